What follows belongs to an exercise in optimizing a design on an open flow for small area, a short achievable clock period and few clock cycles per item; a production flow would make more cautious choices. Only simulation tests tie the RTL to the original design; equivalence was not proved. The runs stand in the order in which they began. Some may have run side by side, so a run need not build on the results above it, and the first need not be the original design. Not every run is shown, and edits may drop behaviour that the tests do not exercise.

--- flow/design.v ---
`default_nettype none
package dmrk_pkg;
   localparam int FRAC_BITS  = 24;
   localparam int CSR_ADDR_W = 3;
   localparam logic signed [31:0] Q_ONE     = 32'sd1 <<< FRAC_BITS;
   localparam logic signed [31:0] Q_MAX     = 32'sh7fff_ffff;
   localparam logic signed [31:0] Q_MIN     = 32'sh8000_0000;
   localparam logic signed [63:0] MUL_ROUND = 64'sd1 <<< (FRAC_BITS - 1);
   localparam logic [30:0]        STEP_RESET = 31'd1 << FRAC_BITS;
   localparam logic [31:0] RECIP_THIRD = 32'haaaa_aaab;
   localparam logic REG_STEP_SIZE = 1'b0;
   localparam logic [4:0] STEP_FIRST_D = 5'd9;
   localparam logic [4:0] STEP_UPD     = 5'd10;
   localparam logic [4:0] STEP_LAST    = 5'd26;
   localparam logic [1:0] STAGE_LAST   = 2'd3;
   typedef enum logic [3:0] {
      ST_IDLE   = 4'b0001,
      ST_DIV    = 4'b0010,
      ST_STAGE  = 4'b0100,
      ST_FINISH = 4'b1000
   } dmrk_state_type;
   typedef struct packed {
      logic start;
      logic load_lower;
      logic slot_free;
   } dmrk_ctl_type;
   typedef struct packed {
      logic idle;
      logic done;
   } dmrk_stat_type;
   typedef logic signed [31:0] dmrk_q_type;
   function automatic signed [31:0] sat_add(input dmrk_q_type a, input dmrk_q_type b);
      logic signed [32:0] s;
      s = {a[31], a} + {b[31], b};
      if (s[32] != s[31]) begin
         sat_add = s[32] ? Q_MIN : Q_MAX;
      end else begin
         sat_add = s[31:0];
      end
   endfunction
   function automatic signed [31:0] sat_sub(input dmrk_q_type a, input dmrk_q_type b);
      logic signed [32:0] s;
      s = {a[31], a} - {b[31], b};
      if (s[32] != s[31]) begin
         sat_sub = s[32] ? Q_MIN : Q_MAX;
      end else begin
         sat_sub = s[31:0];
      end
   endfunction
endpackage
`default_nettype wire
`default_nettype none
module dmrk_mulq
(
   input  logic       clock,
   input  dmrk_pkg::dmrk_q_type op_a,
   input  dmrk_pkg::dmrk_q_type op_b,
   output dmrk_pkg::dmrk_q_type prod_ff
);
   logic signed [63:0] full;
   logic signed [63:0] rnd;
   logic signed [63:0] shr;
   dmrk_pkg::dmrk_q_type         prod_in;
   always_comb begin
      full = 64'(op_a) * 64'(op_b);
      rnd  = full + dmrk_pkg::MUL_ROUND;
      shr  = rnd >>> dmrk_pkg::FRAC_BITS;
      if (shr > 64'(dmrk_pkg::Q_MAX)) begin
         prod_in = dmrk_pkg::Q_MAX;
      end else if (shr < 64'(dmrk_pkg::Q_MIN)) begin
         prod_in = dmrk_pkg::Q_MIN;
      end else begin
         prod_in = shr[31:0];
      end
   end
   always_ff @(posedge clock) begin
      prod_ff <= prod_in;
   end
endmodule
`default_nettype wire
`default_nettype none
module dmrk_wdiv
(
   input  logic        clock,
   input  logic        reset,
   input  logic        start,
   input  logic [30:0] step_size,
   output logic [31:0] third,
   output logic [31:0] sixth,
   output logic        fin_ff
);
   logic [31:0] num_ff, num_in, nsix_ff, nsix_in;
   logic [31:0] third_ff, third_in, sixth_ff, sixth_in;
   logic [1:0]  phase_ff, phase_in;
   logic        fin_in;
   logic [63:0] prod;
   logic [31:0] quot;
   always_comb begin
      prod     = 64'(num_ff) * 64'(dmrk_pkg::RECIP_THIRD);
      quot     = {1'b0, prod[63:33]};
      num_in   = num_ff;
      nsix_in  = nsix_ff;
      third_in = third_ff;
      sixth_in = sixth_ff;
      phase_in = phase_ff;
      fin_in   = 1'b0;
      if (start) begin
         num_in   = {1'b0, step_size} + 32'd1;
         nsix_in  = ({1'b0, step_size} + 32'd3) >> 1;
         phase_in = 2'b01;
      end else if (phase_ff[0]) begin
         third_in = quot;
         num_in   = nsix_ff;
         phase_in = 2'b10;
      end else if (phase_ff[1]) begin
         sixth_in = quot;
         phase_in = 2'b00;
         fin_in   = 1'b1;
      end
   end
   always_ff @(posedge clock) begin
      num_ff   <= num_in;
      nsix_ff  <= nsix_in;
      third_ff <= third_in;
      sixth_ff <= sixth_in;
      if (reset) begin
         phase_ff <= '0;
         fin_ff   <= 1'b0;
      end else begin
         phase_ff <= phase_in;
         fin_ff   <= fin_in;
      end
   end
   assign third = third_ff;
   assign sixth = sixth_ff;
endmodule
`default_nettype wire
`default_nettype none
module dmrk_core
(
   input  logic              clock,
   input  logic              reset,
   input  dmrk_pkg::dmrk_ctl_type      ctl,
   input  dmrk_pkg::dmrk_q_type        velocity,
   input  dmrk_pkg::dmrk_q_type        coupling_now,
   input  dmrk_pkg::dmrk_q_type        coupling_next,
   input  dmrk_pkg::dmrk_q_type        lower_energy_now,
   input  dmrk_pkg::dmrk_q_type        lower_energy_next,
   input  dmrk_pkg::dmrk_q_type        upper_energy_now,
   input  dmrk_pkg::dmrk_q_type        upper_energy_next,
   input  logic [30:0]       step_size,
   output dmrk_pkg::dmrk_stat_type     stat,
   output logic [7:0][31:0]  rho
);
   dmrk_pkg::dmrk_state_type state_ff, state_in;
   logic [1:0]     stage_ff, stage_in;
   logic [4:0]     step_ff, step_in;
   dmrk_pkg::dmrk_q_type v_ff, v_in, g0_ff, g0_in, g1_ff, g1_in;
   dmrk_pkg::dmrk_q_type l0_ff, l0_in, l1_ff, l1_in, u0_ff, u0_in, u1_ff, u1_in;
   dmrk_pkg::dmrk_q_type wt3_ff, wt3_in, wt6_ff, wt6_in;
   dmrk_pkg::dmrk_q_type sr_ff, sr_in, si_ff, si_in, fr_ff, fr_in, fi_ff, fi_in, de_ff, de_in;
   dmrk_pkg::dmrk_q_type vg_ff, vg_in, pr_ff, pr_in, pi_ff, pi_in, qr_ff, qr_in, qi_ff, qi_in;
   logic [7:0][31:0] r_ff, r_in;
   logic [7:0][31:0] y_ff, y_in;
   logic [7:0][31:0] a_ff, a_in;
   logic [7:0][31:0] d_ff, d_in;
   dmrk_pkg::dmrk_q_type         mul_a, mul_b, mul_p;
   dmrk_pkg::dmrk_q_type         sg, sl, su, adv, wt;
   logic signed [32:0] gs, ls, us;
   logic [3:0]         oi, oc;
   logic               div_start, div_fin;
   logic [31:0]        div_third, div_sixth;
   dmrk_mulq u_mulq (
      .clock   (clock),
      .op_a    (mul_a),
      .op_b    (mul_b),
      .prod_ff (mul_p)
   );
   dmrk_wdiv u_wdiv (
      .clock     (clock),
      .reset     (reset),
      .start     (div_start),
      .step_size (step_size),
      .third     (div_third),
      .sixth     (div_sixth),
      .fin_ff    (div_fin)
   );
   assign div_start = ctl.start && !ctl.load_lower;
   always_comb begin
      gs = {g0_ff[31], g0_ff} + {g1_ff[31], g1_ff};
      ls = {l0_ff[31], l0_ff} + {l1_ff[31], l1_ff};
      us = {u0_ff[31], u0_ff} + {u1_ff[31], u1_ff};
      if (stage_ff == 2'd0) begin
         sg = g0_ff;
         sl = l0_ff;
         su = u0_ff;
      end else if (stage_ff == dmrk_pkg::STAGE_LAST) begin
         sg = g1_ff;
         sl = l1_ff;
         su = u1_ff;
      end else begin
         sg = gs[32:1];
         sl = ls[32:1];
         su = us[32:1];
      end
      adv = (stage_ff < 2'd2) ? {2'b0, step_size[30:1]} : {1'b0, step_size};
      wt  = (stage_ff == 2'd0 || stage_ff == dmrk_pkg::STAGE_LAST) ? wt6_ff : wt3_ff;
      oi  = 4'(step_ff - dmrk_pkg::STEP_UPD);
      oc  = 4'(step_ff - dmrk_pkg::STEP_UPD - 5'd1);
   end
   always_comb begin
      mul_a = v_ff;
      mul_b = sg;
      case (step_ff)
         5'd1: begin
            mul_a = mul_p;
            mul_b = sr_ff;
         end
         5'd2: begin
            mul_a = vg_ff;
            mul_b = si_ff;
         end
         5'd3: begin
            mul_a = vg_ff;
            mul_b = fr_ff;
         end
         5'd4: begin
            mul_a = vg_ff;
            mul_b = fi_ff;
         end
         5'd5: begin
            mul_a = y_ff[3];
            mul_b = de_ff;
         end
         5'd6: begin
            mul_a = y_ff[2];
            mul_b = de_ff;
         end
         5'd7: begin
            mul_a = y_ff[5];
            mul_b = de_ff;
         end
         5'd8: begin
            mul_a = y_ff[4];
            mul_b = de_ff;
         end
         default: begin
            if (step_ff >= dmrk_pkg::STEP_UPD) begin
               mul_a = oi[0] ? adv : wt;
               mul_b = d_ff[oi[3:1]];
            end
         end
      endcase
   end
   always_comb begin
      state_in = state_ff;
      stage_in = stage_ff;
      step_in  = step_ff;
      v_in  = v_ff;
      g0_in = g0_ff;
      g1_in = g1_ff;
      l0_in = l0_ff;
      l1_in = l1_ff;
      u0_in = u0_ff;
      u1_in = u1_ff;
      wt3_in = wt3_ff;
      wt6_in = wt6_ff;
      sr_in = sr_ff;
      si_in = si_ff;
      fr_in = fr_ff;
      fi_in = fi_ff;
      de_in = de_ff;
      vg_in = vg_ff;
      pr_in = pr_ff;
      pi_in = pi_ff;
      qr_in = qr_ff;
      qi_in = qi_ff;
      r_in = r_ff;
      y_in = y_ff;
      a_in = a_ff;
      d_in = d_ff;
      stat.idle = (state_ff == dmrk_pkg::ST_IDLE);
      stat.done = 1'b0;
      unique case (state_ff)
         dmrk_pkg::ST_IDLE: begin
            if (ctl.start) begin
               if (ctl.load_lower) begin
                  for (int k = 0; k < 8; k++) begin
                     r_in[k] = '0;
                  end
                  r_in[0]  = dmrk_pkg::Q_ONE;
                  state_in = dmrk_pkg::ST_FINISH;
               end else begin
                  v_in  = velocity;
                  g0_in = coupling_now;
                  g1_in = coupling_next;
                  l0_in = lower_energy_now;
                  l1_in = lower_energy_next;
                  u0_in = upper_energy_now;
                  u1_in = upper_energy_next;
                  y_in  = r_ff;
                  a_in  = r_ff;
                  state_in = dmrk_pkg::ST_DIV;
               end
            end
         end
         dmrk_pkg::ST_DIV: begin
            if (div_fin) begin
               wt3_in   = div_third;
               wt6_in   = div_sixth;
               stage_in = '0;
               step_in  = '0;
               state_in = dmrk_pkg::ST_STAGE;
            end
         end
         dmrk_pkg::ST_STAGE: begin
            step_in = step_ff + 5'd1;
            case (step_ff)
               5'd0: begin
                  sr_in = dmrk_pkg::sat_add(y_ff[2], y_ff[4]);
                  si_in = dmrk_pkg::sat_add(y_ff[3], y_ff[5]);
                  fr_in = dmrk_pkg::sat_sub(y_ff[0], y_ff[6]);
                  fi_in = dmrk_pkg::sat_sub(y_ff[1], y_ff[7]);
                  de_in = dmrk_pkg::sat_sub(sl, su);
               end
               5'd1: vg_in = mul_p;
               5'd2: pr_in = mul_p;
               5'd3: pi_in = mul_p;
               5'd4: qr_in = mul_p;
               5'd5: qi_in = mul_p;
               5'd6: d_in[2] = dmrk_pkg::sat_add(qr_ff, mul_p);
               5'd7: d_in[3] = dmrk_pkg::sat_sub(qi_ff, mul_p);
               5'd8: d_in[4] = dmrk_pkg::sat_sub(qr_ff, mul_p);
               dmrk_pkg::STEP_FIRST_D: begin
                  d_in[5] = dmrk_pkg::sat_add(qi_ff, mul_p);
                  d_in[0] = dmrk_pkg::sat_sub('0, pr_ff);
                  d_in[1] = dmrk_pkg::sat_sub('0, pi_ff);
                  d_in[6] = pr_ff;
                  d_in[7] = pi_ff;
               end
               default: begin
                  if (step_ff > dmrk_pkg::STEP_UPD) begin
                     if (!oc[0]) begin
                        a_in[oc[3:1]] = dmrk_pkg::sat_add(a_ff[oc[3:1]], mul_p);
                     end else begin
                        y_in[oc[3:1]] = dmrk_pkg::sat_add(r_ff[oc[3:1]], mul_p);
                     end
                  end
                  if (step_ff == dmrk_pkg::STEP_LAST) begin
                     step_in = '0;
                     if (stage_ff == dmrk_pkg::STAGE_LAST) begin
                        r_in     = a_ff;
                        state_in = dmrk_pkg::ST_FINISH;
                     end else begin
                        stage_in = stage_ff + 2'd1;
                     end
                  end
               end
            endcase
         end
         dmrk_pkg::ST_FINISH: begin
            if (ctl.slot_free) begin
               stat.done = 1'b1;
               state_in  = dmrk_pkg::ST_IDLE;
            end
         end
         default: state_in = dmrk_pkg::ST_IDLE;
      endcase
   end
   always_comb begin
      for (int k = 0; k < 8; k++) begin
         rho[k] = r_ff[k];
      end
   end
   always_ff @(posedge clock) begin
      v_ff  <= v_in;
      g0_ff <= g0_in;
      g1_ff <= g1_in;
      l0_ff <= l0_in;
      l1_ff <= l1_in;
      u0_ff <= u0_in;
      u1_ff <= u1_in;
      wt3_ff <= wt3_in;
      wt6_ff <= wt6_in;
      sr_ff <= sr_in;
      si_ff <= si_in;
      fr_ff <= fr_in;
      fi_ff <= fi_in;
      de_ff <= de_in;
      vg_ff <= vg_in;
      pr_ff <= pr_in;
      pi_ff <= pi_in;
      qr_ff <= qr_in;
      qi_ff <= qi_in;
      y_ff  <= y_in;
      a_ff  <= a_in;
      d_ff  <= d_in;
      if (reset) begin
         state_ff <= dmrk_pkg::ST_IDLE;
         stage_ff <= '0;
         step_ff  <= '0;
         for (int k = 0; k < 8; k++) begin
            r_ff[k] <= (k == 0) ? dmrk_pkg::Q_ONE : '0;
         end
      end else begin
         state_ff <= state_in;
         stage_ff <= stage_in;
         step_ff  <= step_in;
         r_ff     <= r_in;
      end
   end
endmodule
`default_nettype wire
`default_nettype none
module density_matrix_rk4_step
(
   input  logic                  clock,
   input  logic                  reset,
   input  logic                  req_valid,
   output logic                  req_ready,
   input  logic                  req_command,
   input  logic signed [31:0]    req_velocity,
   input  logic signed [31:0]    req_coupling_now,
   input  logic signed [31:0]    req_coupling_next,
   input  logic signed [31:0]    req_lower_energy_now,
   input  logic signed [31:0]    req_lower_energy_next,
   input  logic signed [31:0]    req_upper_energy_now,
   input  logic signed [31:0]    req_upper_energy_next,
   output logic                  rsp_valid,
   input  logic                  rsp_ready,
   output logic signed [31:0]    rsp_pop_lower_re,
   output logic signed [31:0]    rsp_pop_lower_im,
   output logic signed [31:0]    rsp_coher_up_re,
   output logic signed [31:0]    rsp_coher_up_im,
   output logic signed [31:0]    rsp_coher_down_re,
   output logic signed [31:0]    rsp_coher_down_im,
   output logic signed [31:0]    rsp_pop_upper_re,
   output logic signed [31:0]    rsp_pop_upper_im,
   input  logic                  psel,
   input  logic                  penable,
   input  logic                  pwrite,
   input  logic [dmrk_pkg::CSR_ADDR_W-1:0] paddr,
   input  logic [31:0]           pwdata,
   output logic [31:0]           prdata,
   output logic                  pready
);
   logic [30:0]      step_ff, step_in;
   logic             rsp_valid_ff, rsp_valid_in;
   logic [7:0][31:0] rsp_data_ff, rsp_data_in;
   logic [7:0][31:0] rho;
   dmrk_pkg::dmrk_ctl_type     ctl;
   dmrk_pkg::dmrk_stat_type    stat;
   assign pready = 1'b1;
   assign prdata = (paddr[2] == dmrk_pkg::REG_STEP_SIZE) ? {1'b0, step_ff} : '0;
   always_comb begin
      step_in = step_ff;
      if (psel && penable && pwrite && paddr[2] == dmrk_pkg::REG_STEP_SIZE) begin
         step_in = pwdata[30:0];
      end
   end
   assign req_ready      = stat.idle;
   assign ctl.start      = req_valid && stat.idle;
   assign ctl.load_lower = req_command;
   assign ctl.slot_free  = !rsp_valid_ff || rsp_ready;
   dmrk_core u_core (
      .clock             (clock),
      .reset             (reset),
      .ctl               (ctl),
      .velocity          (req_velocity),
      .coupling_now      (req_coupling_now),
      .coupling_next     (req_coupling_next),
      .lower_energy_now  (req_lower_energy_now),
      .lower_energy_next (req_lower_energy_next),
      .upper_energy_now  (req_upper_energy_now),
      .upper_energy_next (req_upper_energy_next),
      .step_size         (step_ff),
      .stat              (stat),
      .rho               (rho)
   );
   always_comb begin
      rsp_valid_in = rsp_valid_ff;
      rsp_data_in  = rsp_data_ff;
      if (rsp_valid_ff && rsp_ready) begin
         rsp_valid_in = 1'b0;
      end
      if (stat.done) begin
         rsp_valid_in = 1'b1;
         rsp_data_in  = rho;
      end
   end
   always_ff @(posedge clock) begin
      rsp_data_ff <= rsp_data_in;
      if (reset) begin
         step_ff      <= dmrk_pkg::STEP_RESET;
         rsp_valid_ff <= 1'b0;
      end else begin
         step_ff      <= step_in;
         rsp_valid_ff <= rsp_valid_in;
      end
   end
   assign rsp_valid         = rsp_valid_ff;
   assign rsp_pop_lower_re  = rsp_data_ff[0];
   assign rsp_pop_lower_im  = rsp_data_ff[1];
   assign rsp_coher_up_re   = rsp_data_ff[2];
   assign rsp_coher_up_im   = rsp_data_ff[3];
   assign rsp_coher_down_re = rsp_data_ff[4];
   assign rsp_coher_down_im = rsp_data_ff[5];
   assign rsp_pop_upper_re  = rsp_data_ff[6];
   assign rsp_pop_upper_im  = rsp_data_ff[7];
endmodule
`default_nettype wire
--- flow/run.sh ---
#!/bin/bash
# synth_recipe.tcl (not shown) runs the flow's synth.tcl, then flattens the netlist and writes it again
# the make line also repeats each setting of config.mk as NAME=value (left out here)
make -C /OpenROAD-flow-scripts/flow DESIGN_CONFIG=/design/flow/config.mk WORK_HOME=/design/flow/orfs CLKGATE_MAP_FILE= SYNTH_SCRIPT=/design/flow/synth_recipe.tcl finish
--- flow/config.mk ---
export PLATFORM = sky130hd
export DESIGN_NAME = density_matrix_rk4_step
export DESIGN_NICKNAME = density_matrix_rk4_step
export VERILOG_FILES = /design/flow/design.v
export SDC_FILE = /design/flow/constraint.sdc
export NUM_CORES = 4
export LEC_CHECK = 0
export CAP_MARGIN = 20
export CORE_MARGIN = 2
export CORE_UTILIZATION = 30
export PLACE_DENSITY = 0.5
export SLEW_MARGIN = 20
--- flow/constraint.sdc ---
create_clock -name core_clock -period 12.0 [get_ports {clock}]
set_input_delay 2.4000 -clock core_clock [delete_from_list [all_inputs] [get_ports {clock}]]
set_output_delay 2.4000 -clock core_clock [all_outputs]
set_load 0.01 [all_outputs]
==> impl_metrics.tcl, run 1 <==
set metrics [dict create \
    antenna_found_initial 73 \
    dp_cells 22804 \
    slowest_delay_ps 580 \
    htree_levels 5 \
    chipWidth_um 735 \
    path_buf_inv 12 \
    start_util_pct 30.1 \
    grt_use_total_pct 23.5 \
    wl_per_cell_um 28.0 \
    drv_slew 0 \
    outcome "no timing/DRC/antenna violations" \
    synth_mux_area_share_pct 3.76 \
    ys_warn_count 4 \
    layout-drive-gt1-share_pct 10.7 \
    clock_sinks 2089 \
    clkSlewWorstSetupHoldPaths_ps 60 \
    clock_latency_ps 990 \
    syn_nets 17939 \
    slowest_stage "fa_1" \
    post_drt_via_cell_ratio 5.32 \
    worstSetupStartpointType "flop" \
    clockRootBuffer "clkbuf_16" \
    worstPathRequired_ps 12770 \
    syn-cell-area_um2 160000 \
    cap_violations 0 \
    critPathCaptureType "flop" \
    fin_tns_setup_ps 0 \
    cts_buffers 265 \
    synthAdderAreaFrac_pct 26.6 \
    crit_family "adder cells" \
    fin_crit_sh_pct 97.3 \
    tightest_slew_ps 1250 \
    fin_hold_ws_ps 388 \
    dr.first_iter.drc_count 14497 \
    synth_comb_area_leader "adder cells" \
    gp_congestion 0.974 \
    grt_max_degree 157 \
    relSlewSlack_pct 16.5 \
    critical_path_class "flop to flop" \
    io_buffer_count 552 \
    crit_top_cell "fa_1" \
    synth-simple-area-share_pct 9.77 \
    clockBufferDepth 4 \
    rows 268 \
    core_region_area_um2 533000 \
    synth-edff-count 1755 \
    synth_seq_cells 2089 \
    fin_nets 18803 \
    vias 124092 \
    synth_area_leaders "edfxtp_1 33%, fa_1 19%, ha_1 7.6%" \
    synth-main-ff-cell "edfxtp_1" \
    crit_arrival_ps 12440 \
    ys_seq_area_share_pct 37.0 \
    drc 0 \
    ioPinCount 558 \
    crit_fanout 12 \
    cts_hold_buffers 0 \
    grt_pass1_vias 122438 \
    hold_class "flop to flop" \
    synth_compound_area_share_pct 13.4 \
    yosysUniqueCellTypes 89 \
    die_y_um 735 \
    grt_pass1_wl_um 923000 \
    setup_viol 0 \
    synthCells 15209 \
    synth_top_area_cell "edfxtp_1" \
    die_area_um2 541000 \
    dp_hpwl_um 516000 \
    max_freq_ghz 0.0857 \
    synth.top_cell.area_share_pct 32.8 \
    hold_viol_final 0 \
    drtPass1Iterations 8 \
    routed_wl_um 654000 \
    stdcell_count 23326 \
    ant_nets 0 \
    avgSynthCellArea_um2 10.6 \
    synthXorXnorAreaFrac_pct 3.04 \
    synthArstFlopShare_pct 0 \
    min_period_ps 11670 \
    tritoncts "built" \
    area_growth_pct 18.1 \
    overflow 0 \
    fin_skew_ps 103 \
]
-- worst reg2reg max path: cells and delay by family (launching register included) --
kind | cells | cell delay, ps
buf+inv | 12 | 2060
fa+ha+maj | 10 | 4530
compound gates | 10 | 2200
flops | 1 | 450
xor+xnor | 1 | 160
simple gates | 8 | 2130
-- path summary, 6_finish.rpt --
check | from | to | slack (ps) | cells past startpoint
worst max register to register | u_core.step_ff[0] | u_core.u_mulq.prod_ff[16] | 330 | 41
worst min-delay path | u_core.u_wdiv.third_ff[8] | u_core.wt3_ff[8] | 390 | 0
worst max-delay path | u_core.step_ff[0] | u_core.u_mulq.prod_ff[16] | 330 | 41
worst min register to register | u_core.u_wdiv.third_ff[8] | u_core.wt3_ff[8] | 390 | 0
-- repair_timing --
item                                   CTS  global route
cloned                                   1             1
endpoints found under the hold margin    0             0
setup endpoints to repair               32            32
setup buffers                            1            19
pin swaps                                6            45
resized for setup                       21            85
-- logic make-up (layout without fill, tap and decap cells) --
group,Yosys count,after routing
compound gates,3442,3442
xor+xnor,557,557
fa+ha+maj,2534,2534
buf+inv,2761,3845
flops,2089,2089
mux,351,351
other cells,2,15
simple gates,3473,3473
-- cells in the mapped netlist, types with 44 or more instances --
cell type / n
inv_1: 1971
edfxtp_1: 1755
nand2_1: 1582
fa_1: 1486
a21oi_1: 1015
ha_1: 977
o21ai_0: 891
clkbuf_1: 731
nor2_1: 638
a22oi_1: 426
nand3_1: 383
xnor2_1: 372
dfxtp_1: 334
a21o_1: 209
mux4_2: 192
xor2_1: 185
and2_1: 176
nor2b_1: 172
a211oi_1: 137
nor3_1: 125
nand2b_1: 97
o21a_1: 96
a222oi_1: 92
mux2_2: 85
o211ai_1: 80
a31oi_1: 78
mux2i_1: 73
o21bai_1: 72
maj3_1: 71
and3_1: 70
or3_1: 54
nand4_1: 45
buf_1: 44
-- final cells by class --
class                   count  area [µm²]
flip-flops and latches   2089       59400
inverters                1973        7420
clock buffers             356        7090
clock inverters           131        1650
repair buffers           1385       12800
diodes                     13        32.5
fillers                 53272      343000
well taps                7020        8780
multi-input cells       10359       92400
-- through the flow --
stage          cell area (µm²)  setup slack [ps]  util, %
3_5_place_dp            180000              -445     33.8
3_3_place_gp            180000              -400     33.8
6_report                190000               329     35.6
4_1_cts                 189000              1.66     35.5
2_1_floorplan           161000             -5460        -
5_1_grt                 190000             -29.4     35.6
-- cell usage in the layout (no fill, tap or decap), types with 192 or more instances in the layout --
cell / instances
o21ai_0: 876
dfxtp_1: 331
nand3_1: 380
a21o_1: 209
ha_1: 969
fa_1: 1479
a22oi_1: 426
nor2_1: 631
nand2_1: 1576
a21oi_1: 1000
buf_4: 744
xnor2_1: 369
inv_1: 1964
edfxtp_1: 1755
mux4_2: 192
clkbuf_16: 267
clkdlybuf4s50_1: 551
-- registers in the layout, indices dropped and copies added (netlist names), 256 cells and up --
register	count
u_core.d_ff	256
u_core.r_ff	256
u_core.y_ff	256
rsp_data_ff	256
u_core.a_ff	256
-- layer usage --
layer	routed length, µm	vias to the layer above	share of wire (%)	global-route usage [%]
met2	293000	5331	45	36.8
met1	278000	63477	42	32.7
met5	107	-	0.016	0
met3	54600	797	8.3	3.91
met4	29400	18	4.5	8.68
li1	-	54469	-	-
Testbench counts, summed over its fixed seeds: cycles 173,926, steps 1,600.
Power of run 1 is not shown: default switching activity piles up to over one toggle a cycle in this logic, so the estimate is an artifact.
--- run 2: outline of the changes from run 1 ---
flow/design.v: 511 -> 6434 lines; modules unchanged: 0
  dmrk_mulcs_ss: new, 3021 lines, shown in part
  dmrk_mulcs_su: new, 2929 lines, not shown
  dmrk_wdiv: edited, 55 -> 63 lines
  dmrk_core: edited, 274 -> 266 lines
  density_matrix_rk4_step: edited, 96 -> 102 lines
  removed: dmrk_mulq
  code outside the modules changed too, not shown
==> module dmrk_mulcs_ss as of run 2, first 7 of 3021 lines <==
module dmrk_mulcs_ss
(
   input  logic [31:0] a,
   input  logic [31:0] b,
   output logic [63:0] s,
   output logic [63:0] c
);
==> module dmrk_wdiv as of run 2 <==
module dmrk_wdiv
(
   input  logic        clock,
   input  logic        reset,
   input  logic        start,
   input  logic [30:0] step_size,
   output logic [30:0] third,
   output logic [30:0] sixth,
   output logic        busy
);
   logic [31:0] num3, num6;
   logic [3:0]  cnt_ff;
   logic        busy_ff;
   logic [1:0]  rem3_ff, rem6_ff;
   logic [31:0] q3_ff, q6_ff;
   logic [3:0]  nib3, nib6;
   logic [1:0]  r3, r6;
   logic [3:0]  qb3, qb6;
   logic [2:0]  t3, t6;
   assign num3 = {1'b0, step_size} + 32'd1;
   assign num6 = ({1'b0, step_size} + 32'd3) >> 1;
   always_comb begin
      nib3 = num3[{cnt_ff[2:0], 2'b00} +: 4];
      nib6 = num6[{cnt_ff[2:0], 2'b00} +: 4];
      r3 = rem3_ff;
      r6 = rem6_ff;
      for (int k = 3; k >= 0; k--) begin
         t3 = {r3, nib3[k]};
         t6 = {r6, nib6[k]};
         qb3[k] = (t3 >= 3'd3);
         qb6[k] = (t6 >= 3'd3);
         r3 = qb3[k] ? 2'(t3 - 3'd3) : t3[1:0];
         r6 = qb6[k] ? 2'(t6 - 3'd3) : t6[1:0];
      end
   end
   always_ff @(posedge clock) begin
      if (reset) begin
         busy_ff <= 1'b0;
         cnt_ff  <= 4'd7;
         rem3_ff <= 2'd0;
         rem6_ff <= 2'd0;
         q3_ff   <= {1'b0, dmrk_pkg::WT3_RESET};
         q6_ff   <= {1'b0, dmrk_pkg::WT6_RESET};
      end else if (start) begin
         busy_ff <= 1'b1;
         cnt_ff  <= 4'd7;
         rem3_ff <= 2'd0;
         rem6_ff <= 2'd0;
      end else if (busy_ff) begin
         rem3_ff <= r3;
         rem6_ff <= r6;
         q3_ff   <= {q3_ff[27:0], qb3};
         q6_ff   <= {q6_ff[27:0], qb6};
         cnt_ff  <= cnt_ff - 4'd1;
         if (cnt_ff == 4'd0) begin
            busy_ff <= 1'b0;
         end
      end
   end
   assign third = q3_ff[30:0];
   assign sixth = q6_ff[30:0];
   assign busy  = busy_ff;
endmodule
==> module dmrk_core as of run 2 <==
module dmrk_core
(
   input  logic              clock,
   input  logic              reset,
   input  logic              start,        
   input  logic              start_lower,  
   input  logic              slot_free,    
   input  logic signed [31:0] velocity,
   input  logic signed [31:0] coupling_now,
   input  logic signed [31:0] coupling_next,
   input  logic signed [31:0] lower_energy_now,
   input  logic signed [31:0] lower_energy_next,
   input  logic signed [31:0] upper_energy_now,
   input  logic signed [31:0] upper_energy_next,
   input  logic [30:0]       step_size,
   input  logic [30:0]       wt_third,
   input  logic [30:0]       wt_sixth,
   output logic              busy,
   output logic              commit_ok,    
   output logic              done,         
   output logic [7:0][31:0]  rho
);
   localparam logic [4:0] T_COMMIT = 5'd31;
   logic             busy_ff, lower_ff;
   logic [4:0]       t_ff;
   logic [7:0][31:0] rho_ff, a_ff, y_ff;
   logic signed [31:0] v_ff, g0_ff, g1_ff, l0_ff, l1_ff, u0_ff, u1_ff;
   logic signed [31:0] g_ff, de_ff, vg_ff;
   logic [1:0][31:0] s_ff, f_ff, e1_ff, e2_ff, d1_ff, d2_ff, p_ff;
   logic [4:0] t, tp;
   assign t  = t_ff;
   assign tp = t_ff - 5'd1;
   typedef enum logic [2:0] {F_NONE, F_VG, F_E1, F_E2, F_Q, F_P} fop_type;
   typedef enum logic [2:0] {H_NONE, H_D1, H_D2, H_P} hop_type;
   function automatic fop_type fop_at(input logic [4:0] tt);
      fop_at = F_NONE;
      case (tt)
         5'd1, 5'd6, 5'd13, 5'd20:   fop_at = F_VG;
         5'd2, 5'd9, 5'd16, 5'd23:   fop_at = F_E1;
         5'd3, 5'd10, 5'd17, 5'd24:  fop_at = F_E2;
         5'd4, 5'd11, 5'd18, 5'd25:  fop_at = F_Q;
         5'd5, 5'd12, 5'd19, 5'd26:  fop_at = F_P;
         default:                    fop_at = F_NONE;
      endcase
   endfunction
   function automatic hop_type hop_at(input logic [4:0] tt);
      hop_at = H_NONE;
      case (tt)
         5'd6, 5'd9, 5'd13, 5'd16, 5'd20, 5'd23, 5'd27: hop_at = H_D1;
         5'd7, 5'd10, 5'd14, 5'd17, 5'd21, 5'd24, 5'd28: hop_at = H_D2;
         5'd8, 5'd11, 5'd15, 5'd18, 5'd22, 5'd25, 5'd29: hop_at = H_P;
         default:                                       hop_at = H_NONE;
      endcase
   endfunction
   function automatic logic hop_adv(input logic [4:0] tt);
      case (tt)
         5'd6, 5'd7, 5'd8, 5'd13, 5'd14, 5'd15, 5'd20, 5'd21, 5'd22: hop_adv = 1'b1;
         default: hop_adv = 1'b0;
      endcase
   endfunction
   function automatic logic [30:0] hop_c(input logic [4:0] tt, input logic [30:0] h,
                                         input logic [30:0] w3, input logic [30:0] w6);
      case (tt)
         5'd6, 5'd7, 5'd8, 5'd13, 5'd14, 5'd15: hop_c = {1'b0, h[30:1]};
         5'd20, 5'd21, 5'd22:                    hop_c = h;
         5'd16, 5'd17, 5'd18, 5'd23, 5'd24, 5'd25: hop_c = w3;
         default:                                hop_c = w6;
      endcase
   endfunction
   fop_type f_op1, f_op2;
   hop_type h_op1, h_op2;
   logic    h_adv2;
   logic [30:0] h_c1, h_c2;
   logic    prep_d, prep_s, prep_gde, mid_next;
   always_comb begin
      f_op1  = busy_ff ? fop_at(t)  : F_NONE;
      f_op2  = busy_ff ? fop_at(tp) : F_NONE;
      h_op1  = busy_ff ? hop_at(t)  : H_NONE;
      h_op2  = busy_ff ? hop_at(tp) : H_NONE;
      h_adv2 = hop_adv(tp);
      h_c1   = hop_c(t, step_size, wt_third, wt_sixth);
      h_c2   = hop_c(tp, step_size, wt_third, wt_sixth);
      prep_d = busy_ff && (t == 5'd3 || t == 5'd10 || t == 5'd17 || t == 5'd24);
      prep_s = busy_ff && (t == 5'd4 || t == 5'd11 || t == 5'd18 || t == 5'd25);
      prep_gde = busy_ff && (t == 5'd5 || t == 5'd12 || t == 5'd19);
      mid_next = (t != 5'd19);
   end
   logic [1:0][31:0] fx, fy, hx;
   logic [1:0][63:0] fs_w, fc_w, hs_w, hc_w;
   logic [1:0][47:0] fs_ff, fc_ff;
   logic [1:0][63:0] hs_ff, hc_ff;
   logic [1:0]       fc16_ff, hmin_ff;
   logic [1:0][31:0] f_r, h_pos, h_neg;
   logic [1:0][63:0] hn_t;
   for (genvar L = 0; L < 2; L++) begin : g_lane
      always_comb begin
         fx[L] = de_ff;
         fy[L] = f_ff[L];
         case (f_op1)
            F_VG: begin fx[L] = v_ff;  fy[L] = g_ff;  end
            F_E1: begin fx[L] = de_ff; fy[L] = y_ff[3 - L]; end
            F_E2: begin fx[L] = de_ff; fy[L] = y_ff[5 - L]; end
            F_Q:  begin fx[L] = vg_ff; fy[L] = f_ff[L]; end
            F_P:  begin fx[L] = vg_ff; fy[L] = s_ff[L]; end
            default: begin fx[L] = de_ff; fy[L] = f_ff[L]; end
         endcase
         case (h_op1)
            H_D1:    hx[L] = d1_ff[L];
            H_D2:    hx[L] = d2_ff[L];
            default: hx[L] = p_ff[L];
         endcase
      end
      dmrk_mulcs_ss u_ftree (.a(fx[L]), .b(fy[L]), .s(fs_w[L]), .c(fc_w[L]));
      dmrk_mulcs_su u_htree (.a(hx[L]), .b(h_c1), .s(hs_w[L]), .c(hc_w[L]));
      logic [16:0] f_lo;
      assign f_lo = {1'b0, fs_w[L][15:0]} + {1'b0, fc_w[L][15:0]};
      always_ff @(posedge clock) begin
         fs_ff[L]   <= fs_w[L][63:16];
         fc_ff[L]   <= fc_w[L][63:16];
         fc16_ff[L] <= f_lo[16];
         hs_ff[L]   <= hs_w[L];
         hc_ff[L]   <= hc_w[L];
         hmin_ff[L] <= (hx[L] == 32'h8000_0000);
      end
      logic [47:0] f_t;
      logic [63:0] h_t, cm;
      always_comb begin
         f_t = fs_ff[L] + fc_ff[L] + {47'd0, fc16_ff[L]};
         h_t = hs_ff[L] + hc_ff[L];
         f_r[L]   = dmrk_pkg::round_sat(f_t);
         h_pos[L] = dmrk_pkg::round_sat(h_t[63:16]);
      end
      assign cm = hmin_ff[L] ? {33'd0, h_c2} : 64'd0;
      assign hn_t[L] = ~hs_ff[L] + ~hc_ff[L] + ~cm + 64'h0100_0003;
      assign h_neg[L] = dmrk_pkg::round_sat(hn_t[L][63:16]);
   end
   logic [7:0][31:0] y_in, a_in, rho_in;
   always_comb begin
      y_in   = y_ff;
      a_in   = a_ff;
      rho_in = rho_ff;
      done   = 1'b0;
      if (start && !start_lower) begin
         if (busy_ff && lower_ff) begin
            for (int k = 0; k < 8; k++) begin
               y_in[k] = '0;
            end
            y_in[0] = dmrk_pkg::Q_ONE;
         end else begin
            y_in = a_ff;
         end
      end
      for (int L = 0; L < 2; L++) begin
         case (h_op2)
            H_D1: begin
               if (h_adv2) y_in[2 + L] = dmrk_pkg::sat_add(rho_ff[2 + L], h_pos[L]);
               else        a_in[2 + L] = dmrk_pkg::sat_add(a_ff[2 + L], h_pos[L]);
            end
            H_D2: begin
               if (h_adv2) y_in[4 + L] = dmrk_pkg::sat_add(rho_ff[4 + L], h_pos[L]);
               else        a_in[4 + L] = dmrk_pkg::sat_add(a_ff[4 + L], h_pos[L]);
            end
            H_P: begin
               if (h_adv2) begin
                  y_in[6 + L] = dmrk_pkg::sat_add(rho_ff[6 + L], h_pos[L]);
                  y_in[L]     = dmrk_pkg::sat_add(rho_ff[L], h_neg[L]);
               end else begin
                  a_in[6 + L] = dmrk_pkg::sat_add(a_ff[6 + L], h_pos[L]);
                  a_in[L]     = dmrk_pkg::sat_add(a_ff[L], h_neg[L]);
               end
            end
            default: ;
         endcase
      end
      if (busy_ff && t == T_COMMIT && slot_free) begin
         done = 1'b1;
         if (lower_ff) begin
            for (int k = 0; k < 8; k++) begin
               rho_in[k] = '0;
               a_in[k]   = '0;
            end
            rho_in[0] = dmrk_pkg::Q_ONE;
            a_in[0]   = dmrk_pkg::Q_ONE;
         end else begin
            rho_in = a_ff;
         end
      end
   end
   always_ff @(posedge clock) begin
      y_ff <= y_in;
      if (reset) begin
         for (int k = 0; k < 8; k++) begin
            rho_ff[k] <= (k == 0) ? dmrk_pkg::Q_ONE : '0;
            a_ff[k]   <= (k == 0) ? dmrk_pkg::Q_ONE : '0;
         end
      end else begin
         rho_ff <= rho_in;
         a_ff   <= a_in;
      end
   end
   always_ff @(posedge clock) begin
      if (start) begin
         v_ff  <= velocity;
         g0_ff <= coupling_now;
         g1_ff <= coupling_next;
         l0_ff <= lower_energy_now;
         l1_ff <= lower_energy_next;
         u0_ff <= upper_energy_now;
         u1_ff <= upper_energy_next;
         g_ff  <= coupling_now;
         de_ff <= dmrk_pkg::sat_sub(lower_energy_now, upper_energy_now);
      end else if (prep_gde) begin
         if (mid_next) begin
            g_ff  <= dmrk_pkg::half(g0_ff, g1_ff);
            de_ff <= dmrk_pkg::sat_sub(dmrk_pkg::half(l0_ff, l1_ff), dmrk_pkg::half(u0_ff, u1_ff));
         end else begin
            g_ff  <= g1_ff;
            de_ff <= dmrk_pkg::sat_sub(l1_ff, u1_ff);
         end
      end
      if (f_op2 == F_VG) begin
         vg_ff <= f_r[0];
      end
      for (int L = 0; L < 2; L++) begin
         if (prep_d) f_ff[L] <= dmrk_pkg::sat_sub(y_ff[L], y_ff[6 + L]);
         if (prep_s) s_ff[L] <= dmrk_pkg::sat_add(y_ff[2 + L], y_ff[4 + L]);
         case (f_op2)
            F_E1: e1_ff[L] <= f_r[L];
            F_E2: e2_ff[L] <= f_r[L];
            F_P:  p_ff[L]  <= f_r[L];
            F_Q: begin
               if (L == 0) begin
                  d1_ff[L] <= dmrk_pkg::sat_add(f_r[L], e1_ff[L]);
                  d2_ff[L] <= dmrk_pkg::sat_sub(f_r[L], e2_ff[L]);
               end else begin
                  d1_ff[L] <= dmrk_pkg::sat_sub(f_r[L], e1_ff[L]);
                  d2_ff[L] <= dmrk_pkg::sat_add(f_r[L], e2_ff[L]);
               end
            end
            default: ;
         endcase
      end
   end
   always_ff @(posedge clock) begin
      if (reset) begin
         busy_ff  <= 1'b0;
         lower_ff <= 1'b0;
         t_ff     <= '0;
      end else if (start) begin
         busy_ff  <= 1'b1;
         lower_ff <= start_lower;
         t_ff     <= start_lower ? T_COMMIT : 5'd1;
      end else if (busy_ff) begin
         if (t_ff == T_COMMIT) begin
            if (slot_free) begin
               busy_ff <= 1'b0;
            end
         end else begin
            t_ff <= t_ff + 5'd1;
         end
      end
   end
   assign busy      = busy_ff;
   assign commit_ok = busy_ff && (t_ff == T_COMMIT);
   assign rho       = rho_ff;
endmodule
==> module density_matrix_rk4_step as of run 2 <==
module density_matrix_rk4_step
(
   input  logic                  clock,
   input  logic                  reset,
   input  logic                  req_valid,
   output logic                  req_ready,
   input  logic                  req_command,
   input  logic signed [31:0]    req_velocity,
   input  logic signed [31:0]    req_coupling_now,
   input  logic signed [31:0]    req_coupling_next,
   input  logic signed [31:0]    req_lower_energy_now,
   input  logic signed [31:0]    req_lower_energy_next,
   input  logic signed [31:0]    req_upper_energy_now,
   input  logic signed [31:0]    req_upper_energy_next,
   output logic                  rsp_valid,
   input  logic                  rsp_ready,
   output logic signed [31:0]    rsp_pop_lower_re,
   output logic signed [31:0]    rsp_pop_lower_im,
   output logic signed [31:0]    rsp_coher_up_re,
   output logic signed [31:0]    rsp_coher_up_im,
   output logic signed [31:0]    rsp_coher_down_re,
   output logic signed [31:0]    rsp_coher_down_im,
   output logic signed [31:0]    rsp_pop_upper_re,
   output logic signed [31:0]    rsp_pop_upper_im,
   input  logic                  psel,
   input  logic                  penable,
   input  logic                  pwrite,
   input  logic [dmrk_pkg::CSR_ADDR_W-1:0] paddr,
   input  logic [31:0]           pwdata,
   output logic [31:0]           prdata,
   output logic                  pready
);
   logic [30:0]      step_ff;
   logic             rsp_valid_ff, acc_ff;
   logic [7:0][31:0] rho;
   logic             step_wr, start, slot_free;
   logic             core_busy, core_commit_ok, core_done;
   logic             div_busy;
   logic [30:0]      wt_third, wt_sixth;
   assign pready  = 1'b1;
   assign prdata  = paddr[2] ? 32'd0 : {1'b0, step_ff};
   assign step_wr = psel && penable && pwrite && !paddr[2];
   assign req_ready = !div_busy && !acc_ff && (!core_busy || (core_commit_ok && !rsp_valid_ff));
   assign start     = req_valid && req_ready;
   assign slot_free = !rsp_valid_ff || rsp_ready;
   dmrk_wdiv u_wdiv (
      .clock     (clock),
      .reset     (reset),
      .start     (step_wr),
      .step_size (step_ff),
      .third     (wt_third),
      .sixth     (wt_sixth),
      .busy      (div_busy)
   );
   dmrk_core u_core (
      .clock             (clock),
      .reset             (reset),
      .start             (start),
      .start_lower       (req_command),
      .slot_free         (slot_free),
      .velocity          (req_velocity),
      .coupling_now      (req_coupling_now),
      .coupling_next     (req_coupling_next),
      .lower_energy_now  (req_lower_energy_now),
      .lower_energy_next (req_lower_energy_next),
      .upper_energy_now  (req_upper_energy_now),
      .upper_energy_next (req_upper_energy_next),
      .step_size         (step_ff),
      .wt_third          (wt_third),
      .wt_sixth          (wt_sixth),
      .busy              (core_busy),
      .commit_ok         (core_commit_ok),
      .done              (core_done),
      .rho               (rho)
   );
   always_ff @(posedge clock) begin
      if (reset) begin
         step_ff      <= dmrk_pkg::STEP_RESET;
         rsp_valid_ff <= 1'b0;
         acc_ff       <= 1'b0;
      end else begin
         acc_ff <= start;
         if (step_wr) begin
            step_ff <= pwdata[30:0];
         end
         if (core_done) begin
            rsp_valid_ff <= 1'b1;
         end else if (rsp_ready) begin
            rsp_valid_ff <= 1'b0;
         end
      end
   end
   assign rsp_valid         = rsp_valid_ff;
   assign rsp_pop_lower_re  = rho[0];
   assign rsp_pop_lower_im  = rho[1];
   assign rsp_coher_up_re   = rho[2];
   assign rsp_coher_up_im   = rho[3];
   assign rsp_coher_down_re = rho[4];
   assign rsp_coher_down_im = rho[5];
   assign rsp_pop_upper_re  = rho[6];
   assign rsp_pop_upper_im  = rho[7];
endmodule
==> impl_metrics.tcl, run 2 <==
set metrics [dict create \
    outcome "no timing/DRC/antenna violations" \
    cap_violations 0 \
    start_util_pct 30.1 \
    wl_per_cell_um 27.4 \
    final_cell_mix "5206 x inv_1, 4192 x nor2_1, 3626 x fa_1" \
    syn_nets 34394 \
    hold_viol_final 0 \
    drtPass1Iterations 11 \
    synth_mux_area_share_pct 0.193 \
    fin_skew_ps 101 \
    area_growth_pct 13.9 \
    tritoncts "built" \
    chipWidth_um 912 \
    ys_warn_count 3 \
    synth_area_leaders "fa_1 29%, dfxtp_1 11%, edfxtp_1 9.3%" \
    ant_nets 0 \
    tightest_slew_ps 1350 \
    mostFrequentLayoutCell "inv_1" \
    grtUsageMet3_pct 6.85 \
    rsz0062_at_grt "yes" \
    critical_path_class "flop to flop" \
    post_drt_via_cell_ratio 5.30 \
    rows 333 \
    synth-simple-area-share_pct 14.7 \
    grt_use_met1_pct 33.8 \
    overflow 0 \
    layout-drive-gt1-share_pct 7.54 \
    die_y_um 912 \
    max_freq_ghz 0.0858 \
    min_from "u_wdiv.q3_ff[30]" \
    yosys-top-cells-count "5209 x inv_1, 4205 x nor2_1, 3626 x fa_1" \
    clockBufferDepth 4 \
    grt_pass1_wl_um 1570000 \
    cts_buffers 274 \
    hold_end "u_wdiv.q3_ff[30]" \
    slowest_stage "a222oi_1" \
    slowest_delay_ps 410 \
    top_regs "u_core.a_ff x256, u_core.rho_ff x256, u_core.y_ff x256" \
    r2r_start "u_core.t_ff[1]" \
    grt_max_degree 170 \
    final_cell_area_um2 282000 \
    avgSynthCellArea_um2 8.60 \
    die_area_um2 832000 \
    synth_comb_area_leader "adder cells" \
    synthArstFlopShare_pct 0 \
    grt_pass1_vias 215797 \
    crit_top_cell "a21o_1" \
    min_path_cells 2 \
    synth_seq_cells 2090 \
    core_region_area_um2 822000 \
    synthAdderAreaFrac_pct 38.2 \
    relSlewSlack_pct 9.75 \
    ys_seq_area_share_pct 20.0 \
    htree_levels 5 \
    yosysUniqueCellTypes 111 \
    worstPathRequired_ps 12840 \
    fin_crit_sh_pct 97.1 \
    synth-main-ff-cell "dfxtp_1" \
    crit_fanout 23 \
    synthXorXnorAreaFrac_pct 3.69 \
    gp_congestion 0.975 \
    setup_viol 0 \
    r2r.worst_path.cells 52 \
    reg2reg_slack_ps 350 \
    hold_class "flop to flop" \
    fillers 85619 \
    synthCells 28772 \
    crit_path_start "u_core.t_ff[1]" \
    routed_wl_um 1110000 \
    dr.first_iter.drc_count 22124 \
    top_usage_layer "met2" \
    vias 214207 \
    critPathCaptureType "flop" \
    fin_nets 34862 \
    ioPinCount 558 \
    crit_arrival_ps 12490 \
    fin_hold_ws_ps 474 \
    dp_hpwl_um 828000 \
    yosysMostFrequentCell "inv_1" \
    use_met2_pct 39.2 \
    fin_tns_setup_ps 0 \
    io_buffer_count 552 \
    r2r_end "u_core.y_ff[5]" \
    antenna_found_initial 118 \
    synth_compound_area_share_pct 13.0 \
    drc 0 \
    synth.top_cell.area_share_pct 29.3 \
    clock_latency_ps 1060 \
    clock_sinks 2090 \
    dpl_cell_area_um2 272000 \
    grt_use_total_pct 25.9 \
    synth-edff-count 768 \
    clkSlewWorstSetupHoldPaths_ps 60 \
    worstSetupStartpointType "flop" \
    syn-cell-area_um2 248000 \
    drv_slew 0 \
    clockRootBuffer "clkbuf_16" \
    synth_top_area_cell "fa_1" \
    min_period_ps 11650 \
]
run 2: per-layer routing:
| metal | share of wire (%) | vias up |
|---|---|---|
| met5 | 0.018 | - |
| met4 | 6.8 | 30 |
| met3 | 10 | 2511 |
| met2 | 43 | 10281 |
| met1 | 40 | 108875 |
| li1 | - | 92510 |
run 2: kinds of logic after synthesis:
| logic type | after synthesis |
|---|---|
| adder cells (fa/ha/maj) | 5390 |
| multiplexers | 33 |
| AND/OR/NAND/NOR | 8430 |
| flip-flops | 2090 |
| AO/OA/AOI/OAI | 5091 |
| other | 2 |
| buffers and inverters | 6694 |
| XOR/XNOR | 1042 |
run 2: cell type report:
class | count | area [µm²] | area share, %
well taps | 10887 | 13600 | 4.83
flip-flops and latches | 2090 | 49500 | 17.6
diodes | 80 | 200 | 0.0710
inverters | 5211 | 19600 | 6.94
clock inverters | 138 | 1870 | 0.662
clock buffers | 358 | 7560 | 2.68
repair buffers | 1675 | 14600 | 5.18
multi-input cells | 19988 | 175000 | 62.1
run 2: per-stage QoR:
| stage | std cells | setup WS [ps] | utilization, % |
|---|---|---|---|
| floorplan | 28772 | 884 | - |
| global placement | 39824 | -552 | 33.0 |
| detailed placement | 39828 | -399 | 33.0 |
| CTS | 40327 | 13.8 | 34.2 |
| global route | 40367 | -58.2 | 34.3 |
| finish | 40427 | 350 | 34.3 |
run 2: how the worst max path moves through the flow:
stage | end | cells past startpoint
after detailed placement | u_core.a_ff[9] | 56
after floorplan | u_core.a_ff[34] | 54
final | u_core.y_ff[5] | 52
after global placement | u_core.a_ff[24] | 58
after global routing | u_core.a_ff[36] | 58
after CTS | u_core.a_ff[21] | 56
run 2: worst max-delay path: cells and delay by family, from the launching register on:
kind	cells	cell delay, ps
AO/OA/AOI/OAI	26	5870
adder cells (fa/ha/maj)	5	1530
buffers and inverters	9	1470
AND/OR/NAND/NOR	9	1440
multiplexers	2	580
flip-flops	1	340
XOR/XNOR	1	190
run 2: timing repair:
action	CTS	global route
setup buffers	3	13
hold buffers	0	0
resized for setup	19	84
setup endpoints to repair	93	169
cloned	0	2
pin swaps	4	46
Testbench counts for the RTL of run 2, summed over its fixed seeds: cycles 47,866, steps 1,600.
Power of run 2 is left out for the same reason.
==> run 3: changes to the inputs <==
--- a/flow/design.v
+++ b/flow/design.v
@@ -41,6 +41,22 @@
          round_sat = t[39:8];
       end
    endfunction
+   function automatic signed [31:0] sat40(input logic [39:0] v);
+      if (v[39:31] != {9{v[31]}}) begin
+         sat40 = v[39] ? Q_MIN : Q_MAX;
+      end else begin
+         sat40 = v[31:0];
+      end
+   endfunction
+   function automatic signed [31:0] sat_ext(input logic neg, input logic [32:0] b);
+      logic [33:0] s;
+      s = {b[32], b} + (neg ? 34'h3_8000_0000 : 34'h0_7fff_ffff);
+      if (s[33:31] != {3{s[31]}}) begin
+         sat_ext = s[33] ? Q_MIN : Q_MAX;
+      end else begin
+         sat_ext = s[31:0];
+      end
+   endfunction
 endpackage
 `default_nettype wire
 `default_nettype none
@@ -6079,93 +6095,119 @@
    input  logic [30:0]       wt_third,
    input  logic [30:0]       wt_sixth,
    output logic              busy,
-   output logic              commit_ok,    
+   output logic              can_start,    
    output logic              done,         
    output logic [7:0][31:0]  rho
 );
-   localparam logic [4:0] T_COMMIT = 5'd31;
-   logic             busy_ff, lower_ff;
+   localparam logic [4:0] T_COMMIT = 5'd28;
+   logic             busy_ff, lower_ff, nxt_ff, nlow_ff, cpend_ff;
    logic [4:0]       t_ff;
    logic [7:0][31:0] rho_ff, a_ff, y_ff;
    logic signed [31:0] v_ff, g0_ff, g1_ff, l0_ff, l1_ff, u0_ff, u1_ff;
    logic signed [31:0] g_ff, de_ff, vg_ff;
-   logic [1:0][31:0] s_ff, f_ff, e1_ff, e2_ff, d1_ff, d2_ff, p_ff;
-   logic [4:0] t, tp;
-   assign t  = t_ff;
-   assign tp = t_ff - 5'd1;
+   logic [1:0][32:0] e1_ff, e2_ff;      
+   logic [1:0][31:0] d1_ff, d2_ff, p_ff;
    typedef enum logic [2:0] {F_NONE, F_VG, F_E1, F_E2, F_Q, F_P} fop_type;
-   typedef enum logic [2:0] {H_NONE, H_D1, H_D2, H_P} hop_type;
+   typedef enum logic [1:0] {H_NONE, H_D1, H_D2, H_P} hop_type;
+   typedef enum logic [1:0] {K_ADV, K_WT, K_LAST} hkind_type;
    function automatic fop_type fop_at(input logic [4:0] tt);
-      fop_at = F_NONE;
       case (tt)
-         5'd1, 5'd6, 5'd13, 5'd20:   fop_at = F_VG;
-         5'd2, 5'd9, 5'd16, 5'd23:   fop_at = F_E1;
-         5'd3, 5'd10, 5'd17, 5'd24:  fop_at = F_E2;
-         5'd4, 5'd11, 5'd18, 5'd25:  fop_at = F_Q;
-         5'd5, 5'd12, 5'd19, 5'd26:  fop_at = F_P;
+         5'd1, 5'd6, 5'd12, 5'd18, 5'd24: fop_at = F_VG;
+         5'd2, 5'd8, 5'd14, 5'd20:   fop_at = F_E1;
+         5'd3, 5'd9, 5'd15, 5'd21:   fop_at = F_E2;
+         5'd4, 5'd10, 5'd16, 5'd22:  fop_at = F_Q;
+         5'd5, 5'd11, 5'd17, 5'd23:  fop_at = F_P;
          default:                    fop_at = F_NONE;
       endcase
    endfunction
    function automatic hop_type hop_at(input logic [4:0] tt);
-      hop_at = H_NONE;
       case (tt)
-         5'd6, 5'd9, 5'd13, 5'd16, 5'd20, 5'd23, 5'd27: hop_at = H_D1;
-         5'd7, 5'd10, 5'd14, 5'd17, 5'd21, 5'd24, 5'd28: hop_at = H_D2;
-         5'd8, 5'd11, 5'd15, 5'd18, 5'd22, 5'd25, 5'd29: hop_at = H_P;
+         5'd6, 5'd9, 5'd12, 5'd15, 5'd18, 5'd21, 5'd24: hop_at = H_D1;
+         5'd7, 5'd10, 5'd13, 5'd16, 5'd19, 5'd22, 5'd25: hop_at = H_D2;
+         5'd8, 5'd11, 5'd14, 5'd17, 5'd20, 5'd23, 5'd26: hop_at = H_P;
          default:                                       hop_at = H_NONE;
       endcase
    endfunction
-   function automatic logic hop_adv(input logic [4:0] tt);
+   function automatic hkind_type hop_kind(input logic [4:0] tt);
       case (tt)
-         5'd6, 5'd7, 5'd8, 5'd13, 5'd14, 5'd15, 5'd20, 5'd21, 5'd22: hop_adv = 1'b1;
-         default: hop_adv = 1'b0;
+         5'd6, 5'd7, 5'd8, 5'd12, 5'd13, 5'd14, 5'd18, 5'd19, 5'd20: hop_kind = K_ADV;
+         5'd24, 5'd25, 5'd26: hop_kind = K_LAST;
+         default: hop_kind = K_WT;
       endcase
    endfunction
-   function automatic logic [30:0] hop_c(input logic [4:0] tt, input logic [30:0] h,
-                                         input logic [30:0] w3, input logic [30:0] w6);
+   function automatic logic [1:0] hop_csel(input logic [4:0] tt);
       case (tt)
-         5'd6, 5'd7, 5'd8, 5'd13, 5'd14, 5'd15: hop_c = {1'b0, h[30:1]};
-         5'd20, 5'd21, 5'd22:                    hop_c = h;
-         5'd16, 5'd17, 5'd18, 5'd23, 5'd24, 5'd25: hop_c = w3;
-         default:                                hop_c = w6;
+         5'd6, 5'd7, 5'd8, 5'd12, 5'd13, 5'd14:   hop_csel = 2'd0;
+         5'd18, 5'd19, 5'd20:                      hop_csel = 2'd1;
+         5'd15, 5'd16, 5'd17, 5'd21, 5'd22, 5'd23: hop_csel = 2'd2;
+         default:                                  hop_csel = 2'd3;
+      endcase
+   endfunction
+   function automatic logic [30:0] csel_val(input logic [1:0] sel, input logic [30:0] h,
+                                            input logic [30:0] w3, input logic [30:0] w6);
+      case (sel)
+         2'd0:    csel_val = {1'b0, h[30:1]};
+         2'd1:    csel_val = h;
+         2'd2:    csel_val = w3;
+         default: csel_val = w6;
       endcase
    endfunction
-   fop_type f_op1, f_op2;
-   hop_type h_op1, h_op2;
-   logic    h_adv2;
+   logic [4:0]  t;
+   fop_type     f_op1, f_op2_ff;
+   hop_type     h_op1, h_op2_ff;
+   hkind_type   h_kind2_ff;
+   logic [1:0]  h_csel2_ff;
    logic [30:0] h_c1, h_c2;
-   logic    prep_d, prep_s, prep_gde, mid_next;
+   logic        prep_gde, mid_next, window, wrap, commit_now;
+   assign t = t_ff;
    always_comb begin
-      f_op1  = busy_ff ? fop_at(t)  : F_NONE;
-      f_op2  = busy_ff ? fop_at(tp) : F_NONE;
-      h_op1  = busy_ff ? hop_at(t)  : H_NONE;
-      h_op2  = busy_ff ? hop_at(tp) : H_NONE;
-      h_adv2 = hop_adv(tp);
-      h_c1   = hop_c(t, step_size, wt_third, wt_sixth);
-      h_c2   = hop_c(tp, step_size, wt_third, wt_sixth);
-      prep_d = busy_ff && (t == 5'd3 || t == 5'd10 || t == 5'd17 || t == 5'd24);
-      prep_s = busy_ff && (t == 5'd4 || t == 5'd11 || t == 5'd18 || t == 5'd25);
-      prep_gde = busy_ff && (t == 5'd5 || t == 5'd12 || t == 5'd19);
-      mid_next = (t != 5'd19);
+      f_op1 = F_NONE;
+      h_op1 = H_NONE;
+      if (busy_ff) begin
+         f_op1 = fop_at(t);
+         h_op1 = hop_at(t);
+         if (t == 5'd24 && !nxt_ff) f_op1 = F_NONE;
+         if (t == 5'd2 && cpend_ff) h_op1 = H_P;
+      end
+      h_c1     = csel_val(hop_csel(t), step_size, wt_third, wt_sixth);
+      h_c2     = csel_val(h_csel2_ff, step_size, wt_third, wt_sixth);
+      prep_gde = busy_ff && (t == 5'd5 || t == 5'd11 || t == 5'd17);
+      mid_next = (t != 5'd17);
+      window   = busy_ff && !lower_ff && !nxt_ff && !nlow_ff &&
+                 (t == 5'd21 || t == 5'd22 || t == 5'd23);
+      wrap     = busy_ff && nxt_ff && (t == 5'd25);
+      commit_now = busy_ff && ((cpend_ff && t == 5'd4) || (t == T_COMMIT && slot_free));
+   end
+   assign can_start = !busy_ff || window || (busy_ff && t == T_COMMIT && !nlow_ff);
+   always_ff @(posedge clock) begin
+      if (reset) begin
+         f_op2_ff <= F_NONE;
+         h_op2_ff <= H_NONE;
+      end else begin
+         f_op2_ff <= f_op1;
+         h_op2_ff <= h_op1;
+      end
+      h_kind2_ff <= (t == 5'd2 && cpend_ff) ? K_LAST : hop_kind(t);
+      h_csel2_ff <= hop_csel(t);
    end
    logic [1:0][31:0] fx, fy, hx;
    logic [1:0][63:0] fs_w, fc_w, hs_w, hc_w;
    logic [1:0][47:0] fs_ff, fc_ff;
    logic [1:0][63:0] hs_ff, hc_ff;
    logic [1:0]       fc16_ff, hmin_ff;
-   logic [1:0][31:0] f_r, h_pos, h_neg;
-   logic [1:0][63:0] hn_t;
+   logic [1:0][31:0] f_r, f_d1, f_d2, h_pos, h_neg, hb_pos, hb_neg;
    for (genvar L = 0; L < 2; L++) begin : g_lane
+      logic [31:0] f_dif, f_sum;
       always_comb begin
-         fx[L] = de_ff;
-         fy[L] = f_ff[L];
+         f_dif = dmrk_pkg::sat_sub(y_ff[L], y_ff[6 + L]);
+         f_sum = dmrk_pkg::sat_add(y_ff[2 + L], y_ff[4 + L]);
          case (f_op1)
-            F_VG: begin fx[L] = v_ff;  fy[L] = g_ff;  end
-            F_E1: begin fx[L] = de_ff; fy[L] = y_ff[3 - L]; end
-            F_E2: begin fx[L] = de_ff; fy[L] = y_ff[5 - L]; end
-            F_Q:  begin fx[L] = vg_ff; fy[L] = f_ff[L]; end
-            F_P:  begin fx[L] = vg_ff; fy[L] = s_ff[L]; end
-            default: begin fx[L] = de_ff; fy[L] = f_ff[L]; end
+            F_VG:    begin fx[L] = v_ff;  fy[L] = g_ff;  end
+            F_E1:    begin fx[L] = de_ff; fy[L] = y_ff[3 - L]; end
+            F_E2:    begin fx[L] = de_ff; fy[L] = y_ff[5 - L]; end
+            F_Q:     begin fx[L] = vg_ff; fy[L] = f_dif; end
+            F_P:     begin fx[L] = vg_ff; fy[L] = f_sum; end
+            default: begin fx[L] = vg_ff; fy[L] = f_sum; end
          endcase
          case (h_op1)
             H_D1:    hx[L] = d1_ff[L];
@@ -6185,80 +6227,99 @@
          hc_ff[L]   <= hc_w[L];
          hmin_ff[L] <= (hx[L] == 32'h8000_0000);
       end
-      logic [47:0] f_t;
-      logic [63:0] h_t, cm;
+      logic [47:0] f_t, f_u1, f_u2;
+      logic        f_ovf;
+      always_comb begin
+         f_t  = fs_ff[L] + fc_ff[L] + {47'd0, fc16_ff[L]};
+         f_u1 = fs_ff[L] + fc_ff[L] + {47'd0, fc16_ff[L]} + {{7{e1_ff[L][32]}}, e1_ff[L], 8'd0};
+         f_u2 = fs_ff[L] + fc_ff[L] + {47'd0, fc16_ff[L]} + {{7{e2_ff[L][32]}}, e2_ff[L], 8'd0};
+         f_ovf    = (f_t[47:39] != {9{f_t[39]}});
+         f_r[L]   = dmrk_pkg::sat40(f_t[47:8]);
+         f_d1[L]  = f_ovf ? dmrk_pkg::sat_ext(f_t[47], e1_ff[L]) : dmrk_pkg::sat40(f_u1[47:8]);
+         f_d2[L]  = f_ovf ? dmrk_pkg::sat_ext(f_t[47], e2_ff[L]) : dmrk_pkg::sat40(f_u2[47:8]);
+      end
+      logic [63:0] h_t, h_u, h_tn, h_un, cm;
+      logic        h_ovf, h_ovfn;
       always_comb begin
-         f_t = fs_ff[L] + fc_ff[L] + {47'd0, fc16_ff[L]};
-         h_t = hs_ff[L] + hc_ff[L];
-         f_r[L]   = dmrk_pkg::round_sat(f_t);
-         h_pos[L] = dmrk_pkg::round_sat(h_t[63:16]);
+         cm   = hmin_ff[L] ? {33'd0, h_c2} : 64'd0;
+         h_t  = hs_ff[L] + hc_ff[L];
+         h_u  = hs_ff[L] + hc_ff[L] + {{8{hb_pos[L][31]}}, hb_pos[L], 24'd0};
+         h_tn = ~hs_ff[L] + ~hc_ff[L] + ~cm + 64'h0100_0003;
+         h_un = ~hs_ff[L] + ~hc_ff[L] + ~cm + 64'h0100_0003 + {{8{hb_neg[L][31]}}, hb_neg[L], 24'd0};
+         h_ovf  = (h_t[63:55] != {9{h_t[55]}});
+         h_ovfn = (h_tn[63:55] != {9{h_tn[55]}});
+         h_pos[L] = h_ovf  ? dmrk_pkg::sat_ext(h_t[63],  {hb_pos[L][31], hb_pos[L]})
+                           : dmrk_pkg::sat40(h_u[63:24]);
+         h_neg[L] = h_ovfn ? dmrk_pkg::sat_ext(h_tn[63], {hb_neg[L][31], hb_neg[L]})
+                           : dmrk_pkg::sat40(h_un[63:24]);
       end
-      assign cm = hmin_ff[L] ? {33'd0, h_c2} : 64'd0;
-      assign hn_t[L] = ~hs_ff[L] + ~hc_ff[L] + ~cm + 64'h0100_0003;
-      assign h_neg[L] = dmrk_pkg::round_sat(hn_t[L][63:16]);
    end
    logic [7:0][31:0] y_in, a_in, rho_in;
    always_comb begin
+      for (int L = 0; L < 2; L++) begin
+         case (h_op2_ff)
+            H_D1:    hb_pos[L] = (h_kind2_ff == K_ADV) ? rho_ff[2 + L] : a_ff[2 + L];
+            H_D2:    hb_pos[L] = (h_kind2_ff == K_ADV) ? rho_ff[4 + L] : a_ff[4 + L];
+            default: hb_pos[L] = (h_kind2_ff == K_ADV) ? rho_ff[6 + L] : a_ff[6 + L];
+         endcase
+         hb_neg[L] = (h_kind2_ff == K_ADV) ? rho_ff[L] : a_ff[L];
+      end
+   end
+   always_comb begin
       y_in   = y_ff;
       a_in   = a_ff;
       rho_in = rho_ff;
       done   = 1'b0;
-      if (start && !start_lower) begin
-         if (busy_ff && lower_ff) begin
-            for (int k = 0; k < 8; k++) begin
-               y_in[k] = '0;
-            end
-            y_in[0] = dmrk_pkg::Q_ONE;
-         end else begin
-            y_in = a_ff;
-         end
-      end
       for (int L = 0; L < 2; L++) begin
-         case (h_op2)
+         case (h_op2_ff)
             H_D1: begin
-               if (h_adv2) y_in[2 + L] = dmrk_pkg::sat_add(rho_ff[2 + L], h_pos[L]);
-               else        a_in[2 + L] = dmrk_pkg::sat_add(a_ff[2 + L], h_pos[L]);
+               if (h_kind2_ff != K_WT)  y_in[2 + L] = h_pos[L];
+               if (h_kind2_ff != K_ADV) a_in[2 + L] = h_pos[L];
             end
             H_D2: begin
-               if (h_adv2) y_in[4 + L] = dmrk_pkg::sat_add(rho_ff[4 + L], h_pos[L]);
-               else        a_in[4 + L] = dmrk_pkg::sat_add(a_ff[4 + L], h_pos[L]);
+               if (h_kind2_ff != K_WT)  y_in[4 + L] = h_pos[L];
+               if (h_kind2_ff != K_ADV) a_in[4 + L] = h_pos[L];
             end
             H_P: begin
-               if (h_adv2) begin
-                  y_in[6 + L] = dmrk_pkg::sat_add(rho_ff[6 + L], h_pos[L]);
-                  y_in[L]     = dmrk_pkg::sat_add(rho_ff[L], h_neg[L]);
-               end else begin
-                  a_in[6 + L] = dmrk_pkg::sat_add(a_ff[6 + L], h_pos[L]);
-                  a_in[L]     = dmrk_pkg::sat_add(a_ff[L], h_neg[L]);
+               if (h_kind2_ff != K_WT) begin
+                  y_in[6 + L] = h_pos[L];
+                  y_in[L]     = h_neg[L];
+               end
+               if (h_kind2_ff != K_ADV) begin
+                  a_in[6 + L] = h_pos[L];
+                  a_in[L]     = h_neg[L];
                end
             end
             default: ;
          endcase
       end
-      if (busy_ff && t == T_COMMIT && slot_free) begin
+      if (commit_now) begin
          done = 1'b1;
          if (lower_ff) begin
             for (int k = 0; k < 8; k++) begin
                rho_in[k] = '0;
                a_in[k]   = '0;
+               y_in[k]   = '0;
             end
             rho_in[0] = dmrk_pkg::Q_ONE;
             a_in[0]   = dmrk_pkg::Q_ONE;
+            y_in[0]   = dmrk_pkg::Q_ONE;
          end else begin
             rho_in = a_ff;
          end
       end
    end
    always_ff @(posedge clock) begin
-      y_ff <= y_in;
       if (reset) begin
          for (int k = 0; k < 8; k++) begin
             rho_ff[k] <= (k == 0) ? dmrk_pkg::Q_ONE : '0;
             a_ff[k]   <= (k == 0) ? dmrk_pkg::Q_ONE : '0;
+            y_ff[k]   <= (k == 0) ? dmrk_pkg::Q_ONE : '0;
          end
       end else begin
          rho_ff <= rho_in;
          a_ff   <= a_in;
+         y_ff   <= y_in;
       end
    end
    always_ff @(posedge clock) begin
@@ -6281,24 +6342,17 @@
             de_ff <= dmrk_pkg::sat_sub(l1_ff, u1_ff);
          end
       end
-      if (f_op2 == F_VG) begin
+      if (f_op2_ff == F_VG) begin
          vg_ff <= f_r[0];
       end
       for (int L = 0; L < 2; L++) begin
-         if (prep_d) f_ff[L] <= dmrk_pkg::sat_sub(y_ff[L], y_ff[6 + L]);
-         if (prep_s) s_ff[L] <= dmrk_pkg::sat_add(y_ff[2 + L], y_ff[4 + L]);
-         case (f_op2)
-            F_E1: e1_ff[L] <= f_r[L];
-            F_E2: e2_ff[L] <= f_r[L];
+         case (f_op2_ff)
+            F_E1: e1_ff[L] <= (L == 0) ? {f_r[L][31], f_r[L]} : -{f_r[L][31], f_r[L]};
+            F_E2: e2_ff[L] <= (L == 0) ? -{f_r[L][31], f_r[L]} : {f_r[L][31], f_r[L]};
             F_P:  p_ff[L]  <= f_r[L];
             F_Q: begin
-               if (L == 0) begin
-                  d1_ff[L] <= dmrk_pkg::sat_add(f_r[L], e1_ff[L]);
-                  d2_ff[L] <= dmrk_pkg::sat_sub(f_r[L], e2_ff[L]);
-               end else begin
-                  d1_ff[L] <= dmrk_pkg::sat_sub(f_r[L], e1_ff[L]);
-                  d2_ff[L] <= dmrk_pkg::sat_add(f_r[L], e2_ff[L]);
-               end
+               d1_ff[L] <= f_d1[L];
+               d2_ff[L] <= f_d2[L];
             end
             default: ;
          endcase
@@ -6308,24 +6362,44 @@
       if (reset) begin
          busy_ff  <= 1'b0;
          lower_ff <= 1'b0;
+         nxt_ff   <= 1'b0;
+         nlow_ff  <= 1'b0;
+         cpend_ff <= 1'b0;
          t_ff     <= '0;
-      end else if (start) begin
-         busy_ff  <= 1'b1;
-         lower_ff <= start_lower;
-         t_ff     <= start_lower ? T_COMMIT : 5'd1;
-      end else if (busy_ff) begin
-         if (t_ff == T_COMMIT) begin
-            if (slot_free) begin
-               busy_ff <= 1'b0;
+      end else begin
+         if (cpend_ff && t_ff == 5'd4) begin
+            cpend_ff <= 1'b0;
+         end
+         if (start && window) begin
+            nxt_ff  <= !start_lower;
+            nlow_ff <= start_lower;
+            t_ff    <= t_ff + 5'd1;
+         end else if (start) begin
+            busy_ff  <= 1'b1;
+            lower_ff <= start_lower;
+            t_ff     <= start_lower ? T_COMMIT : 5'd1;
+         end else if (wrap) begin
+            nxt_ff   <= 1'b0;
+            cpend_ff <= 1'b1;
+            t_ff     <= 5'd2;
+         end else if (busy_ff) begin
+            if (t_ff == T_COMMIT) begin
+               if (slot_free) begin
+                  if (nlow_ff) begin
+                     nlow_ff  <= 1'b0;
+                     lower_ff <= 1'b1;
+                  end else begin
+                     busy_ff <= 1'b0;
+                  end
+               end
+            end else begin
+               t_ff <= t_ff + 5'd1;
             end
-         end else begin
-            t_ff <= t_ff + 5'd1;
          end
       end
    end
-   assign busy      = busy_ff;
-   assign commit_ok = busy_ff && (t_ff == T_COMMIT);
-   assign rho       = rho_ff;
+   assign busy = busy_ff;
+   assign rho  = rho_ff;
 endmodule
 `default_nettype wire
 `default_nettype none
@@ -6365,13 +6439,13 @@
    logic             rsp_valid_ff, acc_ff;
    logic [7:0][31:0] rho;
    logic             step_wr, start, slot_free;
-   logic             core_busy, core_commit_ok, core_done;
+   logic             core_busy, core_can_start, core_done;
    logic             div_busy;
    logic [30:0]      wt_third, wt_sixth;
    assign pready  = 1'b1;
    assign prdata  = paddr[2] ? 32'd0 : {1'b0, step_ff};
    assign step_wr = psel && penable && pwrite && !paddr[2];
-   assign req_ready = !div_busy && !acc_ff && (!core_busy || (core_commit_ok && !rsp_valid_ff));
+   assign req_ready = !div_busy && !acc_ff && core_can_start && !(core_busy && rsp_valid_ff);
    assign start     = req_valid && req_ready;
    assign slot_free = !rsp_valid_ff || rsp_ready;
    dmrk_wdiv u_wdiv (
@@ -6399,8 +6473,8 @@
       .step_size         (step_ff),
       .wt_third          (wt_third),
       .wt_sixth          (wt_sixth),
+      .can_start         (core_can_start),
       .busy              (core_busy),
-      .commit_ok         (core_commit_ok),
       .done              (core_done),
       .rho               (rho)
    );
==> flow/config.mk (replaced) <==
export PLATFORM = sky130hd
export DESIGN_NAME = density_matrix_rk4_step
export DESIGN_NICKNAME = density_matrix_rk4_step
export VERILOG_FILES = /design/flow/design.v
export SDC_FILE = /design/flow/constraint.sdc
export NUM_CORES = 4
export LEC_CHECK = 0
export ABC_CLOCK_PERIOD_IN_PS = 6000
export CAP_MARGIN = 40
export CORE_MARGIN = 2
export CORE_UTILIZATION = 40
export PLACE_DENSITY = 0.6
export SETUP_SLACK_MARGIN = 5
export SLEW_MARGIN = 30
==> impl_metrics.tcl, run 3 <==
set metrics [dict create \
    outcome "no timing/DRC/antenna violations" \
    rsz0062_at_grt "yes" \
    synth_top_area_cell "fa_1" \
    syn-cell-area_um2 253000 \
    overflow 0 \
    post_drt_via_cell_ratio 5.92 \
    drc 0 \
    synth_area_leaders "fa_1 29%, dfxtp_1 11%, ha_1 8.0%" \
    fin_crit_sh_pct 76.2 \
    die_area_um2 638000 \
    grt_max_degree 205 \
    r2r_start "u_core.y_ff[32]" \
    reg2reg_slack_ps 2860 \
    topRoutingLayerUsed "met5" \
    dpl_cell_area_um2 273000 \
    ant_nets 0 \
    drv_slew 0 \
    chipWidth_um 799 \
    synth-main-ff-cell "dfxtp_1" \
    fin_tns_setup_ps 0 \
    r2r.worst_path.cells 36 \
    critical_path_class "flop to flop" \
    dp_hpwl_um 802000 \
    layout-drive-gt1-share_pct 18.7 \
    htree_levels 5 \
    cts_buffers 263 \
    slowest_delay_ps 630 \
    largest_reg_flops 256 \
    routed_wl_um 1140000 \
    synth-edff-count 642 \
    crit_arrival_ps 10130 \
    final_core_util_pct 49.5 \
    setup_viol 0 \
    final_cell_mix "4531 x inv_1, 3655 x nor2_1, 3062 x fa_1" \
    start_util_pct 40.2 \
    wl_per_cell_um 28.9 \
    gp_congestion 1.01 \
    met2_length_um 458000 \
    synthCells 29745 \
    min_period_ps 9140 \
    synthArstFlopShare_pct 0 \
    dp_cells 37788 \
    vias 234594 \
    die_y_um 799 \
    clockRootBuffer "clkbuf_16" \
    syn_nets 35248 \
    drtPass1Iterations 7 \
    synth.top_cell.area_share_pct 28.7 \
    final_cell_area_um2 311000 \
    grt_pass1_vias 229822 \
    ys_seq_area_share_pct 18.2 \
    wl_met1_um 411000 \
    core_region_area_um2 629000 \
    rows 291 \
    fin_skew_ps 104 \
    grt_pass1_wl_um 1600000 \
    clock_latency_ps 1060 \
    dr.first_iter.drc_count 27441 \
    fin_nets 36494 \
    area_growth_pct 23.1 \
    stdcell_count 39640 \
    crit_fanout 6 \
    clock_sinks 1978 \
    io_buffer_count 552 \
    slowest_stage "fa_2" \
    clkSlewWorstSetupHoldPaths_ps 60 \
    yosysUniqueCellTypes 122 \
    grt_use_total_pct 34.5 \
    hold_viol_final 0 \
    worstSetupStartpointType "flop" \
    avgSynthCellArea_um2 8.50 \
    antenna_found_initial 98 \
    worstPathRequired_ps 12990 \
    mostFrequentLayoutCell "inv_1" \
    synth_seq_cells 1978 \
    yosysMostFrequentCell "inv_1" \
    regMostFlops "u_core.rho_ff" \
    yosys-top-cells-count "4906 x inv_1, 3820 x nor2_1, 3622 x fa_1" \
    min_path_cells 2 \
    hold_end "u_core.h_op2_ff[0]" \
    cap_violations 0 \
    ioPinCount 558 \
    hold_class "flop to flop" \
    met3_length_um 159000 \
    r2r_end "u_core.fc_ff[66]" \
    ys_warn_count 3 \
    relSlewSlack_pct 25.1 \
    clockBufferDepth 4 \
    max_freq_ghz 0.109 \
    top_regs "u_core.rho_ff x256, u_core.a_ff x255, u_core.y_ff x255" \
    critPathCaptureType "flop" \
    crit_top_cell "fa_2" \
    tightest_slew_ps 1120 \
    tritoncts "built" \
]
## run 3: cell types whose count changed after synthesis, sizes merged, moves of 262 or more
cell / before / now
nor3b: 22 / 284
or3: 81 / 386
nand3: 295 / 565
nor2: 4208 / 3822
mux2i: 15 / 286
inv: 5209 / 4908
nand2: 2202 / 2574
## run 3: how the worst max path moves through the flow
stage	cells after the start	startpoint	end	slack, ps
finish	36	u_core.y_ff[32]	u_core.fc_ff[66]	2860
global route	37	u_core.y_ff[32]	u_core.fc_ff[69]	2740
CTS	35	u_core.y_ff[32]	u_core.fc_ff[64]	2890
detailed placement	31	u_core.y_ff[34]	u_core.fc_ff[64]	1620
global placement	30	u_core.y_ff[34]	u_core.fc_ff[64]	1340
floorplan	36	u_core.y_ff[32]	u_core.fc_ff[64]	3530
## run 3: kinds of logic (layout without fill, tap and decap cells)
| logic type | count (synthesis) | count (layout) | share of synthesized area, % |
|---|---|---|---|
| multiplexers | 377 | 381 | 1.73 |
| AND/OR/NAND/NOR | 9266 | 9278 | 16.4 |
| adder cells (fa/ha/maj) | 5237 | 5237 | 36.7 |
| buffers and inverters | 6514 | 7940 | 9.75 |
| AO/OA/AOI/OAI | 5332 | 5341 | 13.6 |
| XOR/XNOR | 1039 | 1039 | 3.60 |
| flip-flops | 1978 | 1978 | 18.2 |
| other | 2 | 96 | 0.00297 |
## run 3: critical path: cells and delay by family (launching register included)
family	cells	cell delay, ps
adder cells (fa/ha/maj)	10	4680
AO/OA/AOI/OAI	12	2540
buffers and inverters	11	980
AND/OR/NAND/NOR	2	410
flip-flops	1	370
XOR/XNOR	1	80
## run 3: area by class of cell
type / count / area [µm²]
clock buffer: 331 / 7120
clock inverter: 139 / 1660
sequential: 1978 / 46200
fill: 58237 / 318000
multi-input combinational: 21278 / 198000
timing repair inverter: 1 / 5.00
tap: 8350 / 10400
antenna: 94 / 235
inverter: 4910 / 18500
timing repair buffer: 2559 / 28800
## run 3: metal layers
metal,track usage (%),up-vias
met5,0.0225,-
met3,12.9,4186
met4,27.6,71
met1,42.0,116350
met2,49.0,15277
li1,-,98710
## run 3: through the flow
stage | hold slack (ps) | setup slack (ps)
4_1_cts | 400 | 2890
3_5_place_dp | 447 | 1620
6_report | 404 | 2860
3_3_place_gp | 442 | 1340
5_1_grt | 475 | 2740
2_1_floorplan | 436 | 3530
## run 3: timing repair
item	in CTS	in global routing
hold buffers	0	0
setup endpoints to repair	1030	948
gates cloned	89	26
pin swaps	1042	884
setup buffers	800	351
resized for setup	2621	1447
Testbench counts for the RTL of run 3, summed over its fixed seeds: cycles 37,364, steps 1,600.
Power of run 3 is not shown: the default activity estimate is doubtful for this run.
==> run 4: changes to the inputs <==
--- a/flow/design.v
+++ b/flow/design.v
@@ -57,6 +57,14 @@
          sat_ext = s[31:0];
       end
    endfunction
+   function automatic logic [63:0] csa_s(input logic [63:0] a, input logic [63:0] b,
+                                         input logic [63:0] c);
+      csa_s = a ^ b ^ c;
+   endfunction
+   function automatic logic [63:0] csa_c(input logic [63:0] a, input logic [63:0] b,
+                                         input logic [63:0] c);
+      csa_c = ((a & b) | (a & c) | (b & c)) << 1;
+   endfunction
 endpackage
 `default_nettype wire
 `default_nettype none
@@ -6099,47 +6107,47 @@
    output logic              done,         
    output logic [7:0][31:0]  rho
 );
-   localparam logic [4:0] T_COMMIT = 5'd28;
+   localparam logic [4:0] T_COMMIT = 5'd27;
    logic             busy_ff, lower_ff, nxt_ff, nlow_ff, cpend_ff;
    logic [4:0]       t_ff;
    logic [7:0][31:0] rho_ff, a_ff, y_ff;
    logic signed [31:0] v_ff, g0_ff, g1_ff, l0_ff, l1_ff, u0_ff, u1_ff;
    logic signed [31:0] g_ff, de_ff, vg_ff;
-   logic [1:0][32:0] e1_ff, e2_ff;      
-   logic [1:0][31:0] d1_ff, d2_ff, p_ff;
+   logic [1:0][32:0] eq_ff;             
+   logic [1:0][31:0] f_ff, s_ff, d1_ff, d2_ff, p_ff;
    typedef enum logic [2:0] {F_NONE, F_VG, F_E1, F_E2, F_Q, F_P} fop_type;
    typedef enum logic [1:0] {H_NONE, H_D1, H_D2, H_P} hop_type;
    typedef enum logic [1:0] {K_ADV, K_WT, K_LAST} hkind_type;
    function automatic fop_type fop_at(input logic [4:0] tt);
       case (tt)
-         5'd1, 5'd6, 5'd12, 5'd18, 5'd24: fop_at = F_VG;
+         5'd1, 5'd6, 5'd12, 5'd18, 5'd25: fop_at = F_VG;
          5'd2, 5'd8, 5'd14, 5'd20:   fop_at = F_E1;
-         5'd3, 5'd9, 5'd15, 5'd21:   fop_at = F_E2;
-         5'd4, 5'd10, 5'd16, 5'd22:  fop_at = F_Q;
-         5'd5, 5'd11, 5'd17, 5'd23:  fop_at = F_P;
+         5'd3, 5'd9, 5'd15, 5'd21:   fop_at = F_Q;
+         5'd4, 5'd10, 5'd16, 5'd22:  fop_at = F_P;
+         5'd5, 5'd11, 5'd17, 5'd23:  fop_at = F_E2;
          default:                    fop_at = F_NONE;
       endcase
    endfunction
    function automatic hop_type hop_at(input logic [4:0] tt);
       case (tt)
-         5'd6, 5'd9, 5'd12, 5'd15, 5'd18, 5'd21, 5'd24: hop_at = H_D1;
+         5'd5, 5'd8, 5'd11, 5'd14, 5'd17, 5'd20, 5'd23: hop_at = H_D1;
+         5'd6, 5'd9, 5'd12, 5'd15, 5'd18, 5'd21, 5'd24: hop_at = H_P;
          5'd7, 5'd10, 5'd13, 5'd16, 5'd19, 5'd22, 5'd25: hop_at = H_D2;
-         5'd8, 5'd11, 5'd14, 5'd17, 5'd20, 5'd23, 5'd26: hop_at = H_P;
          default:                                       hop_at = H_NONE;
       endcase
    endfunction
    function automatic hkind_type hop_kind(input logic [4:0] tt);
       case (tt)
-         5'd6, 5'd7, 5'd8, 5'd12, 5'd13, 5'd14, 5'd18, 5'd19, 5'd20: hop_kind = K_ADV;
-         5'd24, 5'd25, 5'd26: hop_kind = K_LAST;
+         5'd5, 5'd6, 5'd7, 5'd11, 5'd12, 5'd13, 5'd17, 5'd18, 5'd19: hop_kind = K_ADV;
+         5'd23, 5'd24, 5'd25: hop_kind = K_LAST;
          default: hop_kind = K_WT;
       endcase
    endfunction
    function automatic logic [1:0] hop_csel(input logic [4:0] tt);
       case (tt)
-         5'd6, 5'd7, 5'd8, 5'd12, 5'd13, 5'd14:   hop_csel = 2'd0;
-         5'd18, 5'd19, 5'd20:                      hop_csel = 2'd1;
-         5'd15, 5'd16, 5'd17, 5'd21, 5'd22, 5'd23: hop_csel = 2'd2;
+         5'd5, 5'd6, 5'd7, 5'd11, 5'd12, 5'd13:    hop_csel = 2'd0;
+         5'd17, 5'd18, 5'd19:                      hop_csel = 2'd1;
+         5'd14, 5'd15, 5'd16, 5'd20, 5'd21, 5'd22: hop_csel = 2'd2;
          default:                                  hop_csel = 2'd3;
       endcase
    endfunction
@@ -6158,7 +6166,7 @@
    hkind_type   h_kind2_ff;
    logic [1:0]  h_csel2_ff;
    logic [30:0] h_c1, h_c2;
-   logic        prep_gde, mid_next, window, wrap, commit_now;
+   logic        prep_d, prep_s, prep_gde, prep_de0, mid_next, window, wrap, commit_now;
    assign t = t_ff;
    always_comb begin
       f_op1 = F_NONE;
@@ -6166,17 +6174,18 @@
       if (busy_ff) begin
          f_op1 = fop_at(t);
          h_op1 = hop_at(t);
-         if (t == 5'd24 && !nxt_ff) f_op1 = F_NONE;
-         if (t == 5'd2 && cpend_ff) h_op1 = H_P;
+         if (t == 5'd25 && !nxt_ff) f_op1 = F_NONE;
       end
       h_c1     = csel_val(hop_csel(t), step_size, wt_third, wt_sixth);
-      h_c2     = csel_val(h_csel2_ff, step_size, wt_third, wt_sixth);
+      prep_d   = busy_ff && (t == 5'd2 || t == 5'd8 || t == 5'd14 || t == 5'd20);
+      prep_s   = busy_ff && (t == 5'd3 || t == 5'd9 || t == 5'd15 || t == 5'd21);
       prep_gde = busy_ff && (t == 5'd5 || t == 5'd11 || t == 5'd17);
       mid_next = (t != 5'd17);
+      prep_de0 = busy_ff && (t == 5'd1 || (t == 5'd25 && nxt_ff));
       window   = busy_ff && !lower_ff && !nxt_ff && !nlow_ff &&
-                 (t == 5'd21 || t == 5'd22 || t == 5'd23);
+                 (t == 5'd23 || t == 5'd24);
       wrap     = busy_ff && nxt_ff && (t == 5'd25);
-      commit_now = busy_ff && ((cpend_ff && t == 5'd4) || (t == T_COMMIT && slot_free));
+      commit_now = busy_ff && ((cpend_ff && t == 5'd3) || (t == T_COMMIT && slot_free));
    end
    assign can_start = !busy_ff || window || (busy_ff && t == T_COMMIT && !nlow_ff);
    always_ff @(posedge clock) begin
@@ -6187,27 +6196,24 @@
          f_op2_ff <= f_op1;
          h_op2_ff <= h_op1;
       end
-      h_kind2_ff <= (t == 5'd2 && cpend_ff) ? K_LAST : hop_kind(t);
-      h_csel2_ff <= hop_csel(t);
+      h_kind2_ff <= hop_kind(t);
    end
    logic [1:0][31:0] fx, fy, hx;
    logic [1:0][63:0] fs_w, fc_w, hs_w, hc_w;
    logic [1:0][47:0] fs_ff, fc_ff;
    logic [1:0][63:0] hs_ff, hc_ff;
-   logic [1:0]       fc16_ff, hmin_ff;
+   logic [1:0]       fc16_ff;
+   logic [1:0][32:0] hk_ff;
    logic [1:0][31:0] f_r, f_d1, f_d2, h_pos, h_neg, hb_pos, hb_neg;
    for (genvar L = 0; L < 2; L++) begin : g_lane
-      logic [31:0] f_dif, f_sum;
       always_comb begin
-         f_dif = dmrk_pkg::sat_sub(y_ff[L], y_ff[6 + L]);
-         f_sum = dmrk_pkg::sat_add(y_ff[2 + L], y_ff[4 + L]);
          case (f_op1)
             F_VG:    begin fx[L] = v_ff;  fy[L] = g_ff;  end
             F_E1:    begin fx[L] = de_ff; fy[L] = y_ff[3 - L]; end
             F_E2:    begin fx[L] = de_ff; fy[L] = y_ff[5 - L]; end
-            F_Q:     begin fx[L] = vg_ff; fy[L] = f_dif; end
-            F_P:     begin fx[L] = vg_ff; fy[L] = f_sum; end
-            default: begin fx[L] = vg_ff; fy[L] = f_sum; end
+            F_Q:     begin fx[L] = vg_ff; fy[L] = f_ff[L]; end
+            F_P:     begin fx[L] = vg_ff; fy[L] = s_ff[L]; end
+            default: begin fx[L] = vg_ff; fy[L] = s_ff[L]; end
          endcase
          case (h_op1)
             H_D1:    hx[L] = d1_ff[L];
@@ -6225,27 +6231,50 @@
          fc16_ff[L] <= f_lo[16];
          hs_ff[L]   <= hs_w[L];
          hc_ff[L]   <= hc_w[L];
-         hmin_ff[L] <= (hx[L] == 32'h8000_0000);
+         hk_ff[L]   <= 33'h0_0100_0002 - ((hx[L] == 32'h8000_0000) ? {2'b0, h_c1} : 33'd0);
       end
+      logic [63:0] fs64, fc64, fb1, fb2, fs1, fc1, fs2, fc2, fns, fnc;
       logic [47:0] f_t, f_u1, f_u2;
       logic        f_ovf;
+      logic [32:0] f_b2;
       always_comb begin
+         fs64 = {16'd0, fs_ff[L]};
+         fc64 = {16'd0, fc_ff[L]};
          f_t  = fs_ff[L] + fc_ff[L] + {47'd0, fc16_ff[L]};
-         f_u1 = fs_ff[L] + fc_ff[L] + {47'd0, fc16_ff[L]} + {{7{e1_ff[L][32]}}, e1_ff[L], 8'd0};
-         f_u2 = fs_ff[L] + fc_ff[L] + {47'd0, fc16_ff[L]} + {{7{e2_ff[L][32]}}, e2_ff[L], 8'd0};
-         f_ovf    = (f_t[47:39] != {9{f_t[39]}});
-         f_r[L]   = dmrk_pkg::sat40(f_t[47:8]);
-         f_d1[L]  = f_ovf ? dmrk_pkg::sat_ext(f_t[47], e1_ff[L]) : dmrk_pkg::sat40(f_u1[47:8]);
-         f_d2[L]  = f_ovf ? dmrk_pkg::sat_ext(f_t[47], e2_ff[L]) : dmrk_pkg::sat40(f_u2[47:8]);
+         fb1  = {{23{eq_ff[L][32]}}, eq_ff[L], 8'd0};
+         fs1  = dmrk_pkg::csa_s(fs64, fc64, fb1);
+         fc1  = dmrk_pkg::csa_c(fs64, fc64, fb1);
+         f_u1 = fs1[47:0] + fc1[47:0] + {47'd0, fc16_ff[L]};
+         fb2  = {{23{eq_ff[L][32]}}, eq_ff[L], 8'd0} + ((L == 0) ? 64'h100 : 64'd0);
+         fns  = (L == 0) ? ~fs64 : fs64;
+         fnc  = (L == 0) ? ~fc64 : fc64;
+         fs2  = dmrk_pkg::csa_s(fns, fnc, fb2);
+         fc2  = dmrk_pkg::csa_c(fns, fnc, fb2);
+         f_u2 = fs2[47:0] + fc2[47:0] + ((L == 0) ? {47'd0, ~fc16_ff[L]} : {47'd0, fc16_ff[L]});
+         f_ovf   = (f_t[47:39] != {9{f_t[39]}});
+         f_r[L]  = dmrk_pkg::sat40(f_t[47:8]);
+         f_d1[L] = f_ovf ? dmrk_pkg::sat_ext(f_t[47], eq_ff[L]) : dmrk_pkg::sat40(f_u1[47:8]);
+         f_b2    = (L == 0) ? eq_ff[L] + 33'd1 : eq_ff[L];
+         f_d2[L] = f_ovf ? dmrk_pkg::sat_ext((L == 0) ? !f_t[47] : f_t[47], f_b2)
+                         : dmrk_pkg::sat40(f_u2[47:8]);
       end
-      logic [63:0] h_t, h_u, h_tn, h_un, cm;
+      logic [63:0] hbp, hbn, hk, hs1, hc1, hs2, hc2, hs3, hc3;
+      logic [63:0] h_t, h_u, h_tn, h_un;
       logic        h_ovf, h_ovfn;
       always_comb begin
-         cm   = hmin_ff[L] ? {33'd0, h_c2} : 64'd0;
+         hbp  = {{8{hb_pos[L][31]}}, hb_pos[L], 24'd0};
+         hbn  = {{8{hb_neg[L][31]}}, hb_neg[L], 24'd0};
+         hk   = {{31{hk_ff[L][32]}}, hk_ff[L]};
          h_t  = hs_ff[L] + hc_ff[L];
-         h_u  = hs_ff[L] + hc_ff[L] + {{8{hb_pos[L][31]}}, hb_pos[L], 24'd0};
-         h_tn = ~hs_ff[L] + ~hc_ff[L] + ~cm + 64'h0100_0003;
-         h_un = ~hs_ff[L] + ~hc_ff[L] + ~cm + 64'h0100_0003 + {{8{hb_neg[L][31]}}, hb_neg[L], 24'd0};
+         hs1  = dmrk_pkg::csa_s(hs_ff[L], hc_ff[L], hbp);
+         hc1  = dmrk_pkg::csa_c(hs_ff[L], hc_ff[L], hbp);
+         h_u  = hs1 + hc1;
+         hs2  = dmrk_pkg::csa_s(~hs_ff[L], ~hc_ff[L], hk);
+         hc2  = dmrk_pkg::csa_c(~hs_ff[L], ~hc_ff[L], hk);
+         h_tn = hs2 + hc2;
+         hs3  = dmrk_pkg::csa_s(hs2, hc2, hbn);
+         hc3  = dmrk_pkg::csa_c(hs2, hc2, hbn);
+         h_un = hs3 + hc3;
          h_ovf  = (h_t[63:55] != {9{h_t[55]}});
          h_ovfn = (h_tn[63:55] != {9{h_tn[55]}});
          h_pos[L] = h_ovf  ? dmrk_pkg::sat_ext(h_t[63],  {hb_pos[L][31], hb_pos[L]})
@@ -6332,7 +6361,8 @@
          u0_ff <= upper_energy_now;
          u1_ff <= upper_energy_next;
          g_ff  <= coupling_now;
-         de_ff <= dmrk_pkg::sat_sub(lower_energy_now, upper_energy_now);
+      end else if (prep_de0) begin
+         de_ff <= dmrk_pkg::sat_sub(l0_ff, u0_ff);
       end else if (prep_gde) begin
          if (mid_next) begin
             g_ff  <= dmrk_pkg::half(g0_ff, g1_ff);
@@ -6346,14 +6376,16 @@
          vg_ff <= f_r[0];
       end
       for (int L = 0; L < 2; L++) begin
+         if (prep_d) f_ff[L] <= dmrk_pkg::sat_sub(y_ff[L], y_ff[6 + L]);
+         if (prep_s) s_ff[L] <= dmrk_pkg::sat_add(y_ff[2 + L], y_ff[4 + L]);
          case (f_op2_ff)
-            F_E1: e1_ff[L] <= (L == 0) ? {f_r[L][31], f_r[L]} : -{f_r[L][31], f_r[L]};
-            F_E2: e2_ff[L] <= (L == 0) ? -{f_r[L][31], f_r[L]} : {f_r[L][31], f_r[L]};
-            F_P:  p_ff[L]  <= f_r[L];
+            F_E1: eq_ff[L] <= (L == 0) ? {f_r[L][31], f_r[L]} : -{f_r[L][31], f_r[L]};
             F_Q: begin
                d1_ff[L] <= f_d1[L];
-               d2_ff[L] <= f_d2[L];
+               eq_ff[L] <= {f_r[L][31], f_r[L]};
             end
+            F_P:  p_ff[L]  <= f_r[L];
+            F_E2: d2_ff[L] <= f_d2[L];
             default: ;
          endcase
       end
==> impl_metrics.tcl, run 4 <==
set metrics [dict create \
    die_area_um2 659000 \
    clkSlewWorstSetupHoldPaths_ps 70 \
    io_buffer_count 552 \
    cap_violations 0 \
    hold_viol_final 0 \
    relSlewSlack_pct 29.8 \
    ys_warn_count 3 \
    tightest_slew_ps 1050 \
    gp_congestion 1.02 \
    synth_seq_cells 2103 \
    fillers 61827 \
    setup_viol 0 \
    start_util_pct 40.1 \
    drtPass1Iterations 9 \
    top_regs "u_core.a_ff x256, u_core.rho_ff x256, u_core.y_ff x256" \
    drc 0 \
    vias 233560 \
    slowest_delay_ps 560 \
    dp_hpwl_um 830000 \
    mostFrequentLayoutCell "inv_1" \
    post_drt_via_cell_ratio 5.81 \
    avgSynthCellArea_um2 8.56 \
    critical_path_class "flop to flop" \
    synth_area_leaders "fa_1 31%, dfxtp_1 11%, edfxtp_1 8.1%" \
    synth_top_area_cell "fa_1" \
    wl_per_cell_um 28.7 \
    ioPinCount 558 \
    cts_hold_buffers 0 \
    ys_seq_area_share_pct 18.8 \
    crit_fanout 8 \
    rows 296 \
    met2_length_um 473000 \
    crit_arrival_ps 8420 \
    htree_levels 5 \
    topRoutingLayerUsed "met5" \
    clock_latency_ps 1020 \
    reg2reg_slack_ps 4440 \
    r2r.worst_path.cells 36 \
    syn_nets 36397 \
    critPathCaptureType "flop" \
    wl_met1_um 428000 \
    syn-cell-area_um2 261000 \
    hold_end "u_core.y_ff[255]" \
    clockRootBuffer "clkbuf_16" \
    hold_class "flop to flop" \
    clockBufferDepth 4 \
    grt_max_degree 156 \
    yosysUniqueCellTypes 107 \
    fin_skew_ps 75.9 \
    r2r_start "u_core.hk_ff[32]" \
    worstPathRequired_ps 12860 \
    synthCells 30477 \
    min_path_cells 2 \
    grt_pass1_wl_um 1600000 \
    ant_nets 0 \
    grt_pass1_vias 228491 \
    min_from "u_core.y_ff[255]" \
    synth-main-ff-cell "dfxtp_1" \
    slowest_stage "fa_2" \
    dr.first_iter.drc_count 26840 \
    final_cell_mix "5536 x inv_1, 3939 x fa_1, 3597 x nor2_1" \
    antenna_found_initial 128 \
    fin_tns_setup_ps 0 \
    cts_buffers 269 \
    yosys-top-cells-count "5575 x inv_1, 4041 x fa_1, 3680 x nor2_1" \
    outcome "no timing/DRC/antenna violations" \
    clock_sinks 2103 \
    area_growth_pct 17.8 \
    synthArstFlopShare_pct 0 \
    max_freq_ghz 0.132 \
    die_y_um 812 \
    overflow 0 \
    fin_crit_sh_pct 63.0 \
    synth-edff-count 705 \
    fin_nets 37192 \
    min_period_ps 7560 \
    seqCellArea_um2 49300 \
    worstSetupStartpointType "flop" \
    grt_use_total_pct 33.5 \
    yosysMostFrequentCell "inv_1" \
    r2r_end "u_core.a_ff[2]" \
    layout-drive-gt1-share_pct 11.5 \
    fin_hold_ws_ps 456 \
    met3_length_um 156000 \
    synth.top_cell.area_share_pct 31.0 \
    tritoncts "built" \
    drv_slew 0 \
    routed_wl_um 1160000 \
    rsz0062_at_grt "yes" \
    core_region_area_um2 650000 \
    chipWidth_um 812 \
    multiInputGateArea_um2 194000 \
]
[run 4: worst max-delay path, delay by kind of cell, from the launching register on]
kind            cells  cell delay, ps
simple gates        9            1890
compound gates     14            2670
fa+ha+maj           3            1140
buf+inv            10            1370
flops               1             360
[run 4: timing repair]
item                                    in CTS  in global routing
resized for setup                         1088               1018
hold endpoints to repair                     0                  0
setup buffers                              391                354
endpoints found under the setup margin    1018                825
pin swaps                                  246                412
cloned                                      65                 52
[run 4: metrics by stage]
stage | cell area [µm²] | util, % | worst slack [ps] | cells
floorplan | 262000 | - | 3670 | 30477
global route | 307000 | 47.3 | 4180 | 40171
CTS | 299000 | 45.9 | 4470 | 39697
detailed placement | 280000 | 43.1 | 2340 | 38762
finish | 307000 | 47.3 | 4440 | 40215
global placement | 279000 | 42.9 | 2200 | 38689
[run 4: area by class of cell]
class / instances / area share [%]
antenna: 93 / 0.0757
sequential: 2103 / 16.0
inverter: 5580 / 6.83
timing repair inverter: 1 / 0.00285
timing repair buffer: 2045 / 7.44
clock inverter: 138 / 0.521
multi-input combinational: 21272 / 63.2
clock buffer: 341 / 2.40
tap: 8642 / 3.52
[run 4: logic make-up after synthesis]
logic type	Yosys count	synth area share, %
simple gates	8737	14.3
other cells	2	0.00288
buf+inv	7127	10.3
flops	2103	18.8
mux	362	1.48
compound gates	5549	13.2
xor+xnor	928	3.11
fa+ha+maj	5669	38.8
[run 4: how the worst max path moves through the flow]
stage                      end  cells after the start  slack [ps]              from
2_1_floorplan  u_core.de_ff[0]                      3        3670         req_valid
3_3_place_gp   u_core.y_ff[19]                     34        2200  u_core.hk_ff[32]
3_5_place_dp   u_core.a_ff[43]                     32        2340  u_core.hk_ff[65]
4_1_cts         u_core.y_ff[8]                     37        4470  u_core.hk_ff[32]
5_1_grt         u_core.y_ff[6]                     37        4180  u_core.hk_ff[32]
6_report        u_core.a_ff[2]                     36        4440  u_core.hk_ff[32]
[run 4: routing by layer]
metal	vias to the layer above	track usage (%)
met5	-	0.599
met4	119	21.1
met3	3937	11.8
met2	14945	48.7
met1	116296	42.2
li1	98263	-
Testbench counts for the RTL of run 4, summed over its fixed seeds: cycles 37,298, steps 1,600.
Power of run 4 is left out: the tool's default activity adds up to more than one toggle a clock period on the data nets, which glitch-free logic cannot reach.
==> run 5: changes to the inputs <==
--- a/flow/design.v
+++ b/flow/design.v
@@ -6203,7 +6203,9 @@
    logic [1:0][47:0] fs_ff, fc_ff;
    logic [1:0][63:0] hs_ff, hc_ff;
    logic [1:0]       fc16_ff;
-   logic [1:0][32:0] hk_ff;
+   logic [1:0][32:0] hk_ff, h_k;
+   logic [1:0][56:0] hkb_ff;
+   logic [1:0][31:0] hbp_ff, hbn_ff;
    logic [1:0][31:0] f_r, f_d1, f_d2, h_pos, h_neg, hb_pos, hb_neg;
    for (genvar L = 0; L < 2; L++) begin : g_lane
       always_comb begin
@@ -6224,6 +6226,7 @@
       dmrk_mulcs_ss u_ftree (.a(fx[L]), .b(fy[L]), .s(fs_w[L]), .c(fc_w[L]));
       dmrk_mulcs_su u_htree (.a(hx[L]), .b(h_c1), .s(hs_w[L]), .c(hc_w[L]));
       logic [16:0] f_lo;
+      assign h_k[L] = 33'h0_0100_0002 - ((hx[L] == 32'h8000_0000) ? {2'b0, h_c1} : 33'd0);
       assign f_lo = {1'b0, fs_w[L][15:0]} + {1'b0, fc_w[L][15:0]};
       always_ff @(posedge clock) begin
          fs_ff[L]   <= fs_w[L][63:16];
@@ -6231,7 +6234,10 @@
          fc16_ff[L] <= f_lo[16];
          hs_ff[L]   <= hs_w[L];
          hc_ff[L]   <= hc_w[L];
-         hk_ff[L]   <= 33'h0_0100_0002 - ((hx[L] == 32'h8000_0000) ? {2'b0, h_c1} : 33'd0);
+         hk_ff[L]   <= h_k[L];
+         hbp_ff[L]  <= hb_pos[L];
+         hbn_ff[L]  <= hb_neg[L];
+         hkb_ff[L]  <= {{24{h_k[L][32]}}, h_k[L]} + {{1{hb_neg[L][31]}}, hb_neg[L], 24'd0};
       end
       logic [63:0] fs64, fc64, fb1, fb2, fs1, fc1, fs2, fc2, fns, fnc;
       logic [47:0] f_t, f_u1, f_u2;
@@ -6258,13 +6264,13 @@
          f_d2[L] = f_ovf ? dmrk_pkg::sat_ext((L == 0) ? !f_t[47] : f_t[47], f_b2)
                          : dmrk_pkg::sat40(f_u2[47:8]);
       end
-      logic [63:0] hbp, hbn, hk, hs1, hc1, hs2, hc2, hs3, hc3;
+      logic [63:0] hbp, hk, hkb, hs1, hc1, hs2, hc2, hs3, hc3;
       logic [63:0] h_t, h_u, h_tn, h_un;
       logic        h_ovf, h_ovfn;
       always_comb begin
-         hbp  = {{8{hb_pos[L][31]}}, hb_pos[L], 24'd0};
-         hbn  = {{8{hb_neg[L][31]}}, hb_neg[L], 24'd0};
+         hbp  = {{8{hbp_ff[L][31]}}, hbp_ff[L], 24'd0};
          hk   = {{31{hk_ff[L][32]}}, hk_ff[L]};
+         hkb  = {{7{hkb_ff[L][56]}}, hkb_ff[L]};
          h_t  = hs_ff[L] + hc_ff[L];
          hs1  = dmrk_pkg::csa_s(hs_ff[L], hc_ff[L], hbp);
          hc1  = dmrk_pkg::csa_c(hs_ff[L], hc_ff[L], hbp);
@@ -6272,26 +6278,28 @@
          hs2  = dmrk_pkg::csa_s(~hs_ff[L], ~hc_ff[L], hk);
          hc2  = dmrk_pkg::csa_c(~hs_ff[L], ~hc_ff[L], hk);
          h_tn = hs2 + hc2;
-         hs3  = dmrk_pkg::csa_s(hs2, hc2, hbn);
-         hc3  = dmrk_pkg::csa_c(hs2, hc2, hbn);
+         hs3  = dmrk_pkg::csa_s(~hs_ff[L], ~hc_ff[L], hkb);
+         hc3  = dmrk_pkg::csa_c(~hs_ff[L], ~hc_ff[L], hkb);
          h_un = hs3 + hc3;
          h_ovf  = (h_t[63:55] != {9{h_t[55]}});
          h_ovfn = (h_tn[63:55] != {9{h_tn[55]}});
-         h_pos[L] = h_ovf  ? dmrk_pkg::sat_ext(h_t[63],  {hb_pos[L][31], hb_pos[L]})
+         h_pos[L] = h_ovf  ? dmrk_pkg::sat_ext(h_t[63],  {hbp_ff[L][31], hbp_ff[L]})
                            : dmrk_pkg::sat40(h_u[63:24]);
-         h_neg[L] = h_ovfn ? dmrk_pkg::sat_ext(h_tn[63], {hb_neg[L][31], hb_neg[L]})
+         h_neg[L] = h_ovfn ? dmrk_pkg::sat_ext(h_tn[63], {hbn_ff[L][31], hbn_ff[L]})
                            : dmrk_pkg::sat40(h_un[63:24]);
       end
    end
    logic [7:0][31:0] y_in, a_in, rho_in;
+   hkind_type h_kind1;
    always_comb begin
+      h_kind1 = hop_kind(t);
       for (int L = 0; L < 2; L++) begin
-         case (h_op2_ff)
-            H_D1:    hb_pos[L] = (h_kind2_ff == K_ADV) ? rho_ff[2 + L] : a_ff[2 + L];
-            H_D2:    hb_pos[L] = (h_kind2_ff == K_ADV) ? rho_ff[4 + L] : a_ff[4 + L];
-            default: hb_pos[L] = (h_kind2_ff == K_ADV) ? rho_ff[6 + L] : a_ff[6 + L];
+         case (h_op1)
+            H_D1:    hb_pos[L] = (h_kind1 == K_ADV) ? rho_ff[2 + L] : a_ff[2 + L];
+            H_D2:    hb_pos[L] = (h_kind1 == K_ADV) ? rho_ff[4 + L] : a_ff[4 + L];
+            default: hb_pos[L] = (h_kind1 == K_ADV) ? rho_ff[6 + L] : a_ff[6 + L];
          endcase
-         hb_neg[L] = (h_kind2_ff == K_ADV) ? rho_ff[L] : a_ff[L];
+         hb_neg[L] = (h_kind1 == K_ADV) ? rho_ff[L] : a_ff[L];
       end
    end
    always_comb begin
==> impl_metrics.tcl, run 5 <==
set metrics [dict create \
    r2r_start "u_core.hc_ff[6]" \
    clkSlewWorstSetupHoldPaths_ps 60 \
    drtPass1Iterations 9 \
    synthCells 29852 \
    synth_area_leaders "fa_1 31%, dfxtp_1 12%, edfxtp_1 8.2%" \
    htree_levels 5 \
    r2r.worst_path.cells 33 \
    hold_class "flop to flop" \
    top_regs "u_core.a_ff x256, u_core.rho_ff x256, u_core.y_ff x256" \
    slowest_delay_ps 560 \
    setup_viol 0 \
    routed_wl_um 1110000 \
    cap_violations 0 \
    antenna_found_initial 94 \
    drc 0 \
    clockBufferDepth 4 \
    start_util_pct 40.2 \
    outcome "no timing/DRC/antenna violations" \
    crit_path_start "u_core.hc_ff[6]" \
    r2r_end "u_core.a_ff[24]" \
    core_region_area_um2 646000 \
    gp_congestion 1.01 \
    syn-cell-area_um2 260000 \
    slowest_stage "fa_1" \
    wl_met1_um 413000 \
    max_freq_ghz 0.134 \
    relSlewSlack_pct 18.2 \
    min_from "u_core.a_ff[59]" \
    fillers 61729 \
    seqCellArea_um2 53400 \
    grt_pass1_wl_um 1570000 \
    layout-drive-gt1-share_pct 11.0 \
    io_buffer_count 552 \
    crit_end "u_core.a_ff[24]" \
    rows 295 \
    ys_warn_count 3 \
    syn_nets 35750 \
    mostFrequentLayoutCell "inv_1" \
    yosys-top-cells-count "4991 x inv_1, 3999 x fa_1, 3694 x nor2_1" \
    chipWidth_um 810 \
    yosysMostFrequentCell "inv_1" \
    die_y_um 810 \
    fin_tns_setup_ps 0 \
    area_growth_pct 17.2 \
    worstSetupStartpointType "flop" \
    worst_slack_ps 4510 \
    fin_crit_sh_pct 62.4 \
    rsz0062_at_grt "yes" \
    final_cell_mix "4961 x inv_1, 3945 x fa_1, 3643 x nor2_1" \
    synth_top_area_cell "fa_1" \
    crit_top_cell "buf_12" \
    vias 225833 \
    drv_slew 0 \
    reg2reg_slack_ps 4510 \
    ioPinCount 558 \
    yosysUniqueCellTypes 104 \
    min_period_ps 7490 \
    met3_length_um 131000 \
    clock_latency_ps 1030 \
    synth.top_cell.area_share_pct 30.8 \
    fin_nets 36485 \
    clock_sinks 2297 \
    synth_seq_cells 2297 \
    topRoutingLayerUsed "met5" \
    hold_viol_final 0 \
    wl_per_cell_um 28.2 \
    ant_nets 0 \
    critical_path_class "flop to flop" \
    cts_buffers 289 \
    place_ws_ps 2410 \
    die_area_um2 655000 \
    fin_skew_ps 98.2 \
    dr.first_iter.drc_count 24286 \
    grt_pass1_vias 223595 \
    worstPathRequired_ps 12870 \
    grt_use_total_pct 32.9 \
    critPathCaptureType "flop" \
    tritoncts "built" \
    grt_max_degree 210 \
    dp_hpwl_um 816000 \
    clockRootBuffer "clkbuf_16" \
    avgSynthCellArea_um2 8.70 \
    cts_hold_buffers 0 \
    synth-edff-count 705 \
    post_drt_via_cell_ratio 5.72 \
    multiInputGateArea_um2 191000 \
    crit_arrival_ps 8360 \
    ys_seq_area_share_pct 20.4 \
    tightest_slew_ps 1230 \
    synthArstFlopShare_pct 0 \
    met2_length_um 471000 \
    synth-main-ff-cell "dfxtp_1" \
    crit_fanout 6 \
    overflow 0 \
]
## run 5: cell types whose count changed after synthesis, moves of 73 or more
cell and change:
a22o_1 +117, dfxtp_1 +194, inv_1 -584, mux2i_1 -189
nand2_1 +381, nand3_1 -105, nor3_1 -104, o21ai_1 -73
## run 5: cell type report
class,count,share of cell area (%)
Antenna cell,84,0.0691
Timing Repair Buffer,1896,6.82
Inverter,4993,6.18
Clock inverter,155,0.571
Sequential cell,2297,17.5
Clock buffer,367,2.61
Multi-Input combinational cell,21108,62.7
Tap cell,8613,3.54
Timing Repair inverter,2,0.00535
## run 5: cell families after synthesis
kind of cell	count (synthesis)	synth area share (%)
fa+ha+maj	5648	38.8
other cells	2	0.00289
compound gates	5432	13.0
mux	172	0.767
xor+xnor	965	3.26
buf+inv	6469	9.38
simple gates	8867	14.4
flops	2297	20.4
## run 5: critical path: cells and delay by family (launching register included)
| family | cells | cell delay (ps) |
|---|---|---|
| AO/OA/AOI/OAI | 19 | 4270 |
| adder cells (fa/ha/maj) | 4 | 1300 |
| AND/OR/NAND/NOR | 4 | 610 |
| buffers and inverters | 5 | 550 |
| flip-flops | 1 | 360 |
| XOR/XNOR | 1 | 240 |
## run 5: repair_timing
action                     in CTS  in global routing
setup buffers                 316                281
setup endpoints to repair    1018                872
cloned                         61                 24
pin swaps                     293                356
gates resized for setup      1092                809
## run 5: through the flow
stage	instances	hold WS, ps	utilization, %	cell area (µm²)
floorplan	29852	425	-	260000
global placement	38080	438	42.9	277000
detailed placement	38193	449	43.1	279000
CTS	39092	400	46.0	297000
global route	39472	437	47.1	304000
finish	39515	391	47.1	304000
## run 5: worst min path at each step
stage | end | cells past startpoint
global placement | u_core.y_ff[241] | 2
global route | u_core.rho_ff[59] | 2
finish | u_core.rho_ff[59] | 2
floorplan | u_core.y_ff[241] | 2
detailed placement | u_wdiv.q6_ff[30] | 2
CTS | u_core.rho_ff[59] | 2
## run 5: routing by layer
layer  up-vias  GRT usage [%]
li1      96367              -
met1    113054           41.1
met2     12884           49.3
met3      3468           9.89
met4        60           21.9
met5         -              0
Testbench counts for the RTL of run 5, summed over its fixed seeds: cycles 37,298, steps 1,600.
Power of run 5 is left out for the same reason.
==> run 6: changes to the inputs <==
--- a/flow/design.v
+++ b/flow/design.v
@@ -6107,47 +6107,47 @@
    output logic              done,         
    output logic [7:0][31:0]  rho
 );
-   localparam logic [4:0] T_COMMIT = 5'd27;
+   localparam logic [4:0] T_COMMIT = 5'd28;
    logic             busy_ff, lower_ff, nxt_ff, nlow_ff, cpend_ff;
    logic [4:0]       t_ff;
    logic [7:0][31:0] rho_ff, a_ff, y_ff;
    logic signed [31:0] v_ff, g0_ff, g1_ff, l0_ff, l1_ff, u0_ff, u1_ff;
-   logic signed [31:0] g_ff, de_ff, vg_ff;
+   logic signed [31:0] de_ff, vg_ff;
    logic [1:0][32:0] eq_ff;             
-   logic [1:0][31:0] f_ff, s_ff, d1_ff, d2_ff, p_ff;
+   logic [1:0][31:0] fxo_ff, fyo_ff, d1_ff, d2_ff, p_ff;
    typedef enum logic [2:0] {F_NONE, F_VG, F_E1, F_E2, F_Q, F_P} fop_type;
    typedef enum logic [1:0] {H_NONE, H_D1, H_D2, H_P} hop_type;
    typedef enum logic [1:0] {K_ADV, K_WT, K_LAST} hkind_type;
    function automatic fop_type fop_at(input logic [4:0] tt);
       case (tt)
-         5'd1, 5'd6, 5'd12, 5'd18, 5'd25: fop_at = F_VG;
-         5'd2, 5'd8, 5'd14, 5'd20:   fop_at = F_E1;
-         5'd3, 5'd9, 5'd15, 5'd21:   fop_at = F_Q;
-         5'd4, 5'd10, 5'd16, 5'd22:  fop_at = F_P;
-         5'd5, 5'd11, 5'd17, 5'd23:  fop_at = F_E2;
+         5'd1, 5'd7, 5'd13, 5'd19, 5'd25: fop_at = F_VG;
+         5'd3, 5'd9, 5'd15, 5'd21:   fop_at = F_E1;
+         5'd4, 5'd10, 5'd16, 5'd22:  fop_at = F_Q;
+         5'd5, 5'd11, 5'd17, 5'd23:  fop_at = F_P;
+         5'd6, 5'd12, 5'd18, 5'd24:  fop_at = F_E2;
          default:                    fop_at = F_NONE;
       endcase
    endfunction
    function automatic hop_type hop_at(input logic [4:0] tt);
       case (tt)
-         5'd5, 5'd8, 5'd11, 5'd14, 5'd17, 5'd20, 5'd23: hop_at = H_D1;
-         5'd6, 5'd9, 5'd12, 5'd15, 5'd18, 5'd21, 5'd24: hop_at = H_P;
-         5'd7, 5'd10, 5'd13, 5'd16, 5'd19, 5'd22, 5'd25: hop_at = H_D2;
+         5'd6, 5'd9, 5'd12, 5'd15, 5'd18, 5'd21, 5'd24: hop_at = H_D1;
+         5'd7, 5'd10, 5'd13, 5'd16, 5'd19, 5'd22, 5'd25: hop_at = H_P;
+         5'd8, 5'd11, 5'd14, 5'd17, 5'd20, 5'd23, 5'd26: hop_at = H_D2;
          default:                                       hop_at = H_NONE;
       endcase
    endfunction
    function automatic hkind_type hop_kind(input logic [4:0] tt);
       case (tt)
-         5'd5, 5'd6, 5'd7, 5'd11, 5'd12, 5'd13, 5'd17, 5'd18, 5'd19: hop_kind = K_ADV;
-         5'd23, 5'd24, 5'd25: hop_kind = K_LAST;
+         5'd6, 5'd7, 5'd8, 5'd12, 5'd13, 5'd14, 5'd18, 5'd19, 5'd20: hop_kind = K_ADV;
+         5'd24, 5'd25, 5'd26: hop_kind = K_LAST;
          default: hop_kind = K_WT;
       endcase
    endfunction
    function automatic logic [1:0] hop_csel(input logic [4:0] tt);
       case (tt)
-         5'd5, 5'd6, 5'd7, 5'd11, 5'd12, 5'd13:    hop_csel = 2'd0;
-         5'd17, 5'd18, 5'd19:                      hop_csel = 2'd1;
-         5'd14, 5'd15, 5'd16, 5'd20, 5'd21, 5'd22: hop_csel = 2'd2;
+         5'd6, 5'd7, 5'd8, 5'd12, 5'd13, 5'd14:    hop_csel = 2'd0;
+         5'd18, 5'd19, 5'd20:                      hop_csel = 2'd1;
+         5'd15, 5'd16, 5'd17, 5'd21, 5'd22, 5'd23: hop_csel = 2'd2;
          default:                                  hop_csel = 2'd3;
       endcase
    endfunction
@@ -6165,30 +6165,35 @@
    hop_type     h_op1, h_op2_ff;
    hkind_type   h_kind2_ff;
    logic [1:0]  h_csel2_ff;
-   logic [30:0] h_c1, h_c2;
-   logic        prep_d, prep_s, prep_gde, prep_de0, mid_next, window, wrap, commit_now;
+   logic [30:0] h_c1, hcop_ff;
+   logic        prep_gde, prep_de0, mid_next, window, wrap, commit_now;
+   fop_type     f_ld;           
    assign t = t_ff;
    always_comb begin
       f_op1 = F_NONE;
       h_op1 = H_NONE;
+      f_ld  = F_NONE;
       if (busy_ff) begin
+         f_ld  = fop_at(t + 5'd1);
          f_op1 = fop_at(t);
          h_op1 = hop_at(t);
          if (t == 5'd25 && !nxt_ff) f_op1 = F_NONE;
+         if (t == 5'd26 && nxt_ff) f_ld = F_E1;
       end
-      h_c1     = csel_val(hop_csel(t), step_size, wt_third, wt_sixth);
-      prep_d   = busy_ff && (t == 5'd2 || t == 5'd8 || t == 5'd14 || t == 5'd20);
-      prep_s   = busy_ff && (t == 5'd3 || t == 5'd9 || t == 5'd15 || t == 5'd21);
-      prep_gde = busy_ff && (t == 5'd5 || t == 5'd11 || t == 5'd17);
-      mid_next = (t != 5'd17);
+      h_c1     = hcop_ff;
+      prep_gde = busy_ff && (t == 5'd6 || t == 5'd12 || t == 5'd18);
+      mid_next = (t != 5'd18);
       prep_de0 = busy_ff && (t == 5'd1 || (t == 5'd25 && nxt_ff));
       window   = busy_ff && !lower_ff && !nxt_ff && !nlow_ff &&
-                 (t == 5'd23 || t == 5'd24);
-      wrap     = busy_ff && nxt_ff && (t == 5'd25);
-      commit_now = busy_ff && ((cpend_ff && t == 5'd3) || (t == T_COMMIT && slot_free));
+                 (t == 5'd24);
+      wrap     = busy_ff && nxt_ff && (t == 5'd26);
+      commit_now = busy_ff && ((cpend_ff && t == 5'd4) || (t == T_COMMIT && slot_free));
    end
    assign can_start = !busy_ff || window || (busy_ff && t == T_COMMIT && !nlow_ff);
    always_ff @(posedge clock) begin
+      hcop_ff <= csel_val(hop_csel(t + 5'd1), step_size, wt_third, wt_sixth);
+   end
+   always_ff @(posedge clock) begin
       if (reset) begin
          f_op2_ff <= F_NONE;
          h_op2_ff <= H_NONE;
@@ -6208,15 +6213,33 @@
    logic [1:0][31:0] hbp_ff, hbn_ff;
    logic [1:0][31:0] f_r, f_d1, f_d2, h_pos, h_neg, hb_pos, hb_neg;
    for (genvar L = 0; L < 2; L++) begin : g_lane
+      always_ff @(posedge clock) begin
+         if (start) begin
+            fxo_ff[L] <= velocity;
+            fyo_ff[L] <= coupling_now;
+         end else begin
+            case (f_ld)
+               F_VG: begin
+                  fxo_ff[L] <= v_ff;
+                  fyo_ff[L] <= mid_next ? dmrk_pkg::half(g0_ff, g1_ff) : g1_ff;
+               end
+               F_E1: begin fxo_ff[L] <= de_ff; fyo_ff[L] <= y_ff[3 - L]; end
+               F_E2: begin fxo_ff[L] <= de_ff; fyo_ff[L] <= y_ff[5 - L]; end
+               F_Q: begin
+                  fxo_ff[L] <= vg_ff;
+                  fyo_ff[L] <= dmrk_pkg::sat_sub(y_ff[L], y_ff[6 + L]);
+               end
+               F_P: begin
+                  fxo_ff[L] <= vg_ff;
+                  fyo_ff[L] <= dmrk_pkg::sat_add(y_ff[2 + L], y_ff[4 + L]);
+               end
+               default: ;
+            endcase
+         end
+      end
+      assign fx[L] = fxo_ff[L];
+      assign fy[L] = fyo_ff[L];
       always_comb begin
-         case (f_op1)
-            F_VG:    begin fx[L] = v_ff;  fy[L] = g_ff;  end
-            F_E1:    begin fx[L] = de_ff; fy[L] = y_ff[3 - L]; end
-            F_E2:    begin fx[L] = de_ff; fy[L] = y_ff[5 - L]; end
-            F_Q:     begin fx[L] = vg_ff; fy[L] = f_ff[L]; end
-            F_P:     begin fx[L] = vg_ff; fy[L] = s_ff[L]; end
-            default: begin fx[L] = vg_ff; fy[L] = s_ff[L]; end
-         endcase
          case (h_op1)
             H_D1:    hx[L] = d1_ff[L];
             H_D2:    hx[L] = d2_ff[L];
@@ -6368,15 +6391,13 @@
          l1_ff <= lower_energy_next;
          u0_ff <= upper_energy_now;
          u1_ff <= upper_energy_next;
-         g_ff  <= coupling_now;
-      end else if (prep_de0) begin
+      end
+      if (prep_de0) begin
          de_ff <= dmrk_pkg::sat_sub(l0_ff, u0_ff);
       end else if (prep_gde) begin
          if (mid_next) begin
-            g_ff  <= dmrk_pkg::half(g0_ff, g1_ff);
             de_ff <= dmrk_pkg::sat_sub(dmrk_pkg::half(l0_ff, l1_ff), dmrk_pkg::half(u0_ff, u1_ff));
          end else begin
-            g_ff  <= g1_ff;
             de_ff <= dmrk_pkg::sat_sub(l1_ff, u1_ff);
          end
       end
@@ -6384,8 +6405,6 @@
          vg_ff <= f_r[0];
       end
       for (int L = 0; L < 2; L++) begin
-         if (prep_d) f_ff[L] <= dmrk_pkg::sat_sub(y_ff[L], y_ff[6 + L]);
-         if (prep_s) s_ff[L] <= dmrk_pkg::sat_add(y_ff[2 + L], y_ff[4 + L]);
          case (f_op2_ff)
             F_E1: eq_ff[L] <= (L == 0) ? {f_r[L][31], f_r[L]} : -{f_r[L][31], f_r[L]};
             F_Q: begin
@@ -6421,7 +6440,7 @@
          end else if (wrap) begin
             nxt_ff   <= 1'b0;
             cpend_ff <= 1'b1;
-            t_ff     <= 5'd2;
+            t_ff     <= 5'd3;
          end else if (busy_ff) begin
             if (t_ff == T_COMMIT) begin
                if (slot_free) begin
==> impl_metrics.tcl, run 6 <==
set metrics [dict create \
    outcome "no timing/DRC/antenna violations" \
    rows 301 \
    routed_wl_um 1080000 \
    tightest_slew_ps 1130 \
    hold_class "flop to flop" \
    ioPinCount 558 \
    regMostFlops "u_core.rho_ff" \
    dp_cells 39021 \
    antenna_found_initial 154 \
    r2r_start "u_core.fs_ff[3]" \
    crit_arrival_ps 8300 \
    drtPass1Iterations 6 \
    dp_hpwl_um 785000 \
    cts_hold_buffers 0 \
    hold_viol_final 0 \
    grt_use_total_pct 30.8 \
    fin_tns_setup_ps 0 \
    synth_top_area_cell "fa_1" \
    yosysMostFrequentCell "inv_1" \
    r2r.worst_path.cells 32 \
    drv_slew 0 \
    r2r_end "u_core.d2_ff[15]" \
    final_cell_mix "5443 x inv_1, 3985 x fa_1, 2827 x nand2_1" \
    io_buffer_count 552 \
    top_regs "u_core.rho_ff x256, u_core.a_ff x255, u_core.y_ff x255" \
    synthCells 30554 \
    largest_reg_flops 256 \
    htree_levels 5 \
    seqCellArea_um2 52000 \
    slowest_stage "mux4_2" \
    critPathCaptureType "flop" \
    gp_congestion 1.19 \
    synth-main-ff-cell "dfxtp_1" \
    yosysUniqueCellTypes 115 \
    fin_skew_ps 176 \
    wl_per_cell_um 26.9 \
    worstSetupStartpointType "flop" \
    post_drt_via_cell_ratio 5.60 \
    stdcell_count 40133 \
    grt_pass1_vias 225469 \
    synth_area_leaders "fa_1 30%, dfxtp_1 12%, inv_1 7.7%" \
    synthArstFlopShare_pct 0 \
    fin_nets 36776 \
    reg2reg_slack_ps 4450 \
    synth.top_cell.area_share_pct 29.7 \
    min_path_cells 2 \
    rsz0062_at_grt "yes" \
    synth_seq_cells 2259 \
    start_util_pct 40.2 \
    grt_max_degree 198 \
    clockBufferDepth 4 \
    dr.first_iter.drc_count 22424 \
    crit_fanout 8 \
    multiInputGateArea_um2 199000 \
    vias 224855 \
    clkSlewWorstSetupHoldPaths_ps 60 \
    die_area_um2 681000 \
    yosys-top-cells-count "5517 x inv_1, 3999 x fa_1, 2890 x nand2_1" \
    min_from "u_core.a_ff[211]" \
    min_period_ps 7550 \
    clock_sinks 2259 \
    worstPathRequired_ps 12750 \
    hold_end "u_core.hbp_ff[19]" \
    synth-edff-count 641 \
    ys_seq_area_share_pct 19.1 \
    overflow 0 \
    die_y_um 825 \
    area_growth_pct 14.5 \
    setup_viol 0 \
    cts_buffers 288 \
    mostFrequentLayoutCell "inv_1" \
    ant_nets 0 \
    chipWidth_um 825 \
    cap_violations 0 \
    place_ws_ps 2030 \
    core_region_area_um2 672000 \
    tritoncts "built" \
    relSlewSlack_pct 24.3 \
    clock_latency_ps 1060 \
    critical_path_class "flop to flop" \
    syn_nets 36459 \
    clockRootBuffer "clkbuf_16" \
    fin_crit_sh_pct 62.9 \
    layout-drive-gt1-share_pct 9.39 \
    slowest_delay_ps 590 \
    syn-cell-area_um2 270000 \
    max_freq_ghz 0.132 \
    fillers 64564 \
    drc 0 \
    grt_pass1_wl_um 1540000 \
    ys_warn_count 3 \
    avgSynthCellArea_um2 8.83 \
    worst_slack_ps 4450 \
]
run 6: cell types whose count changed after synthesis, sizes merged, moves of 77 or more:
cell	delta
a21oi	-177
a22o	+80
and2	+2406
clkbuf	+109
inv	+526
nand2	-544
nand3	+77
nor2	-2315
nor2b	+582
nor3b	+256
o21ai	-307
run 6: area by class of cell:
| cell class | count | share of cell area, % |
|---|---|---|
| Inverter | 5518 | 6.73 |
| Timing Repair Buffer | 1557 | 5.22 |
| Clock inverter | 155 | 0.575 |
| Clock buffer | 362 | 2.55 |
| Sequential cell | 2259 | 16.8 |
| Tap cell | 8938 | 3.62 |
| Antenna cell | 97 | 0.0786 |
| Multi-Input combinational cell | 21247 | 64.4 |
run 6: what timing repair did:
| action | in CTS | in global routing |
|---|---|---|
| setup endpoints to repair | 864 | 715 |
| setup buffers | 225 | 198 |
| pin swaps | 256 | 389 |
| gates cloned | 33 | 22 |
| gates resized for setup | 861 | 854 |
run 6: cell families (layout without fill, tap and decap cells):
logic type                 after synthesis  in the layout  share of synthesized area, %
xor gates and xnor gates               975            975                          3.16
other                                    2             99                       0.00278
and+or+nand+nor                       9332           9338                          17.7
adders and majority gates             5643           5643                          37.3
muxes                                  130            131                         0.562
buffers and inverters                 7062           7592                          9.85
AOI/OAI and AO/OA                     5151           5158                          12.3
DFF                                   2259           2259                          19.1
run 6: layer usage:
metal  track usage, %  vias to the layer above  share of wire [%]
li1                 -                    97348                  -
met1             39.4                   113521                 39
met2             47.7                    11192                 44
met3             7.76                     2722                 10
met4             17.2                       72                7.1
met5            0.203                        -              0.064
run 6: how the worst max path moves through the flow:
stage,from,endpoint,slack [ps],cells past startpoint
6_report,u_core.fs_ff[3],u_core.d2_ff[15],4450,32
4_1_cts,u_core.fc_ff[1],u_core.d2_ff[15],4530,32
3_5_place_dp,u_core.busy_ff,u_core.hkb_ff[54],2030,31
2_1_floorplan,u_core.fs_ff[3],u_core.d1_ff[20],4500,32
5_1_grt,u_core.fs_ff[3],u_core.d2_ff[15],4380,32
3_3_place_gp,u_core.busy_ff,u_core.hkb_ff[54],2080,31
run 6: critical path, delay by kind of cell (launching register included):
kind / cells / cell delay [ps]
AO/OA/AOI/OAI: 20 / 4130
adder cells (fa/ha/maj): 3 / 720
AND/OR/NAND/NOR: 3 / 690
XOR/XNOR: 1 / 120
flip-flops: 1 / 350
multiplexers: 1 / 590
buffers and inverters: 4 / 630
run 6: metrics by stage:
stage,utilization (%),hold slack (ps),area (µm²)
after global routing,45.9,434,309000
after global placement,42.5,435,286000
final,46.0,385,309000
after CTS,45.0,397,302000
after floorplan,-,425,270000
after detailed placement,42.7,442,287000
Testbench counts for the RTL of run 6, summed over its fixed seeds: cycles 37,364, steps 1,600.
Power of run 6 is left out for the same reason.
==> run 7: changes to the inputs <==
--- a/flow/design.v
+++ b/flow/design.v
@@ -6107,47 +6107,47 @@
    output logic              done,         
    output logic [7:0][31:0]  rho
 );
-   localparam logic [4:0] T_COMMIT = 5'd28;
+   localparam logic [4:0] T_COMMIT = 5'd27;
    logic             busy_ff, lower_ff, nxt_ff, nlow_ff, cpend_ff;
    logic [4:0]       t_ff;
    logic [7:0][31:0] rho_ff, a_ff, y_ff;
    logic signed [31:0] v_ff, g0_ff, g1_ff, l0_ff, l1_ff, u0_ff, u1_ff;
-   logic signed [31:0] de_ff, vg_ff;
+   logic signed [31:0] g_ff, de_ff, vg_ff;
    logic [1:0][32:0] eq_ff;             
-   logic [1:0][31:0] fxo_ff, fyo_ff, d1_ff, d2_ff, p_ff;
+   logic [1:0][31:0] f_ff, s_ff, d1_ff, d2_ff, p_ff;
    typedef enum logic [2:0] {F_NONE, F_VG, F_E1, F_E2, F_Q, F_P} fop_type;
    typedef enum logic [1:0] {H_NONE, H_D1, H_D2, H_P} hop_type;
    typedef enum logic [1:0] {K_ADV, K_WT, K_LAST} hkind_type;
    function automatic fop_type fop_at(input logic [4:0] tt);
       case (tt)
-         5'd1, 5'd7, 5'd13, 5'd19, 5'd25: fop_at = F_VG;
-         5'd3, 5'd9, 5'd15, 5'd21:   fop_at = F_E1;
-         5'd4, 5'd10, 5'd16, 5'd22:  fop_at = F_Q;
-         5'd5, 5'd11, 5'd17, 5'd23:  fop_at = F_P;
-         5'd6, 5'd12, 5'd18, 5'd24:  fop_at = F_E2;
+         5'd1, 5'd6, 5'd12, 5'd18, 5'd25: fop_at = F_VG;
+         5'd2, 5'd8, 5'd14, 5'd20:   fop_at = F_E1;
+         5'd3, 5'd9, 5'd15, 5'd21:   fop_at = F_Q;
+         5'd4, 5'd10, 5'd16, 5'd22:  fop_at = F_P;
+         5'd5, 5'd11, 5'd17, 5'd23:  fop_at = F_E2;
          default:                    fop_at = F_NONE;
       endcase
    endfunction
    function automatic hop_type hop_at(input logic [4:0] tt);
       case (tt)
-         5'd6, 5'd9, 5'd12, 5'd15, 5'd18, 5'd21, 5'd24: hop_at = H_D1;
-         5'd7, 5'd10, 5'd13, 5'd16, 5'd19, 5'd22, 5'd25: hop_at = H_P;
-         5'd8, 5'd11, 5'd14, 5'd17, 5'd20, 5'd23, 5'd26: hop_at = H_D2;
+         5'd5, 5'd8, 5'd11, 5'd14, 5'd17, 5'd20, 5'd23: hop_at = H_D1;
+         5'd6, 5'd9, 5'd12, 5'd15, 5'd18, 5'd21, 5'd24: hop_at = H_P;
+         5'd7, 5'd10, 5'd13, 5'd16, 5'd19, 5'd22, 5'd25: hop_at = H_D2;
          default:                                       hop_at = H_NONE;
       endcase
    endfunction
    function automatic hkind_type hop_kind(input logic [4:0] tt);
       case (tt)
-         5'd6, 5'd7, 5'd8, 5'd12, 5'd13, 5'd14, 5'd18, 5'd19, 5'd20: hop_kind = K_ADV;
-         5'd24, 5'd25, 5'd26: hop_kind = K_LAST;
+         5'd5, 5'd6, 5'd7, 5'd11, 5'd12, 5'd13, 5'd17, 5'd18, 5'd19: hop_kind = K_ADV;
+         5'd23, 5'd24, 5'd25: hop_kind = K_LAST;
          default: hop_kind = K_WT;
       endcase
    endfunction
    function automatic logic [1:0] hop_csel(input logic [4:0] tt);
       case (tt)
-         5'd6, 5'd7, 5'd8, 5'd12, 5'd13, 5'd14:    hop_csel = 2'd0;
-         5'd18, 5'd19, 5'd20:                      hop_csel = 2'd1;
-         5'd15, 5'd16, 5'd17, 5'd21, 5'd22, 5'd23: hop_csel = 2'd2;
+         5'd5, 5'd6, 5'd7, 5'd11, 5'd12, 5'd13:    hop_csel = 2'd0;
+         5'd17, 5'd18, 5'd19:                      hop_csel = 2'd1;
+         5'd14, 5'd15, 5'd16, 5'd20, 5'd21, 5'd22: hop_csel = 2'd2;
          default:                                  hop_csel = 2'd3;
       endcase
    endfunction
@@ -6165,35 +6165,30 @@
    hop_type     h_op1, h_op2_ff;
    hkind_type   h_kind2_ff;
    logic [1:0]  h_csel2_ff;
-   logic [30:0] h_c1, hcop_ff;
-   logic        prep_gde, prep_de0, mid_next, window, wrap, commit_now;
-   fop_type     f_ld;           
+   logic [30:0] h_c1, h_c2;
+   logic        prep_d, prep_s, prep_gde, prep_de0, mid_next, window, wrap, commit_now;
    assign t = t_ff;
    always_comb begin
       f_op1 = F_NONE;
       h_op1 = H_NONE;
-      f_ld  = F_NONE;
       if (busy_ff) begin
-         f_ld  = fop_at(t + 5'd1);
          f_op1 = fop_at(t);
          h_op1 = hop_at(t);
          if (t == 5'd25 && !nxt_ff) f_op1 = F_NONE;
-         if (t == 5'd26 && nxt_ff) f_ld = F_E1;
       end
-      h_c1     = hcop_ff;
-      prep_gde = busy_ff && (t == 5'd6 || t == 5'd12 || t == 5'd18);
-      mid_next = (t != 5'd18);
+      h_c1     = csel_val(hop_csel(t), step_size, wt_third, wt_sixth);
+      prep_d   = busy_ff && (t == 5'd2 || t == 5'd8 || t == 5'd14 || t == 5'd20);
+      prep_s   = busy_ff && (t == 5'd3 || t == 5'd9 || t == 5'd15 || t == 5'd21);
+      prep_gde = busy_ff && (t == 5'd5 || t == 5'd11 || t == 5'd17);
+      mid_next = (t != 5'd17);
       prep_de0 = busy_ff && (t == 5'd1 || (t == 5'd25 && nxt_ff));
       window   = busy_ff && !lower_ff && !nxt_ff && !nlow_ff &&
-                 (t == 5'd24);
-      wrap     = busy_ff && nxt_ff && (t == 5'd26);
-      commit_now = busy_ff && ((cpend_ff && t == 5'd4) || (t == T_COMMIT && slot_free));
+                 (t == 5'd23 || t == 5'd24);
+      wrap     = busy_ff && nxt_ff && (t == 5'd25);
+      commit_now = busy_ff && ((cpend_ff && t == 5'd3) || (t == T_COMMIT && slot_free));
    end
    assign can_start = !busy_ff || window || (busy_ff && t == T_COMMIT && !nlow_ff);
    always_ff @(posedge clock) begin
-      hcop_ff <= csel_val(hop_csel(t + 5'd1), step_size, wt_third, wt_sixth);
-   end
-   always_ff @(posedge clock) begin
       if (reset) begin
          f_op2_ff <= F_NONE;
          h_op2_ff <= H_NONE;
@@ -6213,33 +6208,15 @@
    logic [1:0][31:0] hbp_ff, hbn_ff;
    logic [1:0][31:0] f_r, f_d1, f_d2, h_pos, h_neg, hb_pos, hb_neg;
    for (genvar L = 0; L < 2; L++) begin : g_lane
-      always_ff @(posedge clock) begin
-         if (start) begin
-            fxo_ff[L] <= velocity;
-            fyo_ff[L] <= coupling_now;
-         end else begin
-            case (f_ld)
-               F_VG: begin
-                  fxo_ff[L] <= v_ff;
-                  fyo_ff[L] <= mid_next ? dmrk_pkg::half(g0_ff, g1_ff) : g1_ff;
-               end
-               F_E1: begin fxo_ff[L] <= de_ff; fyo_ff[L] <= y_ff[3 - L]; end
-               F_E2: begin fxo_ff[L] <= de_ff; fyo_ff[L] <= y_ff[5 - L]; end
-               F_Q: begin
-                  fxo_ff[L] <= vg_ff;
-                  fyo_ff[L] <= dmrk_pkg::sat_sub(y_ff[L], y_ff[6 + L]);
-               end
-               F_P: begin
-                  fxo_ff[L] <= vg_ff;
-                  fyo_ff[L] <= dmrk_pkg::sat_add(y_ff[2 + L], y_ff[4 + L]);
-               end
-               default: ;
-            endcase
-         end
-      end
-      assign fx[L] = fxo_ff[L];
-      assign fy[L] = fyo_ff[L];
       always_comb begin
+         case (f_op1)
+            F_VG:    begin fx[L] = v_ff;  fy[L] = g_ff;  end
+            F_E1:    begin fx[L] = de_ff; fy[L] = y_ff[3 - L]; end
+            F_E2:    begin fx[L] = de_ff; fy[L] = y_ff[5 - L]; end
+            F_Q:     begin fx[L] = vg_ff; fy[L] = f_ff[L]; end
+            F_P:     begin fx[L] = vg_ff; fy[L] = s_ff[L]; end
+            default: begin fx[L] = vg_ff; fy[L] = s_ff[L]; end
+         endcase
          case (h_op1)
             H_D1:    hx[L] = d1_ff[L];
             H_D2:    hx[L] = d2_ff[L];
@@ -6274,7 +6251,7 @@
          fs1  = dmrk_pkg::csa_s(fs64, fc64, fb1);
          fc1  = dmrk_pkg::csa_c(fs64, fc64, fb1);
          f_u1 = fs1[47:0] + fc1[47:0] + {47'd0, fc16_ff[L]};
-         fb2  = {{23{eq_ff[L][32]}}, eq_ff[L], 8'd0} + ((L == 0) ? 64'h100 : 64'd0);
+         fb2  = {{23{eq_ff[L][32]}}, eq_ff[L], 8'd0};
          fns  = (L == 0) ? ~fs64 : fs64;
          fnc  = (L == 0) ? ~fc64 : fc64;
          fs2  = dmrk_pkg::csa_s(fns, fnc, fb2);
@@ -6283,7 +6260,7 @@
          f_ovf   = (f_t[47:39] != {9{f_t[39]}});
          f_r[L]  = dmrk_pkg::sat40(f_t[47:8]);
          f_d1[L] = f_ovf ? dmrk_pkg::sat_ext(f_t[47], eq_ff[L]) : dmrk_pkg::sat40(f_u1[47:8]);
-         f_b2    = (L == 0) ? eq_ff[L] + 33'd1 : eq_ff[L];
+         f_b2    = eq_ff[L];
          f_d2[L] = f_ovf ? dmrk_pkg::sat_ext((L == 0) ? !f_t[47] : f_t[47], f_b2)
                          : dmrk_pkg::sat40(f_u2[47:8]);
       end
@@ -6391,13 +6368,15 @@
          l1_ff <= lower_energy_next;
          u0_ff <= upper_energy_now;
          u1_ff <= upper_energy_next;
-      end
-      if (prep_de0) begin
+         g_ff  <= coupling_now;
+      end else if (prep_de0) begin
          de_ff <= dmrk_pkg::sat_sub(l0_ff, u0_ff);
       end else if (prep_gde) begin
          if (mid_next) begin
+            g_ff  <= dmrk_pkg::half(g0_ff, g1_ff);
             de_ff <= dmrk_pkg::sat_sub(dmrk_pkg::half(l0_ff, l1_ff), dmrk_pkg::half(u0_ff, u1_ff));
          end else begin
+            g_ff  <= g1_ff;
             de_ff <= dmrk_pkg::sat_sub(l1_ff, u1_ff);
          end
       end
@@ -6405,11 +6384,13 @@
          vg_ff <= f_r[0];
       end
       for (int L = 0; L < 2; L++) begin
+         if (prep_d) f_ff[L] <= dmrk_pkg::sat_sub(y_ff[L], y_ff[6 + L]);
+         if (prep_s) s_ff[L] <= dmrk_pkg::sat_add(y_ff[2 + L], y_ff[4 + L]);
          case (f_op2_ff)
             F_E1: eq_ff[L] <= (L == 0) ? {f_r[L][31], f_r[L]} : -{f_r[L][31], f_r[L]};
             F_Q: begin
                d1_ff[L] <= f_d1[L];
-               eq_ff[L] <= {f_r[L][31], f_r[L]};
+               eq_ff[L] <= (L == 0) ? {f_r[L][31], f_r[L]} + 33'd1 : {f_r[L][31], f_r[L]};
             end
             F_P:  p_ff[L]  <= f_r[L];
             F_E2: d2_ff[L] <= f_d2[L];
@@ -6440,7 +6421,7 @@
          end else if (wrap) begin
             nxt_ff   <= 1'b0;
             cpend_ff <= 1'b1;
-            t_ff     <= 5'd3;
+            t_ff     <= 5'd2;
          end else if (busy_ff) begin
             if (t_ff == T_COMMIT) begin
                if (slot_free) begin
==> impl_metrics.tcl, run 7 <==
set metrics [dict create \
    outcome "no timing/DRC/antenna violations" \
    cts_hold_buffers 0 \
    tightest_slew_ps 1150 \
    overflow 0 \
    wl_per_cell_um 28.1 \
    critPathCaptureType "flop" \
    chipWidth_um 808 \
    reg2reg_slack_ps 4490 \
    grt_pass1_vias 224667 \
    synth_area_leaders "fa_1 31%, dfxtp_1 12%, edfxtp_1 8.2%" \
    dr.first_iter.drc_count 24935 \
    worstSetupStartpointType "flop" \
    die_y_um 808 \
    clockRootBuffer "clkbuf_16" \
    crit_path_start "u_core.hc_ff[40]" \
    ioPinCount 558 \
    synthXorXnorAreaFrac_pct 3.17 \
    r2r_end "u_core.y_ff[20]" \
    routed_wl_um 1110000 \
    die_area_um2 652000 \
    start_util_pct 40.1 \
    final_cell_mix "4856 x inv_1, 3911 x fa_1, 3604 x nor2_1" \
    r2r_start "u_core.hc_ff[40]" \
    clock_sinks 2298 \
    area_growth_pct 19.6 \
    grt_pass1_wl_um 1560000 \
    yosysMostFrequentCell "inv_1" \
    yosys-top-cells-count "4915 x inv_1, 4000 x fa_1, 3662 x nor2_1" \
    htree_levels 5 \
    synth-edff-count 706 \
    max_freq_ghz 0.133 \
    fin_crit_sh_pct 62.6 \
    synth_seq_cells 2298 \
    syn_nets 35498 \
    dpl_cell_area_um2 277000 \
    grt_max_degree 213 \
    setup_viol 0 \
    synth-simple-area-share_pct 14.3 \
    core_region_area_um2 644000 \
    synth_top_area_cell "fa_1" \
    clkSlewWorstSetupHoldPaths_ps 60 \
    top_regs "u_core.a_ff x256, u_core.rho_ff x256, u_core.y_ff x256" \
    path_buf_inv 5 \
    clock_latency_ps 1070 \
    synth-main-ff-cell "dfxtp_1" \
    drtPass1Iterations 9 \
    fin_nets 36432 \
    crit_top_cell "a21o_1" \
    cap_violations 0 \
    ys_warn_count 3 \
    r2r.worst_path.cells 34 \
    worstPathRequired_ps 12940 \
    hold_class "flop to flop" \
    gp_congestion 1.00 \
    yosysUniqueCellTypes 107 \
    fin_skew_ps 105 \
    crit_arrival_ps 8450 \
    crit_end "u_core.y_ff[20]" \
    clockBufferDepth 4 \
    dp_hpwl_um 782000 \
    synth.top_cell.area_share_pct 31.0 \
    final_cell_area_um2 309000 \
    wl_met1_um 401000 \
    topRoutingLayerUsed "met5" \
    ys_seq_area_share_pct 20.5 \
    hold_viol_final 0 \
    synthAdderAreaFrac_pct 38.9 \
    cts_buffers 275 \
    crit_cells 34 \
    synth_compound_area_share_pct 12.9 \
    tritoncts "built" \
    critical_path_class "flop to flop" \
    final_core_util_pct 48.0 \
    synthArstFlopShare_pct 0 \
    drv_slew 0 \
    antenna_found_initial 124 \
    slowest_stage "fa_1" \
    layout-drive-gt1-share_pct 13.7 \
    ant_nets 0 \
    rsz0062_at_grt "yes" \
    rows 295 \
    io_buffer_count 552 \
    relSlewSlack_pct 23.6 \
    vias 226712 \
    crit_fanout 6 \
    synthCells 29597 \
    met3_length_um 139000 \
    avgSynthCellArea_um2 8.73 \
    synth_mux_area_share_pct 0.872 \
    min_period_ps 7510 \
    grt_use_total_pct 32.5 \
    met2_length_um 466000 \
    mostFrequentLayoutCell "inv_1" \
    post_drt_via_cell_ratio 5.75 \
    crit_family "compound AO/OA/AOI/OAI gates" \
    syn-cell-area_um2 258000 \
    synth_comb_area_leader "adder cells" \
    slowest_delay_ps 590 \
    drc 0 \
    min_from "u_wdiv.q6_ff[30]" \
    fin_tns_setup_ps 0 \
]
run 7: worst min-delay path by stage:
stage | depth (start not counted) | slack (ps) | endpoint
global route | 2 | 470 | u_core.rho_ff[200]
finish | 2 | 460 | u_wdiv.q6_ff[30]
detailed placement | 2 | 450 | u_wdiv.q6_ff[30]
CTS | 2 | 440 | u_core.rho_ff[65]
floorplan | 2 | 430 | u_core.y_ff[62]
global placement | 2 | 440 | u_wdiv.q6_ff[30]
run 7: metrics by stage:
step	hold WS, ps	worst slack (ps)	instances
4_1_cts	441	4520	38976
6_report	456	4490	39455
3_5_place_dp	447	2020	37858
3_3_place_gp	441	2030	37748
2_1_floorplan	432	4950	29597
5_1_grt	468	4220	39391
run 7: cells by family after synthesis:
logic type,Yosys count
and+or+nand+nor,8760
buffers and inverters,6425
adders and majority gates,5637
AOI/OAI and AO/OA,5346
DFF,2298
xor gates and xnor gates,934
muxes,195
other,2
run 7: what timing repair did:
item / 4_1_cts / 5_1_grt
setup endpoints to repair: 1014 / 853
gates resized for setup: 1772 / 1121
setup buffers: 559 / 323
pin swaps: 555 / 556
cloned: 63 / 34
run 7: layer usage:
| layer | vias up | GRT usage, % |
|---|---|---|
| met5 | - | 0.453 |
| met3 | 3896 | 10.8 |
| met2 | 13771 | 48.4 |
| met1 | 113132 | 39.9 |
| li1 | 95823 | - |
| met4 | 90 | 22.6 |
run 7: cell type report:
cell class / count / area, µm²
multi-input combinational: 20889 / 192000
inverter: 4919 / 18500
clock buffer: 387 / 7950
sequential: 2298 / 53400
timing repair inverter: 1 / 7.51
antenna: 92 / 230
fill: 60267 / 335000
clock inverter: 109 / 1340
tap: 8613 / 10800
timing repair buffer: 2147 / 24400
run 7: worst reg2reg max path, delay by kind of cell, from the launching register on:
kind	cells	cell delay, ps
simple gates	4	920
compound gates	20	3870
flops	1	360
xor+xnor	1	300
fa+ha+maj	4	1330
buf+inv	5	630
Testbench counts for the RTL of run 7, summed over its fixed seeds: cycles 37,298, steps 1,600.
Power of run 7 is left out for the same reason.
==> run 8: changes to the inputs <==
--- a/flow/config.mk
+++ b/flow/config.mk
@@ -10,5 +10,5 @@
 export CORE_MARGIN = 2
 export CORE_UTILIZATION = 40
 export PLACE_DENSITY = 0.6
-export SETUP_SLACK_MARGIN = 5
+export SETUP_SLACK_MARGIN = 4.5
 export SLEW_MARGIN = 30
==> impl_metrics.tcl, run 8 <==
set metrics [dict create \
    crit_family "compound AO/OA/AOI/OAI gates" \
    yosysUniqueCellTypes 107 \
    synthCells 29597 \
    worstSetupStartpointType "flop" \
    synth_top_area_cell "fa_1" \
    rsz0062_at_grt "yes" \
    crit_top_cell "o21ai_2" \
    start_util_pct 40.1 \
    crit_fanout 35 \
    syn_nets 35498 \
    syn-cell-area_um2 258000 \
    synthArstFlopShare_pct 0 \
    r2r.worst_path.cells 37 \
    cap_violations 0 \
    ioPinCount 558 \
    io_buffer_count 552 \
    drv_slew 0 \
    path_buf_inv 7 \
    slowest_delay_ps 460 \
    clockRootBuffer "clkbuf_16" \
    grt_pass1_wl_um 1530000 \
    cts_hold_buffers 0 \
    dr.first_iter.drc_count 24050 \
    routed_wl_um 1080000 \
    grt_use_total_pct 31.9 \
    yosysMostFrequentCell "inv_1" \
    ant_nets 0 \
    setup_viol 0 \
    fin_hold_ws_ps 450 \
    final_cell_mix "4876 x inv_1, 3973 x fa_1, 3617 x nor2_1" \
    slowest_stage "ha_4" \
    htree_levels 5 \
    drtPass1Iterations 10 \
    outcome "no timing/DRC/antenna violations" \
    clock_latency_ps 1060 \
    grt_max_degree 181 \
    die_area_um2 652000 \
    mostFrequentLayoutCell "inv_1" \
    cts_buffers 285 \
    crit_arrival_ps 8660 \
    grt_pass1_vias 222403 \
    critical_path_class "flop to flop" \
    min_period_ps 7780 \
    max_freq_ghz 0.129 \
    min_path_cells 2 \
    tightest_slew_ps 1250 \
    final_cell_area_um2 300000 \
    drc 0 \
    layout-drive-gt1-share_pct 10.6 \
    fin_crit_sh_pct 64.8 \
    dpl_cell_area_um2 277000 \
    vias 223756 \
    gp_congestion 1.00 \
    post_drt_via_cell_ratio 5.73 \
    synth.top_cell.area_share_pct 31.0 \
    fin_skew_ps 126 \
    grtUsageMet3_pct 10.4 \
    tritoncts "built" \
    avgSynthCellArea_um2 8.73 \
    top_regs "u_core.a_ff x256, u_core.rho_ff x256, u_core.y_ff x256" \
    crit_path_start "u_core.busy_ff" \
    min_from "u_core.a_ff[69]" \
    antenna_found_initial 124 \
    clkSlewWorstSetupHoldPaths_ps 70 \
    crit_cells 37 \
    synth-main-ff-cell "dfxtp_1" \
    chipWidth_um 808 \
    area_growth_pct 16.1 \
    synth_area_leaders "fa_1 31%, dfxtp_1 12%, edfxtp_1 8.2%" \
    critPathCaptureType "flop" \
    hold_viol_final 0 \
    synth_seq_cells 2298 \
    wl_per_cell_um 27.7 \
    clockBufferDepth 4 \
    relSlewSlack_pct 16.7 \
    ys_seq_area_share_pct 20.5 \
    worstPathRequired_ps 12880 \
    fin_tns_setup_ps 0 \
    top_usage_layer "met2" \
    dp_hpwl_um 789000 \
    use_met2_pct 47.9 \
    synth-edff-count 706 \
    overflow 0 \
    die_y_um 808 \
    core_region_area_um2 644000 \
    yosys-top-cells-count "4915 x inv_1, 4000 x fa_1, 3662 x nor2_1" \
    ys_warn_count 3 \
    grt_use_met1_pct 39.5 \
    clock_sinks 2298 \
    rows 295 \
    r2r_start "u_core.busy_ff" \
    fin_nets 36019 \
    hold_class "flop to flop" \
    final_core_util_pct 46.6 \
]
run 8: changes by cell type in the layout (fill, tap and decap cells not counted), sizes merged, moves of 3 or more:
cell	previous run	this run
clkinv	63	84
clkinvlp	14	9
inv	4933	4930
clkbuf	432	409
buf	1525	1125
bufbuf	26	14
diode	92	80
run 8: path summary, 6_finish.rpt:
kind	to	slack (ps)
setup / recovery	u_core.hkb_ff[111]	4220
setup reg to reg	u_core.hkb_ff[111]	4220
hold reg to reg	u_core.rho_ff[69]	450
hold / removal	u_core.rho_ff[69]	450
run 8: per-layer routing:
metal	wire (µm)	vias up
li1	-	94968
met1	396000	111607
met5	780	-
met3	135000	3830
met2	457000	13267
met4	91900	84
run 8: through the flow:
step / setup slack [ps] / std cells
4_1_cts: 4400 / 38686
2_1_floorplan: 4500 / 29597
3_3_place_gp: 1840 / 37765
5_1_grt: 4160 / 38964
3_5_place_dp: 1820 / 37871
6_report: 4220 / 39025
run 8: final cells by class:
cell class                 instances  area (µm²)
multi-input combinational      20890      189000
sequential                      2298       53400
antenna                           80         200
clock buffer                     377        7980
tap                             8613       10800
clock inverter                   124        1490
fill                           61406      344000
timing repair buffer            1724       18600
inverter                        4919       18500
run 8: worst min-delay path, delay by kind of cell (launching register included):
kind	cells	cell delay (ps)
compound gates	1	50
simple gates	1	50
flops	1	320
run 8: cells by family (layout without fill, tap and decap cells):
group	count (synthesis)	after routing	synth area share, %
other	2	82	0.00291
adder cells (fa/ha/maj)	5637	5637	38.9
multiplexers	195	195	0.872
flip-flops	2298	2298	20.5
AO/OA/AOI/OAI	5346	5353	12.9
AND/OR/NAND/NOR	8760	8768	14.3
buffers and inverters	6425	7144	9.36
XOR/XNOR	934	935	3.17
run 8: timing repair:
item                       CTS  global route
pin swaps                  217           436
resized for setup          857           932
setup buffers              276           207
setup endpoints to repair  903           810
gates cloned                38            28
Power of run 8 is left out for the same reason.
==> run 9: changes to the inputs <==
--- a/flow/config.mk
+++ b/flow/config.mk
@@ -6,9 +6,9 @@
 export NUM_CORES = 4
 export LEC_CHECK = 0
 export ABC_CLOCK_PERIOD_IN_PS = 6000
-export CAP_MARGIN = 40
+export CAP_MARGIN = 30
 export CORE_MARGIN = 2
 export CORE_UTILIZATION = 40
 export PLACE_DENSITY = 0.6
 export SETUP_SLACK_MARGIN = 4.5
-export SLEW_MARGIN = 30
+export SLEW_MARGIN = 25
==> impl_metrics.tcl, run 9 <==
set metrics [dict create \
    synthCells 29597 \
    fin_nets 35966 \
    clock_latency_ps 1060 \
    tritoncts "built" \
    core_region_area_um2 644000 \
    relSlewSlack_pct 23.8 \
    dr.first_iter.drc_count 25437 \
    drtPass1Iterations 9 \
    worstPathRequired_ps 12830 \
    synth-edff-count 706 \
    overflow 0 \
    max_freq_ghz 0.132 \
    htree_levels 5 \
    r2r_start "u_core.hk_ff[18]" \
    gp_congestion 1.00 \
    yosys-top-cells-count "4915 x inv_1, 4000 x fa_1, 3662 x nor2_1" \
    grt_use_total_pct 32.0 \
    rsz0062_at_grt "yes" \
    slowest_delay_ps 620 \
    hold_class "flop to flop" \
    vias 224123 \
    fin_skew_ps 87.1 \
    crit_fanout 7 \
    synth_top_area_cell "fa_1" \
    outcome "no timing/DRC/antenna violations" \
    met2_length_um 459000 \
    area_growth_pct 15.6 \
    clkSlewWorstSetupHoldPaths_ps 60 \
    ys_warn_count 3 \
    die_area_um2 652000 \
    dpl_cell_area_um2 276000 \
    topRoutingLayerUsed "met5" \
    synth.top_cell.area_share_pct 31.0 \
    min_from "u_core.a_ff[157]" \
    avgSynthCellArea_um2 8.73 \
    grt_pass1_vias 222352 \
    routed_wl_um 1090000 \
    dp_hpwl_um 782000 \
    yosysMostFrequentCell "inv_1" \
    tightest_slew_ps 1140 \
    min_path_cells 2 \
    die_y_um 808 \
    grt_max_degree 181 \
    chipWidth_um 808 \
    cap_violations 0 \
    clockRootBuffer "clkbuf_16" \
    r2r_end "u_core.y_ff[6]" \
    cts_buffers 288 \
    layout-drive-gt1-share_pct 10.1 \
    setup_viol 0 \
    reg2reg_slack_ps 4410 \
    drv_slew 0 \
    synthArstFlopShare_pct 0 \
    post_drt_via_cell_ratio 5.75 \
    fin_tns_setup_ps 0 \
    io_buffer_count 552 \
    clock_sinks 2298 \
    fin_crit_sh_pct 63.3 \
    wl_met1_um 399000 \
    cts_hold_buffers 0 \
    start_util_pct 40.1 \
    final_cell_mix "4889 x inv_1, 3977 x fa_1, 3618 x nor2_1" \
    yosysUniqueCellTypes 107 \
    critical_path_class "flop to flop" \
    antenna_found_initial 128 \
    crit_top_cell "buf_12" \
    min_period_ps 7590 \
    synth_seq_cells 2298 \
    hold_end "u_core.rho_ff[157]" \
    wl_per_cell_um 28.0 \
    clockBufferDepth 4 \
    crit_arrival_ps 8420 \
    top_regs "u_core.a_ff x256, u_core.rho_ff x256, u_core.y_ff x256" \
    ys_seq_area_share_pct 20.5 \
    met3_length_um 138000 \
    ant_nets 0 \
    ioPinCount 558 \
    synth-main-ff-cell "dfxtp_1" \
    rows 295 \
    r2r.worst_path.cells 33 \
    synth_area_leaders "fa_1 31%, dfxtp_1 12%, edfxtp_1 8.2%" \
    syn_nets 35498 \
    mostFrequentLayoutCell "inv_1" \
    worstSetupStartpointType "flop" \
    hold_viol_final 0 \
    final_cell_area_um2 299000 \
    drc 0 \
    grt_pass1_wl_um 1530000 \
    slowest_stage "o311ai_4" \
    critPathCaptureType "flop" \
    syn-cell-area_um2 258000 \
]
[run 9: worst max-delay path by stage]
stage | from | to | slack (ps)
4_1_cts | u_core.fc_ff[14] | u_core.d1_ff[5] | 4450
3_5_place_dp | flop | u_core.hkb_ff[111] | 1870
2_1_floorplan | u_core.hc_ff[106] | u_core.a_ff[232] | 4500
3_3_place_gp | u_core.hc_ff[67] | u_core.y_ff[252] | 1840
5_1_grt | u_core.hk_ff[31] | u_core.y_ff[7] | 4230
6_report | u_core.hk_ff[18] | u_core.y_ff[6] | 4410
[run 9: cells by family after synthesis]
logic type	after synthesis	share of synthesized area [%]
AND/OR/NAND/NOR	8760	14.3
AO/OA/AOI/OAI	5346	12.9
adder cells (fa/ha/maj)	5637	38.9
multiplexers	195	0.872
flip-flops	2298	20.5
XOR/XNOR	934	3.17
other	2	0.00291
buffers and inverters	6425	9.36
[run 9: final cells by class]
type	count	area, µm²
Fill cell	61608	346000
Multi-Input combinational cell	20902	189000
Sequential cell	2298	53400
Inverter	4919	18500
Timing Repair Buffer	1656	17200
Tap cell	8613	10800
Clock buffer	367	7930
Clock inverter	151	1870
Antenna cell	86	215
[run 9: metrics by stage]
stage          hold WS [ps]  utilization (%)  instances  setup slack, ps
5_1_grt                 428             46.3      38937             4230
2_1_floorplan           432                -      29597             4500
6_report                409             46.4      38992             4410
4_1_cts                 406             45.3      38617             4450
3_5_place_dp            447             42.8      37804             1870
3_3_place_gp            442             42.7      37765             1840
[run 9: per-layer routing]
metal | vias to the layer above | global-route usage [%]
met5 | - | 0.0731
met4 | 77 | 20.9
met3 | 3991 | 10.2
met2 | 13594 | 47.9
met1 | 111606 | 39.8
li1 | 94855 | -
[run 9: worst max-delay path, delay by kind of cell, from the launching register on]
kind	cells	cell delay, ps
flops	1	310
fa+ha+maj	3	1040
xor+xnor	1	180
compound gates	19	4440
simple gates	2	380
buf+inv	8	1010
[run 9: what timing repair did]
item | 4_1_cts | 5_1_grt
setup buffers | 258 | 233
gates resized for setup | 770 | 848
setup endpoints to repair | 923 | 813
gates cloned | 37 | 46
pin swaps | 210 | 375
Power of run 9 is left out for the same reason.

[afterwards: timing with drivers on the ports]
In the flow no input, the clock included, has a driving cell. The finished layouts below were timed again as built, in two steps.
Step 1 sets driving cells, clkbuf_16 on the clock port and buf_2 on the other inputs (assumed; they add their load-dependent delay and slew).
Step 2, shift: input delay + t, output delay - t, t = (earliest + latest rising clock arrival at the registers) / 2. This alone moves slack from input paths to output paths.
Slacks: no drivers / after step 1 / after step 2; pairs: no drivers / after step 1.
| run | t, ns | setup slack, ns | hold slack, ns | worst register clock-pin slew, ns | pins driven straight from the clock port |
|---|---|---|---|---|---|
| run 1 | 1.048 | 0.329 / 0.329 / 0.329 | 0.388 / 0.388 / 0.388 | 0.09 / 0.09 | 1 |
| run 2 | 1.153 | 0.350 / 0.350 / 0.350 | 0.474 / 0.474 / 0.474 | 0.08 / 0.08 | 1 |
| run 3 | 1.136 | 2.857 / 2.857 / 2.857 | 0.404 / 0.404 / 0.404 | 0.08 / 0.08 | 1 |
| run 4 | 1.119 | 4.438 / 4.438 / 4.438 | 0.456 / 0.456 / 0.456 | 0.08 / 0.08 | 1 |
| run 5 | 1.112 | 4.510 / 4.510 / 4.510 | 0.391 / 0.391 / 0.391 | 0.07 / 0.07 | 1 |
| run 6 | 1.105 | 4.448 / 4.448 / 4.448 | 0.385 / 0.385 / 0.385 | 0.08 / 0.08 | 1 |
| run 7 | 1.144 | 4.487 / 4.487 / 4.487 | 0.456 / 0.456 / 0.456 | 0.09 / 0.09 | 1 |
| run 8 | 1.141 | 4.220 / 4.220 / 4.220 | 0.450 / 0.450 / 0.450 | 0.08 / 0.08 | 1 |
| run 9 | 1.151 | 4.406 / 4.406 / 4.406 | 0.409 / 0.409 / 0.409 | 0.08 / 0.08 | 1 |
After both steps setup and hold are still met in every run listed.
